Context: an optimization exercise on an open-source flow, tuned for small area. The choices shown serve that exercise and are no tape-out recipe. In this exercise RTL edits were held to simulation tests only and were not proved equivalent to the original. Order is by start time. A run may have started before the one above it ended, and the first run may already hold edits. Not every run is shown, and edits may drop behaviour that the tests do not exercise. The clock cells of runs 6 to 13 come from the design's own scripts or RTL, not from TritonCTS. No driver is modelled on the clock port, so clock power and skew are understated where the tree is cut down; a real chip needs a root buffer or a tree. No activity file was given, so power comes from the tool's default toggle rates.

File: flow/config.mk
export PLATFORM = sky130hd
export DESIGN_NAME = cpu_top
export DESIGN_NICKNAME = cpu_top
export VERILOG_FILES = /design/flow/design.v
export SDC_FILE = /design/flow/constraint.sdc
export NUM_CORES = 4
export LEC_CHECK = 0
export CAP_MARGIN = 20
export CORE_MARGIN = 2
export CORE_UTILIZATION = 40
export SLEW_MARGIN = 20
export SYNTH_HIERARCHICAL = 1
File: flow/constraint.sdc
create_clock -name core_clock -period 6.0 [get_ports {clk}]
set_input_delay 1.2000 -clock core_clock [delete_from_list [all_inputs] [get_ports {clk}]]
set_output_delay 1.2000 -clock core_clock [all_outputs]
set_load 0.01 [all_outputs]
File: flow/design.v
`timescale 1ns/100ps
module cpu_mem (
    input  logic               clk,
    input  logic [2:0]         ph,
    input  logic               we,
    input  logic [8-1:0] waddr,
    input  logic [8-1:0] wdata,
    input  logic [4:0]         rring,
    output logic [8-1:0] rdata
);
    logic [2:0]         wpos;
    logic [7:0]         ppos;
    logic [7:0]         pwe;
    logic [31:0]        rsel;
    logic [8-1:0] w_even;
    logic [8-1:0] w_odd;
    logic [8-1:0] head [32];
    assign wpos = waddr[2:0] + ~ph;
    always_comb begin
        for (int p = 0; p < 8; p++) ppos[p] = (wpos == 3'(p));
        for (int p = 0; p < 8; p++) pwe[p] = we && ppos[p];
        for (int i = 0; i < 32; i++) rsel[i] = (waddr[7:3] == 5'(i));
    end
    assign w_even = ~wdata | {8{!we}};
    assign w_odd  =  wdata | {8{!we}};
    for (genvar i = 0; i < 32; i++) begin : g_ring
        mem_ring u_ring (
            .clk    (clk),
            .rsel   (rsel[i]),
            .ppos   (ppos),
            .pwe    (pwe),
            .w_even (w_even),
            .w_odd  (w_odd),
            .head   (head[i])
        );
    end
    assign rdata = head[rring];
endmodule
module mem_ring (
    input  logic               clk,
    input  logic               rsel,
    input  logic [7:0]         ppos,
    input  logic [7:0]         pwe,
    input  logic [8-1:0] w_even,
    input  logic [8-1:0] w_odd,
    output logic [8-1:0] head
);
    logic [8-1:0] q [8];
    for (genvar p = 0; p < 8; p++) begin : g_pos
        logic               sel;
        logic               hold;
        logic [8-1:0] wv;
        assign sel  = rsel && pwe[p];
        assign hold = !(rsel && ppos[p]);
        assign wv   = (p % 2 == 1) ? w_odd : w_even;
        always_ff @(posedge clk) begin
            q[p] <= ~((q[(p + 1) % 8] | {8{sel}}) & (wv | {8{hold}}));
        end
    end
    assign head = q[0];
endmodule
`timescale 1ns/100ps
module cpu_top (
    input  logic               clk,
    input  logic               rst,
    input  logic [8-1:0] in_port,
    input  logic               prog_we,
    input  logic [8-1:0] prog_addr,
    input  logic [8-1:0] prog_data,
    output logic               hlt,
    output logic [8-1:0] out_port
);
    logic [2:0]         ph;
    logic [8-1:0] pc;
    logic [8-1:0] ir;
    logic               v;
    logic               hpend;
    logic [2:0]         dc;
    logic [8-1:0] r [4];
    logic [3:0]         op;
    logic [8-1:0] a;
    logic [8-1:0] b;
    logic               run;
    logic               is_ld;
    logic               is_ldm;
    logic               hit;
    logic               ex;
    logic               fetch;
    logic               wr;
    logic [8-1:0] res;
    logic [8-1:0] rdata;
    logic               mwe;
    logic [8-1:0] maddr;
    logic [8-1:0] mdata;
    always_ff @(posedge clk) ph <= ph + 1'b1;
    assign op     = ir[7:4];
    assign a      = r[ir[3:2]];
    assign b      = r[ir[1:0]];
    assign run    = !rst && !hlt && !hpend;
    assign is_ld  = v && op == 4'hA;
    assign is_ldm = v && op == 4'hC;
    assign hit    = is_ld ? (b[2:0] == ph) : (pc[2:0] == ph);
    assign ex     = run && v && (hit || !(is_ld || is_ldm));
    assign fetch  = run && hit && !(is_ld || is_ldm) && (!v || ex);
    assign wr = ex && (op == 4'h1 || op == 4'h2 || op == 4'h3 || op == 4'h4 ||
                       op == 4'h5 || op == 4'h6 || op == 4'h7 || op == 4'h8 ||
                       op == 4'hA || op == 4'hC);
    always_comb begin
        case (op)
            4'h1: res = b;
            4'h2: res = a + b;
            4'h3: res = a - b;
            4'h4: res = a & b;
            4'h5:  res = a | b;
            4'h6: res = ~a;
            4'h7: res = a + 1'b1;
            4'h8:  res = in_port;
            default: res = rdata;
        endcase
    end
    always_ff @(posedge clk) begin
        if (wr) r[ir[3:2]] <= res;
    end
    always_ff @(posedge clk) begin
        if (fetch) ir <= rdata;
    end
    always_ff @(posedge clk) begin
        if (rst) begin
            pc       <= '0;
            v        <= 1'b0;
            hpend    <= 1'b0;
            hlt      <= 1'b0;
            dc       <= '0;
            out_port <= '0;
        end else begin
            if (fetch || (ex && is_ldm)) pc <= pc + 1'b1;
            if (fetch) v <= 1'b1;
            else if (ex) v <= 1'b0;
            if (ex && op == 4'hD) hpend <= 1'b1;
            if (ex && op == 4'h9) out_port <= a;
            if ((pc == '0 && !fetch) || (hpend && !hlt)) dc <= dc + 1'b1;
            if (hpend && dc == 3'd7) hlt <= 1'b1;
        end
    end
    assign mwe   = rst ? prog_we : (ex && op == 4'hB);
    assign maddr = rst ? prog_addr : b;
    assign mdata = rst ? prog_data : a;
    cpu_mem u_mem (
        .clk   (clk),
        .ph    (ph),
        .we    (mwe),
        .waddr (maddr),
        .wdata (mdata),
        .rring (is_ld ? b[7:3] : pc[7:3]),
        .rdata (rdata)
    );
endmodule
File: flow/run.sh
#!/bin/bash
# synth_recipe.tcl (not shown) runs the flow's synth.tcl, then flattens the netlist and writes it again
# the make line also repeats each setting of config.mk as NAME=value (left out here)
make -C /OpenROAD-flow-scripts/flow DESIGN_CONFIG=/design/flow/config.mk WORK_HOME=/design/flow/orfs CLKGATE_MAP_FILE= SYNTH_SCRIPT=/design/flow/synth_recipe.tcl finish
==> results of run 1 <==
## area by class of cell
cell class                      count  share of cell area (%)
Antenna cell                        5                  0.0168
Clock buffer                      293                    7.75
Clock inverter                     58                   0.910
Inverter                           23                   0.116
Multi-Input combinational cell   3216                    28.0
Sequential cell                  2117                    57.4
Tap cell                         2175                    3.65
Timing Repair Buffer              149                    2.16
## power groups by stage
stage	logic, mW	registers [mW]	clock network [mW]
5_1_grt	4.90	17.7	13.1
4_1_cts	4.53	17.5	12.6
3_5_place_dp	4.50	17.8	0
6_report	4.67	17.6	12.5
2_1_floorplan	2.62	17.2	0
3_3_place_gp	4.45	17.8	0
## Yosys stat by module (local to each module, per instance)
module	cells	area [um2]
cpu_mem	390	2530
cpu_top	402	4150
mem_ring	153	1850
## cells by family after synthesis
logic type,Yosys count,share of synthesized area [%]
AO/OA/AOI/OAI,2251,22.0
flip-flops,2117,65.0
AND/OR/NAND/NOR,861,7.33
buffers and inverters,355,3.63
multiplexers,62,1.30
adder cells (fa/ha/maj),22,0.418
XOR/XNOR,20,0.266
## critical path, cell delays in order, from the launching register on
cell and delay [ps]:
sky130_fd_sc_hd__edfxtp_1 730, sky130_fd_sc_hd__nor2b_1 250, sky130_fd_sc_hd__and3_1 400, sky130_fd_sc_hd__mux2_2 610, sky130_fd_sc_hd__nand2_1 610, sky130_fd_sc_hd__nor2_2 210, sky130_fd_sc_hd__a22oi_1 610, sky130_fd_sc_hd__nand4_1 180
sky130_fd_sc_hd__nor3_1 540, sky130_fd_sc_hd__a21oi_1 380, sky130_fd_sc_hd__mux2_2 360, sky130_fd_sc_hd__a222oi_1 260, sky130_fd_sc_hd__nand3_1 220
## sequential cells by signal, indices dropped and copies added (netlist names), 3 cells and up, named ones only
signal                 cells
dc                         3
ir                         8
out_port                   8
pc                         8
ph                         3
r                         32
u_mem.g_ring.u_ring.q   2048
## per-layer routing
metal	up-vias	track usage [%]	share of wire [%]
met2	2773	41.6	44
met3	492	4.92	9.5
met1	24500	37.8	43
met5	-	0	0.0055
met4	2	11.1	4.1
li1	22000	-	-
## worst min-delay path by stage
stage / from / depth (start not counted) / to
after floorplan: u_mem.g_ring[0].u_ring.q[1][0] / 1 / u_mem.g_ring[0].u_ring.q[0][0]
after global placement: u_mem.g_ring[27].u_ring.q[6][4] / 1 / u_mem.g_ring[27].u_ring.q[5][4]
after detailed placement: u_mem.g_ring[9].u_ring.q[7][5] / 1 / u_mem.g_ring[9].u_ring.q[6][5]
after CTS: u_mem.g_ring[6].u_ring.q[3][4] / 1 / u_mem.g_ring[6].u_ring.q[2][4]
after global routing: u_mem.g_ring[20].u_ring.q[1][4] / 1 / u_mem.g_ring[20].u_ring.q[0][4]
final: u_mem.g_ring[6].u_ring.q[3][4] / 1 / u_mem.g_ring[6].u_ring.q[2][4]
## cells in the mapped netlist (18+ instances only)
cell type / n / area share (%)
sky130_fd_sc_hd__a21oi_1: 25 / 0.19
sky130_fd_sc_hd__o21ai_0: 21 / 0.16
sky130_fd_sc_hd__dfxtp_1: 2077 / 63
sky130_fd_sc_hd__a22oi_1: 73 / 0.83
sky130_fd_sc_hd__edfxtp_1: 40 / 1.8
sky130_fd_sc_hd__nand2_1: 311 / 1.8
sky130_fd_sc_hd__and2_2: 192 / 2.2
sky130_fd_sc_hd__o22ai_2: 32 / 0.61
sky130_fd_sc_hd__nor2_1: 110 / 0.63
sky130_fd_sc_hd__mux2i_1: 18 / 0.27
sky130_fd_sc_hd__and2_4: 65 / 0.87
sky130_fd_sc_hd__buf_6: 106 / 1.8
sky130_fd_sc_hd__inv_1: 22 / 0.13
sky130_fd_sc_hd__nand2_2: 32 / 0.30
sky130_fd_sc_hd__o22ai_1: 2025 / 19
sky130_fd_sc_hd__nor3_1: 20 / 0.15
sky130_fd_sc_hd__buf_2: 202 / 1.5
sky130_fd_sc_hd__clkbuf_1: 21 / 0.12
sky130_fd_sc_hd__nand2b_1: 25 / 0.24
sky130_fd_sc_hd__mux2_2: 24 / 0.41
==> results.txt, run 1 <==
Clock tree:
- The clock tree buffer depth is 3.
- The number of sinks on the clock net is 2117.
- The number of setup buffers added after CTS is 0.
- The number of buffers created by CTS is 196.
- The clock tree synthesis step divided the H-tree into 4 levels.
- Clock-pin slew was measured on the worst setup and hold paths at 60 ps.
- The count of instances resized after the clock tree is built is 0.
- Clock latency on the worst-skew pair, taken at its later pin, is 840 ps.
- The CTS tree is built.
- The tree is rooted in a sky130_fd_sc_hd__clkbuf_16.
- The hold buffer count at cts is 0.

Logic synthesis:
- The sequential area share after synthesis is 65.0%.
- After synthesis, the netlist uses 85 different library cells.
- The most instantiated flip-flop cell in the synthesis netlist is sky130_fd_sc_hd__dfxtp_1.
- The cell area that synthesis handed to floorplanning was 65800 um2.
- The number of nets handed over by synthesis was 5731.
- The number of instances in the synthesized netlist is 5688.
- The mean area per synthesized cell is 11.6 um2.
- The synthesized design contains 40 enable-type register cells.
- The number of storage elements in the synthesis netlist is 2117.
- Yosys printed 11 warnings.
- After synthesis, the share of flip-flops with an asynchronous set or reset is 0%.

Worst setup path:
- The reg-to-reg critical path startpoint is ir[5].
- The most critical setup path has its startpoint at ir[5].
- The critical path class is reg -> reg.
- STA classifies the critical path endpoint as a register.
- For the worst setup path, the data required time is 6540 ps.
- The worst register-to-register path has a depth of 12.
- The worst setup path is launched from a register.
- In this run the critical register-to-register path is captured at r[0][1].
- The last element of the critical path is r[0][1].
- In this run the register-to-register setup slack is 320 ps.
- Along the worst path, the maximum fanout reaches 21.
- STA puts the critical path data arrival time at 6220 ps.

Floorplan:
- The effective utilization at floorplan is 40.4%.
- After floorplanning, the core was sized to cover 163000 um2.
- In this run the horizontal extent of the chip is 410 um.
- The number of placement rows is 148.
- In this run the vertical extent of the chip is 410 um.
- The die outline area is 168000 um2.
- The I/O pin count is 36.

Place:
- Routability-driven placement finished with a final weighted congestion of 0.966.
- Prior to clock tree synthesis, the placed netlist has a worst setup slack of 438 ps.
- The cell area after placement is 68100 um2.
- After legalization and detailed placement, the total HPWL measured 139 mm.
- Counting tap cells, the placed design contains a total of 7680 instances.
- The number of buffer cells added on primary ports is 35.

Route:
- The detailed router placed 49.8k vias in this run.
- The count of routing violations after the opening detailed-route iteration is 6133.
- After detailed routing, the average wire length per cell comes to 29.5 um.
- The final wirelength is 237 mm.
- The first-pass detailed-route iteration total is 6.
- After detailed routing, the number of vias per cell comes to 6.20.
- In the routed design, unresolved DRC markers number 0.
- The detail route stage leaves a number of antenna-violating nets equal to 0.

Power:
- The switching power total is 9.79 mW.
- Total power for the finished layout comes to 34.7 mW.
- In this run the static leakage power is 27.8 nW.
- Of the total power, the share spent switching nets is 28.2%.
- The internal portion of total power is 25.0 mW.
- The portion of total power attributed to sequential cells is 50.6%.
- Power spread over the standard cell area amounts to 466 nW/um2.
- The worst-case IR drop observed on VDD is 0.237 mV.
- Combinational logic is responsible for 13.5% of the overall power.
- The power share of the clock group is 36.0%.

Finish:
- The multi-input combinational cells in the finished layout cover a total of 20900 um2.
- The library cells used most frequently in the layout, excluding fill and tap cells, are 2077 x sky130_fd_sc_hd__dfxtp_1, 2025 x sky130_fd_sc_hd__o22ai_1, 303 x sky130_fd_sc_hd__nand2_1, 200 x sky130_fd_sc_hd__clkbuf_16, 192 x sky130_fd_sc_hd__and2_2.
- Compared with the post-synthesis result, the final layout area differs by 13.3%.
- The sequential cells in the finished layout cover a total of 42800 um2.
- After the flow finishes, the layout carries non-filler instances totaling 8036.
- Leaving out fill and tap cells, the most frequent cell in the layout is sky130_fd_sc_hd__dfxtp_1.
- After filler insertion, the fill cell instance count of the layout stands at 14.9k.
- The final layout contains 5746 nets.
- The design area is 74500 um2.
- The post-route netlist has 14.4% of its cells at a drive strength greater than 1.
- Measured on the finished design, the core utilization comes to 45.7%.

STA:
- The clock tree skew after final layout is 35.6 ps.
- The final setup TNS is 0 ps.
- The worst-margin pin slew is 1040 ps.
- Setup repair after global routing left no endpoint under its margin.
- Of the available clock period, the critical path in the final layout requires 94.6%.
- The number of failing hold endpoints at the final stage is 0.
- The clock period minus worst slack is 5680 ps.
- The number of pins with negative max-slew slack in the final report is 0.
- The worst hold margin is 386 ps.
- The count of endpoints failing setup in the final report is 0.
- Based on the critical path, the design can be clocked at up to 176 MHz.
- The post-layout worst setup margin is 321 ps.
- In this run the tightest slew margin relative to its limit is 30.6%.

Hold path:
- In this run the worst hold path is classified as reg -> reg.

Global route:
- The combined global-route utilization of all metal layers is 27.2%.
- The number of antenna violations at the first check in global routing was 13.
- The via count of the first global-routing pass is 47.0k.
- The global-route wire length before repair is 335 mm.
- The total grt overflow is 0.
- Entering global routing, the biggest net connects 96 pins.

Run status:
- The flow ran to the end and the layout has no timing, DRC or antenna violations.

Flow run:
- The count of maximum capacitance violations is 0.
==> run 2, diff against run 1 <==
==> flow/flow/run.sh (new file) <==
#!/bin/bash
# Standard synthesis, then every combinational cell set to its smallest
# drive strength (the placement repair upsizes what needs it), then the
# standard layout from floorplan on. Each tool's output goes to its own log.
set -euo pipefail
bash standard.sh synth > synth.log 2>&1
openroad -no_init -exit flow/downsize.tcl > downsize.log 2>&1
bash standard.sh > layout.log 2>&1
==> flow/flow/downsize.tcl (new file) <==
# Swap each combinational cell of the synthesized netlist for the variant of
# the same function with the least area (of equal ones, strength 1); flip-flops keep their cells.
set odb orfs/results/$::env(FLOW_PLATFORM)/cpu_top/base/1_synth.odb
read_db $odb
set db [ord::get_db]
set block [[$db getChip] getBlock]
set best [dict create]
foreach lib [$db getLibs] {
    foreach m [$lib getMasters] {
        if {![regexp {^(sky130_fd_sc_hd__[a-z0-9]+)_([0-9]+)$} [$m getName] -> base size]} { continue }
        set area [expr {[$m getWidth] * [$m getHeight]}]
        if {[dict exists $best $base]} {
            lassign [dict get $best $base] barea bsize
            if {$area > $barea || ($area == $barea && $bsize == 1)} { continue }
            if {$area == $barea && $size != 1 && $size >= $bsize} { continue }
        }
        dict set best $base [list $area $size]
    }
}
set n 0
foreach inst [$block getInsts] {
    set name [[$inst getMaster] getName]
    if {![regexp {^(sky130_fd_sc_hd__[a-z0-9]+)_([0-9]+)$} $name -> base size]} { continue }
    if {[regexp {^sky130_fd_sc_hd__(s?e?df|dl|conb|tap|fill|decap|diode)} $base]} { continue }
    if {![dict exists $best $base]} { continue }
    set bsize [lindex [dict get $best $base] 1]
    if {$bsize == $size} { continue }
    set m [$db findMaster ${base}_$bsize]
    if {$m == "NULL"} { continue }
    $inst swapMaster $m
    incr n
}
puts "downsized $n cells"
write_db $odb
==> flow/standard.sh (new file) <==
#!/bin/bash
# synth_recipe.tcl (not shown) runs the flow's synth.tcl, then flattens the netlist and writes it again
# the make line also repeats each setting of config.mk as NAME=value (left out here)
make -C /OpenROAD-flow-scripts/flow DESIGN_CONFIG=/design/flow/config.mk WORK_HOME=/design/flow/orfs CLKGATE_MAP_FILE= SYNTH_SCRIPT=/design/flow/synth_recipe.tcl "${@:-finish}"
removed: flow/run.sh
==> run 2 against run 1 <==
  * Die area shrank 2.8%
  * Combinational power is 1% lower
  * Non-clock buffer count increased by 8
  * Synthesized cell count stayed put
  * Routed wire length increased by 0.64%
  * Critical path depth shrank 1
  * Global-route usage up 1.1 points
  * Hold slack lost 11 ps
  * Worst setup slack lost 130 ps
  * Count of clock-buffer cells in the layout is 10 higher
  * Cell area shrank 0.70%
  * Utilization up 0.94 points
  * Critical path type unchanged
  * Critical endpoint is now r[0][7]
  * Largest cell class unchanged
==> results.txt, run 2 <==
Run status:
- Run status: complete, no violations (unchanged).

Global route:
- The pin count of the biggest net entering global routing is 77 (was 96).
- The number of antenna violations at the first check in global routing is 15 (was 13).
- The total grt overflow came to 0 (unchanged).
- The combined global-route utilization of all metal layers is 28.3% (was 27.2%).
- The global-route wire length before repair is 338 mm (was 335 mm).
- The via count of the first global-routing pass came to 47.6k (was 47.0k).

Clock tree:
- The CTS tree is built (unchanged).
- The clock latency reported for the late side of the worst-skew pair was 850 ps (was 840 ps).
- The clock root buffer master is sky130_fd_sc_hd__clkbuf_16 (unchanged).
- The number of buffers created by CTS came to 200 (was 196).
- The count of instances resized after the clock tree is built is 0 (unchanged).
- The clock tree buffer depth is 3 (unchanged).
- The level count of the clock H-tree is 4 (unchanged).
- The number of buffers inserted by post-CTS setup repair is 0 (unchanged).
- The number of sinks on the clock net came to 2117 (unchanged).
- The hold buffer count at cts came to 0 (unchanged).
- The clock slew at the register clock pins of the worst setup and hold paths is 60 ps (about the same).

Route:
- The number of nets with antenna violations after detailed routing came to 0 (unchanged).
- The final wirelength was 239 mm (was 237 mm).
- The via count is 50.0k (was 49.8k).
- The DRC violation count after routing came to 0 (unchanged).
- The first-pass detailed-route iteration total came to 7 (was 6).
- The average via count per standard cell was 6.28 (was 6.20).
- The count of routing violations after the opening detailed-route iteration is 6417 (was 6133).
- The mean routed wirelength per cell is 30.0 um (was 29.5 um).

Place:
- The number of buffer cells added on primary ports was 35 (unchanged).
- The cell area after placement is 67100 um2 (was 68100 um2).
- The worst setup slack after placement is 296 ps (was 438 ps).
- The placed wire-length estimate after detailed placement is 141 mm (was 139 mm).
- The placer congestion estimate is 0.972 (was 0.966).

Finish:
- The flip-flop count of the largest register after layout was 2048 (unchanged).
- The design area is 74000 um2 (was 74500 um2).
- The most flop-heavy register is u_mem.g_ring.u_ring.q (unchanged).
- The most frequent standard cell in the layout excluding fill and tap cells is sky130_fd_sc_hd__dfxtp_1 (unchanged).
- Highest-count cells in the layout ignoring fill and taps: 2077 x sky130_fd_sc_hd__dfxtp_1, 2057 x sky130_fd_sc_hd__o22ai_1, 335 x sky130_fd_sc_hd__nand2_1, 264 x sky130_fd_sc_hd__and2_1, 203 x sky130_fd_sc_hd__clkbuf_16 (was 2077 x sky130_fd_sc_hd__dfxtp_1, 2025 x sky130_fd_sc_hd__o22ai_1, 303 x sky130_fd_sc_hd__nand2_1, 200 x sky130_fd_sc_hd__clkbuf_16, 192 x sky130_fd_sc_hd__and2_2).
- The number of nets in the layout came to 5758 (was 5746).
- The final cell utilization of the core was 46.7% (was 45.7%).
- The fraction of final layout cells with drive strength greater than 1 is 8.35% (was 14.4%).
- The area overhead of the layout relative to synthesis was 15.8% (was 13.3%).

Logic synthesis:
- The number of nets in the synthesized netlist was 5731 (unchanged).
- The mean area per synthesized cell came to 11.2 um2 (was 11.6 um2).
- The number of instances in the synthesized netlist is 5688 (unchanged).
- The number of synthesis warnings is 11 (unchanged).
- The cell area after synthesis is 63900 um2 (was 65800 um2).

STA:
- The final setup TNS came to 0 ps (unchanged).
- The headroom to the max-slew limit is 26.5% (was 30.6%).
- The number of pins with negative max-slew slack in the final report is 0 (unchanged).
- The worst hold margin is 375 ps (was 386 ps).
- The count of endpoints failing setup in the final report is 0 (unchanged).
- Unrepaired setup endpoints after global routing: false (unchanged).
- The post-layout worst setup margin is 188 ps (was 321 ps).
- The clock period minus worst slack came to 5810 ps (was 5680 ps).
- The number of failing hold endpoints at the final stage is 0 (unchanged).
- The worst-margin pin slew is 1100 ps (was 1040 ps).
- The top achievable clock speed is 172 MHz (was 176 MHz).
- The final critical-path share of the clock period is 96.9% (was 94.6%).
- The clock tree skew after final layout was 32.7 ps (was 35.6 ps).

Worst setup path:
- The arrival time at the worst endpoint was 6380 ps (was 6220 ps).
- The cell count of the worst reg-to-reg path is 11 (was 12).
- The critical path class is reg -> reg (unchanged).
- The last element of the critical path is r[0][7] (was r[0][1]).
- The type of element capturing the critical path is a register (unchanged).
- The destination of the worst register-to-register timing path is r[0][7] (was r[0][1]).
- The setup slack of the worst register-to-register path was 190 ps (was 320 ps).
- The type of element launching the critical path is a register (unchanged).
- The worst endpoint required time is 6570 ps (was 6540 ps).
- The biggest fanout along the worst timing path is 16 (was 21).

Hold path:
- The path class of the lowest-slack min-delay path is reg -> reg (unchanged).

Power:
- The leakage power of the design came to 27.6 nW (was 27.8 nW).
- The cell area power density is 475 nW/um2 (was 466 nW/um2).
- The peak supply drop is 0.278 mV (was 0.237 mV).

Floorplan:
- The die outline area came to 163000 um2 (was 168000 um2).
- The number of placement rows is 146 (was 148).
- The floorplan die height is 404 um (was 410 um).
- The effective utilization at floorplan is 40.3% (was 40.4%).
- The area of the placeable core is 159000 um2 (was 163000 um2).
- The I/O pin count was 36 (unchanged).
- The overall die width was 404 um (was 410 um).

Flow run:
- The count of maximum capacitance violations is 0 (unchanged).
run 2: power by group:
part           leakage, nW  internal [mW]  switching (mW)
Clock                 3.35           7.45            5.52
Combinational         4.99           1.41            3.20
Sequential            19.2           16.4            1.18
run 2: layout make-up:
type / instances / area [um2]
Antenna cell: 9 / 22.5
Fill cell: 14400 / 84600
Inverter: 23 / 86.3
Tap cell: 2072 / 2590
Multi-Input combinational cell: 3216 / 20100
Clock buffer: 303 / 5950
Timing Repair Buffer: 157 / 1590
Sequential cell: 2117 / 42800
Clock inverter: 65 / 921
run 2: metal layers:
metal | part of all wire [%] | track usage (%) | up-vias
li1 | - | - | 22000
met1 | 42 | 39.0 | 24400
met2 | 43 | 42.5 | 2970
met3 | 10 | 5.98 | 548
met4 | 4.6 | 12.5 | 6
met5 | 0.019 | 0 | -
run 2: stage by stage:
step | instances | total power, mW
finish | 7962 | 35.2
global route | 7953 | 36.1
CTS | 7952 | 35.0
detailed placement | 7584 | 22.2
global placement | 7584 | 22.2
floorplan | 5688 | 19.7
run 2: worst max-delay path, stage by stage, from the launching register on:
cell                       delay, ps
sky130_fd_sc_hd__dfxtp_1         670
sky130_fd_sc_hd__mux4_2          700
sky130_fd_sc_hd__mux2_1          660
sky130_fd_sc_hd__buf_4           320
sky130_fd_sc_hd__or3b_1          440
sky130_fd_sc_hd__nor2_1          860
sky130_fd_sc_hd__a22oi_1         400
sky130_fd_sc_hd__nand2_1         280
sky130_fd_sc_hd__nor3_1          140
sky130_fd_sc_hd__a21oi_1         400
sky130_fd_sc_hd__o22ai_1         150
sky130_fd_sc_hd__a211oi_1        490
run 2: how the worst min path moves through the flow:
stage	start	to	slack, ps	depth (start not counted)
after floorplan	u_mem.g_ring[0].u_ring.q[1][0]	u_mem.g_ring[0].u_ring.q[0][0]	390	1
after global placement	u_mem.g_ring[20].u_ring.q[3][2]	u_mem.g_ring[20].u_ring.q[2][2]	390	1
after detailed placement	u_mem.g_ring[22].u_ring.q[4][2]	u_mem.g_ring[22].u_ring.q[3][2]	390	1
after CTS	u_mem.g_ring[4].u_ring.q[3][5]	u_mem.g_ring[4].u_ring.q[2][5]	380	1
after global routing	u_mem.g_ring[4].u_ring.q[3][5]	u_mem.g_ring[4].u_ring.q[2][5]	400	1
final	u_mem.g_ring[4].u_ring.q[3][5]	u_mem.g_ring[4].u_ring.q[2][5]	380	1
==> run 3, diff against run 2 <==
==> flow/run.sh (new file) <==
#!/bin/bash
# synth_recipe.tcl (not shown) runs the flow's synth.tcl, then flattens the netlist and writes it again
# the make line also repeats each setting of config.mk as NAME=value (left out here)
make -C /OpenROAD-flow-scripts/flow DESIGN_CONFIG=/design/flow/config.mk WORK_HOME=/design/flow/orfs CLKGATE_MAP_FILE= SYNTH_SCRIPT=/design/flow/synth_recipe.tcl finish
--- a/flow/config.mk
+++ b/flow/config.mk
@@ -7,6 +7,8 @@
 export LEC_CHECK = 0
 export CAP_MARGIN = 20
 export CORE_MARGIN = 2
-export CORE_UTILIZATION = 40
+export CORE_UTILIZATION = 60
+export CTS_BUF_LIST = sky130_fd_sc_hd__clkbuf_8
+export CTS_CLUSTER_SIZE = 30
 export SLEW_MARGIN = 20
 export SYNTH_HIERARCHICAL = 1
removed: flow/flow/run.sh
removed: flow/flow/downsize.tcl
removed: flow/standard.sh
==> run 3 against run 2 <==
  * Still clean on timing, DRC and antenna
  * Hold slack lost 7.0 ps
  * Cell area fell by 0.91%
  * Global-route usage increased by 11 points
  * Routed wire length fell by 4.0%
  * Die area is 31% lower
  * Critical path type unchanged
  * Largest cell class unchanged
  * Synthesized cell count is the same
==> results.txt, run 3 <==
Logic synthesis:
- Synthesis inferred 2117 register bits.
- Sequential elements use 65.0% of the synthesized area.
- The most instantiated flip-flop cell in the synthesis netlist is sky130_fd_sc_hd__dfxtp_1.
- By count the netlist is led by 2077 x sky130_fd_sc_hd__dfxtp_1, 2025 x sky130_fd_sc_hd__o22ai_1, 311 x sky130_fd_sc_hd__nand2_1, 202 x sky130_fd_sc_hd__buf_2, 192 x sky130_fd_sc_hd__and2_2.
- Sorting the synthesized cells by area gives the leading types as sky130_fd_sc_hd__dfxtp_1 63%, sky130_fd_sc_hd__o22ai_1 19%, sky130_fd_sc_hd__and2_2 2.2%.
- The mean area per synthesized cell is 11.6 um2 (was 11.2 um2).
- The number of synthesis warnings is 11 (unchanged).
- The cell area after synthesis is 65800 um2 (was 63900 um2).
- The number of instances in the synthesized netlist is 5688 (unchanged).
- The share of synthesized registers carrying an async set or reset is 0%.
- The cell type with the highest aggregate area in the netlist is sky130_fd_sc_hd__dfxtp_1.
- The top cell type by area accounts for 63.2% of the synthesized area.
- The number of nets in the synthesized netlist is 5731 (unchanged).
- The library cell with the highest instance count after synthesis is sky130_fd_sc_hd__dfxtp_1.
- Synthesis instantiated 85 different standard cells from the library.
- The number of flops mapped to enable cells by yosys is 40.

Clock tree:
- The level count of the clock H-tree came to 5 (was 4).
- The clock tree buffer depth is 4 (was 3).
- The clock root buffer master is sky130_fd_sc_hd__clkbuf_8 (was sky130_fd_sc_hd__clkbuf_16).
- The number of buffers created by CTS is 332 (was 200).
- The number of buffers inserted by post-CTS setup repair is 0 (unchanged).
- The number of sinks on the clock net was 2117 (unchanged).
- The clock slew at the register clock pins of the worst setup and hold paths is 60 ps (about the same).
- The CTS tree is built (unchanged).
- The count of instances resized after the clock tree is built is 0 (unchanged).
- The hold buffer count at cts is 0 (unchanged).
- The clock latency reported for the late side of the worst-skew pair is 980 ps (was 850 ps).

Floorplan:
- The floorplan die height is 335 um (was 404 um).
- The effective utilization at floorplan was 60.4% (was 40.3%).
- The overall die width is 335 um (was 404 um).
- The die outline area is 112000 um2 (was 163000 um2).
- The number of placement rows is 121 (was 146).
- The I/O pin count is 36 (unchanged).
- The area of the placeable core was 109000 um2 (was 159000 um2).

Finish:
- The flip-flop count of the largest register after layout was 2048 (unchanged).
- Highest-count cells in the layout ignoring fill and taps: 2077 x sky130_fd_sc_hd__dfxtp_1, 2025 x sky130_fd_sc_hd__o22ai_1, 409 x sky130_fd_sc_hd__clkbuf_8, 303 x sky130_fd_sc_hd__nand2_1, 192 x sky130_fd_sc_hd__and2_2 (was 2077 x sky130_fd_sc_hd__dfxtp_1, 2057 x sky130_fd_sc_hd__o22ai_1, 335 x sky130_fd_sc_hd__nand2_1, 264 x sky130_fd_sc_hd__and2_1, 203 x sky130_fd_sc_hd__clkbuf_16).
- The footprint of the multi-input gates is 20900 um2 (was 20100 um2).
- The most flop-heavy register is u_mem.g_ring.u_ring.q (unchanged).
- The area overhead of the layout relative to synthesis is 11.5% (was 15.8%).
- The sequential cell area is 42800 um2 (unchanged).
- The most frequent standard cell in the layout excluding fill and tap cells is sky130_fd_sc_hd__dfxtp_1 (unchanged).
- The fraction of final layout cells with drive strength greater than 1 is 16.4% (was 8.35%).
- The filler cell count was 8256 (was 14.4k).
- The number of nets in the layout is 5873 (was 5758).

Worst setup path:
- The type of element capturing the critical path is a register (unchanged).
- The slowest cell on the critical path is sky130_fd_sc_hd__nor2_1 (unchanged).
- The maximum single-stage delay on the critical path was 800 ps (was 860 ps).
- The biggest fanout along the worst timing path is 25 (was 16).
- The setup slack of the worst register-to-register path came to 390 ps (was 190 ps).
- In this run the critical register-to-register path is launched from ir[6].
- The worst endpoint required time was 6680 ps (was 6570 ps).
- Critical-path cell list: buf_4, nor2b_1, and3_1, mux2_2, or3_1, nor2_1, a22oi_1, nand2_1, nor3_1, a21oi_1, o22ai_1, a211oi_1 (was mux4_2, mux2_1, buf_4, or3b_1, nor2_1, a22oi_1, nand2_1, nor3_1, a21oi_1, o22ai_1, a211oi_1).
- The critical path launch point is ir[6].
- The critical path class is reg -> reg (unchanged).
- The arrival time at the worst endpoint is 6290 ps (was 6380 ps).
- The destination of the worst register-to-register timing path was r[1][7] (was r[0][7]).
- The logic depth of the worst path, buffers included came to 12 (was 11).
- The cell count of the worst reg-to-reg path is 12 (was 11).
- The last element of the critical path is r[1][7] (was r[0][7]).
- The count of buffering cells on the critical path with inverters included is 1 (unchanged).
- The dominant delay contributor by cell family on the critical path is simple AND/OR/NAND/NOR gates (unchanged).
- The type of element launching the critical path was a register (unchanged).

STA:
- The clock tree skew after final layout is 82.2 ps (was 32.7 ps).
- The final setup TNS is 0 ps (unchanged).
- The post-layout worst setup margin was 391 ps (was 188 ps).
- The headroom to the max-slew limit is 22.6% (was 26.5%).
- The count of endpoints failing setup in the final report is 0 (unchanged).
- The top achievable clock speed is 178 MHz (was 172 MHz).
- Unrepaired setup endpoints after global routing: false (unchanged).
- The clock period minus worst slack is 5610 ps (was 5810 ps).
- The number of failing hold endpoints at the final stage was 0 (unchanged).
- The final critical-path share of the clock period was 93.5% (was 96.9%).
- The worst-margin pin slew is 1160 ps (was 1100 ps).
- The number of pins with negative max-slew slack in the final report is 0 (unchanged).

Global route:
- The pin count of the biggest net entering global routing is 129 (was 77).
- The global-route wire length before repair is 325 mm (was 338 mm).
- The number of antenna violations at the first check in global routing was 11 (was 15).
- The via count of the first global-routing pass is 47.3k (was 47.6k).
- The total grt overflow is 0 (unchanged).
- The combined global-route utilization of all metal layers is 39.7% (was 28.3%).

Route:
- The number of nets with antenna violations after detailed routing was 0 (unchanged).
- The final wirelength is 229 mm (was 239 mm).
- The first-pass detailed-route iteration total is 10 (was 7).
- The DRC violation count after routing is 0 (unchanged).
- The count of routing violations after the opening detailed-route iteration is 6246 (was 6417).
- The average via count per standard cell is 6.73 (was 6.28).
- The via count is 50.4k (was 50.0k).
- The mean routed wirelength per cell is 30.7 um (was 30.0 um).

Place:
- The worst setup slack after placement is 541 ps (was 296 ps).
- The placed wire-length estimate after detailed placement is 132 mm (was 141 mm).
- The number of buffer cells added on primary ports is 35 (unchanged).
- The placer congestion estimate is 0.988 (was 0.972).

Power:
- The peak supply drop is 0.320 mV (was 0.278 mV).
- The total power after layout was 33.8 mW (was 35.2 mW).
- The cell area power density is 461 nW/um2 (was 475 nW/um2).
- The leakage power of the design is 28.2 nW (was 27.6 nW).

Hold path:
- The worst hold path cell count is 1 (unchanged).
- The path class of the lowest-slack min-delay path was reg -> reg (unchanged).

Run status:
- Run status: complete, no violations (unchanged).

Flow run:
- The count of maximum capacitance violations is 0 (unchanged).
==> run 3: power breakdown <==
group | switching (mW) | internal, mW
Clock | 5.42 | 6.17
Sequential | 1.18 | 16.4
Combinational | 3.19 | 1.43
Total | 9.79 | 24.0
==> run 3: layer usage <==
metal	wire, um	GRT usage [%]
met5	97	0
met3	26700	9.19
met1	94700	55.6
met2	97100	58.4
met4	10500	18.3
==> run 3: cell type report <==
cell class | instances | area share, %
Inverter | 23 | 0.118
Sequential cell | 2117 | 58.3
Clock inverter | 151 | 0.971
Antenna cell | 8 | 0.0273
Multi-Input combinational cell | 3216 | 28.4
Clock buffer | 409 | 7.68
Timing Repair Buffer | 140 | 2.01
Tap cell | 1414 | 2.41
==> run 3: worst min-delay path by stage <==
stage                                          startpoint  slack, ps                              end
after floorplan            u_mem.g_ring[0].u_ring.q[1][0]        390   u_mem.g_ring[0].u_ring.q[0][0]
after global placement    u_mem.g_ring[10].u_ring.q[5][0]        390  u_mem.g_ring[10].u_ring.q[4][0]
after detailed placement   u_mem.g_ring[7].u_ring.q[3][6]        390   u_mem.g_ring[7].u_ring.q[2][6]
after CTS                 u_mem.g_ring[27].u_ring.q[5][5]        350  u_mem.g_ring[27].u_ring.q[4][5]
after global routing      u_mem.g_ring[27].u_ring.q[5][5]        360  u_mem.g_ring[27].u_ring.q[4][5]
final                      u_mem.g_ring[2].u_ring.q[4][2]        370   u_mem.g_ring[2].u_ring.q[3][2]
==> run 3: cells by family after synthesis <==
kind of cell	synth area share, %
flops	65.0
buf+inv	3.63
compound gates	22.0
fa+ha+maj	0.418
xor+xnor	0.266
simple gates	7.33
mux	1.30
==> run 3: worst register-to-register path, cell delays in order, from the launching register on <==
cell and delay, ps:
sky130_fd_sc_hd__edfxtp_1 370, sky130_fd_sc_hd__buf_4 220, sky130_fd_sc_hd__nor2b_1 270, sky130_fd_sc_hd__and3_1 470, sky130_fd_sc_hd__mux2_2 660, sky130_fd_sc_hd__or3_1 540
sky130_fd_sc_hd__nor2_1 800, sky130_fd_sc_hd__a22oi_1 410, sky130_fd_sc_hd__nand2_1 140, sky130_fd_sc_hd__nor3_1 120, sky130_fd_sc_hd__a21oi_1 540, sky130_fd_sc_hd__o22ai_1 180
sky130_fd_sc_hd__a211oi_1 590
==> run 3: Yosys stat by module, one instance, submodules excluded <==
module / cells inside / flops+latches / area [um2] / times used
cpu_mem: 390 / 0 / 2530 / 1
cpu_top: 402 / 69 / 4150 / 1
mem_ring: 153 / 64 / 1850 / 32
==> run 3: per-stage QoR <==
step | utilization, % | hold WS (ps) | instance area (um2) | std cells
global placement | 61.5 | 389 | 66900 | 6909
floorplan | - | 388 | 65800 | 5688
detailed placement | 61.5 | 394 | 67000 | 6910
CTS | 67.3 | 351 | 73300 | 7470
global route | 67.3 | 357 | 73300 | 7471
finish | 67.4 | 368 | 73300 | 7478
==> run 4, diff against run 3 <==
==> flow/flow/run.sh (new file) <==
#!/bin/bash
# Standard synthesis, then every combinational cell set to its smallest
# drive strength (the placement repair upsizes what needs it), then the
# standard layout from floorplan on. Each tool's output goes to its own log.
set -euo pipefail
bash standard.sh synth > synth.log 2>&1
openroad -no_init -exit flow/downsize.tcl > downsize.log 2>&1
bash standard.sh > layout.log 2>&1
==> flow/flow/downsize.tcl (new file) <==
# Swap each combinational cell of the synthesized netlist for the variant of
# the same function with the least area (of equal ones, strength 1); flip-flops keep their cells.
set odb orfs/results/$::env(FLOW_PLATFORM)/cpu_top/base/1_synth.odb
read_db $odb
set db [ord::get_db]
set block [[$db getChip] getBlock]
set best [dict create]
foreach lib [$db getLibs] {
    foreach m [$lib getMasters] {
        if {![regexp {^(sky130_fd_sc_hd__[a-z0-9]+)_([0-9]+)$} [$m getName] -> base size]} { continue }
        set area [expr {[$m getWidth] * [$m getHeight]}]
        if {[dict exists $best $base]} {
            lassign [dict get $best $base] barea bsize
            if {$area > $barea || ($area == $barea && $bsize == 1)} { continue }
            if {$area == $barea && $size != 1 && $size >= $bsize} { continue }
        }
        dict set best $base [list $area $size]
    }
}
set n 0
foreach inst [$block getInsts] {
    set name [[$inst getMaster] getName]
    if {![regexp {^(sky130_fd_sc_hd__[a-z0-9]+)_([0-9]+)$} $name -> base size]} { continue }
    if {[regexp {^sky130_fd_sc_hd__(s?e?df|dl|conb|tap|fill|decap|diode)} $base]} { continue }
    if {![dict exists $best $base]} { continue }
    set bsize [lindex [dict get $best $base] 1]
    if {$bsize == $size} { continue }
    set m [$db findMaster ${base}_$bsize]
    if {$m == "NULL"} { continue }
    $inst swapMaster $m
    incr n
}
puts "downsized $n cells"
write_db $odb
==> flow/standard.sh (new file) <==
#!/bin/bash
# synth_recipe.tcl (not shown) runs the flow's synth.tcl, then flattens the netlist and writes it again
# the make line also repeats each setting of config.mk as NAME=value (left out here)
make -C /OpenROAD-flow-scripts/flow DESIGN_CONFIG=/design/flow/config.mk WORK_HOME=/design/flow/orfs CLKGATE_MAP_FILE= SYNTH_SCRIPT=/design/flow/synth_recipe.tcl "${@:-finish}"
--- a/flow/config.mk
+++ b/flow/config.mk
@@ -7,8 +7,8 @@
 export LEC_CHECK = 0
 export CAP_MARGIN = 20
 export CORE_MARGIN = 2
-export CORE_UTILIZATION = 60
-export CTS_BUF_LIST = sky130_fd_sc_hd__clkbuf_8
+export CORE_UTILIZATION = 55
+export CTS_CLUSTER_DIAMETER = 60
 export CTS_CLUSTER_SIZE = 30
 export SLEW_MARGIN = 20
 export SYNTH_HIERARCHICAL = 1
removed: flow/run.sh
==> run 4 against run 3 <==
  * Worst setup slack gained 230 ps
  * Sequential power about the same
  * Final cell count shrank 2.2%
  * Register-to-register slack better by 230 ps
  * Clock skew shrank 49 ps
  * Power down 4.5%
  * Non-clock buffer count is 43 higher
  * Utilization is 5.6 points lower
  * Via count down 2.8%
  * First-iteration DRC count down 3.7%
  * Maximum frequency grew 4.3%
  * Synthesized area shrank 2.8%
  * Highest routed layer unchanged
==> results.txt, run 4 <==
Route:
- The count of routing violations after the opening detailed-route iteration is 6018 (was 6246).
- The mean routed wirelength per cell was 31.6 um (was 30.7 um).
- The first-pass detailed-route iteration total is 8 (was 10).
- The number of nets with antenna violations after detailed routing is 0 (unchanged).
- The DRC violation count after routing was 0 (unchanged).
- The average via count per standard cell is 6.69 (was 6.73).
- The final wirelength came to 231 mm (was 229 mm).
- The via count is 49.0k (was 50.4k).

Clock tree:
- The clock latency reported for the late side of the worst-skew pair is 790 ps (was 980 ps).
- The hold buffer count at cts is 0 (unchanged).
- The clock slew at the register clock pins of the worst setup and hold paths is 90 ps (was 60 ps).
- The clock root buffer master is sky130_fd_sc_hd__clkbuf_16 (was sky130_fd_sc_hd__clkbuf_8).
- The number of sinks on the clock net is 2117 (unchanged).
- The number of buffers inserted by post-CTS setup repair was 0 (unchanged).
- The count of instances resized after the clock tree is built is 0 (unchanged).
- The number of buffers created by CTS is 133 (was 332).
- The clock tree buffer depth was 3 (was 4).
- The CTS tree was built (unchanged).
- The level count of the clock H-tree is 4 (was 5).

Worst setup path:
- The dominant delay contributor by cell family on the critical path was simple AND/OR/NAND/NOR gates (unchanged).
- The count of buffering cells on the critical path with inverters included was 2 (was 1).
- The type of element capturing the critical path is a register (unchanged).
- The logic depth of the worst path, buffers included is 13 (was 12).
- Critical-path cell list: nor2b_1, and3_1, mux2_1, buf_4, nand3b_1, nor2_1, a22oi_1, nand2_1, nor3_1, buf_4, a21oi_1, o22ai_1, a211oi_1 (was buf_4, nor2b_1, and3_1, mux2_2, or3_1, nor2_1, a22oi_1, nand2_1, nor3_1, a21oi_1, o22ai_1, a211oi_1).
- The biggest fanout along the worst timing path is 15 (was 25).
- The critical path class is reg -> reg (unchanged).
- By instance count, the cell type seen most on the critical path is sky130_fd_sc_hd__buf_4.
- The maximum single-stage delay on the critical path is 740 ps (was 800 ps).
- The arrival time at the worst endpoint is 5870 ps (was 6290 ps).
- The type of element launching the critical path is a register (unchanged).
- The worst endpoint required time was 6490 ps (was 6680 ps).
- The cell count of the worst reg-to-reg path was 13 (was 12).
- The slowest cell on the critical path is sky130_fd_sc_hd__mux2_1 (was sky130_fd_sc_hd__nor2_1).

Floorplan:
- The area of the placeable core is 116000 um2 (was 109000 um2).
- The I/O pin count was 36 (unchanged).
- The overall die width is 345 um (was 335 um).
- The die outline area was 119000 um2 (was 112000 um2).
- The effective utilization at floorplan is 55.2% (was 60.4%).
- The number of placement rows is 125 (was 121).
- The floorplan die height is 345 um (was 335 um).

Finish:
- The number of nets in the layout is 5717 (was 5873).
- The most frequent standard cell in the layout excluding fill and tap cells is sky130_fd_sc_hd__dfxtp_1 (unchanged).
- The flip-flop count of the largest register after layout is 2048 (unchanged).
- The footprint of the multi-input gates is 20100 um2 (was 20900 um2).
- The fraction of final layout cells with drive strength greater than 1 was 7.52% (was 16.4%).
- The most flop-heavy register is u_mem.g_ring.u_ring.q (unchanged).
- Highest-count cells in the layout ignoring fill and taps: 2077 x sky130_fd_sc_hd__dfxtp_1, 2057 x sky130_fd_sc_hd__o22ai_1, 335 x sky130_fd_sc_hd__nand2_1, 264 x sky130_fd_sc_hd__and2_1, 140 x sky130_fd_sc_hd__clkbuf_16 (was 2077 x sky130_fd_sc_hd__dfxtp_1, 2025 x sky130_fd_sc_hd__o22ai_1, 409 x sky130_fd_sc_hd__clkbuf_8, 303 x sky130_fd_sc_hd__nand2_1, 192 x sky130_fd_sc_hd__and2_2).
- The sequential cell area was 42800 um2 (unchanged).
- The filler cell count is 9414 (was 8256).
- The area overhead of the layout relative to synthesis was 11.8% (was 11.5%).

STA:
- The final setup TNS came to 0 ps (unchanged).
- Unrepaired setup endpoints after global routing: false (unchanged).
- The count of endpoints failing setup in the final report is 0 (unchanged).
- The clock tree skew after final layout was 33.2 ps (was 82.2 ps).
- The final critical-path share of the clock period came to 89.6% (was 93.5%).
- The number of pins with negative max-slew slack in the final report came to 0 (unchanged).
- The worst-margin pin slew is 1140 ps (was 1160 ps).
- The clock period minus worst slack is 5380 ps (was 5610 ps).
- The top achievable clock speed is 186 MHz (was 178 MHz).
- The number of failing hold endpoints at the final stage is 0 (unchanged).
- The headroom to the max-slew limit came to 23.8% (was 22.6%).

Run status:
- Run status: complete, no violations (unchanged).

Power:
- The cell area power density came to 452 nW/um2 (was 461 nW/um2).
- The peak supply drop is 0.313 mV (was 0.320 mV).
- The total power after layout is 32.3 mW (was 33.8 mW).
- The leakage power of the design is 26.7 nW (was 28.2 nW).

Hold path:
- The worst hold path cell count was 1 (unchanged).
- The path class of the lowest-slack min-delay path is reg -> reg (unchanged).

Logic synthesis:
- The number of synthesis warnings is 11 (unchanged).
- The mean area per synthesized cell came to 11.2 um2 (was 11.6 um2).
- The number of nets in the synthesized netlist is 5731 (unchanged).
- The number of instances in the synthesized netlist came to 5688 (unchanged).
- The cell area after synthesis is 63900 um2 (was 65800 um2).

Global route:
- The combined global-route utilization of all metal layers was 37.8% (was 39.7%).
- The global-route wire length before repair is 324 mm (was 325 mm).
- The total grt overflow is 0 (unchanged).
- The via count of the first global-routing pass is 45.2k (was 47.3k).
- The number of antenna violations at the first check in global routing is 11 (unchanged).
- The pin count of the biggest net entering global routing is 129 (unchanged).

Place:
- The placer congestion estimate is 1.10 (was 0.988).
- The placed wire-length estimate after detailed placement is 142 mm (was 132 mm).
- The number of buffer cells added on primary ports came to 35 (unchanged).

Flow run:
- The count of maximum capacitance violations is 0 (unchanged).
## run 4: cell types whose count changed in the layout (fill, tap and decap cells not counted), sizes merged
cell	previous run	this run
inv	127	58
diode	8	6
buf	105	149
clkinvlp	7	10
clkdlybuf4s50	35	34
clkinv	39	36
bufinv	1	4
clkbuf	409	161
## run 4: path summary, 6_finish.rpt
check                                               startpoint                             end  slack [ps]
worst max register to register                           ir[6]                         r[0][7]         620
worst min-delay path            u_mem.g_ring[0].u_ring.q[4][3]  u_mem.g_ring[0].u_ring.q[3][3]         390
worst max-delay path                                     ir[6]                         r[0][7]         620
worst min register to register  u_mem.g_ring[0].u_ring.q[4][3]  u_mem.g_ring[0].u_ring.q[3][3]         390
## run 4: through the flow
| stage | util [%] | setup WS [ps] | area [um2] | instances | hold WS, ps |
|---|---|---|---|---|---|
| 6_report | 61.7 | 623 | 71500 | 7315 | 391 |
| 5_1_grt | 61.7 | 575 | 71400 | 7309 | 401 |
| 4_1_cts | 61.7 | 759 | 71400 | 7308 | 389 |
| 3_5_place_dp | 57.6 | 788 | 66700 | 7062 | 394 |
| 3_3_place_gp | 57.6 | 810 | 66700 | 7062 | 390 |
| 2_1_floorplan | - | 455 | 63900 | 5688 | 388 |
## run 4: power by group
part	leakage [nW]	internal, mW	switching [mW]
Clock	2.28	4.85	5.21
Combinational	5.16	1.46	3.20
Sequential	19.2	16.4	1.19
## run 4: layer usage
layer	vias up	track usage [%]	part of all wire, %
met4	4	18.4	5.3
met5	-	0	0.012
li1	21900	-	-
met1	23800	53.2	42
met3	548	7.59	9.7
met2	2722	55.7	43
## run 4: layout make-up
type	count	share of cell area [%]
sequential	2117	59.9
multi-input combinational	3216	28.1
clock buffer	161	5.18
tap	1524	2.67
timing repair buffer	183	2.65
clock inverter	85	1.42
inverter	23	0.121
antenna	6	0.0210
==> run 5, diff against run 4 <==
--- a/flow/design.v
+++ b/flow/design.v
@@ -10,16 +10,18 @@
 );
     logic [2:0]         wpos;
     logic [7:0]         ppos;
-    logic [7:0]         pwe;
+    logic [7:0]         pwe_n;
     logic [31:0]        rsel;
+    logic [31:0]        rsel_n;
     logic [8-1:0] w_even;
     logic [8-1:0] w_odd;
     logic [8-1:0] head [32];
     assign wpos = waddr[2:0] + ~ph;
     always_comb begin
         for (int p = 0; p < 8; p++) ppos[p] = (wpos == 3'(p));
-        for (int p = 0; p < 8; p++) pwe[p] = we && ppos[p];
+        for (int p = 0; p < 8; p++) pwe_n[p] = !(we && ppos[p]);
         for (int i = 0; i < 32; i++) rsel[i] = (waddr[7:3] == 5'(i));
+        for (int i = 0; i < 32; i++) rsel_n[i] = (waddr[7:3] != 5'(i));
     end
     assign w_even = ~wdata | {8{!we}};
     assign w_odd  =  wdata | {8{!we}};
@@ -27,8 +29,9 @@
         mem_ring u_ring (
             .clk    (clk),
             .rsel   (rsel[i]),
+            .rsel_n (rsel_n[i]),
             .ppos   (ppos),
-            .pwe    (pwe),
+            .pwe_n  (pwe_n),
             .w_even (w_even),
             .w_odd  (w_odd),
             .head   (head[i])
@@ -39,25 +42,41 @@
 module mem_ring (
     input  logic               clk,
     input  logic               rsel,
+    input  logic               rsel_n,
     input  logic [7:0]         ppos,
-    input  logic [7:0]         pwe,
+    input  logic [7:0]         pwe_n,
     input  logic [8-1:0] w_even,
     input  logic [8-1:0] w_odd,
     output logic [8-1:0] head
 );
     logic [8-1:0] q [8];
     for (genvar p = 0; p < 8; p++) begin : g_pos
-        logic               sel;
-        logic               hold;
-        logic [8-1:0] wv;
-        assign sel  = rsel && pwe[p];
+        logic sel;
+        logic hold;
+        assign sel  = !(rsel_n || pwe_n[p]);
         assign hold = !(rsel && ppos[p]);
-        assign wv   = (p % 2 == 1) ? w_odd : w_even;
-        always_ff @(posedge clk) begin
-            q[p] <= ~((q[(p + 1) % 8] | {8{sel}}) & (wv | {8{hold}}));
-        end
+        mem_byte u_byte (
+            .clk  (clk),
+            .sel  (sel),
+            .hold (hold),
+            .w    ((p % 2 == 1) ? w_odd : w_even),
+            .prev (q[(p + 1) % 8]),
+            .q    (q[p])
+        );
     end
     assign head = q[0];
+endmodule
+module mem_byte (
+    input  logic               clk,
+    input  logic               sel,
+    input  logic               hold,
+    input  logic [8-1:0] w,
+    input  logic [8-1:0] prev,
+    output logic [8-1:0] q
+);
+    always_ff @(posedge clk) begin
+        q <= ~((prev | {8{sel}}) & (w | {8{hold}}));
+    end
 endmodule
 `timescale 1ns/100ps
 module cpu_top (
==> run 5 against run 4 <==
  * Final cell count increased by 0.93%
  * Die area up 1.9%
  * Largest cell class unchanged
  * First-iteration DRC count rose by 12%
==> results.txt, run 5 <==
Finish:
- The number of standard cells in the final layout excluding fillers is 7383 (was 7315).
- Highest-count cells in the layout ignoring fill and taps: 2077 x sky130_fd_sc_hd__dfxtp_1, 2054 x sky130_fd_sc_hd__o22ai_1, 341 x sky130_fd_sc_hd__nand2_1, 319 x sky130_fd_sc_hd__nor2_1, 139 x sky130_fd_sc_hd__clkbuf_16 (was 2077 x sky130_fd_sc_hd__dfxtp_1, 2057 x sky130_fd_sc_hd__o22ai_1, 335 x sky130_fd_sc_hd__nand2_1, 264 x sky130_fd_sc_hd__and2_1, 140 x sky130_fd_sc_hd__clkbuf_16).
- The flip-flop count of the largest register after layout is 2048 (unchanged).
- The fraction of final layout cells with drive strength greater than 1 is 7.12% (was 7.52%).
- The design area was 71200 um2 (was 71500 um2).
- The final cell utilization of the core came to 60.5% (was 61.7%).
- The most frequent standard cell in the layout excluding fill and tap cells is sky130_fd_sc_hd__dfxtp_1 (unchanged).
- The most flop-heavy register is u_mem.g_ring.u_ring.g_pos.u_byte.q (was u_mem.g_ring.u_ring.q).
- The area overhead of the layout relative to synthesis is 9.28% (was 11.8%).
- The number of nets in the layout is 5781 (was 5717).

Power:
- The net switching share of the total power is 25.8% (was 29.7%).
- The power share of the clock group is 35.4% (was 31.2%).
- The leakage power of the design is 26.1 nW (was 26.7 nW).
- The portion of total power attributed to sequential cells came to 55.5% (was 54.4%).
- The peak supply drop was 0.354 mV (was 0.313 mV).
- The switching power total is 7.40 mW (was 9.60 mW).
- The cell area power density is 403 nW/um2 (was 452 nW/um2).
- The logic gate share of total power is 9.1% (was 14.4%).
- The internal portion of total power is 21.3 mW (was 22.7 mW).

Global route:
- The combined global-route utilization of all metal layers is 37.7% (was 37.8%).
- The total grt overflow was 0 (unchanged).
- The via count of the first global-routing pass is 47.5k (was 45.2k).
- The pin count of the biggest net entering global routing is 129 (unchanged).
- The number of antenna violations at the first check in global routing is 12 (was 11).
- The global-route wire length before repair is 335 mm (was 324 mm).

Clock tree:
- The hold buffer count at cts came to 0 (unchanged).
- The clock root buffer master is sky130_fd_sc_hd__clkbuf_16 (unchanged).
- The number of sinks on the clock net is 2117 (unchanged).
- The CTS tree is built (unchanged).
- The clock tree buffer depth is 3 (unchanged).
- The number of buffers inserted by post-CTS setup repair was 0 (unchanged).
- The level count of the clock H-tree is 4 (unchanged).
- The clock latency reported for the late side of the worst-skew pair is 790 ps (about the same).
- The number of buffers created by CTS was 133 (unchanged).
- The clock slew at the register clock pins of the worst setup and hold paths is 120 ps (was 90 ps).
- The count of instances resized after the clock tree is built is 0 (unchanged).

Worst setup path:
- The slowest cell on the critical path is sky130_fd_sc_hd__dfxtp_1 (was sky130_fd_sc_hd__mux2_1).
- The arrival time at the worst endpoint is 5510 ps (was 5870 ps).
- The count of buffering cells on the critical path with inverters included came to 1 (was 2).
- The dominant delay contributor by cell family on the critical path is compound AO/OA/AOI/OAI gates (was simple AND/OR/NAND/NOR gates).
- The critical path class is reg -> reg (unchanged).
- The type of element capturing the critical path is a register (unchanged).
- The maximum single-stage delay on the critical path is 660 ps (was 740 ps).
- The cell count of the worst reg-to-reg path is 11 (was 13).
- Critical-path cell list: mux4_2, mux2_2, nor3b_2, buf_4, and3_1, a2111oi_0, o2111ai_1, o22a_1, mux2_1, a221oi_1, o221ai_1 (was nor2b_1, and3_1, mux2_1, buf_4, nand3b_1, nor2_1, a22oi_1, nand2_1, nor3_1, buf_4, a21oi_1, o22ai_1, a211oi_1).
- The setup slack of the worst register-to-register path is 950 ps (was 620 ps).
- The type of element launching the critical path is a register (unchanged).
- The logic depth of the worst path, buffers included is 11 (was 13).
- The biggest fanout along the worst timing path is 33 (was 15).
- The worst endpoint required time came to 6470 ps (was 6490 ps).

Route:
- The final wirelength is 235 mm (was 231 mm).
- The first-pass detailed-route iteration total came to 8 (unchanged).
- The number of nets with antenna violations after detailed routing came to 0 (unchanged).
- The DRC violation count after routing is 0 (unchanged).
- The count of routing violations after the opening detailed-route iteration is 6731 (was 6018).
- The average via count per standard cell was 6.83 (was 6.69).
- The mean routed wirelength per cell was 31.9 um (was 31.6 um).
- The via count is 50.4k (was 49.0k).

Floorplan:
- The floorplan die height came to 348 um (was 345 um).
- The die outline area is 121000 um2 (was 119000 um2).
- The overall die width is 348 um (was 345 um).
- The I/O pin count is 36 (unchanged).
- The effective utilization at floorplan is 55.3% (was 55.2%).
- The number of placement rows is 126 (was 125).
- The area of the placeable core was 118000 um2 (was 116000 um2).

Place:
- The cell area after placement is 66400 um2 (was 66700 um2).
- The placer congestion estimate is 1.05 (was 1.10).
- The number of buffer cells added on primary ports is 35 (unchanged).
- The placed wire-length estimate after detailed placement came to 141 mm (was 142 mm).
- The placed cell count was 7139 (was 7062).

Logic synthesis:
- The number of nets in the synthesized netlist is 6141 (was 5731).
- The number of synthesis warnings is 12 (was 11).
- The mean area per synthesized cell is 10.7 um2 (was 11.2 um2).
- The number of instances in the synthesized netlist is 6098 (was 5688).
- The cell area after synthesis was 65100 um2 (was 63900 um2).

Run status:
- Run status: complete, no violations (unchanged).

STA:
- The count of endpoints failing setup in the final report is 0 (unchanged).
- The worst-margin pin slew is 1140 ps (about the same).
- The clock tree skew after final layout is 40.3 ps (was 33.2 ps).
- The final critical-path share of the clock period is 84.1% (was 89.6%).
- Unrepaired setup endpoints after global routing: false (unchanged).
- The worst hold margin was 399 ps (was 391 ps).
- The top achievable clock speed was 198 MHz (was 186 MHz).
- The headroom to the max-slew limit is 24.0% (was 23.8%).
- The final setup TNS is 0 ps (unchanged).
- The number of pins with negative max-slew slack in the final report is 0 (unchanged).
- The clock period minus worst slack is 5050 ps (was 5380 ps).
- The number of failing hold endpoints at the final stage is 0 (unchanged).

Hold path:
- The worst hold path cell count is 1 (unchanged).
- The launch instance of the worst min-delay path was u_mem.g_ring[25].u_ring.g_pos[4].u_byte.q[0] (was u_mem.g_ring[0].u_ring.q[4][3]).
- The path class of the lowest-slack min-delay path is reg -> reg (unchanged).

Flow run:
- The count of maximum capacitance violations was 0 (unchanged).
run 5: routing by layer:
| layer | share of wire, % | GRT usage [%] | vias up |
|---|---|---|---|
| met5 | 0.046 | 0 | - |
| met4 | 5.2 | 17.3 | 10 |
| met3 | 11 | 9.72 | 650 |
| met2 | 42 | 55.0 | 3238 |
| met1 | 41 | 52.6 | 24400 |
| li1 | - | - | 22200 |
run 5: area by class of cell:
| cell class | count | area [um2] |
|---|---|---|
| Sequential cell | 2117 | 42800 |
| Inverter | 54 | 203 |
| Antenna cell | 4 | 10.0 |
| Multi-Input combinational cell | 3279 | 19900 |
| Fill cell | 9690 | 46600 |
| Clock buffer | 158 | 3690 |
| Tap cell | 1536 | 1920 |
| Clock inverter | 82 | 1050 |
| Timing Repair Buffer | 153 | 1580 |
run 5: power by group through the flow:
stage / registers (mW) / logic, mW / clock network, mW
after floorplan: 15.9 / 1.52 / 0
after global placement: 16.2 / 2.49 / 0
after detailed placement: 16.2 / 2.50 / 0
after CTS: 15.9 / 2.52 / 10.2
after global routing: 16.0 / 2.71 / 10.8
final: 15.9 / 2.60 / 10.2
run 5: worst reg2reg max path: stages, from the launching register on:
cell and delay [ps]:
sky130_fd_sc_hd__dfxtp_1 660, sky130_fd_sc_hd__mux4_2 640, sky130_fd_sc_hd__mux2_2 570, sky130_fd_sc_hd__nor3b_2 310, sky130_fd_sc_hd__buf_4 220, sky130_fd_sc_hd__and3_1 190, sky130_fd_sc_hd__a2111oi_0 640, sky130_fd_sc_hd__o2111ai_1 290
sky130_fd_sc_hd__o22a_1 380, sky130_fd_sc_hd__mux2_1 350, sky130_fd_sc_hd__a221oi_1 240, sky130_fd_sc_hd__o221ai_1 260
run 5: per-stage QoR:
| step | setup WS, ps | total power [mW] |
|---|---|---|
| floorplan | 583 | 17.4 |
| global placement | 1240 | 18.7 |
| detailed placement | 1100 | 18.7 |
| CTS | 1080 | 28.6 |
| global route | 754 | 29.4 |
| finish | 954 | 28.7 |
run 5: path summary, 6_finish.rpt:
path	endpoint
worst max-delay path	r[3][2]
worst min-delay path	u_mem.g_ring[25].u_ring.g_pos[3].u_byte.q[0]
worst max register to register	r[3][2]
worst min register to register	u_mem.g_ring[25].u_ring.g_pos[3].u_byte.q[0]
==> run 6, diff against run 5 <==
==> flow/flow/run.sh (replaced) <==
#!/bin/bash
# Standard synthesis; then every combinational cell set to its smallest
# drive strength (placement repair upsizes what needs it); then the standard
# layout from floorplan on, with the clock tree built by flow/cts.tcl in
# place of TritonCTS. Each tool's output goes to its own log here.
set -euo pipefail
export CUSTOM_CTS_LEAF=24
export CUSTOM_CTS_UPPER=4
bash standard.sh synth > synth.log 2>&1
openroad -no_init -exit flow/downsize.tcl > downsize.log 2>&1
bash standard.sh PRE_CTS_TCL="$PWD/flow/cts.tcl" finish > layout.log 2>&1
==> flow/flow/cts.tcl (new file) <==
# Clock tree built here in place of TritonCTS (sourced as PRE_CTS_TCL, it
# replaces clock_tree_synthesis; ORFS's cts step then legalizes, repairs
# timing and writes the result as usual). The flip-flops are split by
# recursive bisection into compact groups of at most LEAF_FANOUT, each
# driven by one leaf buffer at its centre; the leaf buffers are grouped the
# same way under upper buffers until one root buffer is left, which alone
# loads the clock port.
set ::cts_leaf_fanout  [expr {[info exists ::env(CUSTOM_CTS_LEAF)] ? $::env(CUSTOM_CTS_LEAF) : 28}]
set ::cts_upper_fanout [expr {[info exists ::env(CUSTOM_CTS_UPPER)] ? $::env(CUSTOM_CTS_UPPER) : 6}]
set ::cts_leaf_cell    [expr {[info exists ::env(CUSTOM_CTS_LEAF_CELL)] ? $::env(CUSTOM_CTS_LEAF_CELL) : "sky130_fd_sc_hd__clkbuf_16"}]
set ::cts_upper_cell   sky130_fd_sc_hd__clkbuf_16
# Leaf groups are also split while their bounding box is wider than this (um)
set ::cts_leaf_span    [expr {[info exists ::env(CUSTOM_CTS_SPAN)] ? $::env(CUSTOM_CTS_SPAN) : 1e9}]

# items: list of {payload x y}; returns a list of groups (lists of items)
proc cts_split {items ngroups} {
    if {$ngroups <= 1 || [llength $items] <= 1} { return [list $items] }
    set xs [lmap i $items {lindex $i 1}]
    set ys [lmap i $items {lindex $i 2}]
    set dx [expr {[tcl::mathfunc::max {*}$xs] - [tcl::mathfunc::min {*}$xs]}]
    set dy [expr {[tcl::mathfunc::max {*}$ys] - [tcl::mathfunc::min {*}$ys]}]
    set idx [expr {$dx >= $dy ? 1 : 2}]
    set sorted [lsort -integer -index $idx $items]
    set g1 [expr {$ngroups / 2}]
    set n [llength $sorted]
    set n1 [expr {int(round(double($n) * $g1 / $ngroups))}]
    return [concat [cts_split [lrange $sorted 0 [expr {$n1 - 1}]] $g1] \
                   [cts_split [lrange $sorted $n1 end] [expr {$ngroups - $g1}]]]
}

proc cts_centre {group} {
    set sx 0; set sy 0
    foreach i $group { set sx [expr {$sx + [lindex $i 1]}]; set sy [expr {$sy + [lindex $i 2]}] }
    set n [llength $group]
    return [list [expr {int($sx / $n)}] [expr {int($sy / $n)}]]
}

# Halve a group until it has at most fanout items and spans at most span
proc cts_split_fit {items fanout span} {
    set xs [lmap i $items {lindex $i 1}]
    set ys [lmap i $items {lindex $i 2}]
    set dbu [[ord::get_db_block] getDbUnitsPerMicron]
    set hp [expr {double([tcl::mathfunc::max {*}$xs] - [tcl::mathfunc::min {*}$xs] +
                         [tcl::mathfunc::max {*}$ys] - [tcl::mathfunc::min {*}$ys]) / $dbu}]
    if {[llength $items] <= $fanout && $hp <= $span} { return [list $items] }
    set out {}
    set ng [expr {max(2, ([llength $items] + $fanout - 1) / $fanout)}]
    foreach g [cts_split $items $ng] { set out [concat $out [cts_split_fit $g $fanout $span]] }
    return $out
}

# Drive each group of iterms from a new buffer at its centre; returns the
# new buffers' input iterms as items.
proc cts_level {items fanout cell tag {span 1e9}} {
    set block [ord::get_db_block]
    set master [[ord::get_db] findMaster $cell]
    set ngroups [expr {([llength $items] + $fanout - 1) / $fanout}]
    set out {}
    set k 0
    set groups [expr {$span < 1e9 ? [cts_split_fit $items $fanout $span] : [cts_split $items $ngroups]}]
    foreach g $groups {
        lassign [cts_centre $g] cx cy
        set name "cts_${tag}_$k"
        set inst [odb::dbInst_create $block $master $name]
        set x [expr {$cx - [$master getWidth] / 2}]
        set y [expr {$cy - [$master getHeight] / 2}]
        $inst setLocation $x $y
        $inst setPlacementStatus PLACED
        set net [odb::dbNet_create $block "${name}_clk"]
        $net setSigType CLOCK
        [$inst findITerm X] connect $net
        foreach i $g {
            set it [lindex $i 0]
            $it disconnect
            $it connect $net
        }
        lappend out [list [$inst findITerm A] $cx $cy]
        incr k
    }
    return $out
}

rename clock_tree_synthesis cts_tritoncts_unused
proc clock_tree_synthesis {args} {
    set block [ord::get_db_block]
    set clk [$block findNet clk]
    set items {}
    foreach it [$clk getITerms] {
        set bb [[$it getInst] getBBox]
        lappend items [list $it [expr {([$bb xMin] + [$bb xMax]) / 2}] [expr {([$bb yMin] + [$bb yMax]) / 2}]]
    }
    puts "custom cts: [llength $items] sinks"
    set items [cts_level $items $::cts_leaf_fanout $::cts_leaf_cell leaf $::cts_leaf_span]
    puts "custom cts: [llength $items] leaf buffers"
    set lvl 0
    while {[llength $items] > 1} {
        set items [cts_level $items $::cts_upper_fanout $::cts_upper_cell "l$lvl"]
        incr lvl
    }
    set root [lindex [lindex $items 0] 0]
    $root disconnect
    $root connect $clk
    $clk setSigType CLOCK
    puts "custom cts: [llength [$clk getITerms]] cell pins on the clock port"
    set_propagated_clock [all_clocks]
}
==> run 6 against run 5 <==
  * Sequential share of layout area up 1.5 points
  * Die area unchanged
  * Critical path type unchanged
  * Via count down 0.53%
  * Still clean on timing, DRC and antenna
  * Critical endpoint unchanged
  * Sequential cell count unchanged
  * Global-route usage down 0.50 points
  * Worst setup slack better by 74 ps
  * Hold slack worse by 3.7 ps
  * Final cell count down 1.6%
  * Cell area down 2.4%
  * Largest cell class unchanged
==> results.txt, run 6 <==
Clock tree:
- The clock latency reported for the late side of the worst-skew pair was 860 ps (was 790 ps).
- The count of instances resized after the clock tree is built came to 0 (unchanged).
- The hold buffer count at cts came to 0 (unchanged).
- The clock slew at the register clock pins of the worst setup and hold paths came to 90 ps (was 120 ps).
- The number of buffers inserted by post-CTS setup repair came to 0 (unchanged).

Finish:
- Highest-count cells in the layout ignoring fill and taps: 2077 x sky130_fd_sc_hd__dfxtp_1, 2054 x sky130_fd_sc_hd__o22ai_1, 341 x sky130_fd_sc_hd__nand2_1, 319 x sky130_fd_sc_hd__nor2_1, 121 x sky130_fd_sc_hd__clkbuf_16 (was 2077 x sky130_fd_sc_hd__dfxtp_1, 2054 x sky130_fd_sc_hd__o22ai_1, 341 x sky130_fd_sc_hd__nand2_1, 319 x sky130_fd_sc_hd__nor2_1, 139 x sky130_fd_sc_hd__clkbuf_16).
- The most frequent standard cell in the layout excluding fill and tap cells is sky130_fd_sc_hd__dfxtp_1 (unchanged).
- The filler cell count is 9878 (was 9690).
- The area overhead of the layout relative to synthesis is 6.64% (was 9.28%).
- The fraction of final layout cells with drive strength greater than 1 is 5.28% (was 7.12%).
- The number of nets in the layout was 5769 (was 5781).
- The flip-flop count of the largest register after layout was 2048 (unchanged).
- The number of standard cells in the final layout excluding fillers is 7263 (was 7383).
- The most flop-heavy register is u_mem.g_ring.u_ring.g_pos.u_byte.q (unchanged).

Global route:
- The via count of the first global-routing pass is 47.1k (was 47.5k).
- The global-route wire length before repair is 334 mm (was 335 mm).
- The total grt overflow came to 0 (unchanged).
- The number of antenna violations at the first check in global routing is 10 (was 12).
- The pin count of the biggest net entering global routing is 129 (unchanged).
- The combined global-route utilization of all metal layers is 37.2% (was 37.7%).

Place:
- The placer congestion estimate came to 1.05 (unchanged).
- The placed cell count is 7139 (unchanged).
- The number of buffer cells added on primary ports came to 35 (unchanged).
- The placed wire-length estimate after detailed placement came to 141 mm (unchanged).

STA:
- The number of pins with negative max-slew slack in the final report is 0 (unchanged).
- The clock tree skew after final layout is 48.6 ps (was 40.3 ps).
- The worst-margin pin slew came to 1140 ps (about the same).
- The final setup TNS is 0 ps (unchanged).
- The clock period minus worst slack is 4970 ps (was 5050 ps).
- Unrepaired setup endpoints after global routing: false (unchanged).
- The final critical-path share of the clock period was 82.9% (was 84.1%).
- The headroom to the max-slew limit is 24.2% (was 24.0%).
- The top achievable clock speed is 201 MHz (was 198 MHz).
- The count of endpoints failing setup in the final report came to 0 (unchanged).
- The number of failing hold endpoints at the final stage came to 0 (unchanged).

Hold path:
- The launch instance of the worst min-delay path is u_mem.g_ring[21].u_ring.g_pos[2].u_byte.q[0] (was u_mem.g_ring[25].u_ring.g_pos[4].u_byte.q[0]).
- The sink of the worst hold path is u_mem.g_ring[21].u_ring.g_pos[1].u_byte.q[0] (was u_mem.g_ring[25].u_ring.g_pos[3].u_byte.q[0]).
- The worst hold path cell count was 1 (unchanged).
- The path class of the lowest-slack min-delay path is reg -> reg (unchanged).

Logic synthesis:
- The number of synthesis warnings is 12 (unchanged).
- The number of nets in the synthesized netlist was 6141 (unchanged).
- The cell area after synthesis is 65100 um2 (unchanged).
- The mean area per synthesized cell came to 10.7 um2 (unchanged).
- The number of instances in the synthesized netlist is 6098 (unchanged).

Route:
- The DRC violation count after routing was 0 (unchanged).
- The final wirelength was 235 mm (about the same).
- The number of nets with antenna violations after detailed routing came to 0 (unchanged).
- The average via count per standard cell came to 6.91 (was 6.83).
- The via count is 50.2k (was 50.4k).
- The mean routed wirelength per cell is 32.4 um (was 31.9 um).
- The first-pass detailed-route iteration total is 6 (was 8).
- The count of routing violations after the opening detailed-route iteration is 6885 (was 6731).

Power:
- The peak supply drop is 0.279 mV (was 0.354 mV).
- The leakage power of the design is 25.3 nW (was 26.1 nW).
- The cell area power density is 382 nW/um2 (was 403 nW/um2).

Run status:
- Run status: complete, no violations (unchanged).

Worst setup path:
- The slowest cell on the critical path is sky130_fd_sc_hd__dfxtp_1 (unchanged).
- Critical-path cell list: mux4_2, mux2_2, nor3b_2, buf_4, and3_1, a2111oi_0, o2111ai_1, o22a_1, mux2_1, a221oi_1, o221ai_1 (unchanged).
- The setup slack of the worst register-to-register path is 1030 ps (was 950 ps).
- The biggest fanout along the worst timing path came to 33 (unchanged).
- The type of element launching the critical path is a register (unchanged).
- The worst endpoint required time came to 6530 ps (was 6470 ps).
- The type of element capturing the critical path is a register (unchanged).
- The cell count of the worst reg-to-reg path is 11 (unchanged).
- The destination of the worst register-to-register timing path is r[3][2] (unchanged).
- The critical path class is reg -> reg (unchanged).
- The arrival time at the worst endpoint came to 5500 ps (was 5510 ps).
- The maximum single-stage delay on the critical path is 650 ps (was 660 ps).

Floorplan:
- The overall die width is 348 um (unchanged).
- The I/O pin count is 36 (unchanged).
- The effective utilization at floorplan came to 55.3% (unchanged).
- The floorplan die height was 348 um (unchanged).
- The number of placement rows is 126 (unchanged).
- The area of the placeable core is 118000 um2 (unchanged).
- The die outline area is 121000 um2 (unchanged).

Flow run:
- The count of maximum capacitance violations is 0 (unchanged).
==> run 6: routing by layer <==
layer / GRT usage [%] / up-vias / routed length [um]
li1: - / 22000 / -
met5: 0 / - / 32
met1: 52.4 / 24300 / 98800
met3: 8.58 / 627 / 25700
met2: 55.0 / 3192 / 99100
met4: 15.8 / 6 / 11800
==> run 6: critical path, delay by kind of cell, from the launching register on <==
kind,cells,cell delay [ps]
AOI/OAI and AO/OA,5,1750
muxes,3,1550
DFF,1,650
and+or+nand+nor,2,470
buffers and inverters,1,220
==> run 6: worst max path at each step <==
stage / startpoint / end / slack, ps / cells after the start
after floorplan: ir[5] / u_mem.g_ring[0].u_ring.g_pos[0].u_byte.q[0] / 580 / 12
after global placement: register / r[1][2] / 1240 / 11
after detailed placement: register / r[3][2] / 1100 / 11
after CTS: register / r[3][2] / 1080 / 11
after global routing: register / u_mem.g_ring[11].u_ring.g_pos[5].u_byte.q[4] / 770 / 12
final: register / r[3][2] / 1030 / 11
==> run 6: final cells by class <==
cell class | instances | area [um2] | share of cell area [%]
Tap cell | 1536 | 1920 | 2.77
Antenna cell | 3 | 7.51 | 0.0108
Multi-Input combinational cell | 3279 | 19900 | 28.7
Timing Repair Buffer | 153 | 1580 | 2.28
Buffer | 121 | 3030 | 4.36
Sequential cell | 2117 | 42800 | 61.6
Inverter | 54 | 203 | 0.292
==> run 6: power by group <==
part,internal (mW),switching (mW)
clock network,3.63,4.39
logic,0.929,1.67
registers,15.3,0.639
==> run 6: metrics by stage <==
step           cell area (um2)  setup WS [ps]  hold WS (ps)  util, %  power (mW)
3_5_place_dp             66400           1100           405     56.4        18.7
6_report                 69500           1030           395     59.0        26.6
3_3_place_gp             66400           1240           399     56.4        18.7
2_1_floorplan            65100            583           399        -        17.4
4_1_cts                  69500           1080           397     59.0        26.5
5_1_grt                  69500            766           407     59.0        27.2
==> run 7, diff against run 6 <==
==> flow/flow/run.sh (replaced) <==
#!/bin/bash
# Standard synthesis; then every combinational cell set to its smallest
# drive strength (placement repair upsizes what needs it); then the standard
# layout from floorplan on, with the clock tree built by flow/cts.tcl in
# place of TritonCTS and the smallest buffer on the ports. Each tool's output goes to its own log here.
set -euo pipefail
export CUSTOM_CTS_LEAF=28
export CUSTOM_CTS_UPPER=6
bash standard.sh synth > synth.log 2>&1
openroad -no_init -exit flow/downsize.tcl > downsize.log 2>&1
bash standard.sh PRE_CTS_TCL="$PWD/flow/cts.tcl" \
    BUFFER_PORTS_ARGS="-buffer_cell sky130_fd_sc_hd__buf_1" finish > layout.log 2>&1
--- a/flow/config.mk
+++ b/flow/config.mk
@@ -8,7 +8,5 @@
 export CAP_MARGIN = 20
 export CORE_MARGIN = 2
 export CORE_UTILIZATION = 55
-export CTS_CLUSTER_DIAMETER = 60
-export CTS_CLUSTER_SIZE = 30
 export SLEW_MARGIN = 20
 export SYNTH_HIERARCHICAL = 1
==> run 7 against run 6 <==
  * Final cell count down 0.47%
  * Hold slack worse by 1.6 ps
  * Still clean
  * Global-route usage down 0.48 points
  * Routed wire length down 1.1%
  * Largest cell class unchanged
  * Via count about the same
  * Maximum frequency down 7.9%
  * Synthesized cell count unchanged
  * Die area unchanged
  * Power down 3.9%
  * Sequential cell count unchanged
  * Sequential power about the same
  * Synthesized area unchanged
==> results.txt, run 7 <==
Route:
- The number of nets with antenna violations after detailed routing is 0 (unchanged).
- The via count is 50.2k (about the same).
- The count of routing violations after the opening detailed-route iteration is 6831 (was 6885).
- The DRC violation count after routing was 0 (unchanged).
- The average via count per standard cell came to 6.94 (was 6.91).
- The first-pass detailed-route iteration total is 6 (unchanged).
- The mean routed wirelength per cell is 32.2 um (was 32.4 um).
- The final wirelength came to 233 mm (was 235 mm).
- The highest layer used for signal routing is met5 (unchanged).
- The routed metal-1 wirelength was 97.3 mm (was 98.8 mm).
- The length of routed met2 wiring is 99.1 mm (about the same).
- The met3 routed wirelength is 24.1 mm (was 25.7 mm).

Power:
- The leakage power of the design is 24.8 nW (was 25.3 nW).
- The total power after layout is 25.5 mW (was 26.6 mW).
- The cell area power density was 372 nW/um2 (was 382 nW/um2).
- The peak supply drop was 0.337 mV (was 0.279 mV).

Logic synthesis:
- The number of nets in the synthesized netlist came to 6141 (unchanged).
- The mean area per synthesized cell came to 10.7 um2 (unchanged).
- The cell area after synthesis is 65100 um2 (unchanged).
- The number of synthesis warnings was 12 (unchanged).
- The number of instances in the synthesized netlist is 6098 (unchanged).

Finish:
- Highest-count cells in the layout ignoring fill and taps: 2077 x sky130_fd_sc_hd__dfxtp_1, 2054 x sky130_fd_sc_hd__o22ai_1, 341 x sky130_fd_sc_hd__nand2_1, 320 x sky130_fd_sc_hd__nor2_1, 93 x sky130_fd_sc_hd__clkbuf_16 (was 2077 x sky130_fd_sc_hd__dfxtp_1, 2054 x sky130_fd_sc_hd__o22ai_1, 341 x sky130_fd_sc_hd__nand2_1, 319 x sky130_fd_sc_hd__nor2_1, 121 x sky130_fd_sc_hd__clkbuf_16).
- The filler cell count is 10.0k (was 9878).
- The fraction of final layout cells with drive strength greater than 1 is 4.73% (was 5.28%).
- The most flop-heavy register is u_mem.g_ring.u_ring.g_pos.u_byte.q (unchanged).
- The number of nets in the layout is 5735 (was 5769).
- The area overhead of the layout relative to synthesis is 5.17% (was 6.64%).
- The most frequent standard cell in the layout excluding fill and tap cells is sky130_fd_sc_hd__dfxtp_1 (unchanged).
- The number of standard cells in the final layout excluding fillers was 7229 (was 7263).
- The flip-flop count of the largest register after layout is 2048 (unchanged).

STA:
- The count of endpoints failing setup in the final report is 0 (unchanged).
- The headroom to the max-slew limit is 20.0% (was 24.2%).
- The clock period minus worst slack was 5400 ps (was 4970 ps).
- The worst hold margin is 394 ps (was 395 ps).
- The post-layout worst setup margin is 603 ps (was 1030 ps).
- The number of failing hold endpoints at the final stage was 0 (unchanged).
- The final critical-path share of the clock period was 89.9% (was 82.9%).
- The clock tree skew after final layout is 49.9 ps (was 48.6 ps).
- The number of pins with negative max-slew slack in the final report was 0 (unchanged).
- The final setup TNS is 0 ps (unchanged).
- The top achievable clock speed is 185 MHz (was 201 MHz).
- The worst-margin pin slew is 1200 ps (was 1140 ps).
- Unrepaired setup endpoints after global routing: false (unchanged).

Floorplan:
- The number of placement rows is 126 (unchanged).
- The overall die width is 348 um (unchanged).
- The die outline area was 121000 um2 (unchanged).
- The effective utilization at floorplan is 55.3% (unchanged).
- The floorplan die height is 348 um (unchanged).
- The area of the placeable core is 118000 um2 (unchanged).
- The I/O pin count is 36 (unchanged).

Place:
- The placed wire-length estimate after detailed placement is 140 mm (was 141 mm).
- The placer congestion estimate is 0.995 (was 1.05).
- The placed cell count is 7133 (was 7139).
- The worst setup slack after placement is 849 ps (was 1100 ps).
- The number of buffer cells added on primary ports is 35 (unchanged).

Global route:
- The combined global-route utilization of all metal layers is 36.8% (was 37.2%).
- The global-route wire length before repair came to 330 mm (was 334 mm).
- The pin count of the biggest net entering global routing came to 129 (unchanged).
- The total grt overflow came to 0 (unchanged).
- The via count of the first global-routing pass is 46.8k (was 47.1k).
- The number of antenna violations at the first check in global routing is 11 (was 10).

Worst setup path:
- The worst endpoint required time came to 6610 ps (was 6530 ps).
- The destination of the worst register-to-register timing path is u_mem.g_ring[7].u_ring.g_pos[4].u_byte.q[6] (was r[3][2]).
- The cell count of the worst reg-to-reg path is 12 (was 11).
- The type of element capturing the critical path was a register (unchanged).
- The arrival time at the worst endpoint was 6010 ps (was 5500 ps).
- The biggest fanout along the worst timing path is 21 (was 33).
- The type of element launching the critical path is a register (unchanged).
- The critical path class is reg -> reg (unchanged).
- The last element of the critical path is u_mem.g_ring[7].u_ring.g_pos[4].u_byte.q[6] (was r[3][2]).
- The setup slack of the worst register-to-register path is 600 ps (was 1030 ps).

Clock tree:
- The number of buffers inserted by post-CTS setup repair is 0 (unchanged).
- The hold buffer count at cts was 0 (unchanged).
- The clock slew at the register clock pins of the worst setup and hold paths came to 110 ps (was 90 ps).
- The count of instances resized after the clock tree is built is 0 (unchanged).
- The clock latency reported for the late side of the worst-skew pair came to 790 ps (was 860 ps).

Run status:
- Run status: complete, no violations (unchanged).

Flow run:
- The count of maximum capacitance violations is 0 (unchanged).

Hold path:
- The path class of the lowest-slack min-delay path is reg -> reg (unchanged).
## run 7: layout make-up
cell class	instances	area (um2)	share of cell area, %
inverter	54	203	0.296
multi-input combinational	3279	20000	29.1
buffer	93	2330	3.40
timing repair buffer	147	1310	1.91
tap	1536	1920	2.81
sequential	2117	42800	62.4
antenna	3	7.51	0.0110
## run 7: where the power goes
group	switching (mW)	total [mW]	internal, mW
registers	0.620	15.9	15.3
clock network	4.21	7.02	2.81
logic	1.66	2.58	0.916
total	6.49	25.5	19.0
## run 7: metal layers
metal | global-route usage (%) | vias up
li1 | - | 21900
met1 | 52.4 | 24500
met2 | 55.4 | 3070
met3 | 5.92 | 620
met4 | 15.8 | 10
met5 | 0 | -
## run 7: critical path, cell delays in order (launching register included)
cell and delay, ps:
sky130_fd_sc_hd__dfxtp_1 690, sky130_fd_sc_hd__mux4_2 680, sky130_fd_sc_hd__xnor2_1 180, sky130_fd_sc_hd__nand2_1 70, sky130_fd_sc_hd__a211oi_1 400, sky130_fd_sc_hd__o211ai_1 380
sky130_fd_sc_hd__o41ai_2 410, sky130_fd_sc_hd__buf_12 290, sky130_fd_sc_hd__nor2b_1 450, sky130_fd_sc_hd__nand2_2 570, sky130_fd_sc_hd__buf_12 430, sky130_fd_sc_hd__nor2_1 490
sky130_fd_sc_hd__o22ai_1 170
## run 7: worst min path at each step
stage | end | slack [ps] | depth (start not counted) | from
2_1_floorplan | u_mem.g_ring[0].u_ring.g_pos[0].u_byte.q[0] | 400 | 1 | u_mem.g_ring[0].u_ring.g_pos[1].u_byte.q[0]
6_report | u_mem.g_ring[17].u_ring.g_pos[1].u_byte.q[4] | 390 | 1 | u_mem.g_ring[17].u_ring.g_pos[2].u_byte.q[4]
5_1_grt | u_mem.g_ring[17].u_ring.g_pos[1].u_byte.q[4] | 400 | 1 | u_mem.g_ring[17].u_ring.g_pos[2].u_byte.q[4]
4_1_cts | u_mem.g_ring[17].u_ring.g_pos[1].u_byte.q[4] | 390 | 1 | u_mem.g_ring[17].u_ring.g_pos[2].u_byte.q[4]
3_3_place_gp | u_mem.g_ring[20].u_ring.g_pos[5].u_byte.q[4] | 400 | 1 | u_mem.g_ring[20].u_ring.g_pos[6].u_byte.q[4]
3_5_place_dp | u_mem.g_ring[0].u_ring.g_pos[3].u_byte.q[4] | 400 | 1 | u_mem.g_ring[0].u_ring.g_pos[4].u_byte.q[4]
## run 7: metrics by stage
| step | area [um2] | util, % |
|---|---|---|
| floorplan | 65100 | - |
| global placement | 66200 | 56.2 |
| detailed placement | 66200 | 56.2 |
| CTS | 68500 | 58.2 |
| global route | 68500 | 58.2 |
| finish | 68500 | 58.2 |
==> run 8, diff against run 7 <==
--- a/flow/design.v
+++ b/flow/design.v
@@ -9,7 +9,7 @@
     output logic [8-1:0] rdata
 );
     logic [2:0]         wpos;
-    logic [7:0]         ppos;
+    logic [7:0]         pwe;
     logic [7:0]         pwe_n;
     logic [31:0]        rsel;
     logic [31:0]        rsel_n;
@@ -18,19 +18,19 @@
     logic [8-1:0] head [32];
     assign wpos = waddr[2:0] + ~ph;
     always_comb begin
-        for (int p = 0; p < 8; p++) ppos[p] = (wpos == 3'(p));
-        for (int p = 0; p < 8; p++) pwe_n[p] = !(we && ppos[p]);
+        for (int p = 0; p < 8; p++) pwe[p] = we && (wpos == 3'(p));
+        for (int p = 0; p < 8; p++) pwe_n[p] = !(we && (wpos == 3'(p)));
         for (int i = 0; i < 32; i++) rsel[i] = (waddr[7:3] == 5'(i));
         for (int i = 0; i < 32; i++) rsel_n[i] = (waddr[7:3] != 5'(i));
     end
-    assign w_even = ~wdata | {8{!we}};
-    assign w_odd  =  wdata | {8{!we}};
+    assign w_even = ~wdata;
+    assign w_odd  =  wdata;
     for (genvar i = 0; i < 32; i++) begin : g_ring
         mem_ring u_ring (
             .clk    (clk),
             .rsel   (rsel[i]),
             .rsel_n (rsel_n[i]),
-            .ppos   (ppos),
+            .pwe    (pwe),
             .pwe_n  (pwe_n),
             .w_even (w_even),
             .w_odd  (w_odd),
@@ -43,7 +43,7 @@
     input  logic               clk,
     input  logic               rsel,
     input  logic               rsel_n,
-    input  logic [7:0]         ppos,
+    input  logic [7:0]         pwe,
     input  logic [7:0]         pwe_n,
     input  logic [8-1:0] w_even,
     input  logic [8-1:0] w_odd,
@@ -54,7 +54,7 @@
         logic sel;
         logic hold;
         assign sel  = !(rsel_n || pwe_n[p]);
-        assign hold = !(rsel && ppos[p]);
+        assign hold = !(rsel && pwe[p]);
         mem_byte u_byte (
             .clk  (clk),
             .sel  (sel),
==> run 8 against run 7 <==
  * Clock power hardly changed
  * Die area down 0.58%
  * Synthesized area decreased by 0.58%
  * Utilization rose by 0.19 points
  * Sequential power hardly changed
  * Maximum frequency is 1.9% higher
  * Synthesized cell count is 0.98% lower
==> results.txt, run 8 <==
STA:
- The final critical-path share of the clock period is 88.3% (was 89.9%).
- The clock period minus worst slack came to 5300 ps (was 5400 ps).
- The top achievable clock speed is 189 MHz (was 185 MHz).
- The worst-margin pin slew came to 1120 ps (was 1200 ps).
- The headroom to the max-slew limit is 25.1% (was 20.0%).
- Unrepaired setup endpoints after global routing: false (unchanged).
- The post-layout worst setup margin was 704 ps (was 603 ps).
- The worst hold margin is 397 ps (was 394 ps).
- The clock tree skew after final layout is 53.0 ps (was 49.9 ps).
- The number of failing hold endpoints at the final stage came to 0 (unchanged).
- The final setup TNS is 0 ps (unchanged).
- The count of endpoints failing setup in the final report is 0 (unchanged).
- The number of pins with negative max-slew slack in the final report is 0 (unchanged).

Floorplan:
- The I/O pin count is 36 (unchanged).
- The number of placement rows is 125 (was 126).
- The effective utilization at floorplan is 55.6% (was 55.3%).
- The floorplan die height is 347 um (was 348 um).
- The area of the placeable core is 117000 um2 (was 118000 um2).
- The die outline area came to 121000 um2 (about the same).
- The overall die width was 347 um (was 348 um).

Place:
- The placer congestion estimate is 0.987 (was 0.995).
- The placed cell count is 7062 (was 7133).
- The number of buffer cells added on primary ports is 35 (unchanged).
- The worst setup slack after placement is 1010 ps (was 849 ps).
- The placed wire-length estimate after detailed placement is 132 mm (was 140 mm).

Finish:
- The flip-flop count of the largest register after layout is 2048 (unchanged).
- The most frequent standard cell in the layout excluding fill and tap cells is sky130_fd_sc_hd__dfxtp_1 (unchanged).
- The fraction of final layout cells with drive strength greater than 1 is 4.49% (was 4.73%).
- The number of standard cells in the final layout excluding fillers is 7157 (was 7229).
- The area overhead of the layout relative to synthesis was 5.00% (was 5.17%).
- The number of nets in the layout is 5676 (was 5735).
- Highest-count cells in the layout ignoring fill and taps: 2077 x sky130_fd_sc_hd__dfxtp_1, 2069 x sky130_fd_sc_hd__o22ai_1, 340 x sky130_fd_sc_hd__nand2_1, 331 x sky130_fd_sc_hd__nor2_1, 93 x sky130_fd_sc_hd__clkbuf_16 (was 2077 x sky130_fd_sc_hd__dfxtp_1, 2054 x sky130_fd_sc_hd__o22ai_1, 341 x sky130_fd_sc_hd__nand2_1, 320 x sky130_fd_sc_hd__nor2_1, 93 x sky130_fd_sc_hd__clkbuf_16).
- The most flop-heavy register is u_mem.g_ring.u_ring.g_pos.u_byte.q (unchanged).

Worst setup path:
- The type of element launching the critical path is a register (unchanged).
- The worst endpoint required time is 6540 ps (was 6610 ps).
- The arrival time at the worst endpoint is 5830 ps (was 6010 ps).
- The type of element capturing the critical path is a register (unchanged).
- The critical path class is reg -> reg (unchanged).
- The biggest fanout along the worst timing path was 20 (was 21).

Power:
- The portion of total power attributed to sequential cells was 60.6% (was 62.4%).
- The leakage power of the design is 24.5 nW (was 24.8 nW).
- The internal portion of total power was 19.2 mW (was 19.0 mW).
- The peak supply drop is 0.356 mV (was 0.337 mV).
- The switching power total is 7.03 mW (was 6.49 mW).
- The power share of the clock group is 26.9% (was 27.5%).
- The net switching share of the total power is 26.9% (was 25.4%).
- The logic gate share of total power is 12.5% (was 10.1%).
- The cell area power density is 385 nW/um2 (was 372 nW/um2).

Route:
- The mean routed wirelength per cell is 31.5 um (was 32.2 um).
- The DRC violation count after routing is 0 (unchanged).
- The count of routing violations after the opening detailed-route iteration came to 6553 (was 6831).
- The average via count per standard cell came to 6.83 (was 6.94).
- The via count is 48.9k (was 50.2k).
- The first-pass detailed-route iteration total came to 6 (unchanged).
- The final wirelength is 226 mm (was 233 mm).
- The number of nets with antenna violations after detailed routing is 0 (unchanged).

Hold path:
- The path class of the lowest-slack min-delay path is reg -> reg (unchanged).

Logic synthesis:
- The number of synthesis warnings is 12 (unchanged).
- The cell area after synthesis is 64800 um2 (was 65100 um2).
- The number of nets in the synthesized netlist was 6081 (was 6141).
- The number of instances in the synthesized netlist came to 6038 (was 6098).
- The mean area per synthesized cell came to 10.7 um2 (about the same).

Clock tree:
- The number of buffers inserted by post-CTS setup repair is 0 (unchanged).
- The clock slew at the register clock pins of the worst setup and hold paths is 100 ps (was 110 ps).
- The hold buffer count at cts is 0 (unchanged).
- The clock latency reported for the late side of the worst-skew pair was 810 ps (was 790 ps).
- The count of instances resized after the clock tree is built was 0 (unchanged).

Global route:
- The global-route wire length before repair is 320 mm (was 330 mm).
- The total grt overflow came to 0 (unchanged).
- The pin count of the biggest net entering global routing was 92 (was 129).
- The via count of the first global-routing pass is 46.3k (was 46.8k).
- The combined global-route utilization of all metal layers is 35.8% (was 36.8%).
- The number of antenna violations at the first check in global routing is 7 (was 11).

Flow run:
- The count of maximum capacitance violations is 0 (unchanged).

Run status:
- Run status: complete, no violations (unchanged).
-- run 8: final timing paths --
path	from	end	slack [ps]	depth (start not counted)
worst max-delay path	ir[6]	r[2][4]	700	13
worst max register to register	ir[6]	r[2][4]	700	13
worst min-delay path	u_mem.g_ring[4].u_ring.g_pos[1].u_byte.q[2]	u_mem.g_ring[4].u_ring.g_pos[0].u_byte.q[2]	400	1
worst min register to register	u_mem.g_ring[4].u_ring.g_pos[1].u_byte.q[2]	u_mem.g_ring[4].u_ring.g_pos[0].u_byte.q[2]	400	1
-- run 8: stage by stage --
step	total power [mW]	util [%]	cell area (um2)
after floorplan	17.7	-	64800
after global placement	19.3	56.4	65700
after detailed placement	19.3	56.4	65700
after CTS	26.1	58.4	68000
after global routing	26.8	58.4	68000
final	26.2	58.4	68000
-- run 8: area by class of cell --
type                            instances  area [um2]
Timing Repair Buffer                  139        1180
Antenna cell                            2        5.00
Buffer                                 93        2330
Tap cell                             1524        1910
Sequential cell                      2117       42800
Fill cell                            9798       48500
Inverter                               66         288
Multi-Input combinational cell       3216       19500
-- run 8: metal layers --
layer  up-vias  share of wire (%)  global-route usage (%)
li1      21700                  -                       -
met4         8                4.8                    14.7
met2      2834                 43                    54.1
met3       576                 10                    7.31
met1     23700                 42                    50.2
met5         -              0.025                       0
-- run 8: critical path: stages (launching register included) --
cell                       delay, ps
sky130_fd_sc_hd__edfxtp_1        380
sky130_fd_sc_hd__buf_4           200
sky130_fd_sc_hd__nor2b_1         300
sky130_fd_sc_hd__and3_1          250
sky130_fd_sc_hd__buf_4           180
sky130_fd_sc_hd__mux2_1          810
sky130_fd_sc_hd__nor2b_2         930
sky130_fd_sc_hd__and2_1          410
sky130_fd_sc_hd__a21oi_1         120
sky130_fd_sc_hd__o211ai_1        330
sky130_fd_sc_hd__or3_1           340
sky130_fd_sc_hd__o22a_1          310
sky130_fd_sc_hd__nor2_1          100
sky130_fd_sc_hd__a21oi_1         350
-- run 8: power by group through the flow --
stage	sequential [mW]	clock [mW]	combinational, mW
final	15.9	7.04	3.28
after global routing	15.9	7.54	3.36
after global placement	16.2	0	3.14
after CTS	15.8	7.05	3.18
after detailed placement	16.1	0	3.16
after floorplan	15.9	0	1.79
==> run 9, diff against run 8 <==
--- a/flow/flow/run.sh
+++ b/flow/flow/run.sh
@@ -6,6 +6,7 @@
 set -euo pipefail
 export CUSTOM_CTS_LEAF=28
 export CUSTOM_CTS_UPPER=6
+export CUSTOM_CTS_UPPER_CELL=sky130_fd_sc_hd__clkbuf_4
 bash standard.sh synth > synth.log 2>&1
 openroad -no_init -exit flow/downsize.tcl > downsize.log 2>&1
 bash standard.sh PRE_CTS_TCL="$PWD/flow/cts.tcl" \
--- a/flow/flow/cts.tcl
+++ b/flow/flow/cts.tcl
@@ -8,7 +8,7 @@
 set ::cts_leaf_fanout  [expr {[info exists ::env(CUSTOM_CTS_LEAF)] ? $::env(CUSTOM_CTS_LEAF) : 28}]
 set ::cts_upper_fanout [expr {[info exists ::env(CUSTOM_CTS_UPPER)] ? $::env(CUSTOM_CTS_UPPER) : 6}]
 set ::cts_leaf_cell    [expr {[info exists ::env(CUSTOM_CTS_LEAF_CELL)] ? $::env(CUSTOM_CTS_LEAF_CELL) : "sky130_fd_sc_hd__clkbuf_16"}]
-set ::cts_upper_cell   sky130_fd_sc_hd__clkbuf_16
+set ::cts_upper_cell   [expr {[info exists ::env(CUSTOM_CTS_UPPER_CELL)] ? $::env(CUSTOM_CTS_UPPER_CELL) : "sky130_fd_sc_hd__clkbuf_16"}]
 # Leaf groups are also split while their bounding box is wider than this (um)
 set ::cts_leaf_span    [expr {[info exists ::env(CUSTOM_CTS_SPAN)] ? $::env(CUSTOM_CTS_SPAN) : 1e9}]
 
--- a/flow/config.mk
+++ b/flow/config.mk
@@ -7,6 +7,6 @@
 export LEC_CHECK = 0
 export CAP_MARGIN = 20
 export CORE_MARGIN = 2
-export CORE_UTILIZATION = 55
+export CORE_UTILIZATION = 70
 export SLEW_MARGIN = 20
 export SYNTH_HIERARCHICAL = 1
==> run 9 against run 8 <==
  * Combinational power down 2%
  * Die area down 21%
  * Synthesized area unchanged
  * Routed wire length down 5.3%
  * Utilization up 15 points
  * Worst setup slack worse by 140 ps
  * Cell area down 1.2%
  * Still clean on timing, DRC and antenna
  * Sequential power about the same
==> results.txt, run 9 <==
Finish:
- The design area came to 67200 um2 (was 68000 um2).
- Highest-count cells in the layout ignoring fill and taps: 2077 x sky130_fd_sc_hd__dfxtp_1, 2069 x sky130_fd_sc_hd__o22ai_1, 340 x sky130_fd_sc_hd__nand2_1, 330 x sky130_fd_sc_hd__nor2_1, 82 x sky130_fd_sc_hd__buf_4 (was 2077 x sky130_fd_sc_hd__dfxtp_1, 2069 x sky130_fd_sc_hd__o22ai_1, 340 x sky130_fd_sc_hd__nand2_1, 331 x sky130_fd_sc_hd__nor2_1, 93 x sky130_fd_sc_hd__clkbuf_16).
- The fraction of final layout cells with drive strength greater than 1 came to 4.44% (was 4.49%).
- The area overhead of the layout relative to synthesis is 3.73% (was 5.00%).
- The flip-flop count of the largest register after layout is 2048 (unchanged).
- The number of standard cells in the final layout excluding fillers is 6814 (was 7157).
- The most flop-heavy register is u_mem.g_ring.u_ring.g_pos.u_byte.q (unchanged).
- The number of nets in the layout was 5671 (was 5676).
- The most frequent standard cell in the layout excluding fill and tap cells is sky130_fd_sc_hd__dfxtp_1 (unchanged).

Route:
- The final wirelength was 214 mm (was 226 mm).
- The count of routing violations after the opening detailed-route iteration is 8954 (was 6553).
- The via count is 50.0k (was 48.9k).
- The number of nets with antenna violations after detailed routing was 0 (unchanged).
- The DRC violation count after routing is 0 (unchanged).
- The average via count per standard cell is 7.34 (was 6.83).
- The first-pass detailed-route iteration total is 7 (was 6).
- The mean routed wirelength per cell is 31.4 um (was 31.5 um).

Power:
- The cell area power density is 381 nW/um2 (was 385 nW/um2).
- The leakage power of the design came to 24.4 nW (was 24.5 nW).
- The total power after layout is 25.6 mW (was 26.2 mW).
- The peak supply drop is 0.403 mV (was 0.356 mV).

Logic synthesis:
- The mean area per synthesized cell is 10.7 um2 (unchanged).
- The number of synthesis warnings is 12 (unchanged).
- The cell area after synthesis is 64800 um2 (unchanged).
- The number of nets in the synthesized netlist was 6081 (unchanged).
- The number of instances in the synthesized netlist is 6038 (unchanged).

Clock tree:
- The clock slew at the register clock pins of the worst setup and hold paths is 110 ps (was 100 ps).
- The clock latency reported for the late side of the worst-skew pair is 1270 ps (was 810 ps).
- The hold buffer count at cts is 0 (unchanged).
- The count of instances resized after the clock tree is built was 0 (unchanged).
- The number of buffers inserted by post-CTS setup repair is 0 (unchanged).

STA:
- The number of failing hold endpoints at the final stage is 0 (unchanged).
- The top achievable clock speed is 184 MHz (was 189 MHz).
- The final critical-path share of the clock period was 90.5% (was 88.3%).
- The count of endpoints failing setup in the final report is 0 (unchanged).
- The clock tree skew after final layout is 142 ps (was 53.0 ps).
- The number of pins with negative max-slew slack in the final report is 0 (unchanged).
- The post-layout worst setup margin is 567 ps (was 704 ps).
- The final setup TNS was 0 ps (unchanged).
- The headroom to the max-slew limit is 24.4% (was 25.1%).
- Unrepaired setup endpoints after global routing: false (unchanged).
- The worst-margin pin slew is 1130 ps (was 1120 ps).
- The clock period minus worst slack is 5430 ps (was 5300 ps).

Floorplan:
- The effective utilization at floorplan is 70.7% (was 55.6%).
- The area of the placeable core is 91700 um2 (was 117000 um2).
- The number of placement rows is 111 (was 125).
- The die outline area came to 95000 um2 (was 121000 um2).
- The overall die width is 308 um (was 347 um).
- The floorplan die height is 308 um (was 347 um).
- The I/O pin count is 36 (unchanged).

Place:
- The placed wire-length estimate after detailed placement came to 126 mm (was 132 mm).
- The worst setup slack after placement is 818 ps (was 1010 ps).
- The number of buffer cells added on primary ports was 35 (unchanged).
- The placed cell count is 6719 (was 7062).
- The cell area after placement is 65100 um2 (was 65700 um2).
- The placer congestion estimate is 1.03 (was 0.987).

Global route:
- The total grt overflow is 0 (unchanged).
- The pin count of the biggest net entering global routing is 97 (was 92).
- The number of antenna violations at the first check in global routing came to 5 (was 7).
- The via count of the first global-routing pass is 46.4k (was 46.3k).
- The global-route wire length before repair came to 307 mm (was 320 mm).
- The combined global-route utilization of all metal layers came to 43.4% (was 35.8%).

Worst setup path:
- The arrival time at the worst endpoint is 6360 ps (was 5830 ps).
- The worst endpoint required time is 6930 ps (was 6540 ps).
- The setup slack of the worst register-to-register path is 570 ps (was 700 ps).
- The critical path class was reg -> reg (unchanged).
- The biggest fanout along the worst timing path came to 24 (was 20).
- The type of element launching the critical path is a register (unchanged).
- The type of element capturing the critical path is a register (unchanged).

Run status:
- Run status: complete, no violations (unchanged).

Flow run:
- The count of maximum capacitance violations is 0 (unchanged).

Hold path:
- The path class of the lowest-slack min-delay path is reg -> reg (unchanged).
## run 9: power breakdown
group | total (mW) | internal (mW) | switching, mW | leakage (nW)
registers | 15.9 | 15.3 | 0.580 | 19.2
clock network | 6.48 | 2.38 | 4.10 | 1.01
logic | 3.22 | 1.03 | 2.19 | 4.10
## run 9: final timing paths
kind / from / to / depth (start not counted)
max: ir[5] / r[1][3] / 10
min: u_mem.g_ring[18].u_ring.g_pos[4].u_byte.q[2] / u_mem.g_ring[18].u_ring.g_pos[3].u_byte.q[2] / 1
max reg2reg: ir[5] / r[1][3] / 10
min reg2reg: u_mem.g_ring[18].u_ring.g_pos[4].u_byte.q[2] / u_mem.g_ring[18].u_ring.g_pos[3].u_byte.q[2] / 1
## run 9: layout make-up
class | instances | area (um2)
multi-input combinational | 3216 | 19500
sequential | 2117 | 42800
inverter | 66 | 288
tap | 1186 | 1480
buffer | 93 | 2030
fill | 6446 | 24500
antenna | 2 | 5.00
timing repair buffer | 134 | 1090
## run 9: per-layer routing
layer | share of wire (%) | GRT usage (%) | vias up
li1 | - | - | 21700
met5 | 0.014 | 0 | -
met1 | 38 | 59.9 | 23700
met4 | 6.6 | 23.1 | 4
met3 | 14 | 11.1 | 834
met2 | 41 | 63.1 | 3829
## run 9: metrics by stage
stage	hold WS, ps	util (%)
2_1_floorplan	399	-
3_3_place_gp	399	71.1
3_5_place_dp	405	71.1
4_1_cts	354	73.3
5_1_grt	323	73.3
6_report	323	73.3
## run 9: worst max-delay path, cell delays in order (launching register included)
cell and delay [ps]:
sky130_fd_sc_hd__edfxtp_1 390, sky130_fd_sc_hd__nor2b_1 470, sky130_fd_sc_hd__and3_1 480, sky130_fd_sc_hd__mux2_2 900, sky130_fd_sc_hd__nor2b_2 870, sky130_fd_sc_hd__a22oi_1 350, sky130_fd_sc_hd__o211ai_1 600, sky130_fd_sc_hd__or3_1 430
sky130_fd_sc_hd__o22a_1 270, sky130_fd_sc_hd__nor2_1 90, sky130_fd_sc_hd__a21oi_1 310
==> run 10, diff against run 9 <==
--- a/flow/design.v
+++ b/flow/design.v
@@ -8,23 +8,25 @@
     input  logic [4:0]         rring,
     output logic [8-1:0] rdata
 );
-    logic [2:0]         wpos;
     logic [7:0]         pwe;
     logic [7:0]         pwe_n;
     logic [31:0]        rsel;
     logic [31:0]        rsel_n;
     logic [8-1:0] w_even;
     logic [8-1:0] w_odd;
-    logic [8-1:0] head [32];
-    assign wpos = waddr[2:0] + ~ph;
-    always_comb begin
-        for (int p = 0; p < 8; p++) pwe[p] = we && (wpos == 3'(p));
-        for (int p = 0; p < 8; p++) pwe_n[p] = !(we && (wpos == 3'(p)));
-        for (int i = 0; i < 32; i++) rsel[i] = (waddr[7:3] == 5'(i));
-        for (int i = 0; i < 32; i++) rsel_n[i] = (waddr[7:3] != 5'(i));
-    end
-    assign w_even = ~wdata;
-    assign w_odd  =  wdata;
+    logic [255:0]       heads;
+    mem_wdec u_wdec (
+        .ph     (ph),
+        .we     (we),
+        .waddr  (waddr),
+        .wdata  (wdata),
+        .pwe    (pwe),
+        .pwe_n  (pwe_n),
+        .rsel   (rsel),
+        .rsel_n (rsel_n),
+        .w_even (w_even),
+        .w_odd  (w_odd)
+    );
     for (genvar i = 0; i < 32; i++) begin : g_ring
         mem_ring u_ring (
             .clk    (clk),
@@ -34,10 +36,93 @@
             .pwe_n  (pwe_n),
             .w_even (w_even),
             .w_odd  (w_odd),
-            .head   (head[i])
+            .head   (heads[8*i +: 8])
         );
     end
-    assign rdata = head[rring];
+    mem_rmux u_rmux (
+        .heads (heads),
+        .rring (rring),
+        .rdata (rdata)
+    );
+endmodule
+module mem_wdec (
+    input  logic [2:0]         ph,
+    input  logic               we,
+    input  logic [8-1:0] waddr,
+    input  logic [8-1:0] wdata,
+    output logic [7:0]         pwe,
+    output logic [7:0]         pwe_n,
+    output logic [31:0]        rsel,
+    output logic [31:0]        rsel_n,
+    output logic [8-1:0] w_even,
+    output logic [8-1:0] w_odd
+);
+    logic [2:0] wpos;
+    assign wpos = waddr[2:0] + ~ph;
+    always_comb begin
+        for (int p = 0; p < 8; p++) pwe[p] = we && (wpos == 3'(p));
+        for (int p = 0; p < 8; p++) pwe_n[p] = !(we && (wpos == 3'(p)));
+        for (int i = 0; i < 32; i++) rsel[i] = (waddr[7:3] == 5'(i));
+        for (int i = 0; i < 32; i++) rsel_n[i] = (waddr[7:3] != 5'(i));
+    end
+    assign w_even = ~wdata;
+    assign w_odd  =  wdata;
+endmodule
+module mem_rmux (
+    input  logic [255:0]       heads,
+    input  logic [4:0]         rring,
+    output logic [8-1:0] rdata
+);
+    logic [31:0]        onehot;
+    logic [8-1:0] y [11];
+    mem_rdec u_rdec (
+        .rring  (rring),
+        .onehot (onehot)
+    );
+    for (genvar k = 0; k < 10; k++) begin : g_aoi
+        mem_aoi3 u_aoi (
+            .h0 (heads[8*(3*k) +: 8]),
+            .h1 (heads[8*(3*k+1) +: 8]),
+            .h2 (heads[8*(3*k+2) +: 8]),
+            .s  (onehot[3*k +: 3]),
+            .y  (y[k])
+        );
+    end
+    mem_aoi2 u_aoi_last (
+        .h0 (heads[8*30 +: 8]),
+        .h1 (heads[8*31 +: 8]),
+        .s  (onehot[31:30]),
+        .y  (y[10])
+    );
+    always_comb begin
+        rdata = '0;
+        for (int k = 0; k < 11; k++) rdata = rdata | ~y[k];
+    end
+endmodule
+module mem_rdec (
+    input  logic [4:0]  rring,
+    output logic [31:0] onehot
+);
+    always_comb begin
+        for (int i = 0; i < 32; i++) onehot[i] = (rring == 5'(i));
+    end
+endmodule
+module mem_aoi3 (
+    input  logic [8-1:0] h0,
+    input  logic [8-1:0] h1,
+    input  logic [8-1:0] h2,
+    input  logic [2:0]         s,
+    output logic [8-1:0] y
+);
+    assign y = ~((h0 & {8{s[0]}}) | (h1 & {8{s[1]}}) | (h2 & {8{s[2]}}));
+endmodule
+module mem_aoi2 (
+    input  logic [8-1:0] h0,
+    input  logic [8-1:0] h1,
+    input  logic [1:0]         s,
+    output logic [8-1:0] y
+);
+    assign y = ~((h0 & {8{s[0]}}) | (h1 & {8{s[1]}}));
 endmodule
 module mem_ring (
     input  logic               clk,
==> run 10 against run 9 <==
  * Still clean on timing, DRC and antenna
  * Maximum frequency shrank 6.4%
  * Combinational power grew 96%
  * Routed wire length shrank 3.6%
  * Clock skew shrank 27 ps
  * Via count shrank 1.5%
  * Sequential cell count is the same
  * Critical path type unchanged
  * Critical endpoint is now r[2][2]
==> results.txt, run 10 <==
Finish:
- The area overhead of the layout relative to synthesis was 3.67% (was 3.73%).
- The most frequent standard cell in the layout excluding fill and tap cells is sky130_fd_sc_hd__dfxtp_1 (unchanged).
- The final cell utilization of the core was 73.5% (was 73.3%).
- The flip-flop count of the largest register after layout is 2048 (unchanged).
- The number of standard cells in the final layout excluding fillers was 6675 (was 6814).
- The fraction of final layout cells with drive strength greater than 1 is 4.10% (was 4.44%).
- The number of nets in the layout is 5538 (was 5671).
- The most flop-heavy register is u_mem.g_ring.u_ring.g_pos.u_byte.q (unchanged).
- Highest-count cells in the layout ignoring fill and taps: 2077 x sky130_fd_sc_hd__dfxtp_1, 2052 x sky130_fd_sc_hd__o22ai_1, 368 x sky130_fd_sc_hd__nor2_1, 321 x sky130_fd_sc_hd__nand2_1, 80 x sky130_fd_sc_hd__a222oi_1 (was 2077 x sky130_fd_sc_hd__dfxtp_1, 2069 x sky130_fd_sc_hd__o22ai_1, 340 x sky130_fd_sc_hd__nand2_1, 330 x sky130_fd_sc_hd__nor2_1, 82 x sky130_fd_sc_hd__buf_4).
- The design area is 66400 um2 (was 67200 um2).

Worst setup path:
- The maximum single-stage delay on the critical path is 860 ps (was 900 ps).
- The destination of the worst register-to-register timing path is r[2][2] (was r[1][3]).
- The reg-to-reg critical path startpoint is ir[4] (was ir[5]).
- Critical-path cell list: nand2b_1, nor3_1, mux2_1, nand3b_1, nor2_1, a222oi_1, nand4_1, or3_1, mux2_1, a221oi_1, o221ai_1 (was nor2b_1, and3_1, mux2_2, nor2b_2, a22oi_1, o211ai_1, or3_1, o22a_1, nor2_1, a21oi_1).
- The arrival time at the worst endpoint was 6690 ps (was 6360 ps).
- The cell count of the worst reg-to-reg path was 11 (was 10).
- The most numerous cell on the critical path is sky130_fd_sc_hd__mux2_1.
- The slowest cell on the critical path is sky130_fd_sc_hd__nor3_1 (was sky130_fd_sc_hd__mux2_2).
- The critical path class is reg -> reg (unchanged).
- The biggest fanout along the worst timing path is 8 (was 24).
- The dominant delay contributor by cell family on the critical path is simple AND/OR/NAND/NOR gates (unchanged).
- The worst endpoint required time was 6890 ps (was 6930 ps).
- The setup slack of the worst register-to-register path is 200 ps (was 570 ps).
- The type of element launching the critical path is a register (unchanged).
- The count of buffering cells on the critical path with inverters included is 0 (unchanged).
- The type of element capturing the critical path is a register (unchanged).

Clock tree:
- The number of buffers inserted by post-CTS setup repair came to 0 (unchanged).
- The hold buffer count at cts came to 0 (unchanged).
- The clock latency reported for the late side of the worst-skew pair was 1190 ps (was 1270 ps).
- The clock slew at the register clock pins of the worst setup and hold paths is 110 ps (about the same).
- The count of instances resized after the clock tree is built is 0 (unchanged).

Run status:
- Run status: complete, no violations (unchanged).

Floorplan:
- The overall die width is 307 um (was 308 um).
- The floorplan die height was 307 um (was 308 um).
- The number of placement rows is 110 (was 111).
- The area of the placeable core is 90400 um2 (was 91700 um2).
- The effective utilization at floorplan is 70.9% (was 70.7%).
- The die outline area came to 94000 um2 (was 95000 um2).
- The I/O pin count is 36 (unchanged).

Hold path:
- The launch instance of the worst min-delay path is u_mem.g_ring[2].u_ring.g_pos[1].u_byte.q[4] (was u_mem.g_ring[18].u_ring.g_pos[4].u_byte.q[2]).
- The worst hold path cell count came to 1 (unchanged).
- The path class of the lowest-slack min-delay path is reg -> reg (unchanged).
- The sink of the worst hold path is u_mem.g_ring[2].u_ring.g_pos[0].u_byte.q[4] (was u_mem.g_ring[18].u_ring.g_pos[3].u_byte.q[2]).

Route:
- The final wirelength is 206 mm (was 214 mm).
- The length of routed met2 wiring came to 86.2 mm (was 88.4 mm).
- The DRC violation count after routing is 0 (unchanged).
- The first-pass detailed-route iteration total is 14 (was 7).
- The highest layer used for signal routing is met5 (unchanged).
- The count of routing violations after the opening detailed-route iteration is 8372 (was 8954).
- The mean routed wirelength per cell came to 30.9 um (was 31.4 um).
- The via count is 49.3k (was 50.0k).
- The number of nets with antenna violations after detailed routing is 0 (unchanged).
- The met3 routed wirelength came to 28.5 mm (was 29.2 mm).
- The average via count per standard cell is 7.38 (was 7.34).
- The routed metal-1 wirelength is 79.2 mm (was 82.1 mm).

Logic synthesis:
- The number of instances in the synthesized netlist is 5925 (was 6038).
- The mean area per synthesized cell is 10.8 um2 (was 10.7 um2).
- The cell area after synthesis is 64100 um2 (was 64800 um2).
- The number of synthesis warnings is 14 (was 12).
- The number of nets in the synthesized netlist is 5968 (was 6081).

STA:
- The final setup TNS is 0 ps (unchanged).
- The clock tree skew after final layout is 115 ps (was 142 ps).
- The worst-margin pin slew is 1050 ps (was 1130 ps).
- The worst hold margin is 332 ps (was 323 ps).
- Unrepaired setup endpoints after global routing: false (unchanged).
- The headroom to the max-slew limit came to 29.8% (was 24.4%).
- The clock period minus worst slack came to 5800 ps (was 5430 ps).
- The number of failing hold endpoints at the final stage is 0 (unchanged).
- The post-layout worst setup margin is 198 ps (was 567 ps).
- The number of pins with negative max-slew slack in the final report is 0 (unchanged).
- The count of endpoints failing setup in the final report is 0 (unchanged).
- The final critical-path share of the clock period is 96.7% (was 90.5%).
- The top achievable clock speed is 172 MHz (was 184 MHz).

Power:
- The internal portion of total power is 20.7 mW (was 18.7 mW).
- The leakage power of the design was 23.8 nW (was 24.4 nW).
- The peak supply drop was 0.366 mV (was 0.403 mV).
- The portion of total power attributed to sequential cells came to 57.5% (was 62.1%).
- The total power after layout is 30.1 mW (was 25.6 mW).
- The net switching share of the total power is 31.2% (was 26.9%).
- The power share of the clock group came to 21.5% (was 25.3%).
- The cell area power density is 453 nW/um2 (was 381 nW/um2).
- The logic gate share of total power is 21.0% (was 12.6%).
- The switching power total is 9.39 mW (was 6.87 mW).

Place:
- The placer congestion estimate came to 1.01 (was 1.03).
- The worst setup slack after placement is 605 ps (was 818 ps).
- The placed wire-length estimate after detailed placement came to 120 mm (was 126 mm).
- The placed cell count is 6576 (was 6719).
- The number of buffer cells added on primary ports came to 35 (unchanged).
- The cell area after placement is 64400 um2 (was 65100 um2).

Global route:
- The number of antenna violations at the first check in global routing was 5 (unchanged).
- The global-route wire length before repair came to 296 mm (was 307 mm).
- The combined global-route utilization of all metal layers is 42.0% (was 43.4%).
- The pin count of the biggest net entering global routing is 129 (was 97).
- The total grt overflow is 0 (unchanged).
- The via count of the first global-routing pass was 45.4k (was 46.4k).

Flow run:
- The count of maximum capacitance violations is 0 (unchanged).
run 10: worst reg2reg max path: stages (launching register included):
cell and delay, ps:
sky130_fd_sc_hd__edfxtp_1 390, sky130_fd_sc_hd__nand2b_1 280, sky130_fd_sc_hd__nor3_1 860, sky130_fd_sc_hd__mux2_1 500, sky130_fd_sc_hd__nand3b_1 470, sky130_fd_sc_hd__nor2_1 280, sky130_fd_sc_hd__a222oi_1 730, sky130_fd_sc_hd__nand4_1 550
sky130_fd_sc_hd__or3_1 570, sky130_fd_sc_hd__mux2_1 310, sky130_fd_sc_hd__a221oi_1 340, sky130_fd_sc_hd__o221ai_1 240
run 10: worst max-delay path by stage:
stage	from	to	slack, ps	cells past startpoint
4_1_cts	ir[4]	r[1][2]	590	11
3_5_place_dp	ir[4]	r[1][2]	610	11
6_report	ir[4]	r[2][2]	200	11
2_1_floorplan	rst	u_mem.g_ring[0].u_ring.g_pos[1].u_byte.q[1]	970	6
5_1_grt	ir[4]	r[1][2]	160	11
3_3_place_gp	ir[4]	r[2][4]	710	14
run 10: power groups by stage:
stage / registers [mW] / logic, mW / clock network (mW)
global route: 17.4 / 6.43 / 6.90
CTS: 17.2 / 6.02 / 6.42
finish: 17.3 / 6.31 / 6.46
global placement: 17.5 / 5.94 / 0
floorplan: 17.1 / 3.55 / 0
detailed placement: 17.5 / 5.98 / 0
run 10: layer usage:
layer | vias to the layer above | GRT usage [%]
li1 | 21400 | -
met5 | - | 0
met4 | 4 | 20.4
met3 | 769 | 10.7
met1 | 23300 | 58.2
met2 | 3803 | 61.8
run 10: area by class of cell:
class	instances	area, um2
Inverter	30	153
Tap cell	1176	1470
Buffer	93	2030
Sequential cell	2117	42800
Timing Repair Buffer	116	1020
Fill cell	6278	24000
Multi-Input combinational cell	3137	19000
Antenna cell	6	15.0
==> run 11, diff against run 10 <==
--- a/flow/flow/run.sh
+++ b/flow/flow/run.sh
@@ -4,7 +4,7 @@
 # layout from floorplan on, with the clock tree built by flow/cts.tcl in
 # place of TritonCTS and the smallest buffer on the ports. Each tool's output goes to its own log here.
 set -euo pipefail
-export CUSTOM_CTS_LEAF=28
+export CUSTOM_CTS_LEAF=30
 export CUSTOM_CTS_UPPER=6
 export CUSTOM_CTS_UPPER_CELL=sky130_fd_sc_hd__clkbuf_4
 bash standard.sh synth > synth.log 2>&1
--- a/flow/config.mk
+++ b/flow/config.mk
@@ -7,6 +7,6 @@
 export LEC_CHECK = 0
 export CAP_MARGIN = 20
 export CORE_MARGIN = 2
-export CORE_UTILIZATION = 70
+export CORE_UTILIZATION = 80
 export SLEW_MARGIN = 20
 export SYNTH_HIERARCHICAL = 1
==> run 11 against run 10 <==
  * Power is 0.63% lower
  * Routed wire length increased by 0.29%
  * Largest power group unchanged
  * Critical endpoint is now r[1][4]
  * Critical path depth up 2
  * Combinational power barely moved
==> results.txt, run 11 <==
Run status:
- Run status: complete, no violations (unchanged).

Power:
- The internal portion of total power is 20.5 mW (was 20.7 mW).
- The logic gate share of total power came to 21.1% (was 21.0%).
- The leakage power of the design is 23.7 nW (was 23.8 nW).
- The portion of total power attributed to sequential cells is 58.1% (was 57.5%).
- The cell area power density was 453 nW/um2 (about the same).
- The net switching share of the total power is 31.4% (was 31.2%).
- The peak supply drop was 0.473 mV (was 0.366 mV).
- The power share of the clock group is 20.8% (was 21.5%).
- The switching power total came to 9.39 mW (about the same).

Route:
- The DRC violation count after routing came to 0 (unchanged).
- The mean routed wirelength per cell is 31.6 um (was 30.9 um).
- The average via count per standard cell is 7.78 (was 7.38).
- The via count came to 50.9k (was 49.3k).
- The final wirelength was 207 mm (was 206 mm).
- The first-pass detailed-route iteration total is 14 (unchanged).
- The number of nets with antenna violations after detailed routing is 0 (unchanged).
- The count of routing violations after the opening detailed-route iteration is 9222 (was 8372).

Global route:
- The global-route wire length before repair came to 297 mm (was 296 mm).
- The pin count of the biggest net entering global routing is 129 (unchanged).
- The combined global-route utilization of all metal layers is 48.1% (was 42.0%).
- The number of antenna violations at the first check in global routing came to 10 (was 5).
- The total grt overflow is 0 (unchanged).
- The via count of the first global-routing pass is 47.2k (was 45.4k).

Logic synthesis:
- The number of nets in the synthesized netlist came to 5968 (unchanged).
- The cell area after synthesis is 64100 um2 (unchanged).
- The number of synthesis warnings is 14 (unchanged).
- The number of instances in the synthesized netlist is 5925 (unchanged).
- The mean area per synthesized cell is 10.8 um2 (unchanged).

Clock tree:
- The count of instances resized after the clock tree is built came to 0 (unchanged).
- The number of buffers inserted by post-CTS setup repair is 0 (unchanged).
- The clock latency reported for the late side of the worst-skew pair is 1160 ps (was 1190 ps).
- The hold buffer count at cts was 0 (unchanged).
- The clock slew at the register clock pins of the worst setup and hold paths came to 110 ps (about the same).

Place:
- The worst setup slack after placement is 428 ps (was 605 ps).
- The cell area after placement came to 64100 um2 (was 64400 um2).
- The placer congestion estimate is 1.02 (was 1.01).
- The number of buffer cells added on primary ports came to 35 (unchanged).
- The placed wire-length estimate after detailed placement is 118 mm (was 120 mm).

Finish:
- The design area came to 66000 um2 (was 66400 um2).
- The flip-flop count of the largest register after layout came to 2048 (unchanged).
- The number of nets in the layout is 5526 (was 5538).
- The area overhead of the layout relative to synthesis was 2.95% (was 3.67%).
- The most flop-heavy register is u_mem.g_ring.u_ring.g_pos.u_byte.q (unchanged).
- The fraction of final layout cells with drive strength greater than 1 is 3.89% (was 4.10%).
- Highest-count cells in the layout ignoring fill and taps: 2077 x sky130_fd_sc_hd__dfxtp_1, 2052 x sky130_fd_sc_hd__o22ai_1, 368 x sky130_fd_sc_hd__nor2_1, 321 x sky130_fd_sc_hd__nand2_1, 80 x sky130_fd_sc_hd__a222oi_1 (unchanged).
- The filler cell count is 4327 (was 6278).
- The most frequent standard cell in the layout excluding fill and tap cells is sky130_fd_sc_hd__dfxtp_1 (unchanged).

Floorplan:
- The effective utilization at floorplan is 81.0% (was 70.9%).
- The I/O pin count is 36 (unchanged).
- The overall die width is 287 um (was 307 um).
- The number of placement rows is 103 (was 110).
- The area of the placeable core is 79100 um2 (was 90400 um2).
- The floorplan die height is 287 um (was 307 um).
- The die outline area is 82400 um2 (was 94000 um2).

Worst setup path:
- The setup slack of the worst register-to-register path is 240 ps (was 200 ps).
- The critical path class is reg -> reg (unchanged).
- The cell count of the worst reg-to-reg path is 13 (was 11).
- The biggest fanout along the worst timing path came to 8 (unchanged).
- The destination of the worst register-to-register timing path is r[1][4] (was r[2][2]).
- The arrival time at the worst endpoint came to 6660 ps (was 6690 ps).
- The worst endpoint required time is 6900 ps (was 6890 ps).
- The last element of the critical path is r[1][4] (was r[2][2]).
- The type of element launching the critical path is a register (unchanged).
- The type of element capturing the critical path is a register (unchanged).

STA:
- The worst hold margin is 354 ps (was 332 ps).
- The number of failing hold endpoints at the final stage was 0 (unchanged).
- The number of pins with negative max-slew slack in the final report is 0 (unchanged).
- The final critical-path share of the clock period is 96.0% (was 96.7%).
- The top achievable clock speed came to 174 MHz (was 172 MHz).
- The clock period minus worst slack is 5760 ps (was 5800 ps).
- The count of endpoints failing setup in the final report is 0 (unchanged).
- Unrepaired setup endpoints after global routing: false (unchanged).
- The worst-margin pin slew is 1140 ps (was 1050 ps).
- The post-layout worst setup margin is 239 ps (was 198 ps).
- The clock tree skew after final layout is 127 ps (was 115 ps).
- The headroom to the max-slew limit is 24.1% (was 29.8%).
- The final setup TNS is 0 ps (unchanged).

Flow run:
- The count of maximum capacitance violations is 0 (unchanged).

Hold path:
- The path class of the lowest-slack min-delay path was reg -> reg (unchanged).
## run 11: how the worst min path moves through the flow
| stage | start | to | slack, ps | cells past startpoint |
|---|---|---|---|---|
| floorplan | u_mem.g_ring[0].u_ring.g_pos[1].u_byte.q[0] | u_mem.g_ring[0].u_ring.g_pos[0].u_byte.q[0] | 400 | 1 |
| global placement | u_mem.g_ring[6].u_ring.g_pos[3].u_byte.q[7] | u_mem.g_ring[6].u_ring.g_pos[2].u_byte.q[7] | 400 | 1 |
| detailed placement | u_mem.g_ring[0].u_ring.g_pos[5].u_byte.q[7] | u_mem.g_ring[0].u_ring.g_pos[4].u_byte.q[7] | 400 | 1 |
| CTS | u_mem.g_ring[10].u_ring.g_pos[2].u_byte.q[1] | u_mem.g_ring[10].u_ring.g_pos[1].u_byte.q[1] | 360 | 1 |
| global route | u_mem.g_ring[10].u_ring.g_pos[2].u_byte.q[1] | u_mem.g_ring[10].u_ring.g_pos[1].u_byte.q[1] | 370 | 1 |
| finish | u_mem.g_ring[20].u_ring.g_pos[3].u_byte.q[1] | u_mem.g_ring[20].u_ring.g_pos[2].u_byte.q[1] | 350 | 1 |
## run 11: power by group through the flow
stage | clock network (mW) | registers [mW] | logic (mW)
2_1_floorplan | 0 | 17.1 | 3.55
6_report | 6.21 | 17.4 | 6.31
3_5_place_dp | 0 | 17.6 | 5.87
3_3_place_gp | 0 | 17.5 | 5.77
4_1_cts | 6.11 | 17.3 | 5.92
5_1_grt | 6.59 | 17.5 | 6.34
## run 11: metal layers
metal  routed length [um]  track usage (%)
met2                84900             69.3
met4                15600             28.7
met1                72700             63.9
met3                33400             15.6
met5                  151                0
## run 11: area by class of cell
class	instances	area [um2]	area share, %
Multi-Input combinational cell	3137	19000	28.7
Sequential cell	2117	42800	64.9
Timing Repair Buffer	111	853	1.29
Inverter	30	153	0.231
Buffer	86	1890	2.86
Tap cell	1050	1310	1.99
Antenna cell	7	17.5	0.0266
## run 11: critical path, cell delays in order (launching register included)
cell and delay [ps]:
sky130_fd_sc_hd__dfxtp_1 740, sky130_fd_sc_hd__mux4_2 690, sky130_fd_sc_hd__mux2_1 440, sky130_fd_sc_hd__or3b_1 530, sky130_fd_sc_hd__nor2_1 280, sky130_fd_sc_hd__a222oi_1 920
sky130_fd_sc_hd__nand4_1 410, sky130_fd_sc_hd__or3_1 640, sky130_fd_sc_hd__a21oi_1 200, sky130_fd_sc_hd__a21oi_1 60, sky130_fd_sc_hd__a31oi_1 140, sky130_fd_sc_hd__o32ai_1 110
sky130_fd_sc_hd__o21ai_1 180, sky130_fd_sc_hd__nand2_1 140
## run 11: metrics by stage
stage               total power [mW]  std cells  util (%)
finish                          29.9       6538      83.4
global route                    30.4       6533      83.3
floorplan                       20.7       5925         -
CTS                             29.3       6531      83.3
global placement                23.3       6445      80.9
detailed placement              23.4       6445      80.9
==> run 12, diff against run 11 <==
--- a/flow/flow/run.sh
+++ b/flow/flow/run.sh
@@ -4,7 +4,7 @@
 # layout from floorplan on, with the clock tree built by flow/cts.tcl in
 # place of TritonCTS and the smallest buffer on the ports. Each tool's output goes to its own log here.
 set -euo pipefail
-export CUSTOM_CTS_LEAF=30
+export CUSTOM_CTS_LEAF=28
 export CUSTOM_CTS_UPPER=6
 export CUSTOM_CTS_UPPER_CELL=sky130_fd_sc_hd__clkbuf_4
 bash standard.sh synth > synth.log 2>&1
==> run 12 against run 11 <==
  * Critical path depth down 3
  * Via count up 0.54%
  * Cell area grew 0.22%
  * Sequential share of layout area is 0.14 points lower
  * Critical path type unchanged
  * Largest power group unchanged
==> results.txt, run 12 <==
Global route:
- The number of antenna violations at the first check in global routing is 9 (was 10).
- The global-route met2 utilization is 69.3% (about the same).
- The global routing met1 resource utilization came to 64.3% (was 63.9%).
- The pin count of the biggest net entering global routing is 129 (unchanged).
- The global-route wire length before repair was 299 mm (was 297 mm).
- The met3 global-route usage was 15.5% (was 15.6%).
- The total grt overflow is 0 (unchanged).
- The combined global-route utilization of all metal layers is 48.4% (was 48.1%).
- The via count of the first global-routing pass came to 47.6k (was 47.2k).
- The layer with the highest usage was met2 (unchanged).

STA:
- The worst-margin pin slew is 1100 ps (was 1140 ps).
- The number of pins with negative max-slew slack in the final report is 0 (unchanged).
- The final critical-path share of the clock period is 95.1% (was 96.0%).
- The top achievable clock speed was 175 MHz (was 174 MHz).
- The clock tree skew after final layout was 103 ps (was 127 ps).
- The headroom to the max-slew limit came to 26.8% (was 24.1%).
- Unrepaired setup endpoints after global routing: false (unchanged).
- The final setup TNS was 0 ps (unchanged).
- The count of endpoints failing setup in the final report is 0 (unchanged).
- The clock period minus worst slack was 5710 ps (was 5760 ps).
- The number of failing hold endpoints at the final stage came to 0 (unchanged).

Route:
- The final wirelength came to 208 mm (was 207 mm).
- The number of nets with antenna violations after detailed routing is 0 (unchanged).
- The mean routed wirelength per cell is 31.8 um (was 31.6 um).
- The via count is 51.1k (was 50.9k).
- The count of routing violations after the opening detailed-route iteration is 9555 (was 9222).
- The average via count per standard cell is 7.81 (was 7.78).
- The first-pass detailed-route iteration total was 12 (was 14).
- The DRC violation count after routing is 0 (unchanged).

Clock tree:
- The clock slew at the register clock pins of the worst setup and hold paths is 110 ps (about the same).
- The clock latency reported for the late side of the worst-skew pair was 1150 ps (was 1160 ps).
- The hold buffer count at cts is 0 (unchanged).
- The count of instances resized after the clock tree is built was 0 (unchanged).
- The number of buffers inserted by post-CTS setup repair is 0 (unchanged).

Finish:
- Highest-count cells in the layout ignoring fill and taps: 2077 x sky130_fd_sc_hd__dfxtp_1, 2052 x sky130_fd_sc_hd__o22ai_1, 368 x sky130_fd_sc_hd__nor2_1, 321 x sky130_fd_sc_hd__nand2_1, 80 x sky130_fd_sc_hd__a222oi_1 (unchanged).
- The number of nets in the layout is 5533 (was 5526).
- The area overhead of the layout relative to synthesis is 3.17% (was 2.95%).
- The most frequent standard cell in the layout excluding fill and tap cells is sky130_fd_sc_hd__dfxtp_1 (unchanged).
- The fraction of final layout cells with drive strength greater than 1 is 4.01% (was 3.89%).
- The number of standard cells in the final layout excluding fillers is 6547 (was 6538).
- The most flop-heavy register is u_mem.g_ring.u_ring.g_pos.u_byte.q (unchanged).
- The flip-flop count of the largest register after layout is 2048 (unchanged).

Worst setup path:
- The setup slack of the worst register-to-register path is 290 ps (was 240 ps).
- The critical path class is reg -> reg (unchanged).
- The count of buffering cells on the critical path with inverters included was 0 (unchanged).
- The arrival time at the worst endpoint is 6520 ps (was 6660 ps).
- The cell count of the worst reg-to-reg path was 10 (was 13).
- The most numerous cell on the critical path is sky130_fd_sc_hd__mux2_1 (was sky130_fd_sc_hd__a21oi_1).
- The dominant delay contributor by cell family on the critical path is simple AND/OR/NAND/NOR gates (unchanged).
- The type of element launching the critical path is a register (unchanged).
- Critical-path cell list: mux4_2, mux2_1, nand3b_1, nor2_1, a222oi_1, nand4_1, or3_1, mux2_1, a221oi_1, o221ai_1 (was mux4_2, mux2_1, or3b_1, nor2_1, a222oi_1, nand4_1, or3_1, a21oi_1, a21oi_1, a31oi_1, o32ai_1, o21ai_1, nand2_1).
- The type of element capturing the critical path is a register (unchanged).
- The worst endpoint required time is 6810 ps (was 6900 ps).
- The biggest fanout along the worst timing path is 8 (unchanged).
- The slowest cell on the critical path is sky130_fd_sc_hd__dfxtp_1 (was sky130_fd_sc_hd__a222oi_1).
- The maximum single-stage delay on the critical path came to 720 ps (was 920 ps).
- The destination of the worst register-to-register timing path was r[1][2] (was r[1][4]).

Floorplan:
- The die outline area is 82400 um2 (unchanged).
- The I/O pin count is 36 (unchanged).
- The area of the placeable core is 79100 um2 (unchanged).
- The number of placement rows came to 103 (unchanged).
- The floorplan die height was 287 um (unchanged).
- The effective utilization at floorplan is 81.0% (unchanged).
- The overall die width came to 287 um (unchanged).

Power:
- The switching power total is 9.46 mW (was 9.39 mW).
- The internal portion of total power is 20.7 mW (was 20.5 mW).
- The power share of the clock group came to 21.3% (was 20.8%).
- The leakage power of the design is 23.7 nW (about the same).
- The logic gate share of total power is 21.0% (was 21.1%).
- The net switching share of the total power came to 31.4% (about the same).
- The portion of total power attributed to sequential cells is 57.7% (was 58.1%).
- The cell area power density was 456 nW/um2 (was 453 nW/um2).
- The peak supply drop is 0.385 mV (was 0.473 mV).

Place:
- The placed cell count is 6445 (unchanged).
- The placed wire-length estimate after detailed placement is 118 mm (unchanged).
- The number of buffer cells added on primary ports was 35 (unchanged).
- The placer congestion estimate came to 1.02 (unchanged).

Logic synthesis:
- The number of nets in the synthesized netlist came to 5968 (unchanged).
- The number of instances in the synthesized netlist came to 5925 (unchanged).
- The mean area per synthesized cell came to 10.8 um2 (unchanged).
- The cell area after synthesis is 64100 um2 (unchanged).
- The number of synthesis warnings is 14 (unchanged).

Hold path:
- The sink of the worst hold path is u_mem.g_ring[13].u_ring.g_pos[5].u_byte.q[6] (was u_mem.g_ring[20].u_ring.g_pos[2].u_byte.q[1]).
- The worst hold path cell count came to 1 (unchanged).
- The launch instance of the worst min-delay path is u_mem.g_ring[13].u_ring.g_pos[6].u_byte.q[6] (was u_mem.g_ring[20].u_ring.g_pos[3].u_byte.q[1]).
- The path class of the lowest-slack min-delay path is reg -> reg (unchanged).

Flow run:
- The count of maximum capacitance violations came to 0 (unchanged).

Run status:
- Run status: complete, no violations (unchanged).
run 12: layout make-up:
cell class	count	area (um2)
plain buffers	93	2030
well taps	1050	1310
repair buffers	111	853
inverters	30	153
fillers	4268	13000
multi-input cells	3137	19000
diodes	9	22.5
flip-flops and latches	2117	42800
run 12: worst max-delay path by stage:
stage                     slack, ps     start  depth (start not counted)                                     endpoint
after floorplan                 970       rst                          6  u_mem.g_ring[0].u_ring.g_pos[1].u_byte.q[1]
final                           290  register                         10                                      r[1][2]
after CTS                       380     ir[4]                         11                                      r[1][2]
after global routing            380  register                         10                                      r[1][2]
after detailed placement        430     ir[4]                         11                                      r[0][2]
after global placement          660     ir[4]                         11                                      r[2][2]
run 12: power groups by stage:
stage	combinational (mW)	sequential (mW)	clock, mW
after floorplan	3.55	17.1	0
after detailed placement	5.87	17.6	0
after global placement	5.77	17.5	0
final	6.32	17.4	6.42
after CTS	5.92	17.3	6.32
after global routing	6.34	17.5	6.80
run 12: metal layers:
layer	part of all wire (%)	up-vias
met1	35	23800
met3	16	1147
met4	7.4	10
met2	41	4843
li1	-	21300
met5	0.031	-
run 12: metrics by stage:
| stage | total power, mW | worst slack (ps) | area [um2] | hold slack (ps) | util, % |
|---|---|---|---|---|---|
| 4_1_cts | 29.5 | 381 | 66100 | 369 | 83.5 |
| 6_report | 30.1 | 293 | 66100 | 358 | 83.5 |
| 2_1_floorplan | 20.7 | 975 | 64100 | 399 | - |
| 3_3_place_gp | 23.3 | 661 | 64100 | 401 | 80.9 |
| 3_5_place_dp | 23.4 | 428 | 64100 | 405 | 80.9 |
| 5_1_grt | 30.6 | 375 | 66100 | 387 | 83.5 |
==> run 13, diff against run 12 <==
--- a/flow/design.v
+++ b/flow/design.v
@@ -198,8 +198,16 @@
     logic [8-1:0] mdata;
     always_ff @(posedge clk) ph <= ph + 1'b1;
     assign op     = ir[7:4];
-    assign a      = r[ir[3:2]];
-    assign b      = r[ir[1:0]];
+    cpu_rfread u_rfread (
+        .r0 (r[0]),
+        .r1 (r[1]),
+        .r2 (r[2]),
+        .r3 (r[3]),
+        .ra (ir[3:2]),
+        .rb (ir[1:0]),
+        .a  (a),
+        .b  (b)
+    );
     assign run    = !rst && !hlt && !hpend;
     assign is_ld  = v && op == 4'hA;
     assign is_ldm = v && op == 4'hC;
@@ -209,19 +217,14 @@
     assign wr = ex && (op == 4'h1 || op == 4'h2 || op == 4'h3 || op == 4'h4 ||
                        op == 4'h5 || op == 4'h6 || op == 4'h7 || op == 4'h8 ||
                        op == 4'hA || op == 4'hC);
-    always_comb begin
-        case (op)
-            4'h1: res = b;
-            4'h2: res = a + b;
-            4'h3: res = a - b;
-            4'h4: res = a & b;
-            4'h5:  res = a | b;
-            4'h6: res = ~a;
-            4'h7: res = a + 1'b1;
-            4'h8:  res = in_port;
-            default: res = rdata;
-        endcase
-    end
+    cpu_alu u_alu (
+        .op      (op),
+        .a       (a),
+        .b       (b),
+        .in_port (in_port),
+        .rdata   (rdata),
+        .res     (res)
+    );
     always_ff @(posedge clk) begin
         if (wr) r[ir[3:2]] <= res;
     end
@@ -259,3 +262,63 @@
         .rdata (rdata)
     );
 endmodule
+module cpu_rfread (
+    input  logic [8-1:0] r0,
+    input  logic [8-1:0] r1,
+    input  logic [8-1:0] r2,
+    input  logic [8-1:0] r3,
+    input  logic [1:0]         ra,
+    input  logic [1:0]         rb,
+    output logic [8-1:0] a,
+    output logic [8-1:0] b
+);
+    always_comb begin
+        case (ra)
+            2'd0: a = r0;
+            2'd1: a = r1;
+            2'd2: a = r2;
+            default: a = r3;
+        endcase
+        case (rb)
+            2'd0: b = r0;
+            2'd1: b = r1;
+            2'd2: b = r2;
+            default: b = r3;
+        endcase
+    end
+endmodule
+module cpu_alu (
+    input  logic [3:0]         op,
+    input  logic [8-1:0] a,
+    input  logic [8-1:0] b,
+    input  logic [8-1:0] in_port,
+    input  logic [8-1:0] rdata,
+    output logic [8-1:0] res
+);
+    logic               sub;
+    logic               inc;
+    logic [8-1:0] bx;
+    logic [8:0]   c;
+    logic [8-1:0] sum;
+    assign sub = op == 4'h3;
+    assign inc = op == 4'h7;
+    assign bx  = inc ? '0 : (sub ? ~b : b);
+    assign c[0] = sub || inc;
+    for (genvar i = 0; i < 8; i++) begin : g_add
+        assign sum[i]   = a[i] ^ bx[i] ^ c[i];
+        assign c[i + 1] = (a[i] & bx[i]) | (c[i] & (a[i] ^ bx[i]));
+    end
+    always_comb begin
+        case (op)
+            4'h1: res = b;
+            4'h2: res = sum;
+            4'h3: res = sum;
+            4'h4: res = a & b;
+            4'h5:  res = a | b;
+            4'h6: res = ~a;
+            4'h7: res = sum;
+            4'h8:  res = in_port;
+            default: res = rdata;
+        endcase
+    end
+endmodule
--- a/flow/flow/run.sh
+++ b/flow/flow/run.sh
@@ -4,7 +4,7 @@
 # layout from floorplan on, with the clock tree built by flow/cts.tcl in
 # place of TritonCTS and the smallest buffer on the ports. Each tool's output goes to its own log here.
 set -euo pipefail
-export CUSTOM_CTS_LEAF=28
+export CUSTOM_CTS_LEAF=30
 export CUSTOM_CTS_UPPER=6
 export CUSTOM_CTS_UPPER_CELL=sky130_fd_sc_hd__clkbuf_4
 bash standard.sh synth > synth.log 2>&1
==> run 13 against run 12 <==
  * Still clean on timing, DRC and antenna
  * Hold slack worse by 11 ps
  * Register-to-register slack gained 320 ps
  * Sequential cell count shrank 4
  * Maximum frequency increased by 6.0%
  * Global-route usage down 0.65 points
  * Via count fell by 1.6%
  * First-iteration DRC count is 3.4% higher
  * Die area fell by 0.36%
  * Synthesized area decreased by 0.37%
==> results.txt, run 13 <==
Global route:
- The combined global-route utilization of all metal layers is 47.7% (was 48.4%).
- The number of antenna violations at the first check in global routing was 14 (was 9).
- The pin count of the biggest net entering global routing is 101 (was 129).
- The total grt overflow is 0 (unchanged).
- The via count of the first global-routing pass is 47.6k (about the same).
- The global-route wire length before repair is 295 mm (was 299 mm).

Route:
- The mean routed wirelength per cell was 31.5 um (was 31.8 um).
- The count of routing violations after the opening detailed-route iteration is 9876 (was 9555).
- The DRC violation count after routing was 0 (unchanged).
- The number of nets with antenna violations after detailed routing was 0 (unchanged).
- The first-pass detailed-route iteration total is 14 (was 12).
- The via count is 50.3k (was 51.1k).
- The final wirelength is 204 mm (was 208 mm).
- The average via count per standard cell is 7.76 (was 7.81).

Hold path:
- The path class of the lowest-slack min-delay path is reg -> reg (unchanged).
- The worst hold path cell count is 1 (unchanged).

Clock tree:
- The hold buffer count at cts is 0 (unchanged).
- The count of instances resized after the clock tree is built is 0 (unchanged).
- The clock latency reported for the late side of the worst-skew pair is 1160 ps (was 1150 ps).
- The clock slew at the register clock pins of the worst setup and hold paths was 110 ps (about the same).
- The number of buffers inserted by post-CTS setup repair is 0 (unchanged).

Place:
- The number of buffer cells added on primary ports is 35 (unchanged).
- The placer congestion estimate came to 0.987 (was 1.02).
- The worst setup slack after placement is 992 ps (was 428 ps).
- The cell area after placement is 64000 um2 (was 64100 um2).
- The placed wire-length estimate after detailed placement is 116 mm (was 118 mm).

Floorplan:
- The area of the placeable core is 79000 um2 (was 79100 um2).
- The I/O pin count is 36 (unchanged).
- The number of placement rows is 103 (unchanged).
- The die outline area is 82100 um2 (was 82400 um2).
- The floorplan die height is 286 um (was 287 um).
- The effective utilization at floorplan is 80.8% (was 81.0%).
- The overall die width came to 286 um (was 287 um).

Worst setup path:
- The critical path class is reg -> reg (unchanged).
- The biggest fanout along the worst timing path is 8 (unchanged).
- The type of element launching the critical path is a register (unchanged).
- The arrival time at the worst endpoint is 6260 ps (was 6520 ps).
- The worst endpoint required time came to 6880 ps (was 6810 ps).
- The cell count of the worst reg-to-reg path was 8 (was 10).
- The type of element capturing the critical path is a register (unchanged).

STA:
- Unrepaired setup endpoints after global routing: false (unchanged).
- The worst hold margin came to 347 ps (was 358 ps).
- The final critical-path share of the clock period is 89.7% (was 95.1%).
- The clock tree skew after final layout is 98.9 ps (was 103 ps).
- The clock period minus worst slack is 5380 ps (was 5710 ps).
- The worst-margin pin slew is 1170 ps (was 1100 ps).
- The number of pins with negative max-slew slack in the final report is 0 (unchanged).
- The count of endpoints failing setup in the final report is 0 (unchanged).
- The post-layout worst setup margin is 616 ps (was 293 ps).
- The top achievable clock speed was 186 MHz (was 175 MHz).
- The final setup TNS is 0 ps (unchanged).
- The headroom to the max-slew limit is 22.3% (was 26.8%).
- The number of failing hold endpoints at the final stage was 0 (unchanged).

Logic synthesis:
- The cell area after synthesis is 63800 um2 (was 64100 um2).
- The number of synthesis warnings is 16 (was 14).
- The number of instances in the synthesized netlist is 5860 (was 5925).
- The mean area per synthesized cell is 10.9 um2 (was 10.8 um2).
- The number of nets in the synthesized netlist is 5901 (was 5968).

Power:
- The cell area power density came to 458 nW/um2 (was 456 nW/um2).
- The leakage power of the design is 23.6 nW (was 23.7 nW).
- The peak supply drop is 0.438 mV (was 0.385 mV).

Finish:
- The fraction of final layout cells with drive strength greater than 1 is 3.96% (was 4.01%).
- The filler cell count is 4298 (was 4268).
- The area overhead of the layout relative to synthesis was 3.17% (about the same).
- The flip-flop count of the largest register after layout is 2048 (unchanged).
- The number of nets in the layout is 5466 (was 5533).
- The most flop-heavy register is u_mem.g_ring.u_ring.g_pos.u_byte.q (unchanged).
- The design area is 65900 um2 (was 66100 um2).
- Highest-count cells in the layout ignoring fill and taps: 2073 x sky130_fd_sc_hd__dfxtp_1, 2057 x sky130_fd_sc_hd__o22ai_1, 344 x sky130_fd_sc_hd__nor2_1, 301 x sky130_fd_sc_hd__nand2_1, 80 x sky130_fd_sc_hd__a222oi_1 (was 2077 x sky130_fd_sc_hd__dfxtp_1, 2052 x sky130_fd_sc_hd__o22ai_1, 368 x sky130_fd_sc_hd__nor2_1, 321 x sky130_fd_sc_hd__nand2_1, 80 x sky130_fd_sc_hd__a222oi_1).
- The most frequent standard cell in the layout excluding fill and tap cells was sky130_fd_sc_hd__dfxtp_1 (unchanged).

Run status:
- Run status: complete, no violations (unchanged).

Flow run:
- The count of maximum capacitance violations was 0 (unchanged).
-- run 13: power by group --
| group | switching, mW | internal [mW] | total, mW |
|---|---|---|---|
| combinational | 4.46 | 2.06 | 6.53 |
| sequential | 1.03 | 16.5 | 17.5 |
| clock | 3.96 | 2.23 | 6.18 |
| total | 9.45 | 20.7 | 30.2 |
-- run 13: final cells by class --
cell class	instances	area, um2	share of cell area [%]
diodes	8	20.0	0.0304
flip-flops and latches	2113	42700	64.8
repair buffers	115	971	1.47
multi-input cells	3080	18800	28.6
plain buffers	86	1890	2.87
inverters	29	149	0.226
well taps	1050	1310	1.99
-- run 13: per-layer routing --
metal	global-route usage, %	part of all wire, %
met2	69.4	42
met3	16.0	16
met1	62.2	35
met5	0	0.064
met4	28.7	7.5
-- run 13: final timing paths --
| kind | to | startpoint | slack (ps) |
|---|---|---|---|
| worst min-delay path | u_mem.g_ring[1].u_ring.g_pos[1].u_byte.q[4] | u_mem.g_ring[1].u_ring.g_pos[2].u_byte.q[4] | 350 |
| worst max-delay path | r[0][4] | ir[0] | 620 |
| worst min register to register | u_mem.g_ring[1].u_ring.g_pos[1].u_byte.q[4] | u_mem.g_ring[1].u_ring.g_pos[2].u_byte.q[4] | 350 |
| worst max register to register | r[0][4] | ir[0] | 620 |
-- run 13: worst max-delay path, stage by stage (launching register included) --
cell and delay [ps]:
sky130_fd_sc_hd__edfxtp_1 720, sky130_fd_sc_hd__mux4_2 690, sky130_fd_sc_hd__mux2_1 430, sky130_fd_sc_hd__nand3b_1 560, sky130_fd_sc_hd__nor2_1 260, sky130_fd_sc_hd__a222oi_1 730
sky130_fd_sc_hd__nand4_1 690, sky130_fd_sc_hd__or3_1 620, sky130_fd_sc_hd__a221o_1 390
-- run 13: per-stage QoR --
stage               instances  utilization [%]  power [mW]
floorplan                5860                -        20.9
global placement         6387             81.0        23.6
detailed placement       6387             81.0        23.7
CTS                      6473             83.3        29.6
global route             6475             83.4        30.7
finish                   6481             83.4        30.2

## port drivers added, routing unchanged
How much do the figures lean on ideal ports? The routed layouts below were timed once more, with nothing changed but the port constraints. Step 1, drivers: a clkbuf_16 drives clk and a buf_2 each remaining input, both assumed. Step 2 also shifts input and output timing later by t, the mid clock arrival at the registers, as if the neighbouring blocks saw the same clock. a / b / c = no drivers / after step 1 / after step 2; a / b = the first two.
| run | shift t [ns] | setup slack, ns | cell pins on the clock port's net |
|---|---|---|---|
| run 1 | 0.915 | 0.321 / 0.321 / 0.321 | 1 |
| run 2 | 0.928 | 0.188 / 0.188 / 0.188 | 1 |
| run 3 | 1.014 | 0.391 / 0.391 / 0.391 | 1 |
| run 4 | 0.851 | 0.623 / 0.623 / 0.623 | 1 |
| run 5 | 0.845 | 0.954 / 0.954 / 0.954 | 1 |
| run 6 | 0.924 | 1.028 / 1.028 / 1.028 | 1 |
| run 7 | 0.851 | 0.603 / 0.603 / 0.603 | 1 |
| run 8 | 0.861 | 0.704 / 0.704 / 0.704 | 1 |
| run 9 | 1.256 | 0.567 / 0.567 / 0.556 | 1 |
| run 10 | 1.216 | 0.198 / 0.198 / 0.198 | 1 |
| run 11 | 1.179 | 0.239 / 0.239 / 0.239 | 1 |
| run 12 | 1.201 | 0.293 / 0.293 / 0.293 | 1 |
| run 13 | 1.181 | 0.616 / 0.616 / 0.616 | 1 |
After both steps every run listed still meets setup and hold. The setup slack of run 9, which loses most, moves by 0.000 ns with the drivers and by -0.011 ns with both steps.
